From an optimization exercise on the open Yosys and OpenROAD flow, aimed at small area, a short achievable clock period and few clock cycles per item; shortcuts taken in it are not production practice.
RTL that was checked went through simulation tests only; none was proved equivalent to the original.
The runs stand in the order in which they began. Some may have run side by side, so a run need not build on the results above it, and the first need not be the original design.
Not every run is shown, and edits may drop behaviour that the tests do not exercise.
The RTL of run 6 was laid out without a check of its function.
Power figures rest on the tool's default switching activity, not on a simulated workload.

`design/flow/design.v`:
```
package muldiv_pkg;
    typedef logic [31:0] operand_t;   
    typedef logic [63:0] result_t;    
    typedef logic [5:0]  iter_t;      
    typedef enum logic [1:0] {
        IDLE,
        RUN,
        WAIT_GRANT
    } unit_state_t;
    localparam iter_t ITER_COUNT = 6'd32;
endpackage
`timescale 1ns/1ps
module shift_add_multiplier #(
    parameter int SLOT_W = 3
) (
    input  logic                 clk,
    input  logic                 rst,
    input  logic                 start,
    input  muldiv_pkg::operand_t a,
    input  muldiv_pkg::operand_t b,
    input  logic [SLOT_W-1:0]    tag,
    output logic                 busy,
    output logic                 wr_req,
    input  logic                 wr_grant,
    output logic [SLOT_W-1:0]    wr_slot,
    output muldiv_pkg::result_t  wr_data
);
    muldiv_pkg::unit_state_t state;
    muldiv_pkg::iter_t       iter_left;
    muldiv_pkg::operand_t    mcand;
    muldiv_pkg::result_t     acc;        
    logic [32:0] sum;        
    logic [64:0] acc_next;   
    logic        take;
    assign take = start && (state == muldiv_pkg::IDLE);
    assign sum = {1'b0, acc[63:32]} + (acc[0] ? {1'b0, mcand} : 33'd0);
    assign acc_next = {sum, acc[31:0]};
    always_ff @(posedge clk) begin
        if (rst) begin
            state     <= muldiv_pkg::IDLE;
            iter_left <= '0;
        end else begin
            case (state)
                muldiv_pkg::IDLE: begin
                    if (take) begin
                        state     <= muldiv_pkg::RUN;
                        iter_left <= muldiv_pkg::ITER_COUNT;
                    end
                end
                muldiv_pkg::RUN: begin
                    iter_left <= iter_left - muldiv_pkg::iter_t'(1);
                    if (iter_left == muldiv_pkg::iter_t'(1)) begin
                        state <= muldiv_pkg::WAIT_GRANT;   
                    end
                end
                muldiv_pkg::WAIT_GRANT: begin
                    if (wr_grant) begin
                        state <= muldiv_pkg::IDLE;
                    end
                end
                default: state <= muldiv_pkg::IDLE;
            endcase
        end
    end
    always_ff @(posedge clk) begin
        if (take) begin
            mcand   <= a;
            acc     <= {32'd0, b};
            wr_slot <= tag;
        end else if (state == muldiv_pkg::RUN) begin
            acc <= acc_next[64:1];   
        end
    end
    assign busy    = (state != muldiv_pkg::IDLE);
    assign wr_req  = (state == muldiv_pkg::WAIT_GRANT);
    assign wr_data = acc;
endmodule
`timescale 1ns/1ps
module restoring_divider #(
    parameter int SLOT_W = 3
) (
    input  logic                 clk,
    input  logic                 rst,
    input  logic                 start,
    input  muldiv_pkg::operand_t dividend,
    input  muldiv_pkg::operand_t divisor,
    input  logic [SLOT_W-1:0]    tag,
    output logic                 busy,
    output logic                 wr_req,
    input  logic                 wr_grant,
    output logic [SLOT_W-1:0]    wr_slot,
    output muldiv_pkg::result_t  wr_data
);
    muldiv_pkg::unit_state_t state;
    muldiv_pkg::iter_t       iter_left;
    muldiv_pkg::operand_t    dvsr;
    muldiv_pkg::operand_t    rem;
    muldiv_pkg::operand_t    quo;       
    logic [32:0] partial;   
    logic [32:0] diff;
    logic        borrow;
    logic        take;
    assign take = start && (state == muldiv_pkg::IDLE);
    assign partial          = {rem, quo[31]};
    assign {borrow, diff}   = {1'b0, partial} - {2'b00, dvsr};
    always_ff @(posedge clk) begin
        if (rst) begin
            state     <= muldiv_pkg::IDLE;
            iter_left <= '0;
        end else begin
            case (state)
                muldiv_pkg::IDLE: begin
                    if (take) begin
                        state     <= muldiv_pkg::RUN;
                        iter_left <= muldiv_pkg::ITER_COUNT;
                    end
                end
                muldiv_pkg::RUN: begin
                    iter_left <= iter_left - muldiv_pkg::iter_t'(1);
                    if (iter_left == muldiv_pkg::iter_t'(1)) begin
                        state <= muldiv_pkg::WAIT_GRANT;
                    end
                end
                muldiv_pkg::WAIT_GRANT: begin
                    if (wr_grant) begin
                        state <= muldiv_pkg::IDLE;
                    end
                end
                default: state <= muldiv_pkg::IDLE;
            endcase
        end
    end
    always_ff @(posedge clk) begin
        if (take) begin
            dvsr    <= divisor;
            rem     <= '0;
            quo     <= dividend;
            wr_slot <= tag;
        end else if (state == muldiv_pkg::RUN) begin
            if (borrow) begin
                rem <= partial[31:0];   
                quo <= {quo[30:0], 1'b0};
            end else begin
                rem <= diff[31:0];
                quo <= {quo[30:0], 1'b1};
            end
        end
    end
    assign busy    = (state != muldiv_pkg::IDLE);
    assign wr_req  = (state == muldiv_pkg::WAIT_GRANT);
    assign wr_data = {rem, quo};
endmodule
`timescale 1ns/1ps
module result_arbiter #(
    parameter int SLOT_W = 3
) (
    input  logic                clk,
    input  logic                rst,
    input  logic                mul_req,
    input  logic [SLOT_W-1:0]   mul_slot,
    input  muldiv_pkg::result_t mul_data,
    output logic                mul_grant,
    input  logic                div_req,
    input  logic [SLOT_W-1:0]   div_slot,
    input  muldiv_pkg::result_t div_data,
    output logic                div_grant,
    output logic                bank_we,
    output logic [SLOT_W-1:0]   bank_slot,
    output muldiv_pkg::result_t bank_data
);
    logic last_mul;   
    assign mul_grant = mul_req && (!div_req || !last_mul);
    assign div_grant = div_req && (!mul_req || last_mul);
    always_ff @(posedge clk) begin
        if (rst) begin
            last_mul <= 1'b1;   
        end else if (mul_grant) begin
            last_mul <= 1'b1;
        end else if (div_grant) begin
            last_mul <= 1'b0;
        end
    end
    assign bank_we   = mul_grant || div_grant;
    assign bank_slot = div_grant ? div_slot : mul_slot;
    assign bank_data = div_grant ? div_data : mul_data;
endmodule
`timescale 1ns/1ps
module result_bank #(
    parameter int SLOT_W = 3
) (
    input  logic                clk,
    input  logic                we,
    input  logic [SLOT_W-1:0]   wr_slot,
    input  muldiv_pkg::result_t wr_data,
    input  logic [SLOT_W-1:0]   rd_slot,
    output muldiv_pkg::result_t rd_data
);
    localparam int DEPTH = 2 ** SLOT_W;
    muldiv_pkg::result_t mem [DEPTH];
    always_ff @(posedge clk) begin
        if (we) begin
            mem[wr_slot] <= wr_data;
        end
    end
    assign rd_data = mem[rd_slot];   
endmodule
`timescale 1ns/1ps
module muldiv_unit #(
    parameter int SLOT_W = 3
) (
    input  logic                 clk,
    input  logic                 rst,
    input  logic                 mul_start,
    input  muldiv_pkg::operand_t mul_a,
    input  muldiv_pkg::operand_t mul_b,
    input  logic [SLOT_W-1:0]    mul_tag,
    output logic                 mul_busy,
    input  logic                 div_start,
    input  muldiv_pkg::operand_t div_dividend,
    input  muldiv_pkg::operand_t div_divisor,
    input  logic [SLOT_W-1:0]    div_tag,
    output logic                 div_busy,
    input  logic [SLOT_W-1:0]    rd_slot,
    output muldiv_pkg::result_t  rd_data
);
    logic              mul_req;
    logic              mul_grant;
    logic [SLOT_W-1:0] mul_slot;
    muldiv_pkg::result_t           mul_data;
    logic              div_req;
    logic              div_grant;
    logic [SLOT_W-1:0] div_slot;
    muldiv_pkg::result_t           div_data;
    logic              bank_we;
    logic [SLOT_W-1:0] bank_slot;
    muldiv_pkg::result_t           bank_data;
    shift_add_multiplier #(.SLOT_W(SLOT_W)) i_mul (
        .clk(clk), .rst(rst), .start(mul_start), .a(mul_a), .b(mul_b), .tag(mul_tag),
        .busy(mul_busy), .wr_req(mul_req), .wr_grant(mul_grant),
        .wr_slot(mul_slot), .wr_data(mul_data)
    );
    restoring_divider #(.SLOT_W(SLOT_W)) i_div (
        .clk(clk), .rst(rst), .start(div_start), .dividend(div_dividend),
        .divisor(div_divisor), .tag(div_tag), .busy(div_busy), .wr_req(div_req),
        .wr_grant(div_grant), .wr_slot(div_slot), .wr_data(div_data)
    );
    result_arbiter #(.SLOT_W(SLOT_W)) i_arb (
        .clk(clk), .rst(rst),
        .mul_req(mul_req), .mul_slot(mul_slot), .mul_data(mul_data), .mul_grant(mul_grant),
        .div_req(div_req), .div_slot(div_slot), .div_data(div_data), .div_grant(div_grant),
        .bank_we(bank_we), .bank_slot(bank_slot), .bank_data(bank_data)
    );
    result_bank #(.SLOT_W(SLOT_W)) i_bank (
        .clk(clk), .we(bank_we), .wr_slot(bank_slot), .wr_data(bank_data),
        .rd_slot(rd_slot), .rd_data(rd_data)
    );
endmodule
```
`design/flow/run.sh`:
```
#!/bin/bash
# synth_recipe.tcl (not shown) runs the flow's synth.tcl, then flattens the netlist and writes it again
# the make line also repeats each setting of config.mk as NAME=value (left out here)
make -C /OpenROAD-flow-scripts/flow DESIGN_CONFIG=/design/flow/config.mk WORK_HOME=/design/flow/orfs CLKGATE_MAP_FILE= SYNTH_SCRIPT=/design/flow/synth_recipe.tcl finish
```
`design/flow/config.mk`:
```
export PLATFORM = sky130hd
export DESIGN_NAME = muldiv_unit
export DESIGN_NICKNAME = muldiv_unit
export VERILOG_FILES = /design/flow/design.v
export SDC_FILE = /design/flow/constraint.sdc
export NUM_CORES = 4
export LEC_CHECK = 0
export CAP_MARGIN = 20
export CORE_MARGIN = 2
export CORE_UTILIZATION = 40
export PLACE_DENSITY = 0.6
export SLEW_MARGIN = 20
```
`design/flow/constraint.sdc`:
```
create_clock -name core_clock -period 5.0 [get_ports {clk}]
set_input_delay 1.0000 -clock core_clock [delete_from_list [all_inputs] [get_ports {clk}]]
set_output_delay 1.0000 -clock core_clock [all_outputs]
set_load 0.01 [all_outputs]
```
==> key figures, run 1 <==
Logic synthesis
  – Post-synth net total: 2263
  – EDFF count, synth: 646
  – Register area share after synthesis: 0.669
  – Mean post-synth cell area: 15.3 µm²
  – Post-Syn Instances: 2052
  – Most used DFF post-synth: edfxtp_1
  – Distinct cell type count after synthesis: 77
  – Synthesized flop and latch total: 727
  – Mapped Area: 0.0314 mm²
  – FFs w/ async S/R, synth: 0
  – Yosys Warn Count: 4

Clock tree
  – Clock sink count: 727
  – CTS clk-pin slew, worst paths: ~0.06 ns
  – Hold buffer count at cts: 0
  – Clock latency (worst-skew pair): between 0.6 and 0.7 ns
  – # resized after CTS: 0
  – CTS tree: built
  – # Post-CTS Setup Buffers: 0
  – Max Buffers Root-to-Sink: 3
  – Clock H-tree levels: 3
  – TritonCTS buffer count: 78
  – Clk root buf: clkbuf_16

Route
  – Initial drt markers: 1434
  – Via/cell ratio: about 5.3
  – WL final: 76.4 mm
  – DRC viols: 0
  – First-pass DRT Iterations: 5
  – Wire per inst: roughly 22 µm
  – Via count: 18100
  – Final ANT Viol Nets: 0

Global route
  – All-Layer GR Usage: 0.190
  – Total global routing overflow: 0
  – Largest net degree at the start of global routing: 71
  – Initial antenna violation count: 3
  – First-pass GRT wire length: 116 mm
  – Vias in the first global route: about 19000

Pwr
  – Peak supply drop: 0.241 mV
  – Pwr Density: 396 mW/mm²
  – Leakage: 13.3 nW

STA
  – Clock Skews: 0.0248 ns
  – Final slew viol count: 0
  – Worst slew margin: 0.269
  – Unrepaired setup endpoints after global routing: no
  – Minimum clock period: 4.11 ns
  – Final setup fails: 0
  – Sum Neg Setup Slack: 0 ns
  – Fin crit share: 0.823
  – Peak Freq: 0.243 GHz
  – Final Hold Violating Endpoints: 0
  – Worst slew pin tran: between 1 and 1.5 ns

Floorplanning
  – Boundary Pins: 207
  – Die Area: just over 0.08 mm²
  – Initial Utilization: 0.405
  – Vert. Die Dim: 284 µm
  – Die X: around 280 µm
  – Row count: 102
  – Placeable Area: 0.0776 mm²

Worst setup path
  – Kind of critical path: in2out
  – Reg2Reg Setup Slack: 1.46 ns
  – R2r endpoint: i_mul.acc[62]$_SDFFE_PP0P_
  – Arrival @ worst endpoint: 3.11 ns
  – Reg2reg start: i_mul.acc[0]$_DFFE_PP_
  – Worst Setup End Kind: primary output
  – Worst-case reg-to-reg path depth: 12
  – Critical Path Fanout Max: 35
  – WP data required: 4.00 ns
  – CP startpoint kind: primary input

Cells and area
  – Design area: 0.0377 mm²
  – FILL cells: about 6700
  – Share of cells above drive strength 1: 0.192
  – Final net count: 2499
  – Sequential cell area: ~0.021 mm²
  – Multi-input gate area: 0.00989 mm²
  – Area Growth Syn to Fin: 20.1%

Min path
  – Worst hold start: i_mul.acc[48]$_SDFFE_PP0P_
  – Hold/Removal Path Class: reg2reg
  – Hold path endpoint: i_mul.acc[48]$_SDFFE_PP0P_
  – Hold path cells: 2

Job
  – Max Cap Viol: 0

Place
  – # port buffers: approximately 200
  – RD Place Congestion: between 0.8 and 0.9
  – Final HPWL DP: 48.3 mm
  – Placed Instance Area: 0.0350 mm²

Status
  – Outcome: no timing/DRC/antenna violations
kinds of logic (layout without fill, tap and decap cells):
family	after synthesis	after routing	synth area share
adder cells (fa/ha/maj)	70	70	0.0284
flip-flops	727	727	0.669
AND/OR/NAND/NOR	498	498	0.0679
buffers and inverters	147	448	0.0186
other	0	5	0
AO/OA/AOI/OAI	279	279	0.0568
multiplexers	275	275	0.144
XOR/XNOR	56	56	0.0156
cell usage in the layout, fill, tap and decap left out, types with 5 or more instances in the layout:
cell             synthesis  final
a21oi_1                 82     82
nand2b_1                 6      6
o21a_1                   5      5
o21ai_1                 10     10
xnor2_1                 29     29
mux2_2                 127    127
buf_12                   0     18
nor2_4                   0      8
nor2b_1                 11     10
clkinv_2                 0     15
clkinv_1                 0     15
dfxtp_1                 81     81
and2_1                  32     32
nor3_1                  10     10
nor2_1                  77     68
clkbuf_16                0     80
nand4_1                  5      5
xor2_1                  27     27
bufinv_16                0     13
and3_1                   9      9
clkdlybuf4s50_1          0    203
a211oi_1                 9      9
nand3_1                 20     20
diode_2                  0      5
o21bai_1                 5      5
inv_1                   56     56
clkbuf_1                50     13
mux2i_1                 20     20
a21o_1                  25     25
nand2_1                308    306
a211o_1                  5      5
ha_1                    68     68
a31oi_1                 16     16
buf_4                    4     22
o21ai_0                 71     70
edfxtp_1               646    646
o2111ai_1                5      5
mux4_2                 128    128
critical path, cell delays in order:
cell,delay (ns)
clkbuf_8,0.42
buf_12,0.28
mux4_2,0.53
mux2_2,0.27
clkdlybuf4s50_1,0.53
sequential cells by signal, summed over array words and instances, names as in the netlist, 3 cells and up:
register	count
i_div.iter_left	6
i_mul.wr_slot	3
i_mul.mcand	32
i_bank.mem	512
i_mul.iter_left	6
i_div.dvsr	32
i_mul.acc	64
i_div.quo	32
i_div.rem	32
i_div.wr_slot	3
per-stage QoR:
stage          utilization  setup slack, ns  hold slack (ns)  cells  total power, mW
3_5_place_dp         0.451            0.838            0.463   3248             9.04
5_1_grt              0.486            0.773            0.491   3395             15.5
3_3_place_gp         0.451            0.840            0.455   3247             9.00
4_1_cts              0.486            0.837            0.473   3393             15.1
2_1_floorplan            -            0.555            0.442   2052             8.34
6_report             0.486            0.887            0.471   3398             14.9
worst max-delay path by stage:
stage,start,cells past startpoint,endpoint,slack [ns]
2_1_floorplan,i_mul.state[0]$_SDFFE_PP0P_,6,i_bank.mem[6][0]$_DFFE_PP_,0.55
3_3_place_gp,rd_slot[0],5,rd_data[44],0.84
3_5_place_dp,rd_slot[0],5,rd_data[44],0.84
4_1_cts,rd_slot[0],5,rd_data[44],0.84
5_1_grt,rd_slot[0],5,rd_data[42],0.77
6_report,rd_slot[0],5,rd_data[30],0.89
cell usage after synthesis (11+ instances only):
master,n,share of area
and2_1,32,0.0064
dfxtp_1,81,0.052
xnor2_1,29,0.0081
clkbuf_1,50,0.0060
nor2_1,77,0.0092
mux4_2,128,0.092
mux2_2,127,0.046
edfxtp_1,646,0.62
a21o_1,25,0.0060
mux2i_1,20,0.0064
inv_1,56,0.0067
a31oi_1,16,0.0032
nand2_1,308,0.037
a21oi_1,82,0.013
o21ai_0,71,0.011
nand3_1,20,0.0032
nor2b_1,11,0.0022
xor2_1,27,0.0075
ha_1,68,0.027
buf_1,29,0.0035
routing by layer:
metal	vias to the layer above	track usage	share of wire	wire length, µm
met4	0	0.0574	0.023	1740
met3	105	0.0254	0.046	3510
met5	-	0	0	0
met2	484	0.315	0.48	37000
met1	9208	0.260	0.45	34100
li1	8330	-	-	-
power by group:
| group | switching [mW] | internal, mW |
|---|---|---|
| Clock | 2.40 | 3.63 |
| Combinational | 1.03 | 0.707 |
| Sequential | 0.135 | 7.04 |
cell type report:
class	count	area share
Clock buffer	93	0.0544
Tap cell	1040	0.0345
Sequential cell	727	0.557
Clock inverter	52	0.0171
Antenna cell	5	0.000332
Timing Repair Buffer	245	0.0683
Multi-Input combinational cell	1178	0.262
Inverter	58	0.00580
Testbench counts, summed over its fixed seeds: cycles 72,872, ops 3,200.
==> run 2: changes to the inputs <==
==> design/flow/design.v (replaced) <==
package muldiv_pkg;
    typedef logic [31:0] operand_t;   
    typedef logic [63:0] result_t;    
endpackage
`timescale 1ns/1ps
module shift_add_multiplier #(
    parameter int SLOT_W = 3
) (
    input  logic                 clk,
    input  logic                 rst,
    input  logic                 start,
    input  muldiv_pkg::operand_t a,
    input  muldiv_pkg::operand_t b,
    input  logic [SLOT_W-1:0]    tag,
    output logic                 busy,
    output logic                 wr_en,     
    output logic [SLOT_W-1:0]    wr_slot,
    output muldiv_pkg::result_t  wr_data
);
    logic        run;         
    logic        fin;         
    logic [1:0]  left;        
    logic [1:0]  nbytes;      
    logic [31:0] mcand;
    logic [31:0] mplier;      
    logic [32:0] hs, hc;      
    logic [7:0]  ls, lc;      
    logic        lci;         
    logic [31:0] lo;          
    logic        take;
    assign take = start && !busy && !rst;
    function automatic logic [2:0] nbytes_of(input logic [31:0] v);
        if (v[31:24] != 8'd0)      nbytes_of = 3'd4;
        else if (v[23:16] != 8'd0) nbytes_of = 3'd3;
        else if (v[15:8]  != 8'd0) nbytes_of = 3'd2;
        else if (v[7:0]   != 8'd0) nbytes_of = 3'd1;
        else                       nbytes_of = 3'd0;
    endfunction
    logic [2:0] na, nb, nmin;
    logic       swap;
    assign na   = nbytes_of(a);
    assign nb   = nbytes_of(b);
    assign swap = na < nb;
    assign nmin = swap ? na : nb;
    logic [2:0] nm1w;
    logic [1:0] nm1;
    assign nm1w = nmin - 3'd1;
    assign nm1  = (nmin == 3'd0) ? 2'd0 : nm1w[1:0];
    localparam int W = 41;
    logic [W-1:0] r [10];
    always_comb begin
        r[0] = {{(W-33){1'b0}}, hs};
        r[1] = {{(W-33){1'b0}}, hc};
        for (int i = 0; i < 8; i++) r[2+i] = mplier[i] ? ({{(W-32){1'b0}}, mcand} << i) : '0;
    end
    function automatic logic [2*W-1:0] csa(input logic [W-1:0] x, input logic [W-1:0] y, input logic [W-1:0] z);
        logic [W-1:0] s, c;
        s = x ^ y ^ z;
        c = ((x & y) | (x & z) | (y & z)) << 1;
        csa = {s, c};
    endfunction
    logic [W-1:0] l1 [7];
    logic [W-1:0] l2 [5];
    logic [W-1:0] l3 [4];
    logic [W-1:0] l4 [3];
    logic [W-1:0] ts, tc;
    always_comb begin
        {l1[0], l1[1]} = csa(r[0], r[1], r[2]);
        {l1[2], l1[3]} = csa(r[3], r[4], r[5]);
        {l1[4], l1[5]} = csa(r[6], r[7], r[8]);
        l1[6] = r[9];
        {l2[0], l2[1]} = csa(l1[0], l1[1], l1[2]);
        {l2[2], l2[3]} = csa(l1[3], l1[4], l1[5]);
        l2[4] = l1[6];
        {l3[0], l3[1]} = csa(l2[0], l2[1], l2[2]);
        l3[2] = l2[3];
        l3[3] = l2[4];
        {l4[0], l4[1]} = csa(l3[0], l3[1], l3[2]);
        l4[2] = l3[3];
        {ts, tc} = csa(l4[0], l4[1], l4[2]);
    end
    logic [8:0]  lsum;
    logic [41:0] fsum;
    logic [71:0] full;
    assign lsum = {1'b0, ls} + {1'b0, lc} + {8'd0, lci};
    assign fsum = {1'b0, hs, ls} + {1'b0, hc, lc} + {41'd0, lci};
    assign full = {fsum[39:0], lo};
    always_ff @(posedge clk) begin
        if (rst) begin
            run <= 1'b0;
            fin <= 1'b0;
        end else if (take) begin
            run <= 1'b1;
        end else if (run) begin
            if (left == 2'd0) begin
                run <= 1'b0;
                fin <= 1'b1;
            end
        end else if (fin) begin
            fin <= 1'b0;
        end
    end
    always_ff @(posedge clk) begin
        if (take) begin
            mcand   <= swap ? b : a;
            mplier  <= swap ? a : b;
            nbytes  <= nm1;
            left    <= nm1;
            wr_slot <= tag;
            hs      <= '0;
            hc      <= '0;
            ls      <= '0;
            lc      <= '0;
            lci     <= 1'b0;
        end else begin
            mplier <= mplier >> 8;
            left   <= left - 2'd1;
            hs     <= ts[40:8];
            hc     <= tc[40:8];
            ls     <= ts[7:0];
            lc     <= tc[7:0];
            lci    <= lsum[8];
            lo     <= {lsum[7:0], lo[31:8]};
        end
    end
    assign busy    = run || fin;
    assign wr_en   = fin;
    always_comb begin
        case (nbytes)
            2'd0:    wr_data = {24'd0, full[71:32]};
            2'd1:    wr_data = {16'd0, full[71:24]};
            2'd2:    wr_data = {8'd0, full[71:16]};
            default: wr_data = full[71:8];
        endcase
    end
endmodule
`timescale 1ns/1ps
module restoring_divider #(
    parameter int SLOT_W = 3
) (
    input  logic                 clk,
    input  logic                 rst,
    input  logic                 start,
    input  muldiv_pkg::operand_t dividend,
    input  muldiv_pkg::operand_t divisor,
    input  logic [SLOT_W-1:0]    tag,
    input  logic                 wr_block,  
    output logic                 busy,
    output logic                 wr_en,     
    output logic [SLOT_W-1:0]    wr_slot,
    output muldiv_pkg::result_t  wr_data
);
    logic        norm;        
    logic        run;         
    logic [3:0]  left;        
    logic [31:0] rem;
    logic [31:0] dvsr;        
    logic [31:0] quo;
    logic        take;
    assign take = start && !busy && !rst;
    function automatic logic [5:0] bitlen(input logic [31:0] v);
        logic [5:0] n;
        n = 6'd0;
        for (int i = 0; i < 32; i++) if (v[i]) n = i + 1;
        bitlen = n;
    endfunction
    logic [5:0] lx, ly;
    logic [5:0] k;          
    logic       yzero;
    logic       qzero;      
    assign lx    = bitlen(rem);
    assign ly    = bitlen(dvsr);
    assign yzero = (dvsr == 32'd0);
    assign qzero = yzero || (lx < ly);
    assign k     = lx - ly;
    logic [34:0] t1, t2, t3;
    logic [34:0] a3, b3, c3, s3, y3;
    assign t1 = {3'd0, rem} - {3'd0, dvsr};
    assign t2 = {3'd0, rem} - {2'd0, dvsr, 1'b0};
    assign a3 = {3'd0, rem};
    assign b3 = ~{3'd0, dvsr};
    assign c3 = ~{2'd0, dvsr, 1'b0};
    assign s3 = a3 ^ b3 ^ c3;
    assign y3 = ((a3 & b3) | (a3 & c3) | (b3 & c3)) << 1;
    logic [35:0] t3w;
    assign t3w = {s3, 1'b1} + {y3[34:1], 1'b1, 1'b1};
    assign t3  = t3w[35:1];
    logic [1:0]  digit;
    logic [31:0] rem_next;
    always_comb begin
        if (!t3[34]) begin
            digit = 2'd3;
            rem_next = t3[31:0];
        end else if (!t2[34]) begin
            digit = 2'd2;
            rem_next = t2[31:0];
        end else if (!t1[34]) begin
            digit = 2'd1;
            rem_next = t1[31:0];
        end else begin
            digit = 2'd0;
            rem_next = rem;
        end
    end
    logic want;             
    logic stall;
    assign want  = (norm && qzero) || (run && left == 4'd0);
    assign stall = want && wr_block;
    always_ff @(posedge clk) begin
        if (rst) begin
            norm <= 1'b0;
            run  <= 1'b0;
        end else if (take) begin
            norm <= 1'b1;
        end else if (!stall) begin
            if (norm) begin
                norm <= 1'b0;
                run  <= !qzero;
            end else if (run && left == 4'd0) begin
                run <= 1'b0;
            end
        end
    end
    always_ff @(posedge clk) begin
        if (take) begin
            rem     <= dividend;
            dvsr    <= divisor;
            quo     <= '0;
            wr_slot <= tag;
        end else if (!stall) begin
            if (norm) begin
                dvsr <= dvsr << {k[4:1], 1'b0};
                left <= k[4:1];
            end else begin
                rem  <= rem_next;
                quo  <= {quo[29:0], digit};
                dvsr <= dvsr >> 2;
                left <= left - 4'd1;
            end
        end
    end
    assign busy    = norm || run;
    assign wr_en   = want && !wr_block;
    assign wr_data = norm ? {rem, yzero ? 32'hFFFF_FFFF : 32'd0} : {rem_next, quo[29:0], digit};
endmodule
`timescale 1ns/1ps
module result_arbiter #(
    parameter int SLOT_W = 3
) (
    input  logic                mul_we,
    input  logic [SLOT_W-1:0]   mul_slot,
    input  muldiv_pkg::result_t mul_data,
    input  logic                div_we,
    input  logic [SLOT_W-1:0]   div_slot,
    input  muldiv_pkg::result_t div_data,
    output logic                bank_we,
    output logic [SLOT_W-1:0]   bank_slot,
    output muldiv_pkg::result_t bank_data
);
    assign bank_we   = mul_we || div_we;
    assign bank_slot = mul_we ? mul_slot : div_slot;
    assign bank_data = mul_we ? mul_data : div_data;
endmodule
`timescale 1ns/1ps
module result_bank #(
    parameter int SLOT_W = 3
) (
    input  logic                clk,
    input  logic                we,
    input  logic [SLOT_W-1:0]   wr_slot,
    input  muldiv_pkg::result_t wr_data,
    input  logic [SLOT_W-1:0]   rd_slot,
    output muldiv_pkg::result_t rd_data
);
    localparam int DEPTH = 2 ** SLOT_W;
    muldiv_pkg::result_t mem [DEPTH];
    always_ff @(posedge clk) begin
        if (we) begin
            mem[wr_slot] <= wr_data;
        end
    end
    assign rd_data = mem[rd_slot];   
endmodule
`timescale 1ns/1ps
module muldiv_unit #(
    parameter int SLOT_W = 3
) (
    input  logic                 clk,
    input  logic                 rst,
    input  logic                 mul_start,
    input  muldiv_pkg::operand_t mul_a,
    input  muldiv_pkg::operand_t mul_b,
    input  logic [SLOT_W-1:0]    mul_tag,
    output logic                 mul_busy,
    input  logic                 div_start,
    input  muldiv_pkg::operand_t div_dividend,
    input  muldiv_pkg::operand_t div_divisor,
    input  logic [SLOT_W-1:0]    div_tag,
    output logic                 div_busy,
    input  logic [SLOT_W-1:0]    rd_slot,
    output muldiv_pkg::result_t  rd_data
);
    logic                mul_we;
    logic [SLOT_W-1:0]   mul_slot;
    muldiv_pkg::result_t mul_data;
    logic                div_we;
    logic [SLOT_W-1:0]   div_slot;
    muldiv_pkg::result_t div_data;
    logic                bank_we;
    logic [SLOT_W-1:0]   bank_slot;
    muldiv_pkg::result_t bank_data;
    shift_add_multiplier #(.SLOT_W(SLOT_W)) i_mul (
        .clk(clk), .rst(rst), .start(mul_start), .a(mul_a), .b(mul_b), .tag(mul_tag),
        .busy(mul_busy), .wr_en(mul_we), .wr_slot(mul_slot), .wr_data(mul_data)
    );
    restoring_divider #(.SLOT_W(SLOT_W)) i_div (
        .clk(clk), .rst(rst), .start(div_start), .dividend(div_dividend),
        .divisor(div_divisor), .tag(div_tag), .wr_block(mul_we), .busy(div_busy),
        .wr_en(div_we), .wr_slot(div_slot), .wr_data(div_data)
    );
    result_arbiter #(.SLOT_W(SLOT_W)) i_arb (
        .mul_we(mul_we), .mul_slot(mul_slot), .mul_data(mul_data),
        .div_we(div_we), .div_slot(div_slot), .div_data(div_data),
        .bank_we(bank_we), .bank_slot(bank_slot), .bank_data(bank_data)
    );
    result_bank #(.SLOT_W(SLOT_W)) i_bank (
        .clk(clk), .we(bank_we), .wr_slot(bank_slot), .wr_data(bank_data),
        .rd_slot(rd_slot), .rd_data(rd_data)
    );
endmodule
==> key figures, run 2 <==
Route
  – Final ANT Viol Nets: 0
  – Initial drt markers: 3151
  – First-pass DRT Iterations: 7
  – Via count: 35500
  – WL final: 154 mm
  – DRC viols: 0
  – Via/cell ratio: between 5 and 6
  – Wire per inst: approximately 25 µm

Logic synthesis
  – Mean post-synth cell area: 11.8 µm²
  – Most used DFF post-synth: edfxtp_1
  – Synth area leader: edfxtp_1
  – Yosys Warn Count: 8
  – Yosys top cell area share: 0.394
  – Main area contributors after synthesis: edfxtp_1, fa_1, mux4_2
  – Distinct cell type count after synthesis: between 90 and 100
  – Post-synth net total: ~4700
  – Synthesized flop and latch total: 787
  – FFs w/ async S/R, synth: 0
  – Post-Syn Instances: 4152
  – EDFF count, synth: 644
  – Count leader, synth: edfxtp_1
  – Register area share after synthesis: 0.452
  – Synth top cells by count: edfxtp_1, nand2_1, inv_1
  – Mapped Area: 0.0491 mm²

Global route
  – Total global routing overflow: 0
  – Vias in the first global route: 35500
  – All-Layer GR Usage: 0.242
  – Initial antenna violation count: 4
  – Largest net degree at the start of global routing: 150
  – First-pass GRT wire length: 230 mm

Worst setup path
  – WP data required: 5.40 ns
  – Critical Path Start: i_div.dvsr[1]$_DFFE_PP_
  – CP startpoint kind: flip-flop
  – Reg2reg start: i_div.dvsr[1]$_DFFE_PP_
  – Arrival @ worst endpoint: 5.24 ns
  – Kind of critical path: reg2reg
  – Critical Path Fanout Max: 15
  – Worst Setup End Kind: flip-flop

STA
  – Worst slew pin tran: 1.29 ns
  – Final worst slack: 0.160 ns
  – Minimum clock period: 4.84 ns
  – Final slew viol count: 0
  – Sum Neg Setup Slack: 0 ns
  – Final Hold Violating Endpoints: 0
  – Fin crit share: 0.968
  – Worst slew margin: 0.136
  – Final setup fails: 0
  – Peak Freq: slightly above 0.2 GHz
  – Clock Skews: between 0.06 and 0.07 ns

Place
  – RD Place Congestion: 0.983
  – # port buffers: between 200 and 250
  – DP Worst Slack: -0.171 ns
  – Final HPWL DP: 116 mm

Cells and area
  – Number of flip-flops in the largest register: ~500
  – Register with the most flip-flops: i_bank.mem
  – Share of cells above drive strength 1: 0.167
  – Highest-count cells in the layout ignoring fill and taps: edfxtp_1, nand2_1, inv_1
  – Commonest non-fill, non-tap cell in the layout: edfxtp_1
  – FILL cells: 10900
  – Area Growth Syn to Fin: 19.5%
  – Final net count: between 5000 and 6000

Clock tree
  – Clk root buf: clkbuf_16
  – Max Buffers Root-to-Sink: 3
  – Clock sink count: 787
  – CTS tree: built
  – Clock H-tree levels: 3
  – Hold buffer count at cts: 0
  – Clock latency (worst-skew pair): 0.70 ns
  – TritonCTS buffer count: 87
  – CTS clk-pin slew, worst paths: 0.06 ns

Job
  – Max Cap Viol: 0

Floorplanning
  – Initial Utilization: 0.403
  – Die Area: 0.126 mm²
  – Vert. Die Dim: 354 µm
  – Boundary Pins: between 200 and 250
  – Placeable Area: 0.122 mm²
  – Row count: ~130
  – Die X: 354 µm

Min path
  – Hold/Removal Path Class: reg2reg
  – Worst hold start: i_mul.mplier[8]$_DFF_P_

Status
  – Outcome: no timing/DRC/antenna violations
## run 2: path summary, 6_finish.rpt
path	slack (ns)	cells past startpoint	end
setup / recovery	0.16	25	i_bank.mem[0][12]$_DFFE_PP_
hold / removal	0.42	2	i_mul.mplier[0]$_DFF_P_
setup reg to reg	0.16	25	i_bank.mem[0][12]$_DFFE_PP_
hold reg to reg	0.42	2	i_mul.mplier[0]$_DFF_P_
## run 2: cell families (layout without fill, tap and decap cells)
family | after synthesis | after routing | synth area share
AOI/OAI and AO/OA | 900 | 900 | 0.120
xor gates and xnor gates | 103 | 103 | 0.0184
adders and majority gates | 441 | 441 | 0.155
buffers and inverters | 482 | 976 | 0.0376
DFF | 787 | 787 | 0.452
muxes | 366 | 366 | 0.111
other | 0 | 1 | 0
and+or+nand+nor | 1073 | 1073 | 0.105
## run 2: layout make-up
class | count | area, µm² | share of cell area
clock buffers | 107 | 2360 | 0.0402
repair buffers | 525 | 5080 | 0.0867
clock inverters | 55 | 678 | 0.0116
inverters | 289 | 1080 | 0.0185
multi-input cells | 2883 | 25200 | 0.430
flip-flops and latches | 787 | 22200 | 0.379
well taps | 1625 | 2030 | 0.0347
diodes | 1 | 2.50 | 0.0000427
## run 2: repair_timing
action                                  in CTS  in global routing
setup buffers                                1                  5
gates cloned                                 1                  7
endpoints found under the setup margin     514                619
resized for setup                            8                 17
pin swaps                                    2                  4
## run 2: metrics by stage
step | util | hold WS, ns | area (µm²) | instances
2_1_floorplan | - | 0.401 | 49100 | 4152
3_3_place_gp | 0.454 | 0.416 | 55300 | 6097
3_5_place_dp | 0.454 | 0.411 | 55300 | 6097
4_1_cts | 0.480 | 0.425 | 58400 | 6261
5_1_grt | 0.482 | 0.442 | 58700 | 6271
6_report | 0.482 | 0.423 | 58700 | 6272
## run 2: routing by layer
layer	share of wire	GRT usage	vias up	wire (µm)
met1	0.44	0.345	17700	67500
met5	0	0	-	0
li1	-	-	16000	-
met4	0.040	0.0906	0	6100
met3	0.070	0.0318	280	10800
met2	0.45	0.377	1436	69800
## run 2: worst max-delay path: stages (launching register included)
cell and delay [ns]:
edfxtp_1 0.43, nor2_4 0.14, o311ai_2 0.09, buf_4 0.15, a311oi_2 0.30, o311ai_2 0.15, a311oi_2 0.33, o311ai_1 0.12
a311oi_1 0.31, o311ai_1 0.12, nand2_1 0.13, inv_2 0.06, fa_2 0.37, nor2b_1 0.11, o21ai_0 0.08, nand2b_1 0.12
a21o_1 0.13, a21oi_1 0.06, nor2_1 0.14, o21bai_1 0.07, buf_4 0.20, nor2b_2 0.17, o21ai_4 0.31, nor2_4 0.09
buf_12 0.16, buf_12 0.15
Testbench counts for the RTL of run 2, summed over its fixed seeds: cycles 11,513, ops 3,200.
Power of run 2 is not shown: the default activity estimate is doubtful for this run.
==> run 3: changes to the inputs <==
--- a/design/flow/config.mk
+++ b/design/flow/config.mk
@@ -11,2 +11,3 @@
 export PLACE_DENSITY = 0.6
+export SETUP_SLACK_MARGIN = 1.6
 export SLEW_MARGIN = 20
==> key figures, run 3 <==
STA
  – Unrepaired setup endpoints after global routing: yes
  – Final setup fails: 0
  – Peak Freq: 0.215 GHz
  – Final slew viol count: 0
  – Worst slew pin tran: 1.06 ns
  – Worst slew margin: 0.290
  – Clock Skews: a little over 0.04 ns
  – Minimum clock period: 4.66 ns
  – Fin crit share: 0.932
  – Final Hold Violating Endpoints: 0
  – Sum Neg Setup Slack: 0 ns

Route
  – Final ANT Viol Nets: 0
  – DRC viols: 0
  – First-pass DRT Iterations: 6
  – Via count: 38000
  – Wire per inst: 26.5 µm
  – WL final: 174 mm
  – Initial drt markers: 4011
  – Via/cell ratio: 5.79

Floorplanning
  – Placeable Area: roughly 0.12 mm²
  – Boundary Pins: 207
  – Initial Utilization: 0.403
  – Die X: between 300 and 400 µm
  – Vert. Die Dim: ~350 µm
  – Die Area: 0.126 mm²
  – Row count: 128

Logic synthesis
  – Yosys top cell area share: 0.394
  – Area share of xor/xnor cells in the synthesized design: 0.0184
  – Post-synthesis simple-gate area fraction: 0.105
  – Mapped Area: between 0.04 and 0.05 mm²
  – Distinct cell type count after synthesis: 98
  – Main combinational cell family by area after synthesis: adder cells
  – Yosys Warn Count: 8
  – Register area share after synthesis: 0.452
  – Count leader, synth: edfxtp_1
  – Synth area leader: edfxtp_1
  – Compound-gate portion of the synthesized area: 0.120
  – Synth top cells by count: edfxtp_1, nand2_1, inv_1
  – FFs w/ async S/R, synth: 0
  – Post-synth net total: 4734
  – Adder and majority gate portion of the synthesized area: 0.155
  – Post-Syn Instances: 4152
  – Most used DFF post-synth: edfxtp_1
  – Post-synthesis mux area share: 0.111
  – Mean post-synth cell area: 11.8 µm²
  – EDFF count, synth: approximately 640
  – Main area contributors after synthesis: edfxtp_1, fa_1, mux4_2
  – Synthesized flop and latch total: 787

Global route
  – GR peak layer: met2
  – Total global routing overflow: 0
  – Largest net degree at the start of global routing: 100
  – Global-route met3 utilization: 0.0410
  – All-Layer GR Usage: 0.269
  – First-pass GRT wire length: approximately 250 mm
  – Met2 Use GR: 0.432
  – Vias in the first global route: approximately 38000
  – Met1 usage: 0.364
  – Initial antenna violation count: 2

Cells and area
  – Commonest non-fill, non-tap cell in the layout: edfxtp_1
  – Number of flip-flops in the largest register: 512
  – Multi-input gate area: 0.0271 mm²
  – Highest-count cells in the layout ignoring fill and taps: edfxtp_1, nand2_1, buf_4
  – Final net count: 5447
  – N_diodes: 0
  – Final Util: 0.534
  – FILL cells: between 10000 and 15000
  – Design area: 0.0650 mm²
  – Sequential cell area: 0.0222 mm²
  – Area Growth Syn to Fin: 32.5%
  – Share of cells above drive strength 1: 0.298
  – Register with the most flip-flops: i_bank.mem

Worst setup path
  – Kind of critical path: reg2reg
  – Critical Path Fanout Max: 7
  – Crit path capture: i_bank.mem[7][40]$_DFFE_PP_
  – CP startpoint kind: flip-flop
  – R2r endpoint: i_bank.mem[7][40]$_DFFE_PP_
  – WP data required: 5.40 ns
  – Critical Path Start: i_div.dvsr[4]$_DFFE_PP_
  – Worst Setup End Kind: flip-flop
  – Worst-case reg-to-reg path depth: 24
  – Arrival @ worst endpoint: ~5.1 ns
  – Reg2reg start: i_div.dvsr[4]$_DFFE_PP_
  – Reg2Reg Setup Slack: 0.34 ns

Place
  – RD Place Congestion: 0.993
  – # port buffers: approximately 200
  – Final HPWL DP: 116 mm
  – Placed Instance Area: 0.0548 mm²

Clock tree
  – Clock latency (worst-skew pair): approximately 0.71 ns
  – CTS tree: built
  – CTS clk-pin slew, worst paths: 0.06 ns
  – Max Buffers Root-to-Sink: 3
  – Clock H-tree levels: 3
  – Clk root buf: clkbuf_16
  – Clock sink count: 787
  – Hold buffer count at cts: 0
  – TritonCTS buffer count: 88

Min path
  – Hold/Removal Path Class: reg2reg
  – Hold path cells: 2

Job
  – Max Cap Viol: 0

Status
  – Outcome: no timing/DRC/antenna violations
## run 3: cell counts after synthesis
No cell type changed its count.
## run 3: worst min-delay path by stage
| stage | start | endpoint |
|---|---|---|
| 2_1_floorplan | i_mul.mplier[8]$_DFF_P_ | i_mul.mplier[0]$_DFF_P_ |
| 3_3_place_gp | i_mul.mplier[9]$_DFF_P_ | i_mul.mplier[1]$_DFF_P_ |
| 3_5_place_dp | i_mul.mplier[8]$_DFF_P_ | i_mul.mplier[0]$_DFF_P_ |
| 4_1_cts | i_mul.mplier[8]$_DFF_P_ | i_mul.mplier[0]$_DFF_P_ |
| 5_1_grt | i_mul.mplier[14]$_DFF_P_ | i_mul.mplier[6]$_DFF_P_ |
| 6_report | i_mul.mplier[13]$_DFF_P_ | i_mul.mplier[5]$_DFF_P_ |
## run 3: stage by stage
stage,hold slack [ns],setup WS (ns),instances
finish,0.426,0.342,6564
global placement,0.414,0.224,6039
floorplan,0.401,0.331,4152
detailed placement,0.416,0.260,6039
global route,0.450,0.0357,6564
CTS,0.427,0.312,6539
## run 3: kinds of logic (layout without fill, tap and decap cells)
kind of cell | Yosys count | in the layout
compound gates | 900 | 900
buf+inv | 482 | 1268
flops | 787 | 787
mux | 366 | 366
simple gates | 1073 | 1073
fa+ha+maj | 441 | 441
xor+xnor | 103 | 104
## run 3: metal layers
layer | up-vias | share of wire
met5 | - | 0.00014
met4 | 4 | 0.049
met3 | 390 | 0.076
met2 | 1775 | 0.47
met1 | 19200 | 0.41
li1 | 16600 | -
## run 3: worst max-delay path, stage by stage (launching register included)
cell and delay (ns):
edfxtp_1 0.42, o311ai_2 0.32, a311oi_2 0.17, o311ai_2 0.28, a311oi_1 0.14, o311ai_1 0.30, a311oi_1 0.14, o311ai_1 0.29
nand2_1 0.13, inv_1 0.09, fa_2 0.20, nor2b_1 0.05, o21ai_1 0.12, nand2b_1 0.08, a21o_1 0.19, a21oi_2 0.13
nor2_2 0.05, o21bai_1 0.11, buf_4 0.20, nand2_2 0.07, o21a_4 0.25, nor2_4 0.14, buf_12 0.19, buf_12 0.14
buf_16 0.12
## run 3: timing repair
item	in CTS	in global routing
pin swaps	252	23
gates resized for setup	963	48
setup endpoints to repair	1150	1173
gates cloned	59	12
setup buffers	277	13
## run 3: cell type report
cell class	count	area share
well taps	1625	0.0313
inverters	289	0.0171
multi-input cells	2884	0.417
clock inverters	54	0.00829
flip-flops and latches	787	0.342
repair buffers	815	0.149
clock buffers	110	0.0357
Power of run 3 is not shown: the default activity estimate is doubtful for this run.
==> run 4: changes to the inputs <==
--- a/design/flow/design.v
+++ b/design/flow/design.v
@@ -152,4 +152,6 @@
 );
-    logic        norm;        
+    logic        triv;        
+    logic        yzero;
     logic        run;         
+    logic        last;        
     logic [3:0]  left;        
@@ -168,9 +170,9 @@
     logic [5:0] k;          
-    logic       yzero;
-    logic       qzero;      
-    assign lx    = bitlen(rem);
-    assign ly    = bitlen(dvsr);
-    assign yzero = (dvsr == 32'd0);
-    assign qzero = yzero || (lx < ly);
-    assign k     = lx - ly;
+    logic       in_yzero;
+    logic       in_triv;
+    assign lx       = bitlen(dividend);
+    assign ly       = bitlen(divisor);
+    assign k        = lx - ly;
+    assign in_yzero = (divisor == 32'd0);
+    assign in_triv  = in_yzero || (dividend < divisor);
     logic [34:0] t1, t2, t3;
@@ -206,3 +208,3 @@
     logic stall;
-    assign want  = (norm && qzero) || (run && left == 4'd0);
+    assign want  = triv || (run && last);
     assign stall = want && wr_block;
@@ -210,13 +212,10 @@
         if (rst) begin
-            norm <= 1'b0;
+            triv <= 1'b0;
             run  <= 1'b0;
         end else if (take) begin
-            norm <= 1'b1;
+            triv <= in_triv;
+            run  <= !in_triv;
         end else if (!stall) begin
-            if (norm) begin
-                norm <= 1'b0;
-                run  <= !qzero;
-            end else if (run && left == 4'd0) begin
-                run <= 1'b0;
-            end
+            triv <= 1'b0;
+            if (last) run <= 1'b0;
         end
@@ -226,3 +225,6 @@
             rem     <= dividend;
-            dvsr    <= divisor;
+            dvsr    <= divisor << {k[4:1], 1'b0};
+            left    <= k[4:1];
+            last    <= (k[4:1] == 4'd0);
+            yzero   <= in_yzero;
             quo     <= '0;
@@ -230,16 +232,12 @@
         end else if (!stall) begin
-            if (norm) begin
-                dvsr <= dvsr << {k[4:1], 1'b0};
-                left <= k[4:1];
-            end else begin
-                rem  <= rem_next;
-                quo  <= {quo[29:0], digit};
-                dvsr <= dvsr >> 2;
-                left <= left - 4'd1;
-            end
+            rem  <= rem_next;
+            quo  <= {quo[29:0], digit};
+            dvsr <= dvsr >> 2;
+            left <= left - 4'd1;
+            last <= (left == 4'd1);
         end
     end
-    assign busy    = norm || run;
+    assign busy    = triv || run;
     assign wr_en   = want && !wr_block;
-    assign wr_data = norm ? {rem, yzero ? 32'hFFFF_FFFF : 32'd0} : {rem_next, quo[29:0], digit};
+    assign wr_data = triv ? {rem, yzero ? 32'hFFFF_FFFF : 32'd0} : {rem_next, quo[29:0], digit};
 endmodule
--- a/design/flow/config.mk
+++ b/design/flow/config.mk
@@ -11,3 +11,2 @@
 export PLACE_DENSITY = 0.6
-export SETUP_SLACK_MARGIN = 1.6
 export SLEW_MARGIN = 20
==> key figures, run 4 <==
Status
  – Outcome: no timing/DRC/antenna violations

Clock tree
  – TritonCTS buffer count: 87
  – Max Buffers Root-to-Sink: 3
  – Clk root buf: clkbuf_16
  – Clock H-tree levels: 3
  – Clock latency (worst-skew pair): 0.68 ns
  – CTS clk-pin slew, worst paths: 0.07 ns
  – CTS tree: built
  – Clock sink count: 789
  – Hold buffer count at cts: 0

Worst setup path
  – Largest stage delay on the critical path: 0.52 ns
  – Critical Path Fanout Max: 8
  – Kind of critical path: reg2reg
  – Buffer and inverter count on the worst path: 3
  – Critical path's top delay family: compound AO/OA/AOI/OAI gates
  – Critical-path top delay cell: edfxtp_1
  – CP Cell Sequence: inv_1 > fa_1 > inv_1 > ha_1 > inv_1 > fa_1 > a211oi_2 > o21ai_1 > a21boi_2 > o211ai_1 > a311o_1 > a21o_1 > a31oi_1 > xor2_1 > nor2_1 > a311o_1 > o2bb2ai_1
  – CP startpoint kind: flip-flop
  – Reg2Reg Setup Slack: 0.12 ns
  – Arrival @ worst endpoint: about 5.2 ns
  – WP data required: around 5.3 ns
  – Cell mode on critical path: inv_1
  – Worst Setup End Kind: flip-flop

Route
  – DRC viols: 0
  – Initial drt markers: 3049
  – Final ANT Viol Nets: 0
  – First-pass DRT Iterations: 6
  – WL final: ~150 mm
  – Via count: 35100
  – Via/cell ratio: 5.58
  – Wire per inst: 23.1 µm

Logic synthesis
  – Area share of xor/xnor cells in the synthesized design: 0.0203
  – Synth area leader: edfxtp_1
  – FFs w/ async S/R, synth: 0
  – Yosys Warn Count: 8
  – Post-synth net total: 4821
  – Register area share after synthesis: 0.450
  – EDFF count, synth: 646
  – Mapped Area: 0.0495 mm²
  – Yosys top cell area share: 0.392
  – Adder and majority gate portion of the synthesized area: 0.162
  – Main area contributors after synthesis: edfxtp_1, fa_1, mux4_2
  – Distinct cell type count after synthesis: 105
  – Synthesized flop and latch total: 789
  – Compound-gate portion of the synthesized area: 0.109
  – Mean post-synth cell area: 11.8 µm²
  – Post-synthesis mux area share: 0.112
  – Synth top cells by count: edfxtp_1, nand2_1, inv_1
  – Post-synthesis simple-gate area fraction: 0.108
  – Post-Syn Instances: 4209
  – Most used DFF post-synth: edfxtp_1
  – Count leader, synth: edfxtp_1
  – Main combinational cell family by area after synthesis: adder cells

Global route
  – All-Layer GR Usage: 0.230
  – Met1 usage: 0.332
  – Global-route met3 utilization: 0.0372
  – GR peak layer: met2
  – Met2 Use GR: 0.358
  – First-pass GRT wire length: 221 mm
  – Total global routing overflow: 0
  – Largest net degree at the start of global routing: 86
  – Initial antenna violation count: 6
  – Vias in the first global route: 35400

Place
  – # port buffers: 206
  – RD Place Congestion: 0.978
  – Final HPWL DP: 108 mm
  – Placed Instance Area: 0.0552 mm²

Floorplanning
  – Row count: between 100 and 150
  – Initial Utilization: 0.402
  – Placeable Area: approximately 0.12 mm²
  – Boundary Pins: ~210
  – Die Area: around 0.13 mm²
  – Vert. Die Dim: 356 µm
  – Die X: 356 µm

STA
  – Fin crit share: 0.976
  – Clock Skews: between 0.02 and 0.03 ns
  – Peak Freq: 0.205 GHz
  – Minimum clock period: 4.88 ns
  – Final slew viol count: 0
  – Worst slew pin tran: between 0.9 and 1 ns
  – Final Hold Violating Endpoints: 0
  – Final setup fails: 0
  – Worst slew margin: 0.373
  – Sum Neg Setup Slack: 0 ns

Cells and area
  – Share of cells above drive strength 1: 0.162
  – Design area: 0.0584 mm²
  – Commonest non-fill, non-tap cell in the layout: edfxtp_1
  – N_diodes: 0
  – Area Growth Syn to Fin: 17.9%
  – Highest-count cells in the layout ignoring fill and taps: edfxtp_1, nand2_1, inv_1
  – Final net count: 5202
  – Number of flip-flops in the largest register: 512
  – Register with the most flip-flops: i_bank.mem

Job
  – Max Cap Viol: 0

Min path
  – Hold/Removal Path Class: reg2reg
-- run 4: changes by cell type after synthesis, moves of 7 or more --
| cell | change |
|---|---|
| a21oi_1 | +55 |
| o21ai_0 | -40 |
| inv_1 | +33 |
| ha_1 | +30 |
| a22oi_1 | -23 |
| a211oi_1 | -19 |
| clkbuf_1 | -15 |
| nand4_1 | +13 |
| a21o_1 | +11 |
| nor4_1 | +11 |
| mux2_2 | +10 |
| a32oi_1 | -8 |
| o21a_1 | -8 |
| buf_1 | +7 |
-- run 4: final timing paths --
kind,startpoint,end,depth (start not counted)
setup / recovery,i_div.dvsr[0]$_DFFE_PP_,i_bank.mem[3][61]$_DFFE_PP_,17
hold reg to reg,i_mul.mplier[10]$_DFF_P_,i_mul.mplier[2]$_DFF_P_,2
setup reg to reg,i_div.dvsr[0]$_DFFE_PP_,i_bank.mem[3][61]$_DFFE_PP_,17
hold / removal,i_mul.mplier[10]$_DFF_P_,i_mul.mplier[2]$_DFF_P_,2
-- run 4: cells by family after synthesis --
group | Yosys count
adders and majority gates | 471
xor gates and xnor gates | 115
and+or+nand+nor | 1101
DFF | 789
muxes | 371
buffers and inverters | 511
AOI/OAI and AO/OA | 851
-- run 4: tightest hold or removal path, stage by stage (launching register included) --
cell     delay (ns)
dfxtp_1        0.30
nand2_1        0.04
o21ai_0        0.05
-- run 4: area by class of cell --
class                   instances  area [µm²]
clock inverters                44         543
inverters                     322        1210
fillers                     11100       65000
multi-input cells            2909       25500
well taps                    1637        2050
clock buffers                 112        2380
repair buffers                481        4410
flip-flops and latches        789       22300
-- run 4: per-stage QoR --
stage                util  hold slack (ns)  instances  setup slack, ns
global route        0.473            0.446       6294          -0.0315
floorplan               -            0.401       4209            0.282
detailed placement  0.448            0.413       6127           -0.426
CTS                 0.471            0.428       6284           0.0172
global placement    0.448            0.407       6127           -0.416
finish              0.473            0.427       6294            0.118
-- run 4: timing repair --
| item | 4_1_cts | 5_1_grt |
|---|---|---|
| endpoints found under the setup margin | 16 | 106 |
| pin swaps | 0 | 12 |
| resized for setup | 1 | 27 |
| setup buffers | 1 | 8 |
| gates cloned | 0 | 2 |
-- run 4: layer usage --
metal	routed length, µm	part of all wire
met5	11	0.000076
met4	3760	0.026
met3	10500	0.073
met2	65400	0.45
met1	65500	0.45
Testbench counts for the RTL of run 4, summed over its fixed seeds: cycles 10,921, ops 3,200.
Power of run 4 is not shown: the default activity estimate is doubtful for this run.
==> run 5: changes to the inputs <==
--- a/design/flow/config.mk
+++ b/design/flow/config.mk
@@ -7,2 +7,3 @@
 export LEC_CHECK = 0
+export ABC_CLOCK_PERIOD_IN_PS = 3500
 export CAP_MARGIN = 20
==> key figures, run 5 <==
Worst setup path
  – Largest stage delay on the critical path: between 0.5 and 0.6 ns
  – WP data required: 5.33 ns
  – Worst Setup End Kind: flip-flop
  – CP startpoint kind: flip-flop
  – Worst-case reg-to-reg path depth: 17
  – Kind of critical path: reg2reg
  – Critical Path Start: i_div.dvsr[0]$_DFFE_PP_
  – Critical Path Fanout Max: 8
  – Buffer and inverter count on the worst path: 3
  – Critical path's top delay family: compound AO/OA/AOI/OAI gates
  – CP Cell Sequence: inv_1 > fa_1 > inv_1 > ha_1 > inv_1 > fa_1 > a211oi_2 > o21ai_1 > a21boi_2 > o211ai_1 > a311o_1 > a21o_1 > a31oi_1 > xor2_1 > nor2_1 > a311o_1 > o2bb2ai_1
  – Cell mode on critical path: inv_1
  – Stages on worst setup path: 17
  – Arrival @ worst endpoint: 5.21 ns
  – Reg2Reg Setup Slack: 0.12 ns
  – Crit path capture: i_bank.mem[3][61]$_DFFE_PP_
  – R2r endpoint: i_bank.mem[3][61]$_DFFE_PP_
  – Reg2reg start: i_div.dvsr[0]$_DFFE_PP_
  – Critical-path top delay cell: edfxtp_1

STA
  – Peak Freq: ~0.20 GHz
  – Worst slew margin: 0.373
  – Final setup fails: 0
  – Hold_ws: 0.427 ns
  – Clock Skews: 0.0270 ns
  – Worst slew pin tran: 0.930 ns
  – Fin crit share: 0.976
  – Final worst slack: 0.118 ns
  – Final Hold Violating Endpoints: 0
  – Minimum clock period: 4.88 ns
  – Final slew viol count: 0

Global route
  – First-pass GRT wire length: 221 mm
  – Vias in the first global route: 35400
  – All-Layer GR Usage: 0.230
  – Total global routing overflow: 0
  – Initial antenna violation count: 6
  – Largest net degree at the start of global routing: 86

Route
  – First-pass DRT Iterations: 6
  – Initial drt markers: 3049
  – Final ANT Viol Nets: 0
  – Wire per inst: roughly 23 µm
  – Via/cell ratio: approximately 5.6
  – WL final: 145 mm
  – DRC viols: 0
  – Via count: roughly 35000

Logic synthesis
  – Synth area leader: edfxtp_1
  – Yosys Warn Count: 8
  – Count leader, synth: edfxtp_1
  – Post-Syn Instances: roughly 4200
  – Yosys top cell area share: 0.392
  – EDFF count, synth: 646
  – Synth top cells by count: edfxtp_1, nand2_1, inv_1
  – FFs w/ async S/R, synth: 0
  – Post-synth net total: 4821
  – Distinct cell type count after synthesis: between 100 and 150
  – Main area contributors after synthesis: edfxtp_1, fa_1, mux4_2
  – Synthesized flop and latch total: ~800
  – Mapped Area: 0.0495 mm²
  – Most used DFF post-synth: edfxtp_1
  – Mean post-synth cell area: 11.8 µm²
  – Register area share after synthesis: 0.450

Clock tree
  – CTS clk-pin slew, worst paths: 0.07 ns
  – CTS tree: built
  – Clk root buf: clkbuf_16
  – TritonCTS buffer count: 87
  – Clock H-tree levels: 3
  – Hold buffer count at cts: 0
  – Clock sink count: 789
  – Max Buffers Root-to-Sink: 3
  – Clock latency (worst-skew pair): 0.68 ns

Floorplanning
  – Vert. Die Dim: 356 µm
  – Die X: 356 µm
  – Boundary Pins: 207
  – Row count: between 100 and 150
  – Die Area: 0.127 mm²
  – Initial Utilization: 0.402
  – Placeable Area: roughly 0.12 mm²

Cells and area
  – FILL cells: ~11000
  – Highest-count cells in the layout ignoring fill and taps: edfxtp_1, nand2_1, inv_1
  – Register with the most flip-flops: i_bank.mem
  – Final net count: 5202
  – Commonest non-fill, non-tap cell in the layout: edfxtp_1
  – Area Growth Syn to Fin: 17.9%
  – Number of flip-flops in the largest register: 512
  – N_diodes: 0
  – Share of cells above drive strength 1: 0.162
  – Design area: a little under 0.06 mm²

Place
  – # port buffers: between 200 and 250
  – DP Worst Slack: -0.426 ns
  – RD Place Congestion: 0.978
  – Placed Instance Area: 0.0552 mm²
  – Final HPWL DP: approximately 110 mm

Min path
  – Hold/Removal Path Class: reg2reg
  – Hold path cells: 2

Job
  – Max Cap Viol: 0

Status
  – Outcome: no timing/DRC/antenna violations
run 5: cell counts in the layout (fill, tap and decap cells not counted):
No cell type changed its count.
run 5: per-layer routing:
metal  share of wire  vias up  wire, µm  GRT usage
li1                -    16000         -          -
met1            0.45    17600     65500      0.332
met2            0.45     1317     65400      0.358
met3           0.073      206     10500     0.0372
met4           0.026        2      3760     0.0640
met5        0.000076        -        11          0
run 5: kinds of logic (layout without fill, tap and decap cells):
| logic type | Yosys count | count (layout) | share of synthesized area |
|---|---|---|---|
| multiplexers | 371 | 371 | 0.112 |
| AO/OA/AOI/OAI | 851 | 851 | 0.109 |
| flip-flops | 789 | 789 | 0.450 |
| AND/OR/NAND/NOR | 1101 | 1101 | 0.108 |
| XOR/XNOR | 115 | 115 | 0.0203 |
| buffers and inverters | 511 | 959 | 0.0397 |
| adder cells (fa/ha/maj) | 471 | 471 | 0.162 |
run 5: cell type report:
class / instances / area (µm²) / share of cell area
clock buffer: 112 / 2380 / 0.0408
clock inverter: 44 / 543 / 0.00931
inverter: 322 / 1210 / 0.0208
multi-input combinational: 2909 / 25500 / 0.437
sequential: 789 / 22300 / 0.382
tap: 1637 / 2050 / 0.0351
timing repair buffer: 481 / 4410 / 0.0756
run 5: worst min path at each step:
stage	startpoint	end
6_report	i_mul.mplier[10]$_DFF_P_	i_mul.mplier[2]$_DFF_P_
5_1_grt	i_mul.mplier[9]$_DFF_P_	i_mul.mplier[1]$_DFF_P_
4_1_cts	i_mul.mplier[26]$_SDFF_PN0_	i_mul.mplier[18]$_DFF_P_
3_5_place_dp	i_mul.mplier[24]$_SDFF_PN0_	i_mul.mplier[16]$_DFF_P_
3_3_place_gp	i_mul.mplier[19]$_DFF_P_	i_mul.mplier[11]$_DFF_P_
2_1_floorplan	i_mul.mplier[8]$_DFF_P_	i_mul.mplier[0]$_DFF_P_
run 5: timing repair:
action,CTS,global route
pin swaps,0,12
gates resized for setup,1,27
setup buffers,1,8
setup endpoints to repair,16,106
gates cloned,0,2
run 5: through the flow:
| step | setup TNS, ns | cells | util |
|---|---|---|---|
| global route | -0.0893 | 6294 | 0.473 |
| finish | 0 | 6294 | 0.473 |
| detailed placement | -10.95 | 6127 | 0.448 |
| global placement | -10.57 | 6127 | 0.448 |
| floorplan | 0 | 4209 | - |
| CTS | 0 | 6284 | 0.471 |
run 5: tightest hold or removal path, delay by kind of cell, from the launching register on:
family,cells,cell delay (ns)
simple gates,1,0.04
compound gates,1,0.05
flops,1,0.30
Power of run 5 is not shown: the default activity estimate is doubtful for this run.
==> run 6: changes to the inputs <==
--- a/design/flow/design.v
+++ b/design/flow/design.v
@@ -154,2 +154,3 @@
     logic        yzero;
+    logic        norm;        
     logic        run;         
@@ -157,4 +158,6 @@
     logic [3:0]  left;        
+    logic [3:0]  shift;       
     logic [31:0] rem;
     logic [31:0] dvsr;        
+    logic [33:0] dvsr3;       
     logic [31:0] quo;
@@ -177,14 +180,8 @@
     assign in_triv  = in_yzero || (dividend < divisor);
+    logic [31:0] dvsr_n;
+    assign dvsr_n = dvsr << {shift, 1'b0};
     logic [34:0] t1, t2, t3;
-    logic [34:0] a3, b3, c3, s3, y3;
     assign t1 = {3'd0, rem} - {3'd0, dvsr};
     assign t2 = {3'd0, rem} - {2'd0, dvsr, 1'b0};
-    assign a3 = {3'd0, rem};
-    assign b3 = ~{3'd0, dvsr};
-    assign c3 = ~{2'd0, dvsr, 1'b0};
-    assign s3 = a3 ^ b3 ^ c3;
-    assign y3 = ((a3 & b3) | (a3 & c3) | (b3 & c3)) << 1;
-    logic [35:0] t3w;
-    assign t3w = {s3, 1'b1} + {y3[34:1], 1'b1, 1'b1};
-    assign t3  = t3w[35:1];
+    assign t3 = {3'd0, rem} - {1'd0, dvsr3};
     logic [1:0]  digit;
@@ -213,2 +210,3 @@
             triv <= 1'b0;
+            norm <= 1'b0;
             run  <= 1'b0;
@@ -216,3 +214,6 @@
             triv <= in_triv;
-            run  <= !in_triv;
+            norm <= !in_triv;
+        end else if (norm) begin
+            norm <= 1'b0;
+            run  <= 1'b1;
         end else if (!stall) begin
@@ -225,5 +226,4 @@
             rem     <= dividend;
-            dvsr    <= divisor << {k[4:1], 1'b0};
-            left    <= k[4:1];
-            last    <= (k[4:1] == 4'd0);
+            dvsr    <= divisor;
+            shift   <= k[4:1];
             yzero   <= in_yzero;
@@ -231,11 +231,17 @@
             wr_slot <= tag;
+        end else if (norm) begin
+            dvsr  <= dvsr_n;
+            dvsr3 <= {2'd0, dvsr_n} + {1'd0, dvsr_n, 1'b0};
+            left  <= shift;
+            last  <= (shift == 4'd0);
         end else if (!stall) begin
-            rem  <= rem_next;
-            quo  <= {quo[29:0], digit};
-            dvsr <= dvsr >> 2;
-            left <= left - 4'd1;
-            last <= (left == 4'd1);
+            rem   <= rem_next;
+            quo   <= {quo[29:0], digit};
+            dvsr  <= dvsr >> 2;
+            dvsr3 <= dvsr3 >> 2;
+            left  <= left - 4'd1;
+            last  <= (left == 4'd1);
         end
     end
-    assign busy    = triv || run;
+    assign busy    = triv || norm || run;
     assign wr_en   = want && !wr_block;
--- a/design/flow/config.mk
+++ b/design/flow/config.mk
@@ -7,3 +7,2 @@
 export LEC_CHECK = 0
-export ABC_CLOCK_PERIOD_IN_PS = 3500
 export CAP_MARGIN = 20
==> key figures, run 6 <==
Global route
  – Total global routing overflow: 0
  – All-Layer GR Usage: 0.232
  – Met2 Use GR: 0.359
  – Largest net degree at the start of global routing: 86
  – Vias in the first global route: roughly 38000
  – Global-route met3 utilization: 0.0331
  – Met1 usage: 0.338
  – GR peak layer: met2
  – First-pass GRT wire length: 239 mm
  – Initial antenna violation count: 3

Floorplanning
  – Die Area: 0.135 mm²
  – Row count: 133
  – Boundary Pins: 207
  – Initial Utilization: 0.402
  – Die X: 367 µm
  – Vert. Die Dim: 367 µm
  – Placeable Area: 0.131 mm²

Clock tree
  – Clock latency (worst-skew pair): 0.70 ns
  – CTS clk-pin slew, worst paths: 0.06 ns
  – # Post-CTS Setup Buffers: 0
  – Clock H-tree levels: 3
  – Clk root buf: clkbuf_16
  – Max Buffers Root-to-Sink: 3
  – Hold buffer count at cts: 0
  – Clock sink count: 828
  – # resized after CTS: 0
  – CTS tree: built
  – TritonCTS buffer count: a little over 90

Logic synthesis
  – Register area share after synthesis: 0.443
  – EDFF count, synth: 684
  – Synth top cells by count: edfxtp_1, nand2_1, inv_1
  – Synthesized flop and latch total: 828
  – Synth area leader: edfxtp_1
  – Post-synth net total: 5288
  – Mapped Area: 0.0528 mm²
  – Most used DFF post-synth: edfxtp_1
  – Yosys top cell area share: 0.389
  – Distinct cell type count after synthesis: 90
  – Post-Syn Instances: 4672
  – Count leader, synth: edfxtp_1
  – Mean post-synth cell area: 11.3 µm²
  – Main area contributors after synthesis: edfxtp_1, fa_1, mux4_2
  – Yosys Warn Count: 8
  – FFs w/ async S/R, synth: 0

Min path
  – Hold/Removal Path Class: reg2reg

Worst setup path
  – Critical Path Fanout Max: 23
  – Largest stage delay on the critical path: 0.50 ns
  – Critical path's top delay family: compound AO/OA/AOI/OAI gates
  – Kind of critical path: reg2reg
  – Arrival @ worst endpoint: 5.36 ns
  – WP data required: 5.54 ns
  – CP Cell Sequence: ha_1 > a21o_1 > or3_1 > o2111ai_1 > nand3_1 > a21oi_2 > o41ai_2 > buf_4 > a41oi_4 > buf_12 > buf_4 > o21ai_0 > o22ai_1 > mux2i_1 > o22ai_1 > buf_4
  – Critical-path top delay cell: edfxtp_1
  – CP startpoint kind: flip-flop
  – Buffer and inverter count on the worst path: 4
  – Cell mode on critical path: buf_4
  – Worst Setup End Kind: flip-flop

Pwr
  – Pint: 22.1 mW
  – Leakage: around 23 nW
  – Peak supply drop: 0.347 mV
  – Switching portion of total power: 0.422
  – Seq pwr share: 0.283
  – Net switching power: 16.1 mW
  – Pwr Density: 627 mW/mm²
  – Comb power frac: 0.529
  – Clock network power share: 0.188

STA
  – Sum Neg Setup Slack: 0 ns
  – Minimum clock period: 4.82 ns
  – Peak Freq: 0.207 GHz
  – Fin crit share: 0.964
  – Worst slew margin: 0.372
  – Final Hold Violating Endpoints: 0
  – Unrepaired setup endpoints after global routing: yes
  – Clock Skews: about 0.036 ns
  – Worst slew pin tran: just over 0.9 ns
  – Final slew viol count: 0
  – Final setup fails: 0

Route
  – Via/cell ratio: 5.65
  – Initial drt markers: 3655
  – WL final: 158 mm
  – First-pass DRT Iterations: 6
  – Wire per inst: 23.5 µm
  – DRC viols: 0
  – Via count: ~38000
  – Final ANT Viol Nets: 0

Cells and area
  – Final net count: between 5000 and 6000
  – Biggest regs: i_bank.mem (512), i_div.dvsr3 (34)
  – Number of flip-flops in the largest register: ~510
  – Commonest non-fill, non-tap cell in the layout: edfxtp_1
  – FILL cells: 12000
  – Share of cells above drive strength 1: 0.122
  – Highest-count cells in the layout ignoring fill and taps: edfxtp_1, nand2_1, inv_1
  – Finished Layout Cells: between 6000 and 7000
  – Area Growth Syn to Fin: 15.4%
  – Register with the most flip-flops: i_bank.mem

Place
  – # port buffers: 206
  – Final HPWL DP: ~120 mm
  – RD Place Congestion: 0.995
  – Inst Count DP: 6567

Job
  – Max Cap Viol: 0

Status
  – Outcome: no timing/DRC/antenna violations
run 6: changes by cell type after synthesis, moves of 15 or more:
cell,previous run,this run
fa_1,281,251
inv_1,319,361
nor2_1,210,233
nand3_1,39,55
ha_1,190,224
clkbuf_1,138,162
a21o_1,51,94
edfxtp_1,646,684
and2_1,219,234
a211oi_1,35,55
nand2_1,399,480
o21ai_0,199,270
run 6: metrics by stage:
stage          setup slack (ns)  instance area, µm²  hold WS (ns)  total power, mW   util
5_1_grt                -0.00389               60900         0.455             40.8  0.464
4_1_cts                   0.197               60900         0.430             38.2  0.464
3_3_place_gp              0.142               57700         0.409             30.6  0.439
6_report                  0.178               60900         0.428             38.2  0.464
3_5_place_dp              0.165               57700         0.416             30.8  0.439
2_1_floorplan             0.295               52800         0.401             23.6      -
run 6: layout make-up:
class                           count  area (µm²)  share of cell area
Antenna cell                        1        2.50           0.0000411
Clock buffer                      109        2400              0.0393
Clock inverter                     65         840              0.0138
Inverter                          363        1360              0.0224
Multi-Input combinational cell   3267       27400               0.449
Sequential cell                   828       23400               0.385
Tap cell                         1755        2200              0.0360
Timing Repair Buffer              354        3360              0.0551
run 6: path summary, 6_finish.rpt:
kind	from	endpoint	slack (ns)	cells after the start
setup / recovery	i_div.rem[5]$_DFFE_PP_	i_bank.mem[5][54]$_DFFE_PP_	0.18	16
hold / removal	i_mul.mplier[17]$_DFF_P_	i_mul.mplier[9]$_DFF_P_	0.43	2
setup reg to reg	i_div.rem[5]$_DFFE_PP_	i_bank.mem[5][54]$_DFFE_PP_	0.18	16
hold reg to reg	i_mul.mplier[17]$_DFF_P_	i_mul.mplier[9]$_DFF_P_	0.43	2
run 6: tightest hold or removal path, cell delays in order, from the launching register on:
cell,delay (ns)
dfxtp_1,0.30
nand2_1,0.04
o21ai_0,0.05
run 6: logic make-up (layout without fill, tap and decap cells):
group,Yosys count,count (layout),share of synthesized area
buffers and inverters,577,891,0.0413
other,0,1,0
xor gates and xnor gates,138,138,0.0229
adders and majority gates,475,475,0.148
muxes,376,376,0.106
DFF,828,828,0.443
AOI/OAI and AO/OA,1029,1029,0.126
and+or+nand+nor,1249,1249,0.112
run 6: layer usage:
layer  vias to the layer above  share of wire
li1                      17400              -
met1                     19000           0.45
met2                      1373           0.45
met3                       212          0.071
met4                         2          0.029
met5                         -       0.000082
run 6: power groups by stage:
stage               Combinational, mW  Clock, mW  Sequential (mW)
floorplan                        13.0          0             10.5
global placement                 19.7          0             10.9
detailed placement               19.9          0             10.9
CTS                              20.0       7.35             10.8
global route                     22.3       7.61             10.9
finish                           20.2       7.19             10.8
==> run 7: changes to the inputs <==
--- a/design/flow/design.v
+++ b/design/flow/design.v
@@ -16,2 +16,3 @@
     output logic                 wr_en,     
+    output logic                 wr_next,   
     output logic [SLOT_W-1:0]    wr_slot,
@@ -127,2 +128,3 @@
     assign wr_en   = fin;
+    assign wr_next = run && left == 2'd0;
     always_comb begin
@@ -146,3 +148,3 @@
     input  logic [SLOT_W-1:0]    tag,
-    input  logic                 wr_block,  
+    input  logic                 mul_wr_next,  
     output logic                 busy,
@@ -152,6 +154,6 @@
 );
-    logic        triv;        
-    logic        yzero;
+    logic        twait;       
     logic        norm;        
     logic        run;         
+    logic        pend;        
     logic        last;        
@@ -182,6 +184,21 @@
     assign dvsr_n = dvsr << {shift, 1'b0};
+    function automatic logic [34:0] ks_sub(input logic [34:0] a, input logic [34:0] b);
+        logic [34:0] p, g, pp, gg, c;
+        p = a ^ ~b;
+        g = a & ~b;
+        pp = p;
+        gg = g | p & {34'd0, 1'b1};   
+        for (int d = 1; d < 35; d = d * 2) begin
+            for (int i = 34; i >= d; i--) begin
+                gg[i] = gg[i] | (pp[i] & gg[i-d]);
+                pp[i] = pp[i] & pp[i-d];
+            end
+        end
+        c = {gg[33:0], 1'b1};
+        ks_sub = p ^ c;
+    endfunction
     logic [34:0] t1, t2, t3;
-    assign t1 = {3'd0, rem} - {3'd0, dvsr};
-    assign t2 = {3'd0, rem} - {2'd0, dvsr, 1'b0};
-    assign t3 = {3'd0, rem} - {1'd0, dvsr3};
+    assign t1 = ks_sub({3'd0, rem}, {3'd0, dvsr});
+    assign t2 = ks_sub({3'd0, rem}, {2'd0, dvsr, 1'b0});
+    assign t3 = ks_sub({3'd0, rem}, {1'd0, dvsr3});
     logic [1:0]  digit;
@@ -203,14 +220,14 @@
     end
-    logic want;             
     logic stall;
-    assign want  = triv || (run && last);
-    assign stall = want && wr_block;
+    assign stall = mul_wr_next;
     always_ff @(posedge clk) begin
         if (rst) begin
-            triv <= 1'b0;
-            norm <= 1'b0;
-            run  <= 1'b0;
+            twait <= 1'b0;
+            norm  <= 1'b0;
+            run   <= 1'b0;
         end else if (take) begin
-            triv <= in_triv;
-            norm <= !in_triv;
+            twait <= in_triv && mul_wr_next;
+            norm  <= !in_triv;
+        end else if (twait) begin
+            twait <= 1'b0;
         end else if (norm) begin
@@ -218,5 +235,4 @@
             run  <= 1'b1;
-        end else if (!stall) begin
-            triv <= 1'b0;
-            if (last) run <= 1'b0;
+        end else if (run && last && !stall) begin
+            run <= 1'b0;
         end
@@ -224,2 +240,5 @@
     always_ff @(posedge clk) begin
+        pend <= (take && in_triv && !mul_wr_next) || (!rst && twait) || (!rst && run && last && !stall);
+    end
+    always_ff @(posedge clk) begin
         if (take) begin
@@ -228,4 +247,3 @@
             shift   <= k[4:1];
-            yzero   <= in_yzero;
-            quo     <= '0;
+            quo     <= in_yzero ? 32'hFFFF_FFFF : 32'd0;
             wr_slot <= tag;
@@ -236,3 +254,3 @@
             last  <= (shift == 4'd0);
-        end else if (!stall) begin
+        end else if (run && !(last && stall)) begin
             rem   <= rem_next;
@@ -245,5 +263,5 @@
     end
-    assign busy    = triv || norm || run;
-    assign wr_en   = want && !wr_block;
-    assign wr_data = triv ? {rem, yzero ? 32'hFFFF_FFFF : 32'd0} : {rem_next, quo[29:0], digit};
+    assign busy    = twait || norm || run;
+    assign wr_en   = pend;
+    assign wr_data = {rem, quo};
 endmodule
@@ -265,3 +283,3 @@
     assign bank_slot = mul_we ? mul_slot : div_slot;
-    assign bank_data = mul_we ? mul_data : div_data;
+    assign bank_data = (mul_data & {64{mul_we}}) | (div_data & {64{!mul_we}});
 endmodule
@@ -275,2 +293,5 @@
     input  muldiv_pkg::result_t wr_data,
+    input  logic                byp_en,     
+    input  logic [SLOT_W-1:0]   byp_slot,
+    input  muldiv_pkg::result_t byp_data,
     input  logic [SLOT_W-1:0]   rd_slot,
@@ -285,3 +306,8 @@
     end
-    assign rd_data = mem[rd_slot];   
+    logic byp_hit;
+    assign byp_hit = byp_en && (byp_slot == rd_slot);
+    always_comb begin
+        rd_data = byp_data & {64{byp_hit}};
+        for (int i = 0; i < DEPTH; i++) rd_data = rd_data | (mem[i] & {64{rd_slot == SLOT_W'(i) && !byp_hit}});
+    end
 endmodule
@@ -307,2 +333,3 @@
     logic                mul_we;
+    logic                mul_wr_next;
     logic [SLOT_W-1:0]   mul_slot;
@@ -317,3 +344,3 @@
         .clk(clk), .rst(rst), .start(mul_start), .a(mul_a), .b(mul_b), .tag(mul_tag),
-        .busy(mul_busy), .wr_en(mul_we), .wr_slot(mul_slot), .wr_data(mul_data)
+        .busy(mul_busy), .wr_en(mul_we), .wr_next(mul_wr_next), .wr_slot(mul_slot), .wr_data(mul_data)
     );
@@ -321,3 +348,3 @@
         .clk(clk), .rst(rst), .start(div_start), .dividend(div_dividend),
-        .divisor(div_divisor), .tag(div_tag), .wr_block(mul_we), .busy(div_busy),
+        .divisor(div_divisor), .tag(div_tag), .mul_wr_next(mul_wr_next), .busy(div_busy),
         .wr_en(div_we), .wr_slot(div_slot), .wr_data(div_data)
@@ -331,2 +358,3 @@
         .clk(clk), .we(bank_we), .wr_slot(bank_slot), .wr_data(bank_data),
+        .byp_en(div_we), .byp_slot(div_slot), .byp_data(div_data),
         .rd_slot(rd_slot), .rd_data(rd_data)
==> key figures, run 7 <==
Status
  – Outcome: no timing/DRC/antenna violations

Clock tree
  – CTS clk-pin slew, worst paths: 0.06 ns
  – Clock latency (worst-skew pair): between 0.7 and 0.8 ns
  – Clk root buf: clkbuf_16
  – # Post-CTS Setup Buffers: 0
  – TritonCTS buffer count: 91
  – # resized after CTS: 0
  – Hold buffer count at cts: 0
  – Clock H-tree levels: 3
  – CTS tree: built
  – Max Buffers Root-to-Sink: 3
  – Clock sink count: 830

Worst setup path
  – CP startpoint kind: primary input
  – Arrival @ worst endpoint: 3.82 ns
  – CP Cell Sequence: clkdlybuf4s50_1 > buf_4 > nor2b_1 > a22o_1 > and3_1 > a221oi_1 > nand3_1 > clkdlybuf4s50_1
  – Kind of critical path: in2out
  – Worst Setup End Kind: primary output
  – Critical Path Fanout Max: 13
  – WP data required: 4.00 ns
  – Critical path's top delay family: buffers and inverters
  – Cell mode on critical path: clkdlybuf4s50_1
  – Buffer and inverter count on the worst path: 3
  – Largest stage delay on the critical path: ~0.73 ns
  – Critical-path top delay cell: nor2b_1

Route
  – Final ANT Viol Nets: 0
  – Via/cell ratio: approximately 5.7
  – DRC viols: 0
  – First-pass DRT Iterations: 8
  – Initial drt markers: ~3900
  – Wire per inst: 24.0 µm
  – WL final: 159 mm
  – Via count: 37900

Cells and area
  – Finished Layout Cells: 6629
  – Area Growth Syn to Fin: 15.3%
  – Share of cells above drive strength 1: 0.0814
  – Register with the most flip-flops: i_bank.mem
  – Number of flip-flops in the largest register: between 500 and 600
  – Commonest non-fill, non-tap cell in the layout: edfxtp_1
  – Biggest regs: i_bank.mem (512), i_div.dvsr3 (34)
  – Final Util: 0.463
  – Highest-count cells in the layout ignoring fill and taps: edfxtp_1, nand2_1, inv_1
  – Final net count: 5505

Global route
  – First-pass GRT wire length: 237 mm
  – All-Layer GR Usage: 0.240
  – Total global routing overflow: 0
  – Largest net degree at the start of global routing: 150
  – Initial antenna violation count: 13
  – Vias in the first global route: about 37000

Logic synthesis
  – Count leader, synth: edfxtp_1
  – Adder and majority gate portion of the synthesized area: 0.153
  – Main combinational cell family by area after synthesis: adder cells
  – Mapped Area: 0.0511 mm²
  – Mean post-synth cell area: 11.0 µm²
  – Yosys top cell area share: 0.420
  – Post-Syn Instances: 4663
  – Synth top cells by count: edfxtp_1, nand2_1, inv_1
  – Synth area leader: edfxtp_1
  – FFs w/ async S/R, synth: 0
  – Compound-gate portion of the synthesized area: 0.152
  – Synthesized flop and latch total: 830
  – EDFF count, synth: between 700 and 800
  – Main area contributors after synthesis: edfxtp_1, fa_1, ha_1
  – Register area share after synthesis: 0.465
  – Yosys Warn Count: 8
  – Most used DFF post-synth: edfxtp_1
  – Post-synth net total: between 5000 and 6000
  – Area share of xor/xnor cells in the synthesized design: 0.0245
  – Distinct cell type count after synthesis: 90
  – Post-synthesis simple-gate area fraction: 0.123
  – Post-synthesis mux area share: 0.0386

STA
  – Final slew viol count: 0
  – Final Hold Violating Endpoints: 0
  – Sum Neg Setup Slack: 0 ns
  – Final setup fails: 0
  – Final worst slack: 0.184 ns
  – Worst slew pin tran: 1.02 ns
  – Worst slew margin: 0.323
  – Clock Skews: between 0.07 and 0.08 ns
  – Unrepaired setup endpoints after global routing: no
  – Fin crit share: 0.963
  – Peak Freq: 0.208 GHz
  – Minimum clock period: between 4 and 5 ns

Floorplanning
  – Vert. Die Dim: 361 µm
  – Initial Utilization: 0.402
  – Die X: 361 µm
  – Placeable Area: 0.127 mm²
  – Row count: 131
  – Die Area: around 0.13 mm²
  – Boundary Pins: 207

Job
  – Max Cap Viol: 0

Pwr
  – Leakage: around 23 nW
  – Pwr Density: just under 500 mW/mm²
  – Peak supply drop: about 0.3 mV

Place
  – Inst Count DP: 6458
  – Final HPWL DP: about 120 mm
  – # port buffers: 206
  – DP Worst Slack: 0.244 ns
  – RD Place Congestion: 0.921

Min path
  – Hold/Removal Path Class: reg2reg
-- run 7: cell count changes after synthesis, moves of 50 or more --
cell / delta
o21ai_0: -60
a221oi_1: +51
a222oi_1: +53
nand3_1: +50
mux2_2: -60
a22oi_1: +99
mux4_2: -130
-- run 7: power breakdown --
part / switching (mW) / internal, mW
clock network: 2.91 / 3.91
logic: 7.25 / 5.16
registers: 0.664 / 8.69
-- run 7: area by class of cell --
type                       instances  area (µm²)
tap                             1662        2080
timing repair buffer             349        3380
clock buffer                     116        2440
clock inverter                    52         596
fill                           11600       68300
inverter                         381        1430
sequential                       830       23800
multi-input combinational       3236       25200
antenna                            3        7.51
-- run 7: per-stage QoR --
step	area (µm²)	hold WS, ns	power [mW]
2_1_floorplan	51100	0.401	17.6
6_report	58900	0.422	28.6
5_1_grt	58900	0.440	30.5
3_5_place_dp	55900	0.419	21.8
4_1_cts	58900	0.430	28.6
3_3_place_gp	55900	0.415	21.6
-- run 7: path summary, 6_finish.rpt --
kind | startpoint | to | slack (ns) | cells after the start
worst min register to register | i_mul.mplier[30]$_SDFF_PN0_ | i_mul.mplier[22]$_DFF_P_ | 0.42 | 2
worst max register to register | i_div.shift[0]$_DFFE_PP_ | i_div.dvsr3[31]$_DFFE_PP_ | 0.45 | 18
worst max-delay path | rd_slot[2] | rd_data[48] | 0.18 | 8
worst min-delay path | i_mul.mplier[30]$_SDFF_PN0_ | i_mul.mplier[22]$_DFF_P_ | 0.42 | 2
-- run 7: routing by layer --
layer,vias up,track usage,share of wire
met5,-,0,0.00053
met4,16,0.0779,0.031
met3,224,0.0624,0.089
met2,1451,0.367,0.44
met1,18800,0.330,0.44
li1,17400,-,-
-- run 7: worst min-delay path, cell delays in order, from the launching register on --
cell	delay, ns
dfxtp_1	0.31
nand2_1	0.06
o21ai_0	0.07
-- run 7: kinds of logic (layout without fill, tap and decap cells) --
| group | Yosys count | in the layout |
|---|---|---|
| and+or+nand+nor | 1300 | 1300 |
| muxes | 185 | 185 |
| other | 0 | 3 |
| buffers and inverters | 597 | 898 |
| adders and majority gates | 475 | 475 |
| DFF | 830 | 830 |
| AOI/OAI and AO/OA | 1133 | 1133 |
| xor gates and xnor gates | 143 | 143 |
Testbench counts for the RTL of run 7, summed over its fixed seeds: cycles 11,126, ops 3,200.
==> run 8: changes to the inputs <==
--- a/design/flow/config.mk
+++ b/design/flow/config.mk
@@ -11,2 +11,3 @@
 export PLACE_DENSITY = 0.6
+export SETUP_SLACK_MARGIN = 0.9
 export SLEW_MARGIN = 20
==> key figures, run 8 <==
Clock tree
  – Max Buffers Root-to-Sink: 3
  – Clock sink count: 830
  – Hold buffer count at cts: 0
  – Clock H-tree levels: 3
  – CTS clk-pin slew, worst paths: 0.06 ns
  – TritonCTS buffer count: 94
  – CTS tree: built
  – Clk root buf: clkbuf_16
  – Clock latency (worst-skew pair): 0.74 ns

Cells and area
  – Design area: 0.0609 mm²
  – Multi-input gate area: 0.0261 mm²
  – Final net count: between 5000 and 6000
  – Sequential cell area: 0.0238 mm²
  – Number of flip-flops in the largest register: between 500 and 600
  – Share of cells above drive strength 1: 0.137
  – Highest-count cells in the layout ignoring fill and taps: edfxtp_1, nand2_1, inv_1
  – Register with the most flip-flops: i_bank.mem
  – Biggest regs: i_bank.mem (512), i_div.dvsr3 (34)
  – Area Growth Syn to Fin: 19.2%
  – FILL cells: 11500
  – Commonest non-fill, non-tap cell in the layout: edfxtp_1

Min path
  – Hold/Removal Path Class: reg2reg
  – Worst hold start: i_mul.lo[18]$_DFFE_PN_

Logic synthesis
  – FFs w/ async S/R, synth: 0
  – Register area share after synthesis: 0.465
  – Distinct cell type count after synthesis: 90
  – Mapped Area: 0.0511 mm²
  – Main area contributors after synthesis: edfxtp_1, fa_1, ha_1
  – Count leader, synth: edfxtp_1
  – Most used DFF post-synth: edfxtp_1
  – EDFF count, synth: slightly above 700
  – Synth top cells by count: edfxtp_1, nand2_1, inv_1
  – Yosys top cell area share: 0.420
  – Yosys Warn Count: 8
  – Post-Syn Instances: between 4000 and 5000
  – Post-synth net total: approximately 5300
  – Synth area leader: edfxtp_1
  – Synthesized flop and latch total: 830
  – Mean post-synth cell area: 11.0 µm²

Worst setup path
  – Critical Path Start: i_div.wr_slot[0]$_DFFE_PP_
  – Critical Path Fanout Max: 7
  – WP data required: 4.00 ns
  – Worst Setup End Kind: primary output
  – Reg2reg start: i_div.shift[1]$_DFFE_PP_
  – CP startpoint kind: flip-flop
  – Arrival @ worst endpoint: 3.23 ns
  – Kind of critical path: reg2out

Floorplanning
  – Die Area: 0.131 mm²
  – Initial Utilization: 0.402
  – Vert. Die Dim: 361 µm
  – Row count: 131
  – Placeable Area: 0.127 mm²
  – Die X: roughly 360 µm
  – Boundary Pins: ~210

Place
  – RD Place Congestion: 0.913
  – DP Worst Slack: 0.257 ns
  – Final HPWL DP: 117 mm
  – Placed Instance Area: roughly 0.056 mm²
  – # port buffers: 206

STA
  – Worst slew pin tran: 1.06 ns
  – Sum Neg Setup Slack: 0 ns
  – Final slew viol count: 0
  – Minimum clock period: 4.23 ns
  – Unrepaired setup endpoints after global routing: yes
  – Clock Skews: 0.0803 ns
  – Final Hold Violating Endpoints: 0
  – Worst slew margin: 0.294
  – Final setup fails: 0
  – Final worst slack: 0.773 ns
  – Fin crit share: 0.845
  – Hold_ws: 0.407 ns
  – Peak Freq: 0.237 GHz

Pwr
  – Leakage: 23.8 nW
  – Pwr Density: about 480 mW/mm²
  – Peak supply drop: 0.315 mV

Global route
  – Largest net degree at the start of global routing: 150
  – Total global routing overflow: 0
  – First-pass GRT wire length: 241 mm
  – All-Layer GR Usage: 0.243
  – Vias in the first global route: 37400
  – Initial antenna violation count: 7

Route
  – First-pass DRT Iterations: 8
  – Initial drt markers: 4722
  – WL final: 164 mm
  – DRC viols: 0
  – Via count: 39000
  – Via/cell ratio: 5.78
  – Final ANT Viol Nets: 0
  – Wire per inst: 24.4 µm

Job
  – Max Cap Viol: 0

Status
  – Outcome: no timing/DRC/antenna violations
[run 8: cell counts after synthesis]
No cell type changed its count.
[run 8: final timing paths]
check	end	slack, ns	depth (start not counted)
setup / recovery	rd_data[63]	0.77	11
hold reg to reg	i_mul.lo[10]$_DFFE_PN_	0.41	0
hold / removal	i_mul.lo[10]$_DFFE_PN_	0.41	0
setup reg to reg	i_div.dvsr3[31]$_DFFE_PP_	0.83	19
[run 8: worst max-delay path, stage by stage, from the launching register on]
cell and delay [ns]:
edfxtp_1 0.53, xnor2_2 0.23, nand4_1 0.26, nand2_4 0.20, buf_12 0.12, nor3_4 0.04
buf_6 0.14, buf_16 0.14, buf_6 0.16, a222oi_1 0.29, nand3_1 0.20, buf_2 0.19
[run 8: power breakdown]
part | internal, mW | switching [mW]
registers | 8.69 | 0.609
logic | 5.30 | 7.45
clock network | 3.99 | 3.02
[run 8: logic make-up after synthesis]
| family | after synthesis | synth area share |
|---|---|---|
| buffers and inverters | 597 | 0.0442 |
| flip-flops | 830 | 0.465 |
| AND/OR/NAND/NOR | 1300 | 0.123 |
| AO/OA/AOI/OAI | 1133 | 0.152 |
| adder cells (fa/ha/maj) | 475 | 0.153 |
| multiplexers | 185 | 0.0386 |
| XOR/XNOR | 143 | 0.0245 |
[run 8: layout make-up]
| type | count | share of cell area |
|---|---|---|
| timing repair buffer | 453 | 0.0709 |
| antenna | 3 | 0.000123 |
| multi-input combinational | 3236 | 0.429 |
| clock buffer | 120 | 0.0422 |
| inverter | 381 | 0.0235 |
| tap | 1662 | 0.0341 |
| sequential | 830 | 0.390 |
| clock inverter | 53 | 0.00982 |
[run 8: per-layer routing]
layer  wire (µm)  global-route usage  up-vias  part of all wire
met1       71400               0.348    19300              0.44
met3       14400              0.0439      231             0.088
met4        3960              0.0550        8             0.024
met5          51                   0        -           0.00031
met2       74300               0.383     1711              0.45
li1            -                   -    17700                 -
[run 8: through the flow]
| step | std cells | power, mW | utilization |
|---|---|---|---|
| after floorplan | 4663 | 17.6 | - |
| after global placement | 6453 | 21.5 | 0.439 |
| after detailed placement | 6453 | 21.7 | 0.439 |
| after CTS | 6658 | 28.8 | 0.469 |
| after global routing | 6735 | 31.0 | 0.479 |
| final | 6738 | 29.1 | 0.479 |
[run 8: repair_timing]
item                                    in CTS  in global routing
endpoints found under the setup margin     150                234
pin swaps                                   23                 89
cloned                                       3                  8
setup buffers                               29                 69
gates resized for setup                    147                254
==> run 9: changes to the inputs <==
--- a/design/flow/design.v
+++ b/design/flow/design.v
@@ -151,2 +151,3 @@
     output logic                 wr_en,     
+    output logic [2**SLOT_W-1:0] wr_sel,    
     output logic [SLOT_W-1:0]    wr_slot,
@@ -239,4 +240,9 @@
     end
+    logic              pend_next;
+    logic [SLOT_W-1:0] slot_next;
+    assign pend_next = (take && in_triv && !mul_wr_next) || (!rst && twait) || (!rst && run && last && !stall);
+    assign slot_next = take ? tag : wr_slot;
     always_ff @(posedge clk) begin
-        pend <= (take && in_triv && !mul_wr_next) || (!rst && twait) || (!rst && run && last && !stall);
+        pend <= pend_next;
+        for (int i = 0; i < 2**SLOT_W; i++) wr_sel[i] <= pend_next && (slot_next == SLOT_W'(i));
     end
@@ -293,4 +299,3 @@
     input  muldiv_pkg::result_t wr_data,
-    input  logic                byp_en,     
-    input  logic [SLOT_W-1:0]   byp_slot,
+    input  logic [2**SLOT_W-1:0] byp_sel,   
     input  muldiv_pkg::result_t byp_data,
@@ -306,7 +311,7 @@
     end
-    logic byp_hit;
-    assign byp_hit = byp_en && (byp_slot == rd_slot);
+    logic [DEPTH-1:0] dec;
     always_comb begin
-        rd_data = byp_data & {64{byp_hit}};
-        for (int i = 0; i < DEPTH; i++) rd_data = rd_data | (mem[i] & {64{rd_slot == SLOT_W'(i) && !byp_hit}});
+        for (int i = 0; i < DEPTH; i++) dec[i] = (rd_slot == SLOT_W'(i));
+        rd_data = byp_data & {64{|(dec & byp_sel)}};
+        for (int i = 0; i < DEPTH; i++) rd_data = rd_data | (mem[i] & {64{dec[i] && !byp_sel[i]}});
     end
@@ -337,2 +342,3 @@
     logic                div_we;
+    logic [2**SLOT_W-1:0] div_sel;
     logic [SLOT_W-1:0]   div_slot;
@@ -349,3 +355,3 @@
         .divisor(div_divisor), .tag(div_tag), .mul_wr_next(mul_wr_next), .busy(div_busy),
-        .wr_en(div_we), .wr_slot(div_slot), .wr_data(div_data)
+        .wr_en(div_we), .wr_sel(div_sel), .wr_slot(div_slot), .wr_data(div_data)
     );
@@ -358,3 +364,3 @@
         .clk(clk), .we(bank_we), .wr_slot(bank_slot), .wr_data(bank_data),
-        .byp_en(div_we), .byp_slot(div_slot), .byp_data(div_data),
+        .byp_sel(div_sel), .byp_data(div_data),
         .rd_slot(rd_slot), .rd_data(rd_data)
==> key figures, run 9 <==
Status
  – Outcome: no timing/DRC/antenna violations

Logic synthesis
  – Adder and majority gate portion of the synthesized area: 0.152
  – Mean post-synth cell area: about 11 µm²
  – Most used DFF post-synth: edfxtp_1
  – EDFF count, synth: a little over 700
  – Synth top cells by count: edfxtp_1, nand2_1, inv_1
  – Post-synthesis mux area share: 0.0342
  – Count leader, synth: edfxtp_1
  – Yosys Warn Count: 8
  – FFs w/ async S/R, synth: 0
  – Synth area leader: edfxtp_1
  – Main combinational cell family by area after synthesis: compound AO/OA/AOI/OAI gates
  – Post-synth net total: 5307
  – Distinct cell type count after synthesis: 110
  – Mapped Area: between 0.05 and 0.06 mm²
  – Register area share after synthesis: 0.464
  – Compound-gate portion of the synthesized area: 0.160
  – Synthesized flop and latch total: roughly 840
  – Post-synthesis simple-gate area fraction: 0.120
  – Area share of xor/xnor cells in the synthesized design: 0.0240
  – Post-Syn Instances: 4691
  – Yosys top cell area share: 0.415
  – Main area contributors after synthesis: edfxtp_1, fa_1, ha_1

Cells and area
  – Finished Layout Cells: 6723
  – Design area: 0.0608 mm²
  – Biggest regs: i_bank.mem (512), i_div.dvsr3 (34)
  – Area Growth Syn to Fin: 18.0%
  – Final net count: 5600
  – Share of cells above drive strength 1: 0.115
  – Final Util: 0.476
  – Commonest non-fill, non-tap cell in the layout: edfxtp_1
  – Register with the most flip-flops: i_bank.mem
  – Number of flip-flops in the largest register: 512
  – Highest-count cells in the layout ignoring fill and taps: edfxtp_1, nand2_1, inv_1

Clock tree
  – Hold buffer count at cts: 0
  – TritonCTS buffer count: 94
  – Clock latency (worst-skew pair): 0.71 ns
  – Clock H-tree levels: 3
  – Clk root buf: clkbuf_16
  – CTS tree: built
  – Max Buffers Root-to-Sink: 3
  – Clock sink count: 838
  – CTS clk-pin slew, worst paths: 0.06 ns

Worst setup path
  – Kind of critical path: in2out
  – Largest stage delay on the critical path: 0.35 ns
  – Reg2reg start: i_mul.lc[6]$_SDFF_PP0_
  – Critical Path Fanout Max: 13
  – CP startpoint kind: primary input
  – Arrival @ worst endpoint: 3.09 ns
  – WP data required: 4.00 ns
  – Critical Path Start: rd_slot[1]
  – Worst Setup End Kind: primary output
  – Critical-path top delay cell: nand4_1
  – Cell mode on critical path: buf_4
  – CP Cell Sequence: buf_4 > buf_8 > clkinvlp_4 > buf_4 > nor4_4 > buf_4 > buf_4 > bufbuf_16 > a22oi_1 > nand4_1 > buf_2

Route
  – WL final: 165 mm
  – Final ANT Viol Nets: 0
  – Wire per inst: 24.5 µm
  – Via count: 39100
  – First-pass DRT Iterations: 6
  – DRC viols: 0
  – Initial drt markers: approximately 4400
  – Via/cell ratio: 5.82

Pwr
  – Switching portion of total power: 0.368
  – Net switching power: 10.1 mW
  – Pwr Density: 450 mW/mm²
  – Comb power frac: 0.413
  – Seq pwr share: 0.334
  – Pint: between 15 and 20 mW
  – Clock network power share: 0.253
  – Peak supply drop: 0.297 mV
  – Leakage: around 24 nW

Place
  – Final HPWL DP: 117 mm
  – DP Worst Slack: about 0.11 ns
  – # port buffers: 206
  – RD Place Congestion: 0.933
  – Placed Instance Area: roughly 0.056 mm²
  – Inst Count DP: 6482

Floorplanning
  – Initial Utilization: 0.404
  – Placeable Area: 0.128 mm²
  – Row count: 131
  – Boundary Pins: 207
  – Die Area: 0.132 mm²
  – Vert. Die Dim: 363 µm
  – Die X: 363 µm

STA
  – Minimum clock period: just over 4 ns
  – Final Hold Violating Endpoints: 0
  – Unrepaired setup endpoints after global routing: yes
  – Clock Skews: approximately 0.071 ns
  – Worst slew margin: 0.239
  – Final slew viol count: 0
  – Sum Neg Setup Slack: 0 ns
  – Final worst slack: 0.907 ns
  – Worst slew pin tran: approximately 1.1 ns
  – Final setup fails: 0
  – Fin crit share: 0.819
  – Peak Freq: 0.244 GHz

Min path
  – Worst hold start: i_mul.mplier[15]$_DFF_P_
  – Hold/Removal Path Class: reg2reg

Global route
  – Largest net degree at the start of global routing: 96
  – Total global routing overflow: 0
  – Initial antenna violation count: 13
  – All-Layer GR Usage: 0.245
  – Vias in the first global route: 37900
  – First-pass GRT wire length: 244 mm

Job
  – Max Cap Viol: 0
run 9: stage by stage:
step	hold slack, ns	total power [mW]
floorplan	0.401	16.5
CTS	0.437	27.2
global placement	0.415	20.0
global route	0.452	29.1
finish	0.431	27.4
detailed placement	0.422	20.1
run 9: worst max-delay path, delay by kind of cell:
family	cells	cell delay [ns]
AOI/OAI and AO/OA	1	0.09
and+or+nand+nor	2	0.64
buffers and inverters	8	1.34
run 9: area by class of cell:
type / instances / area (µm²)
clock buffer: 123 / 2580
sequential: 838 / 23900
fill: 11600 / 66900
multi-input combinational: 3258 / 26200
timing repair buffer: 398 / 4070
antenna: 1 / 2.50
inverter: 394 / 1480
clock inverter: 49 / 538
tap: 1662 / 2080
run 9: what timing repair did:
action / 4_1_cts / 5_1_grt
pin swaps: 14 / 39
endpoints found under the setup margin: 187 / 235
cloned: 9 / 3
resized for setup: 147 / 126
setup buffers: 29 / 27
run 9: power groups by stage:
stage	Clock, mW	Combinational [mW]	Sequential [mW]
finish	6.93	11.3	9.13
global route	7.29	12.6	9.19
CTS	7.01	11.0	9.13
detailed placement	0	10.8	9.28
global placement	0	10.7	9.27
floorplan	0	7.49	9.02
run 9: path summary, 6_finish.rpt:
kind | cells past startpoint | end | slack [ns]
max | 11 | rd_data[51] | 0.91
min | 2 | i_mul.mplier[7]$_DFF_P_ | 0.43
max reg2reg | 10 | i_bank.mem[7][20]$_DFFE_PP_ | 0.92
min reg2reg | 2 | i_mul.mplier[7]$_DFF_P_ | 0.43
run 9: logic make-up after synthesis:
family | count (synthesis)
adders and majority gates | 475
xor gates and xnor gates | 141
muxes | 165
DFF | 838
and+or+nand+nor | 1278
AOI/OAI and AO/OA | 1197
buffers and inverters | 597
run 9: metal layers:
metal  vias to the layer above  share of wire  wire, µm  GRT usage
li1                      17700              -         -          -
met1                     19400           0.45     73600      0.360
met2                      1792           0.44     72700      0.374
met3                       234          0.088     14600     0.0425
met4                        14          0.025      4110     0.0611
met5                         -        0.00059        98          0
Testbench counts for the RTL of run 9, summed over its fixed seeds: cycles 11,126, ops 3,200.
==> run 10: changes to the inputs <==
--- a/design/flow/config.mk
+++ b/design/flow/config.mk
@@ -11,3 +11,3 @@
 export PLACE_DENSITY = 0.6
-export SETUP_SLACK_MARGIN = 0.9
+export SETUP_SLACK_MARGIN = 1.3
 export SLEW_MARGIN = 20
==> key figures, run 10 <==
STA
  – Worst slew margin: 0.300
  – Peak Freq: ~0.25 GHz
  – Hold_ws: 0.426 ns
  – Final worst slack: approximately 0.96 ns
  – Clock Skews: 0.0726 ns
  – Fin crit share: 0.807
  – Final Hold Violating Endpoints: 0
  – Worst slew pin tran: roughly 1.0 ns
  – Final setup fails: 0
  – Sum Neg Setup Slack: 0 ns
  – Unrepaired setup endpoints after global routing: yes
  – Final slew viol count: 0
  – Minimum clock period: a little over 4 ns

Min path
  – Worst hold start: i_mul.mplier[15]$_DFF_P_
  – Hold path cells: 2
  – Hold path endpoint: i_mul.mplier[7]$_DFF_P_
  – Hold/Removal Path Class: reg2reg

Clock tree
  – Clock H-tree levels: 3
  – CTS tree: built
  – Clk root buf: clkbuf_16
  – TritonCTS buffer count: 93
  – Clock sink count: 838
  – Clock latency (worst-skew pair): 0.71 ns
  – Hold buffer count at cts: 0
  – Max Buffers Root-to-Sink: 3
  – CTS clk-pin slew, worst paths: approximately 0.060 ns

Worst setup path
  – Worst Setup End Kind: flip-flop
  – CP Cell Sequence: buf_6 > buf_8 > buf_16 > a211oi_4 > a21oi_4 > nand2_2 > o21ai_4 > and2_4 > ha_4 > or4_4 > a211o_1 > and3_4 > a211oi_2 > buf_4 > a21oi_4 > o41ai_4 > xnor2_1 > mux2_4
  – Worst-case reg-to-reg path depth: 18
  – Buffer and inverter count on the worst path: 4
  – Largest stage delay on the critical path: 0.53 ns
  – Reg2reg start: i_div.shift[1]$_DFFE_PP_
  – Critical Path Fanout Max: 5
  – Reg2Reg Setup Slack: 0.96 ns
  – Arrival @ worst endpoint: around 4.5 ns
  – Kind of critical path: reg2reg
  – Critical path's top delay family: compound AO/OA/AOI/OAI gates
  – CP startpoint kind: flip-flop
  – Cell mode on critical path: a21oi_4
  – WP data required: 5.43 ns
  – R2r endpoint: i_div.dvsr3[30]$_DFFE_PP_
  – Critical-path top delay cell: or4_4

Pwr
  – Switching portion of total power: 0.371
  – Seq pwr share: 0.323
  – Pint: 17.8 mW
  – Leakage: 24.8 nW
  – Pwr Density: between 400 and 500 mW/mm²
  – Total Power: 28.3 mW
  – Net switching power: 10.5 mW
  – Comb power frac: 0.426
  – Clock network power share: 0.251
  – Peak supply drop: 0.309 mV

Cells and area
  – Highest-count cells in the layout ignoring fill and taps: edfxtp_1, nand2_1, inv_1
  – Biggest regs: i_bank.mem (512), i_div.dvsr3 (34)
  – Area Growth Syn to Fin: 23.3%
  – FILL cells: about 11000
  – Final net count: 5759
  – Design area: 0.0635 mm²
  – Multi-input gate area: about 0.027 mm²
  – Register with the most flip-flops: i_bank.mem
  – Sequential cell area: 0.0239 mm²
  – Commonest non-fill, non-tap cell in the layout: edfxtp_1
  – Number of flip-flops in the largest register: 512
  – Share of cells above drive strength 1: 0.185

Status
  – Outcome: no timing/DRC/antenna violations

Logic synthesis
  – Synth area leader: edfxtp_1
  – Mapped Area: roughly 0.052 mm²
  – Main area contributors after synthesis: edfxtp_1, fa_1, ha_1
  – Register area share after synthesis: 0.464
  – Yosys top cell area share: 0.415
  – Distinct cell type count after synthesis: 110
  – FFs w/ async S/R, synth: 0
  – EDFF count, synth: 712
  – Count leader, synth: edfxtp_1
  – Mean post-synth cell area: 11.0 µm²
  – Synth top cells by count: edfxtp_1, nand2_1, inv_1
  – Yosys Warn Count: 8
  – Post-Syn Instances: between 4000 and 5000
  – Post-synth net total: 5307
  – Synthesized flop and latch total: 838
  – Most used DFF post-synth: edfxtp_1

Place
  – Final HPWL DP: ~120 mm
  – RD Place Congestion: 0.937
  – DP Worst Slack: 0.265 ns
  – # port buffers: 206
  – Placed Instance Area: roughly 0.056 mm²

Floorplanning
  – Die X: around 360 µm
  – Boundary Pins: between 200 and 250
  – Placeable Area: 0.128 mm²
  – Vert. Die Dim: 363 µm
  – Initial Utilization: 0.404
  – Row count: 131
  – Die Area: roughly 0.13 mm²

Route
  – First-pass DRT Iterations: 7
  – Via/cell ratio: 5.87
  – Via count: 40400
  – Final ANT Viol Nets: 0
  – Initial drt markers: 4728
  – DRC viols: 0
  – Wire per inst: 24.9 µm
  – WL final: 172 mm

Global route
  – All-Layer GR Usage: 0.253
  – Vias in the first global route: just under 40000
  – Initial antenna violation count: 14
  – Largest net degree at the start of global routing: 103
  – First-pass GRT wire length: between 200 and 300 mm
  – Total global routing overflow: 0

Job
  – Max Cap Viol: 0
[run 10: logic make-up (layout without fill, tap and decap cells)]
logic type / after synthesis / after routing / share of synthesized area
and+or+nand+nor: 1278 / 1278 / 0.120
AOI/OAI and AO/OA: 1197 / 1197 / 0.160
DFF: 838 / 838 / 0.464
buffers and inverters: 597 / 1127 / 0.0454
adders and majority gates: 475 / 475 / 0.152
muxes: 165 / 165 / 0.0342
xor gates and xnor gates: 141 / 141 / 0.0240
other: 0 / 6 / 0
[run 10: what timing repair did]
item / CTS / global route
cloned: 18 / 6
setup buffers: 84 / 109
gates resized for setup: 442 / 233
endpoints found under the setup margin: 464 / 441
pin swaps: 91 / 105
[run 10: metal layers]
layer  vias up  global-route usage  share of wire
met1     20200               0.366           0.43
met3       265              0.0447          0.095
met2      1955               0.391           0.44
met5         -                   0        0.00048
li1      18000                   -              -
met4        12              0.0663          0.028
[run 10: power by group through the flow]
stage | Sequential [mW] | Clock, mW | Combinational, mW
after floorplan | 9.01 | 0 | 7.52
after global placement | 9.28 | 0 | 10.8
after detailed placement | 9.29 | 0 | 10.9
after CTS | 9.14 | 7.19 | 11.5
after global routing | 9.18 | 7.47 | 13.4
final | 9.13 | 7.11 | 12.0
[run 10: stage by stage]
stage                     utilization  instances
after global routing            0.497       6885
after CTS                       0.483       6768
after global placement          0.442       6492
after detailed placement        0.442       6493
final                           0.498       6889
after floorplan                     -       4691
[run 10: area by class of cell]
class,count,share of cell area
Antenna cell,6,0.000236
Clock buffer,114,0.0388
Clock inverter,59,0.0115
Inverter,394,0.0234
Multi-Input combinational cell,3256,0.428
Sequential cell,838,0.376
Tap cell,1662,0.0327
Timing Repair Buffer,560,0.0892
[run 10: worst register-to-register path, delay by kind of cell, from the launching register on]
family | cells | cell delay [ns]
simple gates | 4 | 1.01
flops | 1 | 0.38
fa+ha+maj | 1 | 0.17
mux | 1 | 0.26
compound gates | 7 | 1.28
buf+inv | 4 | 0.61
xor+xnor | 1 | 0.11
[run 10: worst max-delay path by stage]
| stage | cells past startpoint | end | start | slack (ns) |
|---|---|---|---|---|
| 2_1_floorplan | 4 | i_bank.mem[0][0]$_DFFE_PP_ | i_mul.fin$_SDFFE_PP0P_ | 0.94 |
| 4_1_cts | 18 | i_div.dvsr3[30]$_DFFE_PP_ | i_div.shift[1]$_DFFE_PP_ | 1.06 |
| 6_report | 18 | i_div.dvsr3[30]$_DFFE_PP_ | i_div.shift[1]$_DFFE_PP_ | 0.96 |
| 5_1_grt | 18 | i_div.dvsr3[31]$_DFFE_PP_ | i_div.shift[0]$_DFFE_PP_ | 0.86 |
| 3_5_place_dp | 7 | rd_data[32] | rd_slot[0] | 0.27 |
| 3_3_place_gp | 7 | rd_data[32] | rd_slot[0] | 0.25 |
==> run 11: changes to the inputs <==
--- a/design/flow/config.mk
+++ b/design/flow/config.mk
@@ -11,3 +11,3 @@
 export PLACE_DENSITY = 0.6
-export SETUP_SLACK_MARGIN = 1.3
+export SETUP_SLACK_MARGIN = 0.7
 export SLEW_MARGIN = 20
==> key figures, run 11 <==
Clock tree
  – Clock latency (worst-skew pair): around 0.7 ns
  – Clk root buf: clkbuf_16
  – TritonCTS buffer count: 90
  – CTS clk-pin slew, worst paths: approximately 0.06 ns
  – Clock H-tree levels: 3
  – Clock sink count: 838
  – Max Buffers Root-to-Sink: 3
  – CTS tree: built

Status
  – Outcome: no timing/DRC/antenna violations

Cells and area
  – Number of flip-flops in the largest register: 512
  – Share of cells above drive strength 1: 0.0998
  – Sequential cell area: approximately 0.024 mm²
  – Final net count: 5561
  – Finished Layout Cells: 6684
  – Highest-count cells in the layout ignoring fill and taps: edfxtp_1, nand2_1, inv_1
  – Area Growth Syn to Fin: 16.4%
  – Multi-input gate area: between 0.02 and 0.03 mm²
  – Commonest non-fill, non-tap cell in the layout: edfxtp_1
  – Biggest regs: i_bank.mem (512), i_div.dvsr3 (34)
  – FILL cells: 11700
  – Final Util: 0.470
  – Register with the most flip-flops: i_bank.mem

Logic synthesis
  – Mapped Area: 0.0515 mm²
  – Synth top cells by count: edfxtp_1, nand2_1, inv_1
  – Main area contributors after synthesis: edfxtp_1, fa_1, ha_1
  – FFs w/ async S/R, synth: 0
  – Register area share after synthesis: 0.464
  – Most used DFF post-synth: edfxtp_1
  – Count leader, synth: edfxtp_1
  – EDFF count, synth: approximately 700
  – Distinct cell type count after synthesis: 110
  – Post-Syn Instances: 4691
  – Yosys Warn Count: 8
  – Yosys top cell area share: 0.415
  – Mean post-synth cell area: 11.0 µm²
  – Post-synth net total: 5307
  – Synth area leader: edfxtp_1
  – Synthesized flop and latch total: approximately 840

Worst setup path
  – Critical Path Fanout Max: 25
  – Worst Setup End Kind: flip-flop
  – Kind of critical path: reg2reg
  – Arrival @ worst endpoint: 4.73 ns
  – WP data required: 5.41 ns
  – CP startpoint kind: flip-flop
  – Reg2Reg Setup Slack: 0.68 ns

Route
  – Via/cell ratio: between 5 and 6
  – Final ANT Viol Nets: 0
  – DRC viols: 0
  – WL final: 164 mm
  – Via count: roughly 40000
  – Wire per inst: 24.5 µm
  – Initial drt markers: 4493
  – First-pass DRT Iterations: 6

Floorplanning
  – Row count: 131
  – Initial Utilization: 0.404
  – Boundary Pins: 207
  – Vert. Die Dim: 363 µm
  – Placeable Area: 0.128 mm²
  – Die Area: 0.132 mm²
  – Die X: 363 µm

Place
  – Final HPWL DP: 117 mm
  – Inst Count DP: around 6500
  – RD Place Congestion: 0.943
  – # port buffers: 206

STA
  – Worst slew pin tran: about 1.1 ns
  – Minimum clock period: 4.32 ns
  – Final Hold Violating Endpoints: 0
  – Peak Freq: around 0.23 GHz
  – Sum Neg Setup Slack: 0 ns
  – Worst slew margin: 0.275
  – Unrepaired setup endpoints after global routing: yes
  – Final setup fails: 0
  – Fin crit share: 0.864
  – Final slew viol count: 0
  – Clock Skews: 0.0611 ns

Pwr
  – Pint: 17.0 mW
  – Switching portion of total power: 0.371
  – Comb power frac: 0.412
  – Net switching power: 10.0 mW
  – Leakage: 23.3 nW
  – Peak supply drop: between 0.3 and 0.4 mV
  – Pwr Density: 451 mW/mm²
  – Clock network power share: 0.250
  – Total Power: about 27 mW
  – Seq pwr share: 0.338

Global route
  – Largest net degree at the start of global routing: roughly 140
  – Total global routing overflow: 0
  – All-Layer GR Usage: 0.245
  – Initial antenna violation count: 13
  – Vias in the first global route: 37800
  – First-pass GRT wire length: 244 mm

Min path
  – Hold/Removal Path Class: reg2reg

Job
  – Max Cap Viol: 0
run 11: cell counts after synthesis:
Identical to the previous run, type by type.
run 11: path summary, 6_finish.rpt:
path / startpoint / endpoint / cells past startpoint
worst min-delay path: i_mul.mplier[23]$_DFF_P_ / i_mul.mplier[15]$_DFF_P_ / 2
worst min register to register: i_mul.mplier[23]$_DFF_P_ / i_mul.mplier[15]$_DFF_P_ / 2
worst max-delay path: i_div.shift[1]$_DFFE_PP_ / i_div.dvsr3[17]$_DFFE_PP_ / 17
worst max register to register: i_div.shift[1]$_DFFE_PP_ / i_div.dvsr3[17]$_DFFE_PP_ / 17
run 11: per-layer routing:
| layer | routed length [µm] | vias up | track usage |
|---|---|---|---|
| met5 | 119 | - | 0 |
| met4 | 5170 | 18 | 0.0768 |
| met3 | 15600 | 271 | 0.0527 |
| met2 | 70000 | 1721 | 0.362 |
| met1 | 72900 | 19400 | 0.357 |
| li1 | - | 17600 | - |
run 11: metrics by stage:
stage	hold WS, ns	area (µm²)	worst slack [ns]
finish	0.427	60000	0.679
global route	0.444	59900	0.519
CTS	0.431	59600	0.579
detailed placement	0.417	56200	0.142
global placement	0.410	56200	0.201
floorplan	0.401	51500	0.716
run 11: logic make-up (layout without fill, tap and decap cells):
family,after synthesis,after routing,share of synthesized area
multiplexers,165,165,0.0342
AO/OA/AOI/OAI,1197,1197,0.160
AND/OR/NAND/NOR,1278,1278,0.120
flip-flops,838,838,0.464
XOR/XNOR,141,141,0.0240
buffers and inverters,597,925,0.0454
adder cells (fa/ha/maj),475,475,0.152
other,0,3,0
run 11: layout make-up:
type / instances / share of cell area
diodes: 3 / 0.000125
clock buffers: 115 / 0.0405
clock inverters: 51 / 0.00964
inverters: 394 / 0.0247
multi-input cells: 3256 / 0.430
flip-flops and latches: 838 / 0.399
well taps: 1662 / 0.0347
repair buffers: 365 / 0.0620
run 11: repair_timing:
action                                  CTS  global route
setup buffers                            14            10
hold buffers                              0             0
pin swaps                                12             8
resized for setup                        67            66
gates cloned                              6             1
endpoints found under the setup margin  109            96
run 11: critical path, cell delays in order, from the launching register on:
cell and delay [ns]:
edfxtp_1 0.39, buf_4 0.17, bufbuf_16 0.32, o211a_1 0.22, a21oi_1 0.19, mux2i_1 0.20, nor2_1 0.22, ha_1 0.32
o21a_1 0.13, o21ai_0 0.30, a21oi_1 0.14, a21o_1 0.21, nor2_1 0.11, o21ai_1 0.12, a21o_1 0.21, a21oi_1 0.18
xor2_1 0.46, mux2i_1 0.15
run 11: power groups by stage:
| stage | sequential [mW] | clock (mW) | combinational, mW |
|---|---|---|---|
| floorplan | 9.02 | 0 | 7.49 |
| global route | 9.20 | 7.12 | 12.5 |
| detailed placement | 9.28 | 0 | 10.9 |
| finish | 9.15 | 6.77 | 11.1 |
| CTS | 9.14 | 6.85 | 11.0 |
| global placement | 9.27 | 0 | 10.8 |
==> run 12: changes to the inputs <==
--- a/design/flow/config.mk
+++ b/design/flow/config.mk
@@ -9,5 +9,5 @@
 export CORE_MARGIN = 2
-export CORE_UTILIZATION = 40
-export PLACE_DENSITY = 0.6
-export SETUP_SLACK_MARGIN = 0.7
+export CORE_UTILIZATION = 60
+export PLACE_DENSITY = 0.75
+export SETUP_SLACK_MARGIN = 0.9
 export SLEW_MARGIN = 20
==> key figures, run 12 <==
Route
  – Via/cell ratio: 6.45
  – Initial drt markers: between 4000 and 5000
  – Via count: 39900
  – First-pass DRT Iterations: 7
  – Wire per inst: between 20 and 30 µm
  – Final ANT Viol Nets: 0
  – DRC viols: 0
  – WL final: 158 mm

Min path
  – Worst hold start: i_mul.mplier[21]$_DFF_P_
  – Hold path cells: 2
  – Hold/Removal Path Class: reg2reg
  – Hold path endpoint: i_mul.mplier[13]$_DFF_P_

Global route
  – First-pass GRT wire length: 236 mm
  – Initial antenna violation count: 6
  – Total global routing overflow: 0
  – Largest net degree at the start of global routing: between 90 and 100
  – Vias in the first global route: 38500
  – All-Layer GR Usage: 0.351

Pwr
  – Peak supply drop: 0.324 mV
  – Leakage: between 20 and 25 nW
  – Seq pwr share: 0.335
  – Pwr Density: 454 mW/mm²
  – Comb power frac: 0.422
  – Net switching power: 10.3 mW
  – Clock network power share: 0.243
  – Switching portion of total power: 0.376
  – Pint: approximately 17 mW
  – Total Power: 27.3 mW

STA
  – Fin crit share: 0.843
  – Sum Neg Setup Slack: 0 ns
  – Unrepaired setup endpoints after global routing: yes
  – Final slew viol count: 0
  – Final worst slack: 0.783 ns
  – Clock Skews: between 0.08 and 0.09 ns
  – Hold_ws: 0.408 ns
  – Worst slew margin: 0.237
  – Worst slew pin tran: 1.14 ns
  – Minimum clock period: 4.22 ns
  – Peak Freq: 0.237 GHz
  – Final setup fails: 0
  – Final Hold Violating Endpoints: 0

Floorplanning
  – Vert. Die Dim: 297 µm
  – Initial Utilization: 0.605
  – Boundary Pins: 207
  – Placeable Area: 0.0851 mm²
  – Row count: 107
  – Die X: between 200 and 300 µm
  – Die Area: 0.0882 mm²

Worst setup path
  – Reg2Reg Setup Slack: a little under 0.8 ns
  – Reg2reg start: i_div.shift[1]$_DFFE_PP_
  – Worst-case reg-to-reg path depth: 17
  – CP startpoint kind: flip-flop
  – Critical Path Fanout Max: 13
  – WP data required: 5.42 ns
  – Kind of critical path: reg2reg
  – Worst Setup End Kind: flip-flop
  – R2r endpoint: i_div.dvsr3[30]$_DFFE_PP_
  – Arrival @ worst endpoint: between 4 and 5 ns

Logic synthesis
  – Yosys top cell area share: 0.415
  – EDFF count, synth: 712
  – Synthesized flop and latch total: 838
  – Main area contributors after synthesis: edfxtp_1, fa_1, ha_1
  – Synth area leader: edfxtp_1
  – Most used DFF post-synth: edfxtp_1
  – Post-synth net total: 5307
  – Count leader, synth: edfxtp_1
  – Mean post-synth cell area: 11.0 µm²
  – FFs w/ async S/R, synth: 0
  – Synth top cells by count: edfxtp_1, nand2_1, inv_1
  – Register area share after synthesis: 0.464
  – Mapped Area: between 0.05 and 0.06 mm²
  – Post-Syn Instances: 4691
  – Distinct cell type count after synthesis: 110
  – Yosys Warn Count: 8

Cells and area
  – Finished Layout Cells: 6191
  – Highest-count cells in the layout ignoring fill and taps: edfxtp_1, nand2_1, inv_1
  – Final net count: between 5000 and 6000
  – Number of flip-flops in the largest register: 512
  – Biggest regs: i_bank.mem (512), i_div.dvsr3 (34)
  – Share of cells above drive strength 1: 0.120
  – Commonest non-fill, non-tap cell in the layout: edfxtp_1
  – FILL cells: 6089
  – Register with the most flip-flops: i_bank.mem
  – Area Growth Syn to Fin: 16.6%

Job
  – Max Cap Viol: 0

Place
  – DP Worst Slack: 0.210 ns
  – Final HPWL DP: between 100 and 150 mm
  – RD Place Congestion: 1.02
  – # port buffers: just over 200
  – Inst Count DP: between 5000 and 6000

Clock tree
  – Clock latency (worst-skew pair): 0.71 ns
  – Clock H-tree levels: 3
  – TritonCTS buffer count: 88
  – Clock sink count: 838
  – CTS clk-pin slew, worst paths: 0.06 ns
  – Max Buffers Root-to-Sink: 3
  – Clk root buf: clkbuf_16
  – CTS tree: built

Status
  – Outcome: no timing/DRC/antenna violations
-- run 12: cell count changes in the layout (fill, tap and decap cells not counted), sizes merged --
cell / change
buf: +34
bufbuf: -4
bufinv: -1
clkbuf: -8
clkdlybuf4s15: -2
clkdlybuf4s50: -6
clkinv: +13
clkinvlp: -2
diode: -2
dlygate4sd2: +6
dlymetal6s2s: -1
inv: -2
-- run 12: worst max-delay path: stages (launching register included) --
cell      delay, ns
edfxtp_1       0.37
buf_6          0.15
buf_12         0.12
buf_16         0.15
a211oi_2       0.27
a21oi_2        0.08
nand2_1        0.11
o21ai_2        0.10
and2_4         0.21
ha_4           0.17
or4_4          0.53
a211o_1        0.32
and3_4         0.18
a211oi_4       0.36
a21oi_2        0.16
o41ai_4        0.29
xnor2_1        0.12
mux2_4         0.27
-- run 12: metal layers --
| metal | GRT usage | vias up | wire length, µm |
|---|---|---|---|
| met2 | 0.517 | 2419 | 68200 |
| met1 | 0.506 | 19500 | 63300 |
| li1 | - | 17600 | - |
| met5 | 0 | - | 115 |
| met3 | 0.0978 | 335 | 20700 |
| met4 | 0.114 | 10 | 5620 |
-- run 12: worst max-delay path by stage --
stage                     cells after the start                    endpoint  slack, ns                startpoint
after floorplan                               4  i_bank.mem[2][0]$_DFFE_PP_       0.94    i_mul.fin$_SDFFE_PP0P_
after global routing                         17   i_div.dvsr3[30]$_DFFE_PP_       0.74  i_div.shift[1]$_DFFE_PP_
final                                        17   i_div.dvsr3[30]$_DFFE_PP_       0.78  i_div.shift[1]$_DFFE_PP_
after detailed placement                      7                 rd_data[51]       0.21                rd_slot[2]
after CTS                                    11      i_div.rem[3]$_DFFE_PP_       0.83    i_div.rem[2]$_DFFE_PP_
after global placement                        9                 rd_data[34]       0.31                rd_slot[0]
-- run 12: power groups by stage --
stage          Clock [mW]  Combinational [mW]  Sequential (mW)
6_report             6.64                11.5             9.14
2_1_floorplan           0                7.49             9.02
3_3_place_gp            0                10.5             9.24
3_5_place_dp            0                10.9             9.26
4_1_cts              6.66                11.1             9.12
5_1_grt              6.92                12.8             9.18
-- run 12: layout make-up --
type                            instances  area [µm²]  area share
Sequential cell                       838       23900       0.398
Tap cell                             1144        1430      0.0238
Inverter                              394        1480      0.0246
Clock buffer                          106        2330      0.0388
Timing Repair Buffer                  393        4010      0.0668
Antenna cell                            1        2.50   0.0000417
Clock inverter                         59         618      0.0103
Multi-Input combinational cell       3256       26300       0.438
-- run 12: cells by family after synthesis --
family | count (synthesis) | synth area share
AO/OA/AOI/OAI | 1197 | 0.160
XOR/XNOR | 141 | 0.0240
adder cells (fa/ha/maj) | 475 | 0.152
buffers and inverters | 597 | 0.0454
flip-flops | 838 | 0.464
multiplexers | 165 | 0.0342
AND/OR/NAND/NOR | 1278 | 0.120
-- run 12: timing repair --
| action | 4_1_cts | 5_1_grt |
|---|---|---|
| setup endpoints to repair | 134 | 233 |
| hold buffers | 0 | 0 |
| cloned | 5 | 3 |
| setup buffers | 40 | 27 |
| resized for setup | 140 | 112 |
| pin swaps | 26 | 44 |
-- run 12: stage by stage --
step / cell area [µm²] / utilization
finish: 60100 / 0.706
global route: 60100 / 0.705
CTS: 59300 / 0.696
detailed placement: 55500 / 0.652
global placement: 55500 / 0.651
floorplan: 51500 / -
==> run 13: changes to the inputs <==
--- a/design/flow/config.mk
+++ b/design/flow/config.mk
@@ -9,4 +9,5 @@
 export CORE_MARGIN = 2
-export CORE_UTILIZATION = 60
-export PLACE_DENSITY = 0.75
+export CORE_UTILIZATION = 40
+export CTS_BUF_LIST = sky130_fd_sc_hd__clkbuf_4 sky130_fd_sc_hd__clkbuf_8
+export PLACE_DENSITY = 0.6
 export SETUP_SLACK_MARGIN = 0.9
==> key figures, run 13 <==
Route
  – Wire per inst: approximately 24 µm
  – Via/cell ratio: 5.81
  – DRC viols: 0
  – Via count: just under 40000
  – First-pass DRT Iterations: 7
  – Initial drt markers: 4634
  – WL final: about 170 mm
  – Final ANT Viol Nets: 0

Place
  – Placed Instance Area: 0.0562 mm²
  – DP Worst Slack: approximately 0.11 ns
  – Final HPWL DP: 117 mm
  – RD Place Congestion: 0.933
  – # port buffers: between 200 and 250

Pwr
  – Net switching power: 10.1 mW
  – Pwr Density: between 400 and 500 mW/mm²
  – Pint: 16.7 mW
  – Peak supply drop: 0.276 mV
  – Total Power: about 27 mW
  – Leakage: approximately 24 nW
  – Seq pwr share: 0.341
  – Comb power frac: 0.419
  – Switching portion of total power: 0.377
  – Clock network power share: 0.240

STA
  – Worst slew pin tran: ~1.2 ns
  – Minimum clock period: around 4.1 ns
  – Worst slew margin: 0.220
  – Clock Skews: 0.0503 ns
  – Peak Freq: 0.241 GHz
  – Final Hold Violating Endpoints: 0
  – Final setup fails: 0
  – Final slew viol count: 0
  – Fin crit share: 0.829
  – Final worst slack: approximately 0.86 ns
  – Sum Neg Setup Slack: 0 ns
  – Unrepaired setup endpoints after global routing: yes

Floorplanning
  – Die Area: about 0.13 mm²
  – Row count: 131
  – Initial Utilization: 0.404
  – Placeable Area: 0.128 mm²
  – Vert. Die Dim: 363 µm
  – Die X: 363 µm
  – Boundary Pins: 207

Logic synthesis
  – Post-synthesis simple-gate area fraction: 0.120
  – Post-Syn Instances: 4691
  – Yosys top cell area share: 0.415
  – Compound-gate portion of the synthesized area: 0.160
  – Mapped Area: about 0.05 mm²
  – Yosys Warn Count: 8
  – Area share of xor/xnor cells in the synthesized design: 0.0240
  – Count leader, synth: edfxtp_1
  – Most used DFF post-synth: edfxtp_1
  – Distinct cell type count after synthesis: 110
  – Post-synthesis mux area share: 0.0342
  – EDFF count, synth: between 700 and 800
  – Synth area leader: edfxtp_1
  – FFs w/ async S/R, synth: 0
  – Mean post-synth cell area: 11.0 µm²
  – Register area share after synthesis: 0.464
  – Synth top cells by count: edfxtp_1, nand2_1, inv_1
  – Synthesized flop and latch total: 838
  – Adder and majority gate portion of the synthesized area: 0.152
  – Post-synth net total: 5307
  – Main combinational cell family by area after synthesis: compound AO/OA/AOI/OAI gates
  – Main area contributors after synthesis: edfxtp_1, fa_1, ha_1

Cells and area
  – Biggest regs: i_bank.mem (512), i_div.dvsr3 (34)
  – Highest-count cells in the layout ignoring fill and taps: edfxtp_1, nand2_1, inv_1
  – Number of flip-flops in the largest register: 512
  – Final net count: 5644
  – Register with the most flip-flops: i_bank.mem
  – Share of cells above drive strength 1: 0.134
  – Design area: 0.0606 mm²
  – Area Growth Syn to Fin: 17.5%
  – Commonest non-fill, non-tap cell in the layout: edfxtp_1

Global route
  – Initial antenna violation count: 17
  – Largest net degree at the start of global routing: 96
  – All-Layer GR Usage: 0.247
  – First-pass GRT wire length: 245 mm
  – Vias in the first global route: 38200
  – Total global routing overflow: 0

Clock tree
  – TritonCTS buffer count: 144
  – Clock latency (worst-skew pair): 0.89 ns
  – CTS clk-pin slew, worst paths: 0.06 ns
  – Clock sink count: 838
  – Clock H-tree levels: 4
  – Hold buffer count at cts: 0
  – Clk root buf: clkbuf_8
  – Max Buffers Root-to-Sink: 3
  – CTS tree: built

Worst setup path
  – Worst Setup End Kind: flip-flop
  – Critical Path Fanout Max: 13
  – CP Cell Sequence: buf_6 > clkbuf_16 > nand2_1 > o21ai_1 > nor2_1 > a21oi_2 > mux2i_2 > nor2_2 > ha_2 > or4_4 > a211o_1 > and3_4 > a211oi_4 > a21oi_2 > o41ai_2 > xnor2_1 > mux2_4
  – WP data required: 5.63 ns
  – Critical-path top delay cell: or4_4
  – Largest stage delay on the critical path: 0.54 ns
  – CP startpoint kind: flip-flop
  – Arrival @ worst endpoint: between 4 and 5 ns
  – Kind of critical path: reg2reg
  – Cell mode on critical path: a21oi_2

Status
  – Outcome: no timing/DRC/antenna violations

Min path
  – Hold/Removal Path Class: reg2reg

Job
  – Max Cap Viol: 0
==> run 13: cell count changes in the layout (fill, tap and decap cells not counted), sizes merged, moves of 4 or more <==
| cell | previous run | this run |
|---|---|---|
| clkbuf | 109 | 216 |
| clkdlybuf4s50 | 168 | 139 |
| dlygate4sd2 | 26 | 45 |
| clkinv | 52 | 37 |
| clkdlybuf4s15 | 0 | 10 |
| buf | 188 | 181 |
| bufbuf | 1 | 6 |
| diode | 1 | 5 |
==> run 13: layout make-up <==
type / instances / area (µm²)
antenna: 5 / 12.5
clock buffer: 212 / 2520
clock inverter: 46 / 407
fill: 11700 / 67100
inverter: 394 / 1480
multi-input combinational: 3258 / 26200
sequential: 838 / 23900
tap: 1662 / 2080
timing repair buffer: 392 / 3990
==> run 13: kinds of logic after synthesis <==
group	count (synthesis)
flops	838
xor+xnor	141
compound gates	1197
fa+ha+maj	475
simple gates	1278
mux	165
buf+inv	597
==> run 13: worst max-delay path, delay by kind of cell (launching register included) <==
kind            cells  cell delay (ns)
simple gates        5             1.10
compound gates      6             1.17
mux                 2             0.57
xor+xnor            1             0.16
fa+ha+maj           1             0.20
buf+inv             2             0.32
flops               1             0.40
==> run 13: through the flow <==
step,cells,util,hold slack (ns)
finish,6807,0.474,0.433
global route,6806,0.474,0.452
CTS,6767,0.467,0.435
detailed placement,6482,0.440,0.422
global placement,6481,0.440,0.415
floorplan,4691,-,0.401
==> run 13: path summary, 6_finish.rpt <==
check,startpoint,endpoint,slack (ns),depth (start not counted)
worst max register to register,i_div.shift[1]$_DFFE_PP_,i_div.dvsr3[30]$_DFFE_PP_,0.86,17
worst max-delay path,i_div.shift[1]$_DFFE_PP_,i_div.dvsr3[30]$_DFFE_PP_,0.86,17
worst min register to register,i_mul.mplier[10]$_DFF_P_,i_mul.mplier[2]$_DFF_P_,0.43,2
worst min-delay path,i_mul.mplier[10]$_DFF_P_,i_mul.mplier[2]$_DFF_P_,0.43,2
==> run 13: layer usage <==
| layer | GRT usage | share of wire | up-vias | wire length [µm] |
|---|---|---|---|---|
| li1 | - | - | 17800 | - |
| met1 | 0.361 | 0.45 | 19600 | 73900 |
| met2 | 0.373 | 0.44 | 1870 | 72700 |
| met3 | 0.0443 | 0.089 | 258 | 14700 |
| met4 | 0.0727 | 0.026 | 14 | 4300 |
| met5 | 0 | 0.00057 | - | 94 |
==> run 13: what timing repair did <==
| action | CTS | global route |
|---|---|---|
| gates resized for setup | 119 | 154 |
| setup buffers | 19 | 32 |
| pin swaps | 7 | 43 |
| gates cloned | 8 | 3 |
| setup endpoints to repair | 172 | 250 |
==> run 13: power groups by stage <==
stage | registers (mW) | clock network, mW | logic, mW
floorplan | 9.02 | 0 | 7.49
global placement | 9.27 | 0 | 10.7
detailed placement | 9.28 | 0 | 10.8
CTS | 9.13 | 6.51 | 11.0
global route | 9.20 | 6.81 | 12.6
finish | 9.14 | 6.43 | 11.2
==> run 14: changes to the inputs <==
--- a/design/flow/config.mk
+++ b/design/flow/config.mk
@@ -7,2 +7,3 @@
 export LEC_CHECK = 0
+export ABC_AREA = 1
 export CAP_MARGIN = 20
@@ -10,3 +11,2 @@
 export CORE_UTILIZATION = 40
-export CTS_BUF_LIST = sky130_fd_sc_hd__clkbuf_4 sky130_fd_sc_hd__clkbuf_8
 export PLACE_DENSITY = 0.6
==> key figures, run 14 <==
Clock tree
  – CTS tree: built
  – Clock latency (worst-skew pair): 0.74 ns
  – CTS clk-pin slew, worst paths: 0.06 ns
  – Clk root buf: clkbuf_16
  – Clock H-tree levels: 3
  – Max Buffers Root-to-Sink: 3
  – Hold buffer count at cts: 0
  – Clock sink count: 838
  – TritonCTS buffer count: 91

Logic synthesis
  – Register area share after synthesis: 0.462
  – Post-Syn Instances: 5588
  – Mapped Area: a little over 0.05 mm²
  – EDFF count, synth: 712
  – Post-synthesis mux area share: 0.00135
  – Yosys Warn Count: 8
  – Synthesized flop and latch total: roughly 840
  – Adder and majority gate portion of the synthesized area: 0.151
  – Count leader, synth: nand2_1
  – Synth area leader: edfxtp_1
  – Mean post-synth cell area: about 9.3 µm²
  – Area share of xor/xnor cells in the synthesized design: 0.0242
  – Main combinational cell family by area after synthesis: simple AND/OR/NAND/NOR gates
  – Post-synth net total: 6204
  – Distinct cell type count after synthesis: 65
  – Main area contributors after synthesis: edfxtp_1, fa_1, nand2_1
  – Post-synthesis simple-gate area fraction: 0.157
  – FFs w/ async S/R, synth: 0
  – Yosys top cell area share: 0.413
  – Compound-gate portion of the synthesized area: 0.126
  – Synth top cells by count: nand2_1, inv_1, edfxtp_1
  – Most used DFF post-synth: edfxtp_1

STA
  – Worst slew pin tran: 1.14 ns
  – Final Hold Violating Endpoints: 0
  – Fin crit share: 0.835
  – Final setup fails: 0
  – Clock Skews: roughly 0.053 ns
  – Unrepaired setup endpoints after global routing: yes
  – Worst slew margin: 0.243
  – Hold_ws: approximately 0.43 ns
  – Final slew viol count: 0
  – Peak Freq: between 0.2 and 0.25 GHz
  – Minimum clock period: 4.17 ns

Cells and area
  – Biggest regs: i_bank.mem (512), i_div.dvsr3 (34)
  – Sequential cell area: 0.0239 mm²
  – Number of flip-flops in the largest register: approximately 500
  – Highest-count cells in the layout ignoring fill and taps: nand2_1, inv_1, edfxtp_1
  – Share of cells above drive strength 1: 0.116
  – Area Growth Syn to Fin: 18.2%
  – Multi-input gate area: between 0.02 and 0.03 mm²
  – Final net count: 6482
  – Register with the most flip-flops: i_bank.mem
  – FILL cells: 12100
  – Design area: 0.0612 mm²
  – Commonest non-fill, non-tap cell in the layout: nand2_1

Worst setup path
  – CP Cell Sequence: buf_12 > clkinv_4 > buf_6 > nor3_2 > a32o_2 > nor4_4 > buf_12 > buf_6 > buf_6 > nor2_4 > a221oi_2 > o21ai_1 > a221oi_1 > nand4_1 > buf_2
  – Cell mode on critical path: buf_6
  – WP data required: 4.00 ns
  – CP startpoint kind: primary input
  – Stages on worst setup path: 15
  – Arrival @ worst endpoint: 3.17 ns
  – Kind of critical path: in2out
  – Critical Path Fanout Max: 7
  – Critical path's top delay family: buffers and inverters
  – Critical-path top delay cell: nor4_4
  – Worst Setup End Kind: primary output
  – Worst-case reg-to-reg path depth: 24
  – Buffer and inverter count on the worst path: 7
  – Largest stage delay on the critical path: 0.31 ns

Route
  – First-pass DRT Iterations: 6
  – Via count: 41900
  – WL final: 170 mm
  – Wire per inst: 22.2 µm
  – DRC viols: 0
  – Initial drt markers: 4738
  – Via/cell ratio: around 5.5
  – Final ANT Viol Nets: 0

Floorplanning
  – Placeable Area: 0.128 mm²
  – Vert. Die Dim: 364 µm
  – Row count: 131
  – Boundary Pins: 207
  – Die Area: 0.132 mm²
  – Die X: between 300 and 400 µm
  – Initial Utilization: 0.404

Pwr
  – Leakage: 25.6 nW
  – Peak supply drop: 0.335 mV
  – Pwr Density: 464 mW/mm²

Place
  – # port buffers: 206
  – RD Place Congestion: slightly below 1
  – Final HPWL DP: 124 mm
  – Placed Instance Area: around 0.057 mm²

Global route
  – First-pass GRT wire length: 253 mm
  – Initial antenna violation count: 6
  – Vias in the first global route: 40100
  – Largest net degree at the start of global routing: 89
  – Total global routing overflow: 0
  – All-Layer GR Usage: 0.253

Job
  – Max Cap Viol: 0

Min path
  – Hold path cells: 0
  – Hold/Removal Path Class: reg2reg

Status
  – Outcome: no timing/DRC/antenna violations
## run 14: cell types whose count changed in the layout (fill, tap and decap cells not counted), sizes merged, moves of 50 or more
cell and delta:
a22o -62, nor2 +117, buf +72, mux2 -50, a21o -106, inv +431
clkbuf -91, nand2 +866, and2 -219, mux2i -104, a22oi -99, nand3 +98
o21ai +195
## run 14: worst register-to-register path, cell delays in order (launching register included)
cell      delay (ns)
edfxtp_1        0.44
nor2_2          0.16
nand2_2         0.16
buf_4           0.20
nor2_2          0.27
ha_1            0.21
inv_1           0.08
nor2_1          0.18
nor2_1          0.10
o21ai_2         0.16
nand3_1         0.09
nand2_1         0.10
nand3_1         0.08
nand2_1         0.12
a21oi_1         0.09
buf_4           0.18
inv_1           0.07
a21oi_2         0.08
o31ai_2         0.28
nand3_1         0.12
o211ai_1        0.16
nand3_1         0.11
nand2_1         0.10
xor2_1          0.17
o21ai_0         0.10
## run 14: where the power goes
group          total, mW  internal [mW]  leakage (nW)  switching (mW)
combinational       12.7           4.72          16.7            7.93
clock               6.51           3.56          1.38            2.95
sequential          9.24           8.74          7.56           0.501
total               28.4           17.0          25.6            11.4
## run 14: what timing repair did
item                       4_1_cts  5_1_grt
resized for setup              320      188
setup buffers                   21       30
pin swaps                       61       78
setup endpoints to repair      122      190
cloned                           7        5
## run 14: worst paths after layout
check	startpoint	to	slack, ns
max reg2reg	i_div.shift[1]$_DFFE_PP_	i_div.dvsr3[30]$_DFFE_PP_	0.98
min	i_mul.lo[28]$_DFFE_PN_	i_mul.lo[20]$_DFFE_PN_	0.43
max	rd_slot[0]	rd_data[36]	0.83
min reg2reg	i_mul.lo[28]$_DFFE_PN_	i_mul.lo[20]$_DFFE_PN_	0.43
## run 14: area by class of cell
type,count,area share
flip-flops and latches,838,0.391
diodes,2,0.0000818
inverters,830,0.0513
multi-input cells,3682,0.409
clock buffers,114,0.0388
well taps,1729,0.0354
clock inverters,49,0.00761
repair buffers,423,0.0676
## run 14: cells by family (layout without fill, tap and decap cells)
kind of cell / after synthesis / after routing
flops: 838 / 838
other cells: 0 / 2
mux: 7 / 7
compound gates: 1051 / 1051
simple gates: 2006 / 2006
fa+ha+maj: 475 / 475
xor+xnor: 143 / 143
buf+inv: 1068 / 1416
## run 14: metal layers
layer  global-route usage  up-vias  share of wire
li1                     -    19400              -
met1                0.380    20600           0.46
met2                0.374     1705           0.42
met3               0.0462      250          0.090
met4               0.0648        6          0.027
met5                    0        -        0.00025
## run 14: metrics by stage
step / cells / total power [mW] / utilization / setup TNS, ns / setup WS (ns)
final: 7667 / 28.4 / 0.478 / 0 / 0.827
after CTS: 7630 / 28.2 / 0.470 / 0 / 0.782
after floorplan: 5588 / 17.5 / - / 0 / 0.708
after global placement: 7439 / 21.4 / 0.443 / -0.0477 / -0.0229
after detailed placement: 7439 / 21.6 / 0.443 / -0.0416 / -0.0243
after global routing: 7665 / 30.4 / 0.478 / 0 / 0.714
==> run 15: changes to the inputs <==
--- a/design/flow/config.mk
+++ b/design/flow/config.mk
@@ -7,3 +7,2 @@
 export LEC_CHECK = 0
-export ABC_AREA = 1
 export CAP_MARGIN = 20
@@ -11,4 +10,5 @@
 export CORE_UTILIZATION = 40
+export CTS_BUF_LIST = sky130_fd_sc_hd__clkbuf_4 sky130_fd_sc_hd__clkbuf_8
 export PLACE_DENSITY = 0.6
-export SETUP_SLACK_MARGIN = 0.9
+export SETUP_SLACK_MARGIN = 1.05
 export SLEW_MARGIN = 20
==> key figures, run 15 <==
STA
  – Hold_ws: 0.423 ns
  – Sum Neg Setup Slack: 0 ns
  – Final slew viol count: 0
  – Final Hold Violating Endpoints: 0
  – Minimum clock period: 4.08 ns
  – Worst slew margin: 0.297
  – Fin crit share: 0.816
  – Clock Skews: 0.0486 ns
  – Worst slew pin tran: 1.05 ns
  – Unrepaired setup endpoints after global routing: yes
  – Peak Freq: 0.245 GHz
  – Final setup fails: 0

Route
  – First-pass DRT Iterations: 8
  – Wire per inst: 24.8 µm
  – Initial drt markers: 4619
  – Via count: approximately 40000
  – DRC viols: 0
  – Final ANT Viol Nets: 0
  – Via/cell ratio: 5.82
  – WL final: 170 mm

Worst setup path
  – Kind of critical path: reg2out
  – Worst Setup End Kind: primary output
  – Worst-case reg-to-reg path depth: 16
  – WP data required: around 4 ns
  – Arrival @ worst endpoint: around 3.1 ns
  – CP startpoint kind: flip-flop
  – Critical Path Fanout Max: 6

Logic synthesis
  – Synth area leader: edfxtp_1
  – Post-synth net total: 5307
  – Post-Syn Instances: between 4000 and 5000
  – Register area share after synthesis: 0.464
  – Count leader, synth: edfxtp_1
  – Mapped Area: between 0.05 and 0.06 mm²
  – Synth top cells by count: edfxtp_1, nand2_1, inv_1
  – Mean post-synth cell area: roughly 11 µm²
  – Yosys Warn Count: 8
  – Yosys top cell area share: 0.415
  – EDFF count, synth: 712
  – Main area contributors after synthesis: edfxtp_1, fa_1, ha_1
  – FFs w/ async S/R, synth: 0
  – Distinct cell type count after synthesis: 110
  – Most used DFF post-synth: edfxtp_1
  – Synthesized flop and latch total: 838

Pwr
  – Leakage: 24.1 nW
  – Total Power: 27.2 mW
  – Peak supply drop: 0.343 mV
  – Pwr Density: 441 mW/mm²

Cells and area
  – Finished Layout Cells: 6870
  – Final net count: 5715
  – FILL cells: 11500
  – Register with the most flip-flops: i_bank.mem
  – Share of cells above drive strength 1: 0.162
  – Sequential cell area: 0.0239 mm²
  – Highest-count cells in the layout ignoring fill and taps: edfxtp_1, nand2_1, inv_1
  – Multi-input gate area: 0.0266 mm²
  – Commonest non-fill, non-tap cell in the layout: edfxtp_1
  – Area Growth Syn to Fin: 19.8%
  – Number of flip-flops in the largest register: 512
  – Biggest regs: i_bank.mem (512), i_div.dvsr3 (34)

Clock tree
  – Clock H-tree levels: 4
  – CTS tree: built
  – Clock sink count: 838
  – Clk root buf: clkbuf_8
  – Max Buffers Root-to-Sink: 3
  – CTS clk-pin slew, worst paths: 0.05 ns
  – Clock latency (worst-skew pair): roughly 0.91 ns
  – TritonCTS buffer count: 144

Floorplanning
  – Initial Utilization: 0.404
  – Placeable Area: 0.128 mm²
  – Die X: 363 µm
  – Boundary Pins: 207
  – Die Area: 0.132 mm²
  – Row count: 131
  – Vert. Die Dim: 363 µm

Min path
  – Hold path cells: 2
  – Hold/Removal Path Class: reg2reg

Global route
  – Largest net degree at the start of global routing: 150
  – Total global routing overflow: 0
  – Initial antenna violation count: 15
  – First-pass GRT wire length: 248 mm
  – Vias in the first global route: 38300
  – All-Layer GR Usage: 0.251

Place
  – Inst Count DP: 6480
  – RD Place Congestion: roughly 0.92
  – Final HPWL DP: 118 mm
  – # port buffers: 206

Status
  – Outcome: no timing/DRC/antenna violations

Job
  – Max Cap Viol: 0
[run 15: final cells by class]
| cell class | instances | area share |
|---|---|---|
| flip-flops and latches | 838 | 0.387 |
| clock inverters | 59 | 0.00855 |
| multi-input cells | 3256 | 0.431 |
| clock buffers | 192 | 0.0384 |
| well taps | 1662 | 0.0337 |
| repair buffers | 465 | 0.0769 |
| diodes | 4 | 0.000162 |
| inverters | 394 | 0.0240 |
[run 15: worst max-delay path, cell delays in order (launching register included)]
cell and delay, ns:
dfxtp_2 0.32, mux2_4 0.27, a22oi_2 0.15, o22a_1 0.19
o21ai_4 0.08, buf_12 0.13, buf_12 0.13, buf_4 0.13
nand2_2 0.05, nand4_1 0.40, buf_2 0.31
[run 15: metal layers]
metal | part of all wire | vias to the layer above | track usage
met1 | 0.44 | 19800 | 0.366
li1 | - | 17900 | -
met4 | 0.029 | 12 | 0.0773
met3 | 0.098 | 300 | 0.0534
met5 | 0.00046 | - | 0
met2 | 0.44 | 1986 | 0.373
[run 15: where the power goes]
group / internal, mW / switching (mW)
registers: 8.61 / 0.552
logic: 4.89 / 6.71
clock network: 3.44 / 3.00
total: 16.9 / 10.3
[run 15: path summary, 6_finish.rpt]
kind                                          startpoint                        end  slack (ns)
worst max-delay path             i_div.wr_sel[4]$_DFF_P_                rd_data[41]        0.92
worst min-delay path            i_mul.mplier[14]$_DFF_P_    i_mul.mplier[6]$_DFF_P_        0.42
worst max register to register  i_div.shift[0]$_DFFE_PP_  i_div.dvsr3[30]$_DFFE_PP_        0.96
worst min register to register  i_mul.mplier[14]$_DFF_P_    i_mul.mplier[6]$_DFF_P_        0.42
[run 15: timing repair]
item | CTS | global route
endpoints found under the setup margin | 260 | 336
hold buffers | 0 | 0
setup buffers | 66 | 51
pin swaps | 58 | 55
gates resized for setup | 286 | 182
gates cloned | 14 | 4
[run 15: cells by family (layout without fill, tap and decap cells)]
logic type,Yosys count,after routing,share of synthesized area
compound gates,1197,1197,0.160
buf+inv,597,1110,0.0454
xor+xnor,141,141,0.0240
simple gates,1278,1278,0.120
flops,838,838,0.464
other cells,0,4,0
mux,165,165,0.0342
fa+ha+maj,475,475,0.152
[run 15: stage by stage]
| stage | util | setup WS (ns) | instance area, µm² |
|---|---|---|---|
| 2_1_floorplan | - | 0.945 | 51500 |
| 3_3_place_gp | 0.440 | 0.0859 | 56200 |
| 3_5_place_dp | 0.440 | 0.0666 | 56200 |
| 4_1_cts | 0.475 | 0.929 | 60600 |
| 5_1_grt | 0.483 | 0.846 | 61700 |
| 6_report | 0.483 | 0.921 | 61700 |
==> run 16: changes to the inputs <==
--- a/design/flow/config.mk
+++ b/design/flow/config.mk
@@ -12,3 +12,3 @@
 export PLACE_DENSITY = 0.6
-export SETUP_SLACK_MARGIN = 1.05
+export SETUP_SLACK_MARGIN = 1.2
 export SLEW_MARGIN = 20
==> key figures, run 16 <==
Min path
  – Hold path cells: 2
  – Hold path endpoint: i_mul.mplier[7]$_DFF_P_
  – Worst hold start: i_mul.mplier[15]$_DFF_P_
  – Hold/Removal Path Class: reg2reg

Cells and area
  – Multi-input gate area: 0.0271 mm²
  – FILL cells: 11300
  – Share of cells above drive strength 1: 0.185
  – Biggest regs: i_bank.mem (512), i_div.dvsr3 (34)
  – Number of flip-flops in the largest register: 512
  – Area Growth Syn to Fin: 21.5%
  – Commonest non-fill, non-tap cell in the layout: edfxtp_1
  – Register with the most flip-flops: i_bank.mem
  – Final net count: 5738
  – Sequential cell area: 0.0239 mm²
  – Highest-count cells in the layout ignoring fill and taps: edfxtp_1, nand2_1, inv_1
  – Finished Layout Cells: 6896

Clock tree
  – Clk root buf: clkbuf_8
  – Hold buffer count at cts: 0
  – TritonCTS buffer count: 145
  – CTS clk-pin slew, worst paths: 0.06 ns
  – Clock sink count: 838
  – Max Buffers Root-to-Sink: 3
  – Clock latency (worst-skew pair): about 0.88 ns
  – CTS tree: built
  – Clock H-tree levels: 4

Logic synthesis
  – Synthesized flop and latch total: roughly 840
  – Distinct cell type count after synthesis: 110
  – Mapped Area: 0.0515 mm²
  – Synth area leader: edfxtp_1
  – Register area share after synthesis: 0.464
  – Post-Syn Instances: 4691
  – Synth top cells by count: edfxtp_1, nand2_1, inv_1
  – Most used DFF post-synth: edfxtp_1
  – FFs w/ async S/R, synth: 0
  – Yosys top cell area share: 0.415
  – Mean post-synth cell area: 11.0 µm²
  – Post-synth net total: about 5300
  – Main area contributors after synthesis: edfxtp_1, fa_1, ha_1
  – Count leader, synth: edfxtp_1
  – Yosys Warn Count: 8
  – EDFF count, synth: a little over 700

Pwr
  – Leakage: 24.4 nW
  – Peak supply drop: a little under 0.3 mV
  – Pwr Density: 437 mW/mm²

STA
  – Unrepaired setup endpoints after global routing: yes
  – Sum Neg Setup Slack: 0 ns
  – Peak Freq: around 0.24 GHz
  – Worst slew pin tran: around 1.1 ns
  – Final slew viol count: 0
  – Clock Skews: 0.0781 ns
  – Final setup fails: 0
  – Fin crit share: 0.825
  – Final Hold Violating Endpoints: 0
  – Minimum clock period: 4.13 ns
  – Worst slew margin: 0.249

Route
  – DRC viols: 0
  – WL final: between 150 and 200 mm
  – Wire per inst: 24.7 µm
  – Via/cell ratio: 5.82
  – First-pass DRT Iterations: 5
  – Initial drt markers: 4678
  – Final ANT Viol Nets: 0
  – Via count: 40100

Worst setup path
  – CP startpoint kind: flip-flop
  – WP data required: 5.58 ns
  – Reg2reg start: i_div.shift[1]$_DFFE_PP_
  – Arrival @ worst endpoint: 4.71 ns
  – Kind of critical path: reg2reg
  – Worst Setup End Kind: flip-flop
  – Critical Path Fanout Max: 7
  – Worst-case reg-to-reg path depth: 19
  – R2r endpoint: i_div.dvsr3[30]$_DFFE_PP_
  – Reg2Reg Setup Slack: 0.87 ns

Place
  – Final HPWL DP: ~120 mm
  – # port buffers: 206
  – Inst Count DP: 6469
  – RD Place Congestion: approximately 0.94

Floorplanning
  – Initial Utilization: 0.404
  – Row count: ~130
  – Vert. Die Dim: 363 µm
  – Placeable Area: approximately 0.13 mm²
  – Boundary Pins: between 200 and 250
  – Die Area: 0.132 mm²
  – Die X: around 360 µm

Global route
  – First-pass GRT wire length: 251 mm
  – Total global routing overflow: 0
  – All-Layer GR Usage: 0.252
  – Initial antenna violation count: 17
  – Largest net degree at the start of global routing: 150
  – Vias in the first global route: approximately 38000

Status
  – Outcome: no timing/DRC/antenna violations

Job
  – Max Cap Viol: 0
==> run 16: worst max-delay path: stages, from the launching register on <==
cell and delay [ns]:
edfxtp_1 0.50, buf_6 0.17, buf_6 0.11, buf_16 0.15, buf_12 0.15, nand2_2 0.06, o211a_1 0.16, a21oi_2 0.05
a21oi_2 0.29, nor2_2 0.10, ha_2 0.20, nor3_2 0.18, nand2_1 0.10, a211o_1 0.32, and3_4 0.21, a211oi_4 0.25
a21oi_2 0.12, o41ai_4 0.34, xnor2_1 0.10, mux2_4 0.26
==> run 16: worst max path at each step <==
stage,startpoint,end,slack [ns],depth (start not counted)
CTS,i_div.shift[1]$_DFFE_PP_,i_div.dvsr3[30]$_DFFE_PP_,0.89,16
finish,i_div.shift[1]$_DFFE_PP_,i_div.dvsr3[30]$_DFFE_PP_,0.87,19
detailed placement,div_divisor[2],i_div.shift[3]$_DFFE_PP_,0.06,16
floorplan,i_mul.fin$_SDFFE_PP0P_,i_bank.mem[0][0]$_DFFE_PP_,0.94,4
global route,i_div.shift[1]$_DFFE_PP_,i_div.dvsr3[30]$_DFFE_PP_,0.77,17
global placement,div_divisor[2],i_div.shift[3]$_DFFE_PP_,0.07,16
==> run 16: logic make-up after synthesis <==
group / after synthesis / share of synthesized area
mux: 165 / 0.0342
simple gates: 1278 / 0.120
xor+xnor: 141 / 0.0240
fa+ha+maj: 475 / 0.152
flops: 838 / 0.464
compound gates: 1197 / 0.160
buf+inv: 597 / 0.0454
==> run 16: final cells by class <==
class | instances | share of cell area
inverter | 394 | 0.0239
timing repair buffer | 487 | 0.0818
sequential | 838 | 0.382
tap | 1662 | 0.0332
clock inverter | 66 | 0.00887
clock buffer | 190 | 0.0380
antenna | 3 | 0.000120
multi-input combinational | 3256 | 0.432
==> run 16: where the power goes <==
group          switching [mW]  total, mW  internal [mW]
Clock                    3.01       6.42           3.42
Sequential              0.551       9.16           8.61
Combinational            6.81       11.8           4.97
==> run 16: metrics by stage <==
| step | power [mW] | hold WS (ns) | instance area, µm² | setup WS, ns | util |
|---|---|---|---|---|---|
| 4_1_cts | 27.0 | 0.425 | 61300 | 0.889 | 0.480 |
| 5_1_grt | 29.1 | 0.442 | 62600 | 0.765 | 0.490 |
| 6_report | 27.4 | 0.424 | 62600 | 0.874 | 0.490 |
| 3_3_place_gp | 20.0 | 0.412 | 56200 | 0.0717 | 0.440 |
| 2_1_floorplan | 16.5 | 0.401 | 51700 | 0.945 | - |
| 3_5_place_dp | 20.1 | 0.416 | 56200 | 0.0580 | 0.440 |
==> run 16: what timing repair did <==
item,4_1_cts,5_1_grt
setup buffers,88,54
endpoints found under the setup margin,405,428
gates resized for setup,451,235
pin swaps,65,82
cloned,23,2
==> run 16: per-layer routing <==
| layer | GRT usage | share of wire | up-vias |
|---|---|---|---|
| met3 | 0.0465 | 0.093 | 289 |
| met4 | 0.0686 | 0.028 | 10 |
| met5 | 0 | 0.00038 | - |
| li1 | - | - | 18000 |
| met1 | 0.366 | 0.44 | 19900 |
| met2 | 0.387 | 0.44 | 1923 |
==> run 17: changes to the inputs <==
--- a/design/flow/design.v
+++ b/design/flow/design.v
@@ -312,7 +312,11 @@
     logic [DEPTH-1:0] dec;
+    logic             byp_hit;
+    muldiv_pkg::result_t mem_data;
     always_comb begin
         for (int i = 0; i < DEPTH; i++) dec[i] = (rd_slot == SLOT_W'(i));
-        rd_data = byp_data & {64{|(dec & byp_sel)}};
-        for (int i = 0; i < DEPTH; i++) rd_data = rd_data | (mem[i] & {64{dec[i] && !byp_sel[i]}});
+        mem_data = '0;
+        for (int i = 0; i < DEPTH; i++) mem_data = mem_data | (mem[i] & {64{dec[i]}});
     end
+    assign byp_hit = |(dec & byp_sel);
+    assign rd_data = byp_hit ? byp_data : mem_data;
 endmodule
--- a/design/flow/config.mk
+++ b/design/flow/config.mk
@@ -12,3 +12,3 @@
 export PLACE_DENSITY = 0.6
-export SETUP_SLACK_MARGIN = 1.2
+export SETUP_SLACK_MARGIN = 1.05
 export SLEW_MARGIN = 20
==> key figures, run 17 <==
Status
  – Outcome: no timing/DRC/antenna violations

Place
  – # port buffers: 206
  – Final HPWL DP: 117 mm
  – RD Place Congestion: just over 0.9
  – DP Worst Slack: -0.125 ns

STA
  – Final slew viol count: 0
  – Final worst slack: 0.968 ns
  – Clock Skews: 0.0743 ns
  – Unrepaired setup endpoints after global routing: yes
  – Worst slew margin: 0.262
  – Sum Neg Setup Slack: 0 ns
  – Worst slew pin tran: 1.10 ns
  – Fin crit share: 0.806
  – Final Hold Violating Endpoints: 0
  – Final setup fails: 0
  – Minimum clock period: roughly 4.0 ns
  – Peak Freq: 0.248 GHz

Worst setup path
  – Worst Setup End Kind: flip-flop
  – Kind of critical path: reg2reg
  – WP data required: around 5.6 ns
  – Arrival @ worst endpoint: 4.66 ns
  – Worst-case reg-to-reg path depth: 18
  – Critical Path Fanout Max: 13
  – CP startpoint kind: flip-flop

Cells and area
  – Final net count: 5714
  – Highest-count cells in the layout ignoring fill and taps: edfxtp_1, nand2_1, inv_1
  – Multi-input gate area: 0.0267 mm²
  – Final Util: 0.481
  – Register with the most flip-flops: i_bank.mem
  – Area Growth Syn to Fin: 19.1%
  – FILL cells: about 12000
  – Sequential cell area: 0.0239 mm²
  – Biggest regs: i_bank.mem (512), i_div.dvsr3 (34)
  – Commonest non-fill, non-tap cell in the layout: edfxtp_1
  – Share of cells above drive strength 1: 0.148
  – Number of flip-flops in the largest register: 512

Route
  – DRC viols: 0
  – First-pass DRT Iterations: 6
  – Initial drt markers: 4357
  – Wire per inst: 24.4 µm
  – Final ANT Viol Nets: 0
  – Via count: 39900
  – Via/cell ratio: 5.80
  – WL final: 168 mm

Floorplanning
  – Boundary Pins: 207
  – Die X: 363 µm
  – Initial Utilization: 0.404
  – Row count: 131
  – Die Area: 0.132 mm²
  – Vert. Die Dim: 363 µm
  – Placeable Area: 0.128 mm²

Logic synthesis
  – Register area share after synthesis: 0.463
  – Mapped Area: 0.0516 mm²
  – Count leader, synth: edfxtp_1
  – Yosys Warn Count: 8
  – Most used DFF post-synth: edfxtp_1
  – EDFF count, synth: 712
  – Area share of xor/xnor cells in the synthesized design: 0.0224
  – Synth area leader: edfxtp_1
  – FFs w/ async S/R, synth: 0
  – Post-Syn Instances: 4735
  – Post-synth net total: between 5000 and 6000
  – Compound-gate portion of the synthesized area: 0.162
  – Main combinational cell family by area after synthesis: compound AO/OA/AOI/OAI gates
  – Yosys top cell area share: 0.414
  – Synth top cells by count: edfxtp_1, nand2_1, inv_1
  – Distinct cell type count after synthesis: 84
  – Adder and majority gate portion of the synthesized area: 0.152
  – Synthesized flop and latch total: ~840
  – Post-synthesis simple-gate area fraction: 0.116
  – Post-synthesis mux area share: 0.0391
  – Main area contributors after synthesis: edfxtp_1, fa_1, ha_1
  – Mean post-synth cell area: 10.9 µm²

Job
  – Max Cap Viol: 0

Clock tree
  – Hold buffer count at cts: 0
  – CTS clk-pin slew, worst paths: 0.06 ns
  – Clock latency (worst-skew pair): 0.91 ns
  – Clk root buf: clkbuf_8
  – Max Buffers Root-to-Sink: 3
  – Clock sink count: 838
  – CTS tree: built
  – TritonCTS buffer count: 148
  – Clock H-tree levels: 4

Min path
  – Hold/Removal Path Class: reg2reg
  – Hold path cells: 2

Pwr
  – Leakage: around 24 nW
  – Pwr Density: 463 mW/mm²
  – Peak supply drop: 0.335 mV

Global route
  – Total global routing overflow: 0
  – All-Layer GR Usage: 0.250
  – Vias in the first global route: 38200
  – First-pass GRT wire length: 248 mm
  – Initial antenna violation count: 7
  – Largest net degree at the start of global routing: 94
## run 17: changes by cell type in the layout (fill, tap and decap cells not counted), moves of 27 or more
cell / previous run / this run
a31oi_1: 20 / 47
buf_6: 31 / 4
dlygate4sd2_1: 0 / 60
buf_2: 49 / 1
nand4_1: 81 / 49
nand2_2: 38 / 2
nor2_1: 233 / 269
## run 17: layer usage
metal  track usage  up-vias  share of wire
met5             0        -        0.00029
met4        0.0683        8          0.024
met3        0.0473      219          0.087
met2         0.374     1760           0.44
met1         0.370    19900           0.45
li1              -    18000              -
## run 17: area by class of cell
type                            count  share of cell area
Antenna cell                        5            0.000204
Clock buffer                      202              0.0404
Clock inverter                     59             0.00912
Inverter                          398              0.0244
Multi-Input combinational cell   3280               0.434
Sequential cell                   838               0.389
Tap cell                         1662              0.0338
Timing Repair Buffer              432              0.0689
## run 17: cells by family after synthesis
kind of cell               count (synthesis)
AOI/OAI and AO/OA                       1237
xor gates and xnor gates                 132
adders and majority gates                475
buffers and inverters                    619
DFF                                      838
muxes                                    185
and+or+nand+nor                         1249
## run 17: stage by stage
stage	cells	hold WS (ns)	area (µm²)	total power, mW
2_1_floorplan	4735	0.401	51700	17.2
3_3_place_gp	6527	0.413	56400	21.0
3_5_place_dp	6527	0.415	56400	21.2
4_1_cts	6829	0.430	60600	28.2
5_1_grt	6873	0.458	61400	30.4
6_report	6876	0.425	61500	28.5
## run 17: worst max-delay path, stage by stage, from the launching register on
cell      delay, ns
edfxtp_1       0.38
buf_6          0.12
buf_12         0.16
mux2i_4        0.28
a21oi_2        0.10
mux2i_2        0.26
nor2_2         0.10
ha_1           0.33
a21o_1         0.16
a21o_1         0.17
a221oi_2       0.35
o21ai_4        0.14
a211oi_4       0.31
o21a_1         0.20
buf_6          0.12
o21ai_4        0.07
a211oi_2       0.18
a31oi_1        0.07
a31o_2         0.26
## run 17: timing repair
| action | 4_1_cts | 5_1_grt |
|---|---|---|
| pin swaps | 21 | 42 |
| gates cloned | 10 | 3 |
| endpoints found under the setup margin | 286 | 286 |
| gates resized for setup | 243 | 113 |
| setup buffers | 31 | 39 |
## run 17: path summary, 6_finish.rpt
check / startpoint / to / slack (ns)
max: i_div.shift[1]$_DFFE_PP_ / i_div.dvsr3[30]$_DFFE_PP_ / 0.97
min: i_mul.mplier[12]$_DFF_P_ / i_mul.mplier[4]$_DFF_P_ / 0.43
min reg2reg: i_mul.mplier[12]$_DFF_P_ / i_mul.mplier[4]$_DFF_P_ / 0.43
max reg2reg: i_div.shift[1]$_DFFE_PP_ / i_div.dvsr3[30]$_DFFE_PP_ / 0.97
## run 17: power by group
part	switching, mW	internal, mW	leakage (nW)
clock network	3.09	3.59	1.59
logic	7.31	5.23	14.7
registers	0.540	8.70	7.56
total	10.9	17.5	23.9
Testbench counts for the RTL of run 17, summed over its fixed seeds: cycles 11,126, ops 3,200.
==> run 18: changes to the inputs <==
--- a/design/flow/design.v
+++ b/design/flow/design.v
@@ -183,4 +183,4 @@
     assign in_triv  = in_yzero || (dividend < divisor);
-    logic [31:0] dvsr_n;
-    assign dvsr_n = dvsr << {shift, 1'b0};
+    logic [33:0] in_y3;     
+    assign in_y3 = {2'd0, divisor} + {1'd0, divisor, 1'b0};
     function automatic logic [34:0] ks_sub(input logic [34:0] a, input logic [34:0] b);
@@ -252,2 +252,3 @@
             dvsr    <= divisor;
+            dvsr3   <= in_y3;
             shift   <= k[4:1];
@@ -256,4 +257,4 @@
         end else if (norm) begin
-            dvsr  <= dvsr_n;
-            dvsr3 <= {2'd0, dvsr_n} + {1'd0, dvsr_n, 1'b0};
+            dvsr  <= dvsr << {shift, 1'b0};
+            dvsr3 <= dvsr3 << {shift, 1'b0};
             left  <= shift;
==> key figures, run 18 <==
Status
  – Outcome: no timing/DRC/antenna violations

Place
  – Placed Instance Area: 0.0580 mm²
  – Inst Count DP: 6830
  – # port buffers: ~210
  – RD Place Congestion: around 0.9
  – Final HPWL DP: between 100 and 150 mm

Global route
  – Largest net degree at the start of global routing: about 80
  – Initial antenna violation count: 17
  – Total global routing overflow: 0
  – All-Layer GR Usage: 0.261
  – Vias in the first global route: 40000
  – First-pass GRT wire length: about 260 mm

Cells and area
  – Sequential cell area: about 0.024 mm²
  – Biggest regs: i_bank.mem (512), i_div.dvsr3 (34)
  – Highest-count cells in the layout ignoring fill and taps: edfxtp_1, nand2_1, inv_1
  – Commonest non-fill, non-tap cell in the layout: edfxtp_1
  – Final net count: 5913
  – Finished Layout Cells: 7141
  – Area Growth Syn to Fin: 16.9%
  – Number of flip-flops in the largest register: 512
  – Share of cells above drive strength 1: 0.127
  – Design area: slightly above 0.06 mm²
  – Multi-input gate area: 0.0273 mm²
  – Final Util: 0.471
  – Register with the most flip-flops: i_bank.mem
  – FILL cells: 12100

STA
  – Final slew viol count: 0
  – Final Hold Violating Endpoints: 0
  – Worst slew margin: 0.239
  – Unrepaired setup endpoints after global routing: yes
  – Hold_ws: 0.427 ns
  – Fin crit share: 0.781
  – Worst slew pin tran: 1.14 ns
  – Minimum clock period: 3.91 ns
  – Sum Neg Setup Slack: 0 ns
  – Peak Freq: roughly 0.26 GHz
  – Final setup fails: 0
  – Clock Skews: 0.0598 ns

Clock tree
  – TritonCTS buffer count: 146
  – Clk root buf: clkbuf_8
  – Max Buffers Root-to-Sink: 3
  – CTS tree: built
  – Clock latency (worst-skew pair): 0.92 ns
  – Clock sink count: about 840
  – CTS clk-pin slew, worst paths: about 0.060 ns
  – Clock H-tree levels: 4
  – Hold buffer count at cts: 0

Logic synthesis
  – Yosys top cell area share: 0.403
  – Main area contributors after synthesis: edfxtp_1, fa_1, ha_1
  – Most used DFF post-synth: edfxtp_1
  – Mapped Area: 0.0531 mm²
  – Distinct cell type count after synthesis: between 90 and 100
  – Synth area leader: edfxtp_1
  – Post-Syn Instances: 4949
  – Synthesized flop and latch total: between 800 and 900
  – Count leader, synth: edfxtp_1
  – FFs w/ async S/R, synth: 0
  – Mean post-synth cell area: roughly 11 µm²
  – Synth top cells by count: edfxtp_1, nand2_1, inv_1
  – Post-synth net total: around 5600
  – EDFF count, synth: approximately 700
  – Register area share after synthesis: 0.450
  – Yosys Warn Count: 8

Route
  – DRC viols: 0
  – Via count: about 42000
  – Initial drt markers: about 4700
  – WL final: ~180 mm
  – Wire per inst: 25.2 µm
  – First-pass DRT Iterations: 6
  – Via/cell ratio: a little under 6
  – Final ANT Viol Nets: 0

Worst setup path
  – WP data required: 4.00 ns
  – Critical-path top delay cell: and3_4
  – Critical path's top delay family: buffers and inverters
  – CP startpoint kind: primary input
  – Buffer and inverter count on the worst path: 6
  – Largest stage delay on the critical path: 0.34 ns
  – CP Cell Sequence: buf_2 > buf_8 > nor3b_4 > a22o_1 > a221oi_2 > and3_4 > buf_12 > buf_6 > nor2_1 > a31oi_2 > buf_4 > buf_2
  – Arrival @ worst endpoint: 2.91 ns
  – Kind of critical path: in2out
  – Cell mode on critical path: buf_2
  – Worst Setup End Kind: primary output
  – Critical Path Fanout Max: 6

Floorplanning
  – Initial Utilization: 0.403
  – Vert. Die Dim: 368 µm
  – Row count: 133
  – Boundary Pins: 207
  – Die Area: 0.136 mm²
  – Placeable Area: 0.132 mm²
  – Die X: 368 µm

Pwr
  – Pwr Density: approximately 470 mW/mm²
  – Peak supply drop: ~0.29 mV
  – Leakage: 24.1 nW

Job
  – Max Cap Viol: 0

Min path
  – Hold/Removal Path Class: reg2reg
==> run 18: metrics by stage <==
| stage | setup WS [ns] | power [mW] |
|---|---|---|
| 6_report | 1.09 | 29.4 |
| 5_1_grt | 0.983 | 31.3 |
| 4_1_cts | 0.969 | 29.2 |
| 3_5_place_dp | 0.103 | 22.5 |
| 3_3_place_gp | 0.0843 | 22.3 |
| 2_1_floorplan | 0.627 | 18.1 |
==> run 18: final cells by class <==
cell class              instances  share of cell area
well taps                    1755              0.0354
flip-flops and latches        838               0.386
repair buffers                429              0.0665
inverters                     374              0.0228
clock inverters                58             0.00948
multi-input cells            3487               0.441
clock buffers                 197              0.0392
diodes                          3            0.000121
==> run 18: kinds of logic after synthesis <==
family | count (synthesis) | synth area share
simple gates | 1288 | 0.115
xor+xnor | 124 | 0.0205
flops | 838 | 0.450
buf+inv | 624 | 0.0445
fa+ha+maj | 496 | 0.152
compound gates | 1386 | 0.178
mux | 193 | 0.0389
==> run 18: worst min-delay path, delay by kind of cell (launching register included) <==
| family | cells | cell delay, ns |
|---|---|---|
| flip-flops | 1 | 0.32 |
| AO/OA/AOI/OAI | 1 | 0.05 |
| AND/OR/NAND/NOR | 1 | 0.04 |
==> run 18: per-layer routing <==
metal	routed length, µm	GRT usage	up-vias
li1	-	-	18900
met1	79800	0.385	21000
met5	189	0	-
met3	19200	0.0662	333
met4	6080	0.0831	30
met2	74900	0.371	2129
==> run 18: final timing paths <==
check / startpoint / endpoint / slack (ns) / cells past startpoint
min: i_mul.mplier[28]$_SDFF_PN0_ / i_mul.mplier[20]$_DFF_P_ / 0.43 / 2
max reg2reg: i_div.dvsr[4]$_DFFE_PP_ / i_div.rem[10]$_DFFE_PP_ / 1.12 / 13
max: rd_slot[2] / rd_data[46] / 1.09 / 12
min reg2reg: i_mul.mplier[28]$_SDFF_PN0_ / i_mul.mplier[20]$_DFF_P_ / 0.43 / 2
==> run 18: report_power, final <==
part | switching [mW] | internal [mW] | total, mW
Clock | 3.16 | 3.51 | 6.67
Combinational | 7.78 | 5.38 | 13.2
Sequential | 0.728 | 8.87 | 9.60
==> run 18: timing repair <==
item,CTS,global route
pin swaps,8,14
endpoints found under the setup margin,169,332
setup buffers,27,12
cloned,8,3
gates resized for setup,272,54
Testbench counts for the RTL of run 18, summed over its fixed seeds: cycles 11,126, ops 3,200.
==> run 19: changes to the inputs <==
--- a/design/flow/config.mk
+++ b/design/flow/config.mk
@@ -12,3 +12,3 @@
 export PLACE_DENSITY = 0.6
-export SETUP_SLACK_MARGIN = 1.05
+export SETUP_SLACK_MARGIN = 1.3
 export SLEW_MARGIN = 20
==> key figures, run 19 <==
Cells and area
  – FILL cells: 11800
  – Final Util: 0.491
  – Biggest regs: i_bank.mem (512), i_div.dvsr3 (34)
  – Highest-count cells in the layout ignoring fill and taps: edfxtp_1, nand2_1, inv_1
  – Commonest non-fill, non-tap cell in the layout: edfxtp_1
  – Area Growth Syn to Fin: 21.8%
  – Finished Layout Cells: 7285
  – Final net count: 6052
  – Design area: around 0.065 mm²
  – Number of flip-flops in the largest register: 512
  – Share of cells above drive strength 1: 0.183
  – Register with the most flip-flops: i_bank.mem

STA
  – Minimum clock period: 3.89 ns
  – Clock Skews: 0.0630 ns
  – Unrepaired setup endpoints after global routing: yes
  – Final slew viol count: 0
  – Worst slew pin tran: between 1 and 1.5 ns
  – Fin crit share: 0.778
  – Final worst slack: 1.11 ns
  – Final Hold Violating Endpoints: 0
  – Final setup fails: 0
  – Peak Freq: ~0.26 GHz
  – Worst slew margin: 0.257

Clock tree
  – CTS tree: built
  – Max Buffers Root-to-Sink: 3
  – Clk root buf: clkbuf_8
  – CTS clk-pin slew, worst paths: 0.06 ns
  – Clock sink count: roughly 840
  – Clock latency (worst-skew pair): 0.92 ns
  – TritonCTS buffer count: 147
  – Clock H-tree levels: 4

Min path
  – Worst hold start: i_mul.mplier[9]$_DFF_P_
  – Hold/Removal Path Class: reg2reg

Route
  – DRC viols: 0
  – WL final: roughly 180 mm
  – First-pass DRT Iterations: 8
  – WL met1: 81.4 mm
  – Wire length on met3: 18.2 mm
  – Wire per inst: 25.4 µm
  – Top sig layer: met5
  – Metal2 WL: between 70 and 80 mm
  – Initial drt markers: 4940
  – Via/cell ratio: 5.88
  – Final ANT Viol Nets: 0
  – Via count: 42900

Pwr
  – Leakage: 25.2 nW
  – Pwr Density: between 400 and 500 mW/mm²
  – Peak supply drop: 0.286 mV
  – Total Power: about 30 mW

Place
  – DP Worst Slack: -0.0682 ns
  – Final HPWL DP: 126 mm
  – RD Place Congestion: 0.916
  – Inst Count DP: around 7000
  – # port buffers: 206
  – Placed Instance Area: roughly 0.058 mm²

Logic synthesis
  – Synthesized flop and latch total: 838
  – Post-synthesis mux area share: 0.0389
  – EDFF count, synth: 712
  – Area share of xor/xnor cells in the synthesized design: 0.0205
  – Register area share after synthesis: 0.450
  – Synth area leader: edfxtp_1
  – Post-Syn Instances: 4949
  – Post-synth net total: 5586
  – FFs w/ async S/R, synth: 0
  – Distinct cell type count after synthesis: 92
  – Compound-gate portion of the synthesized area: 0.178
  – Count leader, synth: edfxtp_1
  – Most used DFF post-synth: edfxtp_1
  – Post-synthesis simple-gate area fraction: 0.115
  – Mapped Area: roughly 0.053 mm²
  – Adder and majority gate portion of the synthesized area: 0.152
  – Synth top cells by count: edfxtp_1, nand2_1, inv_1
  – Mean post-synth cell area: 10.7 µm²
  – Main combinational cell family by area after synthesis: compound AO/OA/AOI/OAI gates
  – Yosys top cell area share: 0.403
  – Main area contributors after synthesis: edfxtp_1, fa_1, ha_1
  – Yosys Warn Count: 8

Global route
  – First-pass GRT wire length: around 260 mm
  – Total global routing overflow: 0
  – All-Layer GR Usage: 0.260
  – Largest net degree at the start of global routing: 150
  – Initial antenna violation count: 12
  – Vias in the first global route: 40400

Status
  – Outcome: no timing/DRC/antenna violations

Job
  – Max Cap Viol: 0

Floorplanning
  – Row count: 133
  – Placeable Area: 0.132 mm²
  – Initial Utilization: 0.403
  – Die Area: 0.136 mm²
  – Die X: 368 µm
  – Vert. Die Dim: 368 µm
  – Boundary Pins: 207

Worst setup path
  – Kind of critical path: in2out
  – WP data required: 4.00 ns
  – Critical Path Fanout Max: 7
  – Worst Setup End Kind: primary output
  – Arrival @ worst endpoint: around 2.9 ns
  – Reg2Reg Setup Slack: 1.32 ns
  – CP startpoint kind: primary input
  – Critical Path Start: rd_slot[1]
  – Reg2reg start: i_mul.mplier[4]$_DFF_P_
-- run 19: changes by cell type in the layout (fill, tap and decap cells not counted), sizes merged, moves of 6 or more --
cell and change:
buf +151, clkbuf +15, clkdlybuf4s50 -14, dlymetal6s2s +13, clkdlybuf4s15 -11, dlygate4sd2 -10, diode +6
-- run 19: through the flow --
stage	hold WS (ns)	setup TNS, ns
2_1_floorplan	0.401	0
3_3_place_gp	0.418	-0.0891
3_5_place_dp	0.416	-0.133
4_1_cts	0.434	0
5_1_grt	0.451	0
6_report	0.428	0
-- run 19: metal layers --
metal | track usage | vias up
li1 | - | 19200
met2 | 0.380 | 2161
met1 | 0.386 | 21200
met3 | 0.0525 | 281
met4 | 0.0786 | 6
met5 | 0 | -
-- run 19: layout make-up --
type                       count  area (µm²)  share of cell area
clock buffer                 199        2450              0.0379
antenna                        9        22.5            0.000348
timing repair buffer         567        5720              0.0885
clock inverter                56         541             0.00836
sequential                   838       23900               0.370
multi-input combinational   3487       28400               0.439
inverter                     374        1420              0.0219
tap                         1755        2200              0.0340
-- run 19: logic make-up (layout without fill, tap and decap cells) --
family / count (synthesis) / count (layout)
simple gates: 1288 / 1288
xor+xnor: 124 / 124
buf+inv: 624 / 1196
other cells: 0 / 9
compound gates: 1386 / 1386
flops: 838 / 838
fa+ha+maj: 496 / 496
mux: 193 / 193
-- run 19: path summary, 6_finish.rpt --
path	depth (start not counted)	end
setup / recovery	12	rd_data[6]
setup reg to reg	11	i_mul.hs[7]$_SDFF_PP0_
hold reg to reg	2	i_mul.mplier[1]$_DFF_P_
hold / removal	2	i_mul.mplier[1]$_DFF_P_
-- run 19: critical path, stage by stage --
cell       delay (ns)
buf_8            0.11
and3_4           0.17
a22o_1           0.24
a221oi_2         0.18
and3_4           0.24
buf_12           0.11
buf_12           0.11
buf_16           0.15
clkbuf_16        0.19
nor2_4           0.03
a31oi_1          0.17
buf_2            0.16
-- run 19: what timing repair did --
action | in CTS | in global routing
setup buffers | 65 | 109
hold buffers | 0 | 0
cloned | 11 | 18
pin swaps | 24 | 88
setup endpoints to repair | 320 | 417
gates resized for setup | 419 | 280
-- run 19: report_power, final --
group | leakage [nW] | internal [mW] | switching, mW
logic | 16.1 | 5.87 | 8.20
clock network | 1.57 | 3.51 | 3.10
registers | 7.58 | 8.87 | 0.650
total | 25.2 | 18.3 | 11.9
==> run 20: changes to the inputs <==
--- a/design/flow/config.mk
+++ b/design/flow/config.mk
@@ -12,3 +12,3 @@
 export PLACE_DENSITY = 0.6
-export SETUP_SLACK_MARGIN = 1.3
+export SETUP_SLACK_MARGIN = 1.5
 export SLEW_MARGIN = 20
==> key figures, run 20 <==
Logic synthesis
  – Main area contributors after synthesis: edfxtp_1, fa_1, ha_1
  – Count leader, synth: edfxtp_1
  – Synth top cells by count: edfxtp_1, nand2_1, inv_1
  – Yosys Warn Count: 8
  – FFs w/ async S/R, synth: 0
  – Synth area leader: edfxtp_1
  – Post-Syn Instances: 4949
  – EDFF count, synth: 712
  – Post-synth net total: 5586
  – Yosys top cell area share: 0.403
  – Distinct cell type count after synthesis: between 90 and 100
  – Register area share after synthesis: 0.450
  – Synthesized flop and latch total: 838
  – Most used DFF post-synth: edfxtp_1
  – Mapped Area: 0.0531 mm²
  – Mean post-synth cell area: approximately 11 µm²

Worst setup path
  – Critical Path Fanout Max: 8
  – WP data required: around 4 ns
  – Reg2reg start: i_mul.mcand[20]$_DFFE_PP_
  – Worst Setup End Kind: primary output
  – Arrival @ worst endpoint: approximately 2.8 ns
  – Kind of critical path: in2out
  – R2r endpoint: i_mul.hs[12]$_SDFF_PP0_
  – Critical Path Start: rd_slot[0]
  – CP startpoint kind: primary input
  – Worst-case reg-to-reg path depth: 10
  – Reg2Reg Setup Slack: roughly 1.3 ns

Cells and area
  – Register with the most flip-flops: i_bank.mem
  – Highest-count cells in the layout ignoring fill and taps: edfxtp_1, nand2_1, inv_1
  – Area Growth Syn to Fin: 27.4%
  – Final Util: 0.513
  – FILL cells: 11500
  – Biggest regs: i_bank.mem (512), i_div.dvsr3 (34)
  – Share of cells above drive strength 1: 0.258
  – Finished Layout Cells: 7401
  – Final net count: between 6000 and 7000
  – Number of flip-flops in the largest register: 512
  – Design area: 0.0676 mm²
  – Commonest non-fill, non-tap cell in the layout: edfxtp_1

Route
  – WL final: between 150 and 200 mm
  – Wire per inst: 26.5 µm
  – First-pass DRT Iterations: 6
  – DRC viols: 0
  – Initial drt markers: 4936
  – Via/cell ratio: 5.96
  – Via count: 44100
  – Final ANT Viol Nets: 0

Clock tree
  – Clock sink count: 838
  – Clk root buf: clkbuf_8
  – TritonCTS buffer count: 146
  – Clock H-tree levels: 4
  – CTS tree: built
  – Max Buffers Root-to-Sink: 3
  – CTS clk-pin slew, worst paths: 0.06 ns
  – Clock latency (worst-skew pair): 0.89 ns
  – Hold buffer count at cts: 0

Floorplanning
  – Boundary Pins: 207
  – Die Area: about 0.14 mm²
  – Row count: 133
  – Die X: 368 µm
  – Placeable Area: approximately 0.13 mm²
  – Vert. Die Dim: between 300 and 400 µm
  – Initial Utilization: 0.403

Pwr
  – Comb power frac: 0.492
  – Net switching power: between 10 and 15 mW
  – Clock network power share: 0.211
  – Switching portion of total power: 0.397
  – Total Power: 32.2 mW
  – Seq pwr share: 0.296
  – Pwr Density: roughly 480 mW/mm²
  – Leakage: 26.3 nW
  – Pint: 19.4 mW
  – Peak supply drop: 0.316 mV

STA
  – Clock Skews: 0.0517 ns
  – Unrepaired setup endpoints after global routing: yes
  – Final setup fails: 0
  – Final Hold Violating Endpoints: 0
  – Fin crit share: 0.769
  – Peak Freq: 0.260 GHz
  – Worst slew pin tran: 1.13 ns
  – Minimum clock period: 3.84 ns
  – Worst slew margin: 0.244
  – Final slew viol count: 0

Min path
  – Hold path endpoint: i_mul.mplier[5]$_DFF_P_
  – Hold/Removal Path Class: reg2reg
  – Worst hold start: i_mul.mplier[13]$_DFF_P_
  – Hold path cells: 2

Global route
  – Largest net degree at the start of global routing: 97
  – Initial antenna violation count: 7
  – Vias in the first global route: about 42000
  – All-Layer GR Usage: 0.278
  – Total global routing overflow: 0
  – First-pass GRT wire length: between 200 and 300 mm

Place
  – Final HPWL DP: 127 mm
  – Inst Count DP: 6815
  – Placed Instance Area: 0.0580 mm²
  – # port buffers: 206
  – RD Place Congestion: just over 0.9

Status
  – Outcome: no timing/DRC/antenna violations

Job
  – Max Cap Viol: 0
-- run 20: changes by cell type in the layout (fill, tap and decap cells not counted), moves of 21 or more --
| cell | before | now |
|---|---|---|
| buf_4 | 273 | 294 |
| buf_6 | 27 | 85 |
| inv_2 | 20 | 44 |
| and2_4 | 22 | 80 |
| fa_1 | 233 | 170 |
| fa_2 | 17 | 80 |
| nand2_1 | 445 | 417 |
| inv_1 | 345 | 319 |
| and2_1 | 197 | 140 |
| nor2_2 | 5 | 29 |
-- run 20: cells by family after synthesis --
family,Yosys count,share of synthesized area
AO/OA/AOI/OAI,1386,0.178
XOR/XNOR,124,0.0205
adder cells (fa/ha/maj),496,0.152
buffers and inverters,624,0.0445
flip-flops,838,0.450
multiplexers,193,0.0389
AND/OR/NAND/NOR,1288,0.115
-- run 20: stage by stage --
step	setup TNS [ns]	hold WS (ns)	setup slack [ns]
floorplan	0	0.401	0.627
global placement	-0.0880	0.416	-0.0880
detailed placement	-0.0281	0.416	-0.0281
CTS	0	0.430	1.22
global route	0	0.452	1.14
finish	0	0.429	1.16
-- run 20: metal layers --
metal / up-vias / global-route usage / share of wire
met5: - / 0 / 0.00028
met4: 8 / 0.103 / 0.041
met3: 391 / 0.0686 / 0.11
met2: 2509 / 0.403 / 0.42
met1: 21800 / 0.399 / 0.42
li1: 19400 / - / -
-- run 20: critical path, stage by stage --
cell and delay, ns:
buf_12 0.12, and3_4 0.18, a22o_1 0.24, a221oi_2 0.19, and3_4 0.27, buf_12 0.15, buf_12 0.14, buf_12 0.11
buf_16 0.16, a31oi_4 0.12, buf_6 0.15
-- run 20: worst max-delay path by stage --
stage / endpoint / slack, ns
floorplan: i_bank.mem[5][0]$_DFFE_PP_ / 0.63
global placement: i_div.shift[2]$_DFFE_PP_ / -0.09
detailed placement: i_div.shift[2]$_DFFE_PP_ / -0.03
CTS: rd_data[14] / 1.22
global route: rd_data[30] / 1.14
finish: rd_data[14] / 1.16
-- run 20: power groups by stage --
stage                     combinational (mW)  sequential (mW)  clock [mW]
after floorplan                         8.78             9.35           0
after global placement                  12.4             9.77           0
after detailed placement                12.6             9.78           0
after CTS                               14.2             9.53        6.89
after global routing                    17.3             9.60        7.17
final                                   15.9             9.56        6.81
-- run 20: repair_timing --
action,in CTS,in global routing
gates cloned,33,12
setup buffers,195,80
resized for setup,779,415
setup endpoints to repair,532,614
pin swaps,179,210
-- run 20: area by class of cell --
class                   count  area (µm²)  area share
clock inverters            58         617     0.00913
diodes                      4        10.0    0.000148
inverters                 374        1430      0.0211
well taps                1755        2200      0.0325
clock buffers             204        2480      0.0366
flip-flops and latches    838       24000       0.354
multi-input cells        3493       29700       0.439
repair buffers            675        7210       0.107
==> run 21: changes to the inputs <==
--- a/design/flow/design.v
+++ b/design/flow/design.v
@@ -151,3 +151,2 @@
     output logic                 wr_en,     
-    output logic [2**SLOT_W-1:0] wr_sel,    
     output logic [SLOT_W-1:0]    wr_slot,
@@ -161,3 +160,3 @@
     logic [3:0]  left;        
-    logic [3:0]  shift;       
+    logic [5:0]  lxr, lyr;    
     logic [31:0] rem;
@@ -180,3 +179,3 @@
     assign ly       = bitlen(divisor);
-    assign k        = lx - ly;
+    assign k        = lxr - lyr;
     assign in_yzero = (divisor == 32'd0);
@@ -240,9 +239,4 @@
     end
-    logic              pend_next;
-    logic [SLOT_W-1:0] slot_next;
-    assign pend_next = (take && in_triv && !mul_wr_next) || (!rst && twait) || (!rst && run && last && !stall);
-    assign slot_next = take ? tag : wr_slot;
     always_ff @(posedge clk) begin
-        pend <= pend_next;
-        for (int i = 0; i < 2**SLOT_W; i++) wr_sel[i] <= pend_next && (slot_next == SLOT_W'(i));
+        pend <= (take && in_triv && !mul_wr_next) || (!rst && twait) || (!rst && run && last && !stall);
     end
@@ -253,3 +247,4 @@
             dvsr3   <= in_y3;
-            shift   <= k[4:1];
+            lxr     <= lx;
+            lyr     <= ly;
             quo     <= in_yzero ? 32'hFFFF_FFFF : 32'd0;
@@ -257,6 +252,6 @@
         end else if (norm) begin
-            dvsr  <= dvsr << {shift, 1'b0};
-            dvsr3 <= dvsr3 << {shift, 1'b0};
-            left  <= shift;
-            last  <= (shift == 4'd0);
+            dvsr  <= dvsr << {k[4:1], 1'b0};
+            dvsr3 <= dvsr3 << {k[4:1], 1'b0};
+            left  <= k[4:1];
+            last  <= (k[4:1] == 4'd0);
         end else if (run && !(last && stall)) begin
@@ -300,3 +295,4 @@
     input  muldiv_pkg::result_t wr_data,
-    input  logic [2**SLOT_W-1:0] byp_sel,   
+    input  logic                byp_en,     
+    input  logic [SLOT_W-1:0]   byp_slot,
     input  muldiv_pkg::result_t byp_data,
@@ -320,3 +316,3 @@
     end
-    assign byp_hit = |(dec & byp_sel);
+    assign byp_hit = byp_en && (rd_slot == byp_slot);
     assign rd_data = byp_hit ? byp_data : mem_data;
@@ -347,3 +343,2 @@
     logic                div_we;
-    logic [2**SLOT_W-1:0] div_sel;
     logic [SLOT_W-1:0]   div_slot;
@@ -360,3 +355,3 @@
         .divisor(div_divisor), .tag(div_tag), .mul_wr_next(mul_wr_next), .busy(div_busy),
-        .wr_en(div_we), .wr_sel(div_sel), .wr_slot(div_slot), .wr_data(div_data)
+        .wr_en(div_we), .wr_slot(div_slot), .wr_data(div_data)
     );
@@ -369,3 +364,3 @@
         .clk(clk), .we(bank_we), .wr_slot(bank_slot), .wr_data(bank_data),
-        .byp_sel(div_sel), .byp_data(div_data),
+        .byp_en(div_we), .byp_slot(div_slot), .byp_data(div_data),
         .rd_slot(rd_slot), .rd_data(rd_data)
--- a/design/flow/config.mk
+++ b/design/flow/config.mk
@@ -12,3 +12,3 @@
 export PLACE_DENSITY = 0.6
-export SETUP_SLACK_MARGIN = 1.5
+export SETUP_SLACK_MARGIN = 1.05
 export SLEW_MARGIN = 20
==> key figures, run 21 <==
Clock tree
  – Clk root buf: clkbuf_8
  – CTS tree: built
  – Clock sink count: 836
  – Clock latency (worst-skew pair): 0.91 ns
  – CTS clk-pin slew, worst paths: 0.07 ns
  – Hold buffer count at cts: 0
  – Clock H-tree levels: 4
  – TritonCTS buffer count: 145
  – Max Buffers Root-to-Sink: 3

STA
  – Worst slew margin: 0.266
  – Minimum clock period: 4.00 ns
  – Fin crit share: 0.799
  – Final slew viol count: 0
  – Peak Freq: 0.250 GHz
  – Hold_ws: 0.426 ns
  – Final setup fails: 0
  – Worst slew pin tran: 1.10 ns
  – Clock Skews: slightly above 0.07 ns
  – Final Hold Violating Endpoints: 0
  – Sum Neg Setup Slack: 0 ns
  – Unrepaired setup endpoints after global routing: yes
  – Final worst slack: 1.00 ns

Floorplanning
  – Initial Utilization: 0.403
  – Boundary Pins: 207
  – Die X: 368 µm
  – Row count: approximately 130
  – Die Area: 0.135 mm²
  – Vert. Die Dim: 368 µm
  – Placeable Area: 0.131 mm²

Global route
  – All-Layer GR Usage: 0.253
  – First-pass GRT wire length: ~260 mm
  – Vias in the first global route: 40100
  – Initial antenna violation count: 17
  – Total global routing overflow: 0
  – Largest net degree at the start of global routing: 100

Worst setup path
  – Kind of critical path: reg2out
  – Critical Path Fanout Max: 11
  – Worst Setup End Kind: primary output
  – CP startpoint kind: flip-flop
  – Arrival @ worst endpoint: 3.00 ns
  – WP data required: 4.00 ns

Pwr
  – Switching portion of total power: 0.404
  – Leakage: 24.2 nW
  – Pint: 18.3 mW
  – Seq pwr share: 0.317
  – Comb power frac: 0.462
  – Net switching power: 12.4 mW
  – Peak supply drop: 0.275 mV
  – Clock network power share: 0.220
  – Pwr Density: 495 mW/mm²

Cells and area
  – Area Growth Syn to Fin: 16.8%
  – Share of cells above drive strength 1: 0.113
  – Commonest non-fill, non-tap cell in the layout: edfxtp_1
  – Register with the most flip-flops: i_bank.mem
  – Highest-count cells in the layout ignoring fill and taps: edfxtp_1, nand2_1, inv_1
  – Final net count: around 5800
  – Number of flip-flops in the largest register: 512
  – Biggest regs: i_bank.mem (512), i_div.dvsr3 (34)

Route
  – Wire per inst: 25.1 µm
  – DRC viols: 0
  – Initial drt markers: 4890
  – Final ANT Viol Nets: 0
  – WL final: 176 mm
  – First-pass DRT Iterations: 6
  – Via/cell ratio: around 6
  – Via count: 41300

Logic synthesis
  – Synth top cells by count: edfxtp_1, nand2_1, inv_1
  – Register area share after synthesis: 0.452
  – Yosys top cell area share: 0.409
  – Main area contributors after synthesis: edfxtp_1, fa_1, ha_1
  – Synthesized flop and latch total: 836
  – Post-synth net total: 5497
  – Most used DFF post-synth: edfxtp_1
  – Count leader, synth: edfxtp_1
  – Mean post-synth cell area: between 10 and 15 µm²
  – Yosys Warn Count: 8
  – Mapped Area: around 0.053 mm²
  – Synth area leader: edfxtp_1
  – Distinct cell type count after synthesis: 98
  – FFs w/ async S/R, synth: 0
  – EDFF count, synth: 721
  – Post-Syn Instances: 4860

Place
  – Final HPWL DP: about 120 mm
  – DP Worst Slack: 0.219 ns
  – RD Place Congestion: about 0.93
  – # port buffers: approximately 210

Min path
  – Hold/Removal Path Class: reg2reg

Job
  – Max Cap Viol: 0

Status
  – Outcome: no timing/DRC/antenna violations
==> run 21: cell count changes after synthesis, moves of 22 or more <==
cell | before | now
a21o_1 | 92 | 114
a22oi_1 | 37 | 75
a31oi_1 | 98 | 69
a41oi_1 | 4 | 35
mux2_1 | 0 | 28
mux2_2 | 60 | 33
nand2_1 | 450 | 370
o21ai_0 | 234 | 155
o21ai_1 | 13 | 68
==> run 21: timing repair <==
item | 4_1_cts | 5_1_grt
hold endpoints to repair | 0 | 0
cloned | 4 | 6
gates resized for setup | 116 | 50
setup endpoints to repair | 212 | 209
setup buffers | 16 | 20
pin swaps | 7 | 4
==> run 21: power by group through the flow <==
| stage | sequential, mW | clock, mW | combinational [mW] |
|---|---|---|---|
| final | 9.72 | 6.76 | 14.2 |
| after global routing | 9.77 | 7.14 | 15.8 |
| after floorplan | 9.38 | 0 | 9.66 |
| after global placement | 9.87 | 0 | 13.5 |
| after detailed placement | 9.88 | 0 | 13.7 |
| after CTS | 9.72 | 6.84 | 13.9 |
==> run 21: worst max-delay path, stage by stage, from the launching register on <==
cell and delay [ns]:
edfxtp_1 0.53, xnor2_1 0.18, nand4_1 0.11, buf_6 0.20
buf_16 0.19, nor2_1 0.05, a41oi_1 0.17, buf_4 0.16
clkdlybuf4s50_1 0.53
==> run 21: final timing paths <==
kind	slack [ns]	cells past startpoint	to	start
worst min register to register	0.43	2	i_mul.mplier[1]$_DFF_P_	i_mul.mplier[9]$_DFF_P_
worst max-delay path	1.00	8	rd_data[5]	i_div.wr_slot[2]$_DFFE_PP_
worst max register to register	1.10	12	i_bank.mem[7][55]$_DFFE_PP_	i_mul.hc[4]$_SDFF_PP0_
worst min-delay path	0.43	2	i_mul.mplier[1]$_DFF_P_	i_mul.mplier[9]$_DFF_P_
==> run 21: per-layer routing <==
metal	share of wire	wire (µm)	global-route usage
met1	0.44	76700	0.369
met2	0.42	74200	0.367
met3	0.10	18200	0.0573
met4	0.037	6540	0.0935
met5	0.00082	144	0
==> run 21: cell type report <==
class	instances	area [µm²]
inverters	370	1390
clock buffers	205	2500
clock inverters	53	591
multi-input cells	3402	27300
repair buffers	383	3880
well taps	1755	2200
flip-flops and latches	836	24000
fillers	12100	69600
diodes	1	2.50
==> run 21: stage by stage <==
step	std cells	total power, mW	area (µm²)	util
3_3_place_gp	6700	23.4	57700	0.439
3_5_place_dp	6700	23.6	57700	0.439
6_report	7005	30.7	61900	0.471
4_1_cts	6978	30.4	61300	0.466
5_1_grt	7005	32.7	61900	0.471
2_1_floorplan	4860	19.0	53000	-
==> run 21: cells by family after synthesis <==
group           Yosys count  share of synthesized area
buf+inv                 622                     0.0449
compound gates         1392                      0.181
fa+ha+maj               496                      0.153
flops                   836                      0.452
simple gates           1179                      0.106
mux                     195                     0.0397
xor+xnor                140                     0.0233
Testbench counts for the RTL of run 21, summed over its fixed seeds: cycles 11,126, ops 3,200.
==> run 22: changes to the inputs <==
--- a/design/flow/design.v
+++ b/design/flow/design.v
@@ -151,2 +151,3 @@
     output logic                 wr_en,     
+    output logic [2**SLOT_W-1:0] wr_sel,    
     output logic [SLOT_W-1:0]    wr_slot,
@@ -239,4 +240,9 @@
     end
+    logic              pend_next;
+    logic [SLOT_W-1:0] slot_next;
+    assign pend_next = (take && in_triv && !mul_wr_next) || (!rst && twait) || (!rst && run && last && !stall);
+    assign slot_next = take ? tag : wr_slot;
     always_ff @(posedge clk) begin
-        pend <= (take && in_triv && !mul_wr_next) || (!rst && twait) || (!rst && run && last && !stall);
+        pend <= pend_next;
+        for (int i = 0; i < 2**SLOT_W; i++) wr_sel[i] <= pend_next && (slot_next == SLOT_W'(i));
     end
@@ -295,4 +301,3 @@
     input  muldiv_pkg::result_t wr_data,
-    input  logic                byp_en,     
-    input  logic [SLOT_W-1:0]   byp_slot,
+    input  logic [2**SLOT_W-1:0] byp_sel,   
     input  muldiv_pkg::result_t byp_data,
@@ -316,3 +321,3 @@
     end
-    assign byp_hit = byp_en && (rd_slot == byp_slot);
+    assign byp_hit = |(dec & byp_sel);
     assign rd_data = byp_hit ? byp_data : mem_data;
@@ -343,2 +348,3 @@
     logic                div_we;
+    logic [2**SLOT_W-1:0] div_sel;
     logic [SLOT_W-1:0]   div_slot;
@@ -355,3 +361,3 @@
         .divisor(div_divisor), .tag(div_tag), .mul_wr_next(mul_wr_next), .busy(div_busy),
-        .wr_en(div_we), .wr_slot(div_slot), .wr_data(div_data)
+        .wr_en(div_we), .wr_sel(div_sel), .wr_slot(div_slot), .wr_data(div_data)
     );
@@ -364,3 +370,3 @@
         .clk(clk), .we(bank_we), .wr_slot(bank_slot), .wr_data(bank_data),
-        .byp_en(div_we), .byp_slot(div_slot), .byp_data(div_data),
+        .byp_sel(div_sel), .byp_data(div_data),
         .rd_slot(rd_slot), .rd_data(rd_data)
==> key figures, run 22 <==
Route
  – Initial drt markers: 4699
  – Via count: about 41000
  – Metal2 WL: 76.4 mm
  – DRC viols: 0
  – Final ANT Viol Nets: 0
  – Wire per inst: 24.5 µm
  – First-pass DRT Iterations: 6
  – Top sig layer: met5
  – Wire length on met3: 14.7 mm
  – WL final: about 170 mm
  – WL met1: 76.3 mm
  – Via/cell ratio: 5.79

STA
  – Final Hold Violating Endpoints: 0
  – Worst slew pin tran: 1.09 ns
  – Final slew viol count: 0
  – Final setup fails: 0
  – Peak Freq: between 0.2 and 0.3 GHz
  – Hold_ws: 0.425 ns
  – Unrepaired setup endpoints after global routing: yes
  – Worst slew margin: 0.269
  – Fin crit share: 0.782
  – Clock Skews: 0.0521 ns
  – Minimum clock period: 3.91 ns
  – Final worst slack: 1.09 ns

Global route
  – Total global routing overflow: 0
  – First-pass GRT wire length: 255 mm
  – Vias in the first global route: 39600
  – All-Layer GR Usage: 0.251
  – Largest net degree at the start of global routing: 150
  – Initial antenna violation count: 6

Pwr
  – Total Power: between 30 and 40 mW
  – Switching portion of total power: 0.396
  – Pint: roughly 18 mW
  – Seq pwr share: 0.318
  – Peak supply drop: about 0.29 mV
  – Clock network power share: 0.228
  – Comb power frac: 0.453
  – Net switching power: between 10 and 15 mW
  – Pwr Density: 489 mW/mm²
  – Leakage: 24.2 nW

Cells and area
  – FILL cells: 12200
  – Number of flip-flops in the largest register: 512
  – Highest-count cells in the layout ignoring fill and taps: edfxtp_1, inv_1, nand2_1
  – Register with the most flip-flops: i_bank.mem
  – Commonest non-fill, non-tap cell in the layout: edfxtp_1
  – Share of cells above drive strength 1: 0.126
  – Design area: 0.0616 mm²
  – Area Growth Syn to Fin: 17.1%
  – Final net count: 5788
  – Biggest regs: i_bank.mem (512), i_div.dvsr3 (34)

Clock tree
  – Clock H-tree levels: 4
  – CTS tree: built
  – CTS clk-pin slew, worst paths: roughly 0.060 ns
  – Max Buffers Root-to-Sink: 3
  – Clock sink count: 844
  – TritonCTS buffer count: between 100 and 150
  – Clock latency (worst-skew pair): ~0.89 ns
  – Clk root buf: clkbuf_8

Logic synthesis
  – Most used DFF post-synth: edfxtp_1
  – Synth top cells by count: edfxtp_1, inv_1, nand2_1
  – Yosys top cell area share: 0.410
  – Synth area leader: edfxtp_1
  – Synthesized flop and latch total: ~840
  – Mean post-synth cell area: 10.9 µm²
  – Mapped Area: 0.0526 mm²
  – Register area share after synthesis: 0.458
  – Distinct cell type count after synthesis: 84
  – Post-synth net total: between 5000 and 6000
  – Post-Syn Instances: between 4000 and 5000
  – FFs w/ async S/R, synth: 0
  – Yosys Warn Count: 8
  – EDFF count, synth: 718
  – Main area contributors after synthesis: edfxtp_1, fa_1, ha_1
  – Count leader, synth: edfxtp_1

Job
  – Max Cap Viol: 0

Worst setup path
  – Kind of critical path: in2out
  – Arrival @ worst endpoint: 2.91 ns
  – Worst Setup End Kind: primary output
  – CP Cell Sequence: clkbuf_4 > buf_4 > nor3b_4 > a221oi_2 > and3_4 > buf_12 > buf_8 > bufbuf_16 > o21ai_2 > clkdlybuf4s15_1
  – Critical-path top delay cell: clkdlybuf4s15_1
  – Critical Path Fanout Max: 10
  – WP data required: 4.00 ns
  – CP startpoint kind: primary input
  – Worst-case reg-to-reg path depth: 14
  – Largest stage delay on the critical path: 0.28 ns

Min path
  – Hold/Removal Path Class: reg2reg
  – Hold path cells: 2

Floorplanning
  – Boundary Pins: a little over 200
  – Die Area: 0.134 mm²
  – Initial Utilization: 0.402
  – Vert. Die Dim: between 300 and 400 µm
  – Die X: 367 µm
  – Placeable Area: 0.131 mm²
  – Row count: 133

Place
  – # port buffers: 206
  – Final HPWL DP: 123 mm
  – Placed Instance Area: 0.0575 mm²
  – DP Worst Slack: -0.0385 ns
  – RD Place Congestion: 0.947

Status
  – Outcome: no timing/DRC/antenna violations
[run 22: path summary, 6_finish.rpt]
path / from / slack, ns / end
hold / removal: i_mul.mplier[9]$_DFF_P_ / 0.43 / i_mul.mplier[1]$_DFF_P_
setup / recovery: rd_slot[1] / 1.09 / rd_data[58]
hold reg to reg: i_mul.mplier[9]$_DFF_P_ / 0.43 / i_mul.mplier[1]$_DFF_P_
setup reg to reg: i_div.rem[6]$_DFFE_PP_ / 1.09 / i_div.rem[4]$_DFFE_PP_
[run 22: final cells by class]
cell class / instances / area (µm²) / area share
clock buffers: 205 / 2550 / 0.0413
clock inverters: 67 / 649 / 0.0105
flip-flops and latches: 844 / 24100 / 0.391
well taps: 1755 / 2200 / 0.0356
multi-input cells: 3363 / 26700 / 0.433
repair buffers: 402 / 3950 / 0.0641
diodes: 3 / 7.51 / 0.000122
inverters: 391 / 1470 / 0.0238
[run 22: power by group through the flow]
stage | clock (mW) | combinational (mW) | sequential, mW
after detailed placement | 0 | 13.2 | 9.74
final | 6.88 | 13.7 | 9.58
after global placement | 0 | 13.0 | 9.73
after global routing | 7.28 | 15.2 | 9.64
after floorplan | 0 | 9.04 | 9.41
after CTS | 6.96 | 13.4 | 9.58
[run 22: metrics by stage]
stage	std cells	utilization	setup TNS, ns
final	7030	0.470	0
after global routing	7030	0.470	0
after CTS	7007	0.467	0
after detailed placement	6707	0.439	-0.0724
after global placement	6707	0.439	0
after floorplan	4838	-	0
[run 22: cell families after synthesis]
group,Yosys count,share of synthesized area
flops,844,0.458
xor+xnor,146,0.0243
mux,194,0.0395
compound gates,1337,0.170
buf+inv,631,0.0458
fa+ha+maj,496,0.154
simple gates,1190,0.108
[run 22: repair_timing]
item                                    in CTS  in global routing
hold endpoints to repair                     0                  0
gates resized for setup                    217                 78
setup buffers                               22                 19
endpoints found under the setup margin     286                311
gates cloned                                 6                  1
hold buffers                                 0                  0
pin swaps                                    6                  6
[run 22: critical path, delay by kind of cell]
family | cells | cell delay, ns
compound gates | 2 | 0.30
buf+inv | 6 | 1.14
simple gates | 2 | 0.46
[run 22: routing by layer]
layer / up-vias / global-route usage
li1: 18400 / -
met3: 274 / 0.0487
met1: 20200 / 0.361
met5: - / 0
met2: 1815 / 0.380
met4: 10 / 0.0787
Testbench counts for the RTL of run 22, summed over its fixed seeds: cycles 11,126, ops 3,200.
==> run 23: changes to the inputs <==
--- a/design/flow/config.mk
+++ b/design/flow/config.mk
@@ -12,3 +12,3 @@
 export PLACE_DENSITY = 0.6
-export SETUP_SLACK_MARGIN = 1.05
+export SETUP_SLACK_MARGIN = 1.15
 export SLEW_MARGIN = 20
==> key figures, run 23 <==
STA
  – Worst slew pin tran: 1.13 ns
  – Final Hold Violating Endpoints: 0
  – Sum Neg Setup Slack: 0 ns
  – Worst slew margin: 0.242
  – Final setup fails: 0
  – Peak Freq: 0.258 GHz
  – Fin crit share: 0.774
  – Unrepaired setup endpoints after global routing: yes
  – Final slew viol count: 0
  – Clock Skews: around 0.070 ns
  – Minimum clock period: 3.87 ns

Worst setup path
  – WP data required: 5.58 ns
  – Kind of critical path: reg2reg
  – Reg2Reg Setup Slack: 1.13 ns
  – Critical path's top delay family: compound AO/OA/AOI/OAI gates
  – CP Cell Sequence: ha_1 > nand4_1 > o21ai_1 > a21oi_2 > o31ai_2 > a21oi_2 > o31ai_1 > a221o_1 > a211oi_1 > xor2_1 > o21a_1 > o22ai_1
  – Buffer and inverter count on the worst path: 0
  – Worst Setup End Kind: flip-flop
  – Critical Path Fanout Max: 8
  – Arrival @ worst endpoint: 4.45 ns
  – CP startpoint kind: flip-flop
  – Largest stage delay on the critical path: 0.62 ns
  – Critical-path top delay cell: o22ai_1
  – Cell mode on critical path: a21oi_2

Place
  – Inst Count DP: approximately 6700
  – Final HPWL DP: 123 mm
  – RD Place Congestion: 0.941
  – Placed Instance Area: 0.0574 mm²
  – # port buffers: 206

Clock tree
  – CTS clk-pin slew, worst paths: around 0.060 ns
  – TritonCTS buffer count: roughly 150
  – Clock sink count: 844
  – Hold buffer count at cts: 0
  – Clk root buf: clkbuf_8
  – Clock H-tree levels: 4
  – Clock latency (worst-skew pair): 0.92 ns
  – CTS tree: built
  – Max Buffers Root-to-Sink: 3

Cells and area
  – Highest-count cells in the layout ignoring fill and taps: edfxtp_1, nand2_1, inv_1
  – Area Growth Syn to Fin: 18.0%
  – Number of flip-flops in the largest register: 512
  – Design area: slightly above 0.06 mm²
  – Final net count: 5812
  – Finished Layout Cells: 7049
  – Commonest non-fill, non-tap cell in the layout: edfxtp_1
  – Register with the most flip-flops: i_bank.mem
  – Share of cells above drive strength 1: 0.142
  – Biggest regs: i_bank.mem (512), i_div.dvsr3 (34)

Pwr
  – Peak supply drop: 0.341 mV
  – Clock network power share: 0.226
  – Leakage: 24.3 nW
  – Seq pwr share: 0.313
  – Total Power: 30.5 mW
  – Comb power frac: 0.461
  – Pwr Density: 491 mW/mm²
  – Switching portion of total power: 0.396
  – Net switching power: 12.1 mW
  – Pint: 18.4 mW

Floorplanning
  – Row count: 133
  – Die X: 367 µm
  – Placeable Area: 0.131 mm²
  – Boundary Pins: a little over 200
  – Initial Utilization: 0.402
  – Die Area: 0.134 mm²
  – Vert. Die Dim: about 370 µm

Status
  – Outcome: no timing/DRC/antenna violations

Route
  – Initial drt markers: 4470
  – Wire per inst: 25.0 µm
  – Final ANT Viol Nets: 0
  – Via count: between 40000 and 50000
  – WL final: 176 mm
  – Via/cell ratio: 5.84
  – DRC viols: 0
  – First-pass DRT Iterations: 6

Logic synthesis
  – Register area share after synthesis: 0.458
  – FFs w/ async S/R, synth: 0
  – Synth area leader: edfxtp_1
  – Count leader, synth: edfxtp_1
  – Post-Syn Instances: 4838
  – Yosys top cell area share: 0.410
  – Most used DFF post-synth: edfxtp_1
  – Synthesized flop and latch total: 844
  – Mapped Area: about 0.053 mm²
  – Synth top cells by count: edfxtp_1, inv_1, nand2_1
  – Post-synth net total: around 5500
  – Main area contributors after synthesis: edfxtp_1, fa_1, ha_1
  – EDFF count, synth: slightly above 700
  – Mean post-synth cell area: 10.9 µm²
  – Distinct cell type count after synthesis: 84
  – Yosys Warn Count: 8

Job
  – Max Cap Viol: 0

Global route
  – All-Layer GR Usage: 0.257
  – Total global routing overflow: 0
  – Largest net degree at the start of global routing: 150
  – First-pass GRT wire length: 260 mm
  – Vias in the first global route: 39900
  – Initial antenna violation count: 8

Min path
  – Hold/Removal Path Class: reg2reg
run 23: cell counts after synthesis:
No cell type changed its count.
run 23: final cells by class:
type / count / area [µm²]
tap: 1755 / 2200
antenna: 4 / 10.0
inverter: 391 / 1470
timing repair buffer: 428 / 4190
fill: 12100 / 68900
clock inverter: 57 / 687
sequential: 844 / 24100
clock buffer: 207 / 2520
multi-input combinational: 3363 / 26900
run 23: worst paths after layout:
check,from,to,depth (start not counted)
setup reg to reg,i_mul.ls[6]$_SDFF_PP0_,i_bank.mem[4][48]$_DFFE_PP_,12
hold reg to reg,i_mul.mplier[12]$_DFF_P_,i_mul.mplier[4]$_DFF_P_,2
hold / removal,i_mul.mplier[12]$_DFF_P_,i_mul.mplier[4]$_DFF_P_,2
setup / recovery,i_mul.ls[6]$_SDFF_PP0_,i_bank.mem[4][48]$_DFFE_PP_,12
run 23: worst reg2reg max path: cells and delay by family, from the launching register on:
kind | cells | cell delay (ns)
xor+xnor | 1 | 0.20
simple gates | 1 | 0.13
fa+ha+maj | 1 | 0.32
compound gates | 9 | 2.58
flops | 1 | 0.31
run 23: power groups by stage:
stage / sequential [mW] / clock [mW] / combinational, mW
final: 9.54 / 6.90 / 14.1
after floorplan: 9.41 / 0 / 9.04
after CTS: 9.53 / 7.00 / 13.7
after global routing: 9.61 / 7.32 / 15.6
after detailed placement: 9.73 / 0 / 13.3
after global placement: 9.72 / 0 / 13.2
run 23: timing repair:
| action | CTS | global route |
|---|---|---|
| setup buffers | 36 | 33 |
| cloned | 12 | 1 |
| resized for setup | 285 | 143 |
| pin swaps | 15 | 32 |
| setup endpoints to repair | 266 | 400 |
run 23: metal layers:
| metal | share of wire | up-vias | track usage |
|---|---|---|---|
| met2 | 0.44 | 1910 | 0.390 |
| met5 | 0.00067 | - | 0 |
| met3 | 0.094 | 322 | 0.0602 |
| met4 | 0.031 | 16 | 0.0836 |
| li1 | - | 18400 | - |
| met1 | 0.43 | 20500 | 0.363 |
run 23: kinds of logic (layout without fill, tap and decap cells):
| logic type | count (synthesis) | count (layout) | synth area share |
|---|---|---|---|
| other | 0 | 4 | 0 |
| adder cells (fa/ha/maj) | 496 | 496 | 0.154 |
| multiplexers | 194 | 194 | 0.0395 |
| AO/OA/AOI/OAI | 1337 | 1337 | 0.170 |
| XOR/XNOR | 146 | 146 | 0.0243 |
| AND/OR/NAND/NOR | 1190 | 1190 | 0.108 |
| flip-flops | 844 | 844 | 0.458 |
| buffers and inverters | 631 | 1083 | 0.0458 |
run 23: per-stage QoR:
| step | setup slack (ns) | utilization | hold slack, ns |
|---|---|---|---|
| 2_1_floorplan | 0.744 | - | 0.401 |
| 3_3_place_gp | 0.210 | 0.438 | 0.411 |
| 3_5_place_dp | 0.149 | 0.438 | 0.414 |
| 4_1_cts | 1.13 | 0.470 | 0.429 |
| 5_1_grt | 1.00 | 0.474 | 0.446 |
| 6_report | 1.13 | 0.474 | 0.425 |
==> run 24: changes to the inputs <==
--- a/design/flow/design.v
+++ b/design/flow/design.v
@@ -236,4 +236,5 @@
             run  <= 1'b1;
-        end else if (run && last && !stall) begin
-            run <= 1'b0;
+        end else if (run && last) begin
+            run   <= 1'b0;
+            twait <= stall;
         end
@@ -251,4 +252,2 @@
             rem     <= dividend;
-            dvsr    <= divisor;
-            dvsr3   <= in_y3;
             lxr     <= lx;
@@ -258,11 +257,7 @@
         end else if (norm) begin
-            dvsr  <= dvsr << {k[4:1], 1'b0};
-            dvsr3 <= dvsr3 << {k[4:1], 1'b0};
             left  <= k[4:1];
             last  <= (k[4:1] == 4'd0);
-        end else if (run && !(last && stall)) begin
+        end else if (run) begin
             rem   <= rem_next;
             quo   <= {quo[29:0], digit};
-            dvsr  <= dvsr >> 2;
-            dvsr3 <= dvsr3 >> 2;
             left  <= left - 4'd1;
@@ -270,2 +265,14 @@
         end
+    end
+    always_ff @(posedge clk) begin
+        if (take) begin
+            dvsr  <= divisor;
+            dvsr3 <= in_y3;
+        end else if (norm) begin
+            dvsr  <= dvsr << {k[4:1], 1'b0};
+            dvsr3 <= dvsr3 << {k[4:1], 1'b0};
+        end else begin
+            dvsr  <= dvsr >> 2;
+            dvsr3 <= dvsr3 >> 2;
+        end
     end
--- a/design/flow/config.mk
+++ b/design/flow/config.mk
@@ -12,3 +12,3 @@
 export PLACE_DENSITY = 0.6
-export SETUP_SLACK_MARGIN = 1.15
+export SETUP_SLACK_MARGIN = 1.05
 export SLEW_MARGIN = 20
==> key figures, run 24 <==
Logic synthesis
  – Post-synthesis simple-gate area fraction: 0.110
  – Post-Syn Instances: 4890
  – Mean post-synth cell area: 10.7 µm²
  – Synthesized flop and latch total: about 840
  – Area share of xor/xnor cells in the synthesized design: 0.0239
  – Register area share after synthesis: 0.449
  – Distinct cell type count after synthesis: 93
  – Most used DFF post-synth: edfxtp_1
  – Synth area leader: edfxtp_1
  – Compound-gate portion of the synthesized area: 0.176
  – Yosys top cell area share: 0.379
  – Mapped Area: 0.0524 mm²
  – Main combinational cell family by area after synthesis: compound AO/OA/AOI/OAI gates
  – Yosys Warn Count: 8
  – Post-synthesis mux area share: 0.0410
  – Synth top cells by count: edfxtp_1, nand2_1, inv_1
  – Post-synth net total: 5527
  – FFs w/ async S/R, synth: 0
  – EDFF count, synth: 660
  – Adder and majority gate portion of the synthesized area: 0.154
  – Main area contributors after synthesis: edfxtp_1, fa_1, dfxtp_1
  – Count leader, synth: edfxtp_1

Cells and area
  – FILL cells: 11900
  – Number of flip-flops in the largest register: 512
  – Commonest non-fill, non-tap cell in the layout: edfxtp_1
  – Area Growth Syn to Fin: 18.3%
  – Share of cells above drive strength 1: 0.138
  – Final Util: 0.478
  – Design area: 0.0619 mm²
  – Highest-count cells in the layout ignoring fill and taps: edfxtp_1, nand2_1, inv_1
  – Biggest regs: i_bank.mem (512), i_div.dvsr3 (34)
  – Final net count: 5876
  – Register with the most flip-flops: i_bank.mem

Pwr
  – Leakage: 24.4 nW
  – Pint: 19.3 mW
  – Switching portion of total power: 0.418
  – Seq pwr share: 0.296
  – Peak supply drop: 0.338 mV
  – Pwr Density: 536 mW/mm²
  – Clock network power share: 0.202
  – Comb power frac: 0.502
  – Net switching power: 13.9 mW

STA
  – Clock Skews: 0.0640 ns
  – Final setup fails: 0
  – Worst slew pin tran: 1.10 ns
  – Minimum clock period: 3.95 ns
  – Worst slew margin: 0.264
  – Final worst slack: roughly 1.0 ns
  – Unrepaired setup endpoints after global routing: yes
  – Peak Freq: 0.253 GHz
  – Sum Neg Setup Slack: 0 ns
  – Final slew viol count: 0
  – Final Hold Violating Endpoints: 0
  – Fin crit share: 0.790

Place
  – # port buffers: 206
  – RD Place Congestion: 0.939
  – Final HPWL DP: about 120 mm
  – DP Worst Slack: around 0.17 ns
  – Placed Instance Area: 0.0572 mm²

Min path
  – Worst hold start: i_mul.mplier[10]$_DFF_P_
  – Hold/Removal Path Class: reg2reg
  – Hold path cells: 2
  – Hold path endpoint: i_mul.mplier[2]$_DFF_P_

Status
  – Outcome: no timing/DRC/antenna violations

Global route
  – All-Layer GR Usage: 0.259
  – First-pass GRT wire length: 261 mm
  – Largest net degree at the start of global routing: 150
  – Total global routing overflow: 0
  – Vias in the first global route: 40200
  – Initial antenna violation count: 16

Route
  – DRC viols: 0
  – Final ANT Viol Nets: 0
  – Via/cell ratio: roughly 6
  – Initial drt markers: 4447
  – Via count: 41500
  – Wire per inst: 25.0 µm
  – WL final: 178 mm
  – First-pass DRT Iterations: 5

Worst setup path
  – Critical Path Fanout Max: 7
  – Kind of critical path: in2out
  – Arrival @ worst endpoint: 2.95 ns
  – CP startpoint kind: primary input
  – Reg2reg start: i_div.rem[0]$_DFFE_PP_
  – Worst Setup End Kind: primary output
  – Worst-case reg-to-reg path depth: 16
  – WP data required: 4.00 ns
  – Reg2Reg Setup Slack: 1.12 ns
  – R2r endpoint: i_div.rem[13]$_DFFE_PP_

Clock tree
  – Clock H-tree levels: 4
  – Clk root buf: clkbuf_8
  – Clock sink count: 844
  – Hold buffer count at cts: 0
  – CTS tree: built
  – TritonCTS buffer count: 147
  – Max Buffers Root-to-Sink: 3
  – Clock latency (worst-skew pair): 0.93 ns
  – CTS clk-pin slew, worst paths: 0.06 ns

Floorplanning
  – Die Area: ~0.13 mm²
  – Placeable Area: 0.130 mm²
  – Die X: 366 µm
  – Row count: ~130
  – Initial Utilization: 0.404
  – Boundary Pins: 207
  – Vert. Die Dim: around 370 µm

Job
  – Max Cap Viol: 0
## run 24: cell types whose count changed after synthesis, moves of 14 or more
| cell | change |
|---|---|
| o21ai_1 | +46 |
| edfxtp_1 | -58 |
| o221ai_1 | -22 |
| a22o_1 | +25 |
| o21ai_0 | -39 |
| nand2_1 | +24 |
| o22ai_1 | +14 |
| nor2_1 | +23 |
| dfxtp_1 | +58 |
| a22oi_1 | -80 |
| a221oi_1 | +44 |
## run 24: cell type report
class                           count  area (µm²)  share of cell area
Antenna cell                        4        10.0            0.000162
Multi-Input combinational cell   3417       27200               0.439
Clock buffer                      194        2430              0.0392
Tap cell                         1742        2180              0.0352
Sequential cell                   844       23500               0.380
Inverter                          392        1480              0.0239
Timing Repair Buffer              437        4500              0.0726
Clock inverter                     72         664              0.0107
## run 24: worst max-delay path by stage
| stage | start | endpoint | slack (ns) | cells after the start |
|---|---|---|---|---|
| floorplan | i_mul.fin$_SDFFE_PP0P_ | i_bank.mem[5][0]$_DFFE_PP_ | 0.75 | 4 |
| global placement | rd_slot[0] | rd_data[33] | 0.18 | 9 |
| detailed placement | rd_slot[0] | rd_data[33] | 0.17 | 9 |
| CTS | rd_slot[0] | rd_data[57] | 1.08 | 12 |
| global route | i_div.rem[1]$_DFFE_PP_ | i_div.rem[13]$_DFFE_PP_ | 1.00 | 15 |
| finish | rd_slot[2] | rd_data[32] | 1.05 | 11 |
## run 24: logic make-up after synthesis
kind of cell | after synthesis
buffers and inverters | 630
flip-flops | 844
AO/OA/AOI/OAI | 1357
multiplexers | 199
XOR/XNOR | 143
adder cells (fa/ha/maj) | 496
AND/OR/NAND/NOR | 1221
## run 24: power by group through the flow
stage	registers [mW]	clock network [mW]	logic [mW]
floorplan	9.56	0	11.0
global placement	10.0	0	15.5
detailed placement	10.0	0	15.7
CTS	9.84	6.81	16.1
global route	9.87	7.12	18.4
finish	9.81	6.71	16.7
## run 24: through the flow
step | total power [mW] | instances | hold slack, ns
floorplan | 20.6 | 4890 | 0.401
global placement | 25.6 | 6745 | 0.414
detailed placement | 25.8 | 6745 | 0.416
CTS | 32.7 | 7066 | 0.428
global route | 35.4 | 7100 | 0.433
finish | 33.2 | 7102 | 0.422
## run 24: critical path, cell delays in order
cell	delay, ns
buf_2	0.11
buf_8	0.14
and3b_2	0.32
a22oi_2	0.07
and3_4	0.25
buf_6	0.15
buf_16	0.14
buf_4	0.14
buf_12	0.12
o21ai_4	0.20
clkdlybuf4s15_2	0.26
## run 24: routing by layer
metal	track usage	vias to the layer above	wire, µm
li1	-	18600	-
met1	0.374	20500	77500
met2	0.372	2098	75500
met3	0.0692	295	19000
met4	0.0877	26	5330
met5	0	-	171
## run 24: what timing repair did
action	in CTS	in global routing
setup endpoints to repair	147	236
gates resized for setup	318	89
gates cloned	18	4
pin swaps	18	16
setup buffers	37	28
Testbench counts for the RTL of run 24, summed over its fixed seeds: cycles 11,126, ops 3,200.
==> run 25: changes to the inputs <==
--- a/design/flow/design.v
+++ b/design/flow/design.v
@@ -236,5 +236,4 @@
             run  <= 1'b1;
-        end else if (run && last) begin
-            run   <= 1'b0;
-            twait <= stall;
+        end else if (run && last && !stall) begin
+            run <= 1'b0;
         end
@@ -252,2 +251,4 @@
             rem     <= dividend;
+            dvsr    <= divisor;
+            dvsr3   <= in_y3;
             lxr     <= lx;
@@ -257,21 +258,13 @@
         end else if (norm) begin
+            dvsr  <= dvsr << {k[4:1], 1'b0};
+            dvsr3 <= dvsr3 << {k[4:1], 1'b0};
             left  <= k[4:1];
             last  <= (k[4:1] == 4'd0);
-        end else if (run) begin
+        end else if (run && !(last && stall)) begin
             rem   <= rem_next;
             quo   <= {quo[29:0], digit};
-            left  <= left - 4'd1;
-            last  <= (left == 4'd1);
-        end
-    end
-    always_ff @(posedge clk) begin
-        if (take) begin
-            dvsr  <= divisor;
-            dvsr3 <= in_y3;
-        end else if (norm) begin
-            dvsr  <= dvsr << {k[4:1], 1'b0};
-            dvsr3 <= dvsr3 << {k[4:1], 1'b0};
-        end else begin
             dvsr  <= dvsr >> 2;
             dvsr3 <= dvsr3 >> 2;
+            left  <= left - 4'd1;
+            last  <= (left == 4'd1);
         end
--- a/design/flow/config.mk
+++ b/design/flow/config.mk
@@ -14 +14,2 @@
 export SLEW_MARGIN = 20
+export TNS_END_PERCENT = 5
==> key figures, run 25 <==
Status
  – Outcome: no timing/DRC/antenna violations

Place
  – Inst Count DP: 6700
  – Final HPWL DP: approximately 120 mm
  – RD Place Congestion: roughly 0.93
  – # port buffers: 206

Cells and area
  – Biggest regs: i_bank.mem (512), i_div.dvsr3 (34)
  – Share of cells above drive strength 1: 0.116
  – Number of flip-flops in the largest register: 512
  – Final Util: 0.468
  – Finished Layout Cells: 7012
  – Highest-count cells in the layout ignoring fill and taps: edfxtp_1, inv_1, nand2_1
  – Register with the most flip-flops: i_bank.mem
  – Commonest non-fill, non-tap cell in the layout: edfxtp_1
  – Final net count: a little under 6000
  – Area Growth Syn to Fin: 16.6%
  – FILL cells: around 12000

Route
  – First-pass DRT Iterations: 6
  – Via/cell ratio: 5.83
  – Initial drt markers: between 4000 and 5000
  – WL final: 173 mm
  – Wire per inst: 24.7 µm
  – Via count: 40900
  – DRC viols: 0
  – Final ANT Viol Nets: 0

Floorplanning
  – Die X: 367 µm
  – Boundary Pins: 207
  – Initial Utilization: 0.402
  – Die Area: 0.134 mm²
  – Placeable Area: 0.131 mm²
  – Vert. Die Dim: 367 µm
  – Row count: between 100 and 150

STA
  – Worst slew margin: 0.264
  – Unrepaired setup endpoints after global routing: yes
  – Worst slew pin tran: 1.10 ns
  – Minimum clock period: 4.10 ns
  – Final Hold Violating Endpoints: 0
  – Fin crit share: 0.819
  – Peak Freq: 0.244 GHz
  – Final slew viol count: 0
  – Final setup fails: 0
  – Sum Neg Setup Slack: 0 ns
  – Hold_ws: ~0.43 ns
  – Clock Skews: around 0.07 ns

Logic synthesis
  – Register area share after synthesis: 0.458
  – EDFF count, synth: 718
  – Distinct cell type count after synthesis: 84
  – Yosys Warn Count: 8
  – FFs w/ async S/R, synth: 0
  – Synth top cells by count: edfxtp_1, inv_1, nand2_1
  – Synthesized flop and latch total: 844
  – Most used DFF post-synth: edfxtp_1
  – Post-Syn Instances: 4838
  – Mapped Area: 0.0526 mm²
  – Count leader, synth: edfxtp_1
  – Yosys top cell area share: 0.410
  – Synth area leader: edfxtp_1
  – Main area contributors after synthesis: edfxtp_1, fa_1, ha_1
  – Mean post-synth cell area: 10.9 µm²
  – Post-synth net total: 5475

Global route
  – First-pass GRT wire length: approximately 260 mm
  – Vias in the first global route: 39900
  – All-Layer GR Usage: 0.251
  – Largest net degree at the start of global routing: 80
  – Total global routing overflow: 0
  – Initial antenna violation count: 6

Clock tree
  – Hold buffer count at cts: 0
  – Clock latency (worst-skew pair): 0.92 ns
  – Clk root buf: clkbuf_8
  – Clock H-tree levels: 4
  – Max Buffers Root-to-Sink: 3
  – TritonCTS buffer count: 149
  – Clock sink count: 844
  – CTS tree: built
  – CTS clk-pin slew, worst paths: 0.06 ns

Worst setup path
  – Largest stage delay on the critical path: between 0.3 and 0.4 ns
  – Arrival @ worst endpoint: 3.10 ns
  – Critical path's top delay family: buffers and inverters
  – WP data required: 4.00 ns
  – Critical Path Fanout Max: 8
  – Worst Setup End Kind: primary output
  – CP startpoint kind: primary input
  – Kind of critical path: in2out
  – Buffer and inverter count on the worst path: 5
  – CP Cell Sequence: clkdlybuf4s15_1 > buf_6 > and3b_4 > a22oi_1 > and3_4 > buf_12 > bufbuf_16 > o21ai_1 > dlygate4sd2_1
  – Critical-path top delay cell: and3b_4

Job
  – Max Cap Viol: 0

Pwr
  – Total Power: 29.8 mW
  – Peak supply drop: 0.322 mV
  – Leakage: 24.0 nW
  – Pwr Density: 486 mW/mm²

Min path
  – Hold/Removal Path Class: reg2reg
-- run 25: changes by cell type after synthesis, moves of 25 or more --
cell      change
a221oi_1     -44
a22o_1       -25
a22oi_1      +80
dfxtp_1      -58
edfxtp_1     +58
o21ai_0      +39
o21ai_1      -46
-- run 25: path summary, 6_finish.rpt --
kind	cells past startpoint	startpoint	slack [ns]	endpoint
max	9	rd_slot[2]	0.90	rd_data[63]
min	2	i_mul.mplier[16]$_DFF_P_	0.43	i_mul.mplier[8]$_DFF_P_
max reg2reg	13	i_mul.hc[4]$_SDFF_PP0_	0.94	i_bank.mem[6][39]$_DFFE_PP_
min reg2reg	2	i_mul.mplier[16]$_DFF_P_	0.43	i_mul.mplier[8]$_DFF_P_
-- run 25: worst register-to-register path: cells and delay by family, from the launching register on --
family,cells,cell delay (ns)
DFF,1,0.33
buffers and inverters,1,0.18
adders and majority gates,1,0.41
AOI/OAI and AO/OA,6,1.72
xor gates and xnor gates,1,0.54
and+or+nand+nor,4,0.49
-- run 25: stage by stage --
step	instance area, µm²	setup WS (ns)
6_report	61300	0.904
3_3_place_gp	57400	0.0267
3_5_place_dp	57400	0.0471
5_1_grt	61300	0.729
4_1_cts	61000	0.803
2_1_floorplan	52600	0.744
-- run 25: timing repair --
action / in CTS / in global routing
setup buffers: 21 / 13
endpoints found under the setup margin: 191 / 401
pin swaps: 10 / 4
endpoints found under the hold margin: 0 / 0
cloned: 6 / 2
resized for setup: 170 / 25
-- run 25: layout make-up --
| class | instances | area [µm²] | share of cell area |
|---|---|---|---|
| flip-flops and latches | 844 | 24100 | 0.393 |
| repair buffers | 389 | 3920 | 0.0640 |
| clock inverters | 65 | 543 | 0.00886 |
| diodes | 2 | 5.00 | 0.0000816 |
| multi-input cells | 3363 | 26600 | 0.434 |
| inverters | 391 | 1470 | 0.0240 |
| clock buffers | 203 | 2490 | 0.0407 |
| well taps | 1755 | 2200 | 0.0358 |
-- run 25: where the power goes --
group          switching [mW]  total (mW)  leakage [nW]  internal (mW)
registers               0.655        9.59          7.64           8.94
clock network            3.13        6.60          1.61           3.47
logic                    8.09        13.6          14.8           5.49
-- run 25: logic make-up (layout without fill, tap and decap cells) --
| family | count (synthesis) | count (layout) | share of synthesized area |
|---|---|---|---|
| AND/OR/NAND/NOR | 1190 | 1190 | 0.108 |
| other | 0 | 2 | 0 |
| flip-flops | 844 | 844 | 0.458 |
| multiplexers | 194 | 194 | 0.0395 |
| XOR/XNOR | 146 | 146 | 0.0243 |
| buffers and inverters | 631 | 1048 | 0.0458 |
| adder cells (fa/ha/maj) | 496 | 496 | 0.154 |
| AO/OA/AOI/OAI | 1337 | 1337 | 0.170 |
-- run 25: routing by layer --
| layer | vias to the layer above | GRT usage | part of all wire |
|---|---|---|---|
| li1 | 18300 | - | - |
| met1 | 20300 | 0.361 | 0.44 |
| met2 | 1957 | 0.383 | 0.44 |
| met3 | 286 | 0.0511 | 0.095 |
| met4 | 10 | 0.0736 | 0.027 |
| met5 | - | 0 | 0.00039 |
Testbench counts for the RTL of run 25, summed over its fixed seeds: cycles 11,126, ops 3,200.
==> run 26: changes to the inputs <==
--- a/design/flow/config.mk
+++ b/design/flow/config.mk
@@ -12,3 +12,3 @@
 export PLACE_DENSITY = 0.6
-export SETUP_SLACK_MARGIN = 1.05
+export SETUP_SLACK_MARGIN = 1.25
 export SLEW_MARGIN = 20
==> key figures, run 26 <==
Status
  – Outcome: no timing/DRC/antenna violations

Worst setup path
  – Largest stage delay on the critical path: ~0.46 ns
  – WP data required: between 5 and 6 ns
  – CP startpoint kind: flip-flop
  – Kind of critical path: reg2reg
  – Worst Setup End Kind: flip-flop
  – CP Cell Sequence: inv_1 > ha_1 > and4_1 > and3_1 > nand2_1 > a211oi_1 > or2_1 > a311o_1 > a41oi_4 > buf_4 > clkbuf_16 > a211oi_2 > a21oi_1 > mux2_2
  – Reg2Reg Setup Slack: approximately 1.1 ns
  – Critical Path Fanout Max: 19
  – Arrival @ worst endpoint: 4.58 ns
  – Buffer and inverter count on the worst path: 3
  – Critical path's top delay family: compound AO/OA/AOI/OAI gates
  – Critical-path top delay cell: edfxtp_1

Pwr
  – Peak supply drop: ~0.3 mV
  – Pwr Density: 487 mW/mm²
  – Leakage: about 24 nW

Route
  – DRC viols: 0
  – Final ANT Viol Nets: 0
  – Initial drt markers: 4394
  – Via count: 40800
  – WL final: 173 mm
  – First-pass DRT Iterations: 6
  – Via/cell ratio: 5.82
  – Wire per inst: approximately 25 µm

Cells and area
  – Design area: 0.0614 mm²
  – Commonest non-fill, non-tap cell in the layout: edfxtp_1
  – Share of cells above drive strength 1: 0.126
  – Finished Layout Cells: 7009
  – Area Growth Syn to Fin: 16.7%
  – Register with the most flip-flops: i_bank.mem
  – Number of flip-flops in the largest register: around 510
  – Highest-count cells in the layout ignoring fill and taps: edfxtp_1, inv_1, nand2_1
  – Final net count: 5785
  – Biggest regs: i_bank.mem (512), i_div.dvsr3 (34)

Global route
  – Met1 usage: 0.361
  – All-Layer GR Usage: 0.252
  – Largest net degree at the start of global routing: 83
  – First-pass GRT wire length: between 200 and 300 mm
  – Global-route met3 utilization: 0.0579
  – Vias in the first global route: between 30000 and 40000
  – Total global routing overflow: 0
  – GR peak layer: met2
  – Initial antenna violation count: 8
  – Met2 Use GR: 0.382

Logic synthesis
  – Most used DFF post-synth: edfxtp_1
  – FFs w/ async S/R, synth: 0
  – Post-synthesis simple-gate area fraction: 0.108
  – Yosys Warn Count: 8
  – Count leader, synth: edfxtp_1
  – Synth area leader: edfxtp_1
  – Post-synthesis mux area share: 0.0395
  – Register area share after synthesis: 0.458
  – Main combinational cell family by area after synthesis: compound AO/OA/AOI/OAI gates
  – Synth top cells by count: edfxtp_1, inv_1, nand2_1
  – Post-Syn Instances: 4838
  – Compound-gate portion of the synthesized area: 0.170
  – EDFF count, synth: 718
  – Distinct cell type count after synthesis: 84
  – Adder and majority gate portion of the synthesized area: 0.154
  – Area share of xor/xnor cells in the synthesized design: 0.0243
  – Main area contributors after synthesis: edfxtp_1, fa_1, ha_1
  – Post-synth net total: about 5500
  – Mean post-synth cell area: approximately 11 µm²
  – Yosys top cell area share: 0.410
  – Mapped Area: 0.0526 mm²
  – Synthesized flop and latch total: 844

Floorplanning
  – Initial Utilization: 0.402
  – Row count: roughly 130
  – Die Area: 0.134 mm²
  – Boundary Pins: about 210
  – Placeable Area: 0.131 mm²
  – Die X: 367 µm
  – Vert. Die Dim: between 300 and 400 µm

Clock tree
  – Max Buffers Root-to-Sink: 3
  – TritonCTS buffer count: 146
  – Clock latency (worst-skew pair): 0.91 ns
  – Clock H-tree levels: 4
  – CTS clk-pin slew, worst paths: approximately 0.060 ns
  – Clk root buf: clkbuf_8
  – CTS tree: built
  – Clock sink count: 844

STA
  – Final slew viol count: 0
  – Worst slew margin: 0.215
  – Fin crit share: 0.787
  – Final Hold Violating Endpoints: 0
  – Sum Neg Setup Slack: 0 ns
  – Clock Skews: about 0.05 ns
  – Hold_ws: 0.419 ns
  – Unrepaired setup endpoints after global routing: yes
  – Worst slew pin tran: 1.17 ns
  – Final setup fails: 0
  – Peak Freq: 0.254 GHz
  – Minimum clock period: between 3 and 4 ns

Min path
  – Hold/Removal Path Class: reg2reg

Job
  – Max Cap Viol: 0

Place
  – RD Place Congestion: 0.946
  – Inst Count DP: 6695
  – Final HPWL DP: 124 mm
  – Placed Instance Area: 0.0573 mm²
  – # port buffers: between 200 and 250
[run 26: cell counts after synthesis]
No cell type changed its count.
[run 26: kinds of logic (layout without fill, tap and decap cells)]
kind of cell	Yosys count	in the layout
AOI/OAI and AO/OA	1337	1337
and+or+nand+nor	1190	1190
DFF	844	844
buffers and inverters	631	1044
adders and majority gates	496	496
muxes	194	194
xor gates and xnor gates	146	146
other	0	3
[run 26: worst min-delay path: cells and delay by family, from the launching register on]
kind            cells  cell delay, ns
flops               1            0.30
compound gates      1            0.05
simple gates        1            0.04
[run 26: layout make-up]
| cell class | instances | area, µm² |
|---|---|---|
| fillers | 12100 | 69600 |
| multi-input cells | 3363 | 26800 |
| flip-flops and latches | 844 | 24100 |
| repair buffers | 402 | 3850 |
| clock buffers | 197 | 2440 |
| well taps | 1755 | 2200 |
| inverters | 391 | 1480 |
| clock inverters | 54 | 577 |
| diodes | 3 | 7.51 |
[run 26: per-layer routing]
| metal | part of all wire | vias up |
|---|---|---|
| met2 | 0.44 | 1817 |
| met5 | 0.00012 | - |
| li1 | - | 18300 |
| met3 | 0.095 | 281 |
| met4 | 0.028 | 4 |
| met1 | 0.44 | 20300 |
[run 26: path summary, 6_finish.rpt]
path,from,to,depth (start not counted)
min,i_mul.mplier[11]$_DFF_P_,i_mul.mplier[3]$_DFF_P_,2
max,i_div.dvsr[17]$_DFFE_PP_,i_div.rem[4]$_DFFE_PP_,14
max reg2reg,i_div.dvsr[17]$_DFFE_PP_,i_div.rem[4]$_DFFE_PP_,14
min reg2reg,i_mul.mplier[11]$_DFF_P_,i_mul.mplier[3]$_DFF_P_,2
[run 26: metrics by stage]
step | setup WS [ns] | utilization | power [mW]
2_1_floorplan | 0.744 | - | 18.5
3_3_place_gp | 0.101 | 0.438 | 22.7
3_5_place_dp | 0.0346 | 0.438 | 22.9
4_1_cts | 1.01 | 0.466 | 29.7
5_1_grt | 0.976 | 0.469 | 31.9
6_report | 1.07 | 0.469 | 29.9
[run 26: where the power goes]
group	internal, mW	switching [mW]	leakage (nW)
clock	3.58	3.05	1.58
combinational	5.49	8.16	14.8
sequential	8.94	0.664	7.64
[run 26: timing repair]
item,in CTS,in global routing
pin swaps,12,7
endpoints found under the setup margin,342,451
hold buffers,0,0
resized for setup,298,37
gates cloned,5,1
setup buffers,35,19
hold endpoints to repair,0,0

re-timing with driven ports:
The results above use ideal ports. As a check the final layouts listed here were re-extracted and re-timed, cells and wires unchanged.
Step 1 assumes that a clkbuf_16 drives the clock port and a buf_2 every other input.
Step 2 times the ports against the registers' clock, not the clock port: input delays grow and output delays shrink by t, the midpoint of the rising clock arrivals with the driver on.
Three values: ideal ports, drivers, drivers and shift; two values: the first two.
| run | shift t [ns] | slack for setup (ns) | hold slack, ns | slew at the worst register clock pin (ns) | worst slew at a driven data input, ns |
|---|---|---|---|---|---|
| run 1 | 0.676 | 0.887 / 0.844 / 0.844 | 0.471 / 0.471 / 0.471 | 0.06 / 0.06 | 0.09 |
| run 2 | 0.752 | 0.160 / 0.160 / 0.160 | 0.423 / 0.423 / 0.423 | 0.07 / 0.07 | 0.12 |
| run 3 | 0.764 | 0.342 / 0.342 / 0.342 | 0.426 / 0.426 / 0.426 | 0.07 / 0.07 | 0.24 |
| run 4 | 0.739 | 0.118 / 0.118 / -0.389 | 0.427 / 0.427 / 0.427 | 0.07 / 0.07 | 0.11 |
| run 5 | 0.739 | 0.118 / 0.118 / -0.389 | 0.427 / 0.427 / 0.427 | 0.07 / 0.07 | 0.11 |
| run 6 | 0.758 | 0.178 / 0.178 / 0.127 | 0.428 / 0.428 / 0.428 | 0.07 / 0.07 | 0.13 |
| run 7 | 0.752 | 0.184 / 0.158 / 0.056 | 0.422 / 0.422 / 0.422 | 0.07 / 0.07 | 0.11 |
| run 8 | 0.777 | 0.773 / 0.693 / 0.362 | 0.407 / 0.407 / 0.407 | 0.07 / 0.07 | 0.14 |
| run 9 | 0.754 | 0.907 / 0.851 / 0.241 | 0.431 / 0.431 / 0.431 | 0.07 / 0.07 | 0.12 |
| run 10 | 0.752 | 0.964 / 0.964 / 0.659 | 0.426 / 0.426 / 0.426 | 0.07 / 0.07 | 0.11 |
| run 11 | 0.773 | 0.679 / 0.679 / 0.307 | 0.427 / 0.427 / 0.427 | 0.07 / 0.07 | 0.15 |
| run 12 | 0.734 | 0.783 / 0.783 / 0.355 | 0.408 / 0.408 / 0.408 | 0.07 / 0.07 | 0.06 |
| run 13 | 0.938 | 0.857 / 0.816 / 0.017 | 0.433 / 0.433 / 0.433 | 0.07 / 0.07 | 0.13 |
| run 14 | 0.789 | 0.827 / 0.704 / 0.319 | 0.427 / 0.427 / 0.427 | 0.07 / 0.07 | 0.18 |
| run 15 | 0.961 | 0.921 / 0.840 / 0.270 | 0.423 / 0.423 / 0.423 | 0.07 / 0.07 | 0.14 |
| run 16 | 0.922 | 0.874 / 0.874 / 0.446 | 0.424 / 0.424 / 0.424 | 0.08 / 0.08 | 0.10 |
| run 17 | 0.955 | 0.968 / 0.968 / 0.295 | 0.425 / 0.425 / 0.425 | 0.07 / 0.07 | 0.14 |
| run 18 | 0.954 | 1.094 / 1.065 / 0.217 | 0.427 / 0.427 / 0.427 | 0.07 / 0.07 | 0.07 |
| run 19 | 0.967 | 1.111 / 1.052 / 0.399 | 0.428 / 0.428 / 0.428 | 0.07 / 0.07 | 0.19 |
| run 20 | 0.942 | 1.156 / 1.106 / 0.548 | 0.429 / 0.429 / 0.429 | 0.08 / 0.08 | 0.07 |
| run 21 | 0.946 | 1.004 / 0.930 / 0.409 | 0.426 / 0.426 / 0.426 | 0.07 / 0.07 | 0.10 |
| run 22 | 0.945 | 1.091 / 1.062 / 0.321 | 0.425 / 0.425 / 0.425 | 0.07 / 0.07 | 0.07 |
| run 23 | 0.971 | 1.129 / 1.129 / 0.325 | 0.425 / 0.425 / 0.425 | 0.07 / 0.07 | 0.06 |
| run 24 | 0.963 | 1.048 / 0.892 / 0.290 | 0.422 / 0.422 / 0.422 | 0.07 / 0.07 | 0.15 |
| run 25 | 0.964 | 0.904 / 0.879 / 0.184 | 0.429 / 0.429 / 0.429 | 0.07 / 0.07 | 0.06 |
| run 26 | 0.955 | 1.066 / 1.066 / 0.189 | 0.419 / 0.419 / 0.419 | 0.08 / 0.08 | 0.07 |
With both steps, setup timing fails in run 4 and run 5, where it was met with ideal ports.
